Background: an optimization exercise with open tools, aiming at small area, a short achievable clock period and few clock cycles per item. Do not read the settings as production practice. Where RTL was checked, it was by simulation tests only, not by an equivalence proof against the original. Runs are listed by start time; runs that overlapped did not see each other's results, and the first one shown may already differ from the original design. The series may have gaps, and a smaller design here may also do less where the tests do not look. The RTL of runs 5, 8, 12 and 20 was laid out without a check of its function.

==> design/flow/design.v <==
module tau_cfg_regs (
	input  logic                   i_clk,
	input  logic                   i_rst_n,
	input  logic                   i_wb_cyc,
	input  logic                   i_wb_stb,
	input  logic                   i_wb_we,
	input  logic [3:0]             i_wb_adr,
	input  logic [31:0]            i_wb_dat,
	output logic                   o_wb_ack,
	output logic [31:0]            o_wb_dat,
	output logic [(4 * (2 * (2 * (3 + 3 + 1)) + 16 + 2 * 16))-1:0] o_cfg_tab
);
	localparam int ENT_BW = $clog2(4);
	localparam int DIM_BW = 2 * 16;
	localparam int STR_BW = (2 * (3 + 3 + 1));
	localparam logic [1:0] CFG_WORD_BASE    = 2'd0;
	localparam logic [1:0] CFG_WORD_PITCH   = 2'd1;
	localparam logic [1:0] CFG_WORD_BSTRIDE = 2'd2;
	localparam logic [1:0] CFG_WORD_ASTRIDE = 2'd3;
	logic                   wb_req;
	logic                   wb_hit;
	logic [ENT_BW-1:0]      ent_idx;
	logic [1:0]             word_idx;
	logic [(2 * (2 * (3 + 3 + 1)) + 16 + 2 * 16)-1:0] sel_ent;
	logic [31:0]            rd_word;
	logic                   ack_r;
	logic [31:0]            rd_dat_r;
	logic [(4 * (2 * (2 * (3 + 3 + 1)) + 16 + 2 * 16))-1:0] tab_r;
	assign ent_idx  = i_wb_adr[3:2];
	assign word_idx = i_wb_adr[1:0];
	assign sel_ent  = tab_r[ent_idx*(2 * (2 * (3 + 3 + 1)) + 16 + 2 * 16) +: (2 * (2 * (3 + 3 + 1)) + 16 + 2 * 16)];
	assign wb_req = i_wb_cyc && i_wb_stb;
	assign wb_hit = wb_req && !ack_r;
	always_comb begin
		rd_word = '0;
		case (word_idx)
			CFG_WORD_BASE:    rd_word[DIM_BW-1:0] = sel_ent[(2 * (2 * (3 + 3 + 1)) + 16) +: DIM_BW];
			CFG_WORD_PITCH:   rd_word[16-1:0] = sel_ent[(2 * (2 * (3 + 3 + 1))) +: 16];
			CFG_WORD_BSTRIDE: rd_word[STR_BW-1:0] = sel_ent[((2 * (3 + 3 + 1))) +: STR_BW];
			default:          rd_word[STR_BW-1:0] = sel_ent[0 +: STR_BW];
		endcase
	end
	always_ff @(posedge i_clk) begin
		if (!i_rst_n) begin
			tab_r <= '0;
			ack_r <= 1'b0;
		end else begin
			ack_r <= wb_hit;
			if (wb_hit && i_wb_we) begin
				for (int e = 0; e < 4; e++) begin
					if (ent_idx == ENT_BW'(e)) begin
						case (word_idx)
							CFG_WORD_BASE:
								tab_r[e*(2 * (2 * (3 + 3 + 1)) + 16 + 2 * 16) + (2 * (2 * (3 + 3 + 1)) + 16) +: DIM_BW] <= i_wb_dat[DIM_BW-1:0];
							CFG_WORD_PITCH:
								tab_r[e*(2 * (2 * (3 + 3 + 1)) + 16 + 2 * 16) + (2 * (2 * (3 + 3 + 1))) +: 16] <= i_wb_dat[16-1:0];
							CFG_WORD_BSTRIDE:
								tab_r[e*(2 * (2 * (3 + 3 + 1)) + 16 + 2 * 16) + ((2 * (3 + 3 + 1))) +: STR_BW] <= i_wb_dat[STR_BW-1:0];
							default:
								tab_r[e*(2 * (2 * (3 + 3 + 1)) + 16 + 2 * 16) + 0 +: STR_BW] <= i_wb_dat[STR_BW-1:0];
						endcase
					end
				end
			end
		end
	end
	always_ff @(posedge i_clk) begin
		if (wb_hit) begin
			rd_dat_r <= rd_word;
		end
	end
	assign o_wb_ack  = ack_r;
	assign o_wb_dat  = rd_dat_r;
	assign o_cfg_tab = tab_r;
endmodule
module tau_chunk_head (
	input  logic                     i_clk,
	input  logic                     i_rst_n,
	input  logic                     i_req_rdy,
	input  logic [(2 * 3 + 2 * 2 * 16)-1:0]   i_req,
	input  logic [(4 * (2 * (2 * (3 + 3 + 1)) + 16 + 2 * 16))-1:0]   i_cfg_tab,
	input  logic                     i_mofs_ack,
	output logic                     o_req_ack,
	output logic                     o_mofs_rdy,
	output logic [(3 + 2 * 16)-1:0]  o_mofs
);
	localparam int ENT_BW  = $clog2(4);
	localparam int WBW     = 16;
	localparam int IBW     = 3;
	localparam int SHUF_BW = $clog2(2);
	localparam logic [1:0] HEAD_IDLE = 2'd0;
	localparam logic [1:0] HEAD_INIT = 2'd1;
	localparam logic [1:0] HEAD_EMIT = 2'd2;
	logic [1:0]                     state_r;
	logic [IBW-1:0]                 cur_id_r;
	logic [IBW-1:0]                 cur_id_nxt;
	logic [IBW-1:0]                 req_beg;
	logic [IBW-1:0]                 req_end;
	logic                           is_last;
	logic                           load;
	logic                           mofs_rdy_r;
	logic [(3 + 2 * 16)-1:0]        mofs_r;
	logic [(2 * (2 * (3 + 3 + 1)) + 16 + 2 * 16)-1:0]         cur_cfg;
	logic [(2 * (3 + 3 + 1))-1:0]         cur_bstr;
	logic [(2 * (3 + 3 + 1))-1:0]         cur_astr;
	logic [(3 + 3 + 1)-1:0]        bfld;
	logic [(3 + 3 + 1)-1:0]        afld;
	logic [2-1:0][WBW-1:0]  bofs;
	logic [2-1:0][WBW-1:0]  aofs;
	logic [2-1:0][WBW-1:0]  bterm;
	logic [2-1:0][WBW-1:0]  aterm;
	logic [2-1:0][WBW-1:0]   mofs_sum;
	assign req_end = i_req[0 +: IBW];
	assign req_beg = i_req[IBW +: IBW];
	assign aofs    = i_req[(2 * 3) +: 2*WBW];
	assign bofs    = i_req[(2 * 3 + 2 * 16) +: 2*WBW];
	assign cur_cfg  = i_cfg_tab[cur_id_r[ENT_BW-1:0]*(2 * (2 * (3 + 3 + 1)) + 16 + 2 * 16) +: (2 * (2 * (3 + 3 + 1)) + 16 + 2 * 16)];
	assign cur_bstr = cur_cfg[((2 * (3 + 3 + 1))) +: (2 * (3 + 3 + 1))];
	assign cur_astr = cur_cfg[0 +: (2 * (3 + 3 + 1))];
	assign cur_id_nxt = cur_id_r + 1'b1;
	assign is_last    = cur_id_nxt == req_end;
	assign load = (state_r == HEAD_EMIT) && (!mofs_rdy_r || i_mofs_ack);
	assign o_req_ack = load && is_last;
	always_comb begin
		for (int i = 0; i < 2; i++) begin
			bfld = cur_bstr[i*(3 + 3 + 1) +: (3 + 3 + 1)];
			afld = cur_astr[i*(3 + 3 + 1) +: (3 + 3 + 1)];
			bterm[i] = (bofs[i] * bfld[3 +: 3]) << bfld[0 +: 3];
			aterm[i] = (aofs[i] * afld[3 +: 3]) << afld[0 +: 3];
		end
	end
	always_comb begin
		for (int d = 0; d < 2; d++) begin
			mofs_sum[d] = cur_cfg[(2 * (2 * (3 + 3 + 1)) + 16) + d*WBW +: WBW];
			for (int i = 0; i < 2; i++) begin
				if (cur_bstr[i*(3 + 3 + 1) + (3 + 3 + 1) - SHUF_BW +: SHUF_BW] == SHUF_BW'(d)) begin
					mofs_sum[d] = mofs_sum[d] + bterm[i];
				end
				if (cur_astr[i*(3 + 3 + 1) + (3 + 3 + 1) - SHUF_BW +: SHUF_BW] == SHUF_BW'(d)) begin
					mofs_sum[d] = mofs_sum[d] + aterm[i];
				end
			end
		end
	end
	always_ff @(posedge i_clk) begin
		if (!i_rst_n) begin
			state_r    <= HEAD_IDLE;
			cur_id_r   <= '0;
			mofs_rdy_r <= 1'b0;
		end else begin
			case (state_r)
				HEAD_IDLE: begin
					if (i_req_rdy) begin
						state_r  <= HEAD_INIT;
						cur_id_r <= req_beg;
					end
				end
				HEAD_INIT: state_r <= HEAD_EMIT;
				HEAD_EMIT: begin
					if (load) begin
						cur_id_r <= cur_id_nxt;
						if (is_last) begin
							state_r <= HEAD_IDLE;
						end
					end
				end
				default: state_r <= HEAD_IDLE;
			endcase
			mofs_rdy_r <= load || (mofs_rdy_r && !i_mofs_ack);
		end
	end
	always_ff @(posedge i_clk) begin
		if (load) begin
			mofs_r <= {mofs_sum, cur_id_r};
		end
	end
	assign o_mofs_rdy = mofs_rdy_r;
	assign o_mofs     = mofs_r;
endmodule
module tau_linearize (
	input  logic                     i_clk,
	input  logic                     i_rst_n,
	input  logic                     i_mofs_rdy,
	input  logic [(3 + 2 * 16)-1:0]  i_mofs,
	input  logic [(4 * (2 * (2 * (3 + 3 + 1)) + 16 + 2 * 16))-1:0]   i_cfg_tab,
	input  logic                     i_addr_ack,
	output logic                     o_mofs_ack,
	output logic                     o_addr_rdy,
	output logic [(3 + 16)-1:0]  o_addr
);
	localparam int ENT_BW = $clog2(4);
	localparam int WBW    = 16;
	localparam int IBW    = 3;
	logic [IBW-1:0]          mofs_id;
	logic [WBW-1:0]          mofs0;
	logic [WBW-1:0]          mofs1;
	logic [WBW-1:0]          pitch;
	logic [WBW-1:0]          flat;
	logic                    take;
	logic                    addr_rdy_r;
	logic [(3 + 16)-1:0] addr_r;
	assign mofs_id = i_mofs[0 +: IBW];
	assign mofs0   = i_mofs[IBW +: WBW];
	assign mofs1   = i_mofs[IBW + WBW +: WBW];
	assign pitch = i_cfg_tab[mofs_id[ENT_BW-1:0]*(2 * (2 * (3 + 3 + 1)) + 16 + 2 * 16) + (2 * (2 * (3 + 3 + 1))) +: WBW];
	assign flat = mofs0 + mofs1 * pitch;
	assign o_mofs_ack = !addr_rdy_r || i_addr_ack;
	assign take       = i_mofs_rdy && o_mofs_ack;
	always_ff @(posedge i_clk) begin
		if (!i_rst_n) begin
			addr_rdy_r <= 1'b0;
		end else begin
			addr_rdy_r <= take || (addr_rdy_r && !i_addr_ack);
		end
	end
	always_ff @(posedge i_clk) begin
		if (take) begin
			addr_r <= {flat, mofs_id};
		end
	end
	assign o_addr_rdy = addr_rdy_r;
	assign o_addr     = addr_r;
endmodule
module tau_top (
	input  logic        i_clk,
	input  logic        i_rst_n,
	input  logic        i_wb_cyc,
	input  logic        i_wb_stb,
	input  logic        i_wb_we,
	input  logic [3:0]  i_wb_adr,
	input  logic [31:0] i_wb_dat,
	output logic        o_wb_ack,
	output logic [31:0] o_wb_dat,
	input  logic        i_req_rdy,
	input  logic [69:0] i_req,
	output logic        o_req_ack,
	output logic        o_addr_rdy,
	output logic [18:0] o_addr,
	input  logic        i_addr_ack
);
	logic [(4 * (2 * (2 * (3 + 3 + 1)) + 16 + 2 * 16))-1:0]  cfg_tab;
	logic      mofs_rdy;
	logic      mofs_ack;
	logic [(3 + 2 * 16)-1:0] mofs;
	tau_cfg_regs u_cfg (
		.i_clk     (i_clk),
		.i_rst_n   (i_rst_n),
		.i_wb_cyc  (i_wb_cyc),
		.i_wb_stb  (i_wb_stb),
		.i_wb_we   (i_wb_we),
		.i_wb_adr  (i_wb_adr),
		.i_wb_dat  (i_wb_dat),
		.o_wb_ack  (o_wb_ack),
		.o_wb_dat  (o_wb_dat),
		.o_cfg_tab (cfg_tab)
	);
	tau_chunk_head u_head (
		.i_clk      (i_clk),
		.i_rst_n    (i_rst_n),
		.i_req_rdy  (i_req_rdy),
		.i_req      (i_req),
		.i_cfg_tab  (cfg_tab),
		.i_mofs_ack (mofs_ack),
		.o_req_ack  (o_req_ack),
		.o_mofs_rdy (mofs_rdy),
		.o_mofs     (mofs)
	);
	tau_linearize u_lin (
		.i_clk      (i_clk),
		.i_rst_n    (i_rst_n),
		.i_mofs_rdy (mofs_rdy),
		.i_mofs     (mofs),
		.i_cfg_tab  (cfg_tab),
		.i_addr_ack (i_addr_ack),
		.o_mofs_ack (mofs_ack),
		.o_addr_rdy (o_addr_rdy),
		.o_addr     (o_addr)
	);
endmodule
==> design/flow/run.sh <==
#!/bin/bash
# synth_recipe.tcl (not shown) runs the flow's synth.tcl, then flattens the netlist and writes it again
# the make line also repeats each setting of config.mk as NAME=value (left out here)
make -C /OpenROAD-flow-scripts/flow DESIGN_CONFIG=/design/flow/config.mk WORK_HOME=/design/flow/orfs CLKGATE_MAP_FILE= SYNTH_SCRIPT=/design/flow/synth_recipe.tcl finish
==> design/flow/config.mk <==
export PLATFORM = sky130hd
export DESIGN_NAME = tau_top
export DESIGN_NICKNAME = tau_top
export VERILOG_FILES = /design/flow/design.v
export SDC_FILE = /design/flow/constraint.sdc
export NUM_CORES = 4
export LEC_CHECK = 0
export CAP_MARGIN = 20
export CORE_MARGIN = 2
export CORE_UTILIZATION = 40
export SLEW_MARGIN = 20
==> design/flow/constraint.sdc <==
create_clock -name core_clock -period 12.0 [get_ports {i_clk}]
set_input_delay 2.4000 -clock core_clock [delete_from_list [all_inputs] [get_ports {i_clk}]]
set_output_delay 2.4000 -clock core_clock [all_outputs]
set_load 0.01 [all_outputs]
==> results of run 1 <==
## flip-flops by register name (all words and copies together), names as in the netlist
| name | count |
|---|---|
| u_head.mofs_rdy_r | 1 |
| u_head.state_r | 2 |
| u_head.mofs_r | 35 |
| u_cfg.tab_r | 304 |
| u_cfg.rd_dat_r | 32 |
| u_cfg.ack_r | 1 |
| u_lin.addr_rdy_r | 1 |
| u_head.cur_id_r | 3 |
| u_lin.addr_r | 19 |
## per-stage QoR
step	hold WS (ns)	instance area, µm²
final	0.414	47700
after global placement	0.406	45900
after floorplan	0.400	43100
after detailed placement	0.416	45900
after global routing	0.432	47700
after CTS	0.413	47700
## worst paths after layout
| check | start | endpoint | slack, ns | cells past startpoint |
|---|---|---|---|---|
| max | i_req[40] | u_head.mofs_r[34] | 0.75 | 41 |
| min | u_head.mofs_r[2] | u_lin.addr_r[2] | 0.41 | 0 |
| min reg2reg | u_head.mofs_r[2] | u_lin.addr_r[2] | 0.41 | 0 |
| max reg2reg | u_head.cur_id_r[0] | u_head.mofs_r[34] | 1.40 | 41 |
## layout make-up
cell class | count | area (µm²)
antenna | 5 | 12.5
clock buffer | 68 | 1470
clock inverter | 25 | 310
fill | 10300 | 59300
inverter | 327 | 1230
multi-input combinational | 3715 | 31900
sequential | 398 | 8840
tap | 1403 | 1760
timing repair buffer | 243 | 2240
## metal layers
metal / global-route usage, % / part of all wire [%] / vias up
met3: 5.43 / 8.5 / 466
li1: - / - / 16800
met1: 35.6 / 38 / 18600
met4: 18.5 / 7.4 / 0
met5: 0 / 0 / -
met2: 47.7 / 47 / 1901
## cell families after synthesis
group	Yosys count	synth area share, %
xor+xnor	195	4.02
fa+ha+maj	391	14.1
simple gates	1593	15.5
buf+inv	652	5.95
flops	398	20.5
mux	574	24.9
compound gates	962	15.0
## worst register-to-register path, delay by kind of cell (launching register included)
family	cells	cell delay [ns]
muxes	5	1.60
AOI/OAI and AO/OA	15	2.88
buffers and inverters	3	0.20
DFF	1	0.70
xor gates and xnor gates	2	0.35
adders and majority gates	7	2.35
and+or+nand+nor	9	2.23
## cells in the final DEF (no fill, tap or decap), drive strengths merged, types with 19 or more instances in the layout
master         count
nand2           1092
mux4             392
inv              328
dfxtp            312
a21boi           304
ha               233
nor2             200
a21oi            188
o21ai            183
clkdlybuf4s50    162
fa               158
xnor2            130
mux2i            109
edfxtp            86
buf               81
and2              76
mux2              73
clkbuf            68
xor2              63
nor2b             53
nor3              45
a21o              41
nand3             35
o31ai             27
o21a              26
o21bai            26
a211oi            24
a31oi             23
nand2b            19
==> summary.txt, run 1 <==
Clock tree
  – TritonCTS Buffers: 50
  – CTS tree: done
  – Clk root buf: clkbuf_16
  – CTS H-tree depth: 2
  – Clk slew on worst S/H paths: 0.07 ns
  – PostCTS Resize Cnt: 0
  – CTS max path bufs: 3
  – Cts hold-fix bufs: 0
  – Worst skew pair latency: 0.66 ns
  – Setup Buffers After CTS: 0
  – Clock Sinks: 398

Die
  – Row count: 120
  – Ports: 167
  – Core area: 0.107 mm²
  – Die height: 332 µm
  – Starting Density: 40.3%
  – Die width: 332 µm
  – Die area: 0.110 mm²

Yosys
  – Synth top area cells: mux4_2 (20%), dfxtp_1 (14%), nand2_1 (9.5%)
  – Register area share after synthesis: 20.5%
  – Synth Register Bits: 398
  – Post-Synthesis Cells: 4765
  – Count leader, synth: nand2_1
  – Share of the synthesized area in the top cell type: 20.5%
  – Primary FF master, synth: dfxtp_1
  – Synth area leader: mux4_2
  – Post-synth ARST share: 0%
  – Syn Nets: 5269
  – Yosys warnings: 3
  – Count of cell types in the netlist: 90
  – Post-Synthesis Cell Area: 0.0431 mm²
  – Post-synth EDFFs: 86
  – Top post-synthesis cells by count: nand2_1 (1092), mux4_2 (392), inv_1 (323)
  – Avg Inst Size Synth: 9.05 µm²

Timing
  – Period minus WS final: 11.25 ns
  – Worst Max-Slew Pin Slew: 1.24 ns
  – Relative slew margins: 17.0%
  – RSZ-0062 raised after global routing: no
  – Maximum clock frequency: 0.0889 GHz
  – Max Slew Vio Count: 0
  – Setup WS post-layout: 0.754 ns
  – Final Cycle Share: 93.7%
  – Hold Fails Final Rpt: 0
  – # setup viols final: 0
  – Final Skew: 0.0418 ns
  – TNS Setup: 0 ns

Placed design
  – Placer Congestion: 1.01
  – Worst slack, placed: 0.183 ns
  – Placed Cells: 6086
  – # port buffers: 166
  – HPWL after DPL: 122 mm

Route
  – Drt wl/cell: 26.5 µm
  – 1st-iter DRT viols: 4140
  – Via/cell ratio: 6.12
  – DRT Wirelength: 164 mm
  – Drc violations: 0
  – Drt first pass iters: 8
  – ANT nets after route: 0
  – Vias: 37800

Global route
  – Global route overflow: 0
  – Antenna violations before repair: 4
  – First-pass GRT wire length: 242 mm
  – Vias in the first global route: 36600
  – Largest net degree at the start of global routing: 127
  – All-layer global routing usage: 29.2%

Worst setup path
  – Crit path kind: input port to register
  – Arrival @ worst endpoint: 11.63 ns
  – Crit start category: input port
  – Crit path max-delay cell type: fa_1
  – Slowest stage delay, CP: 0.54 ns
  – Crit. End Element: register
  – Buf/Inv on CP: 4
  – Largest delay share family, worst path: compound AO/OA/AOI/OAI gates
  – Required time of the worst setup path: 12.38 ns
  – CP Max Fanout: 5

Job
  – Max Cap Viol: 0

Min path
  – Worst Hold Class: register to register

Layout
  – P&R area growth vs syn: 10.6%
  – Layout cell share with drive strength beyond 1: 14.7%
  – Fin cells: 6184
  – Post-layout util: 44.6%
  – Final nets: 5239

Outcome
  – Run status: complete, no violations
Testbench counts, summed over its fixed seeds: cycles 8,966, items 4,150.
Power of run 1 is not shown: the default activity estimate is doubtful for this run.
==> inputs of run 2 (changes only) <==
==> design/flow/design.v (replaced) <==
module tau_top (
	input  logic        i_clk,
	input  logic        i_rst_n,
	input  logic        i_wb_cyc,
	input  logic        i_wb_stb,
	input  logic        i_wb_we,
	input  logic [3:0]  i_wb_adr,
	input  logic [31:0] i_wb_dat,
	output logic        o_wb_ack,
	output logic [31:0] o_wb_dat,
	input  logic        i_req_rdy,
	input  logic [69:0] i_req,
	output logic        o_req_ack,
	output logic        o_addr_rdy,
	output logic [18:0] o_addr,
	input  logic        i_addr_ack
);
	function automatic logic [31:0] csa(input logic [15:0] a, input logic [15:0] b, input logic [15:0] c);
		logic [15:0] s;
		logic [15:0] y;
		s = a ^ b ^ c;
		y = (a & b) | (a & c) | (b & c);
		csa = {y[14:0], 1'b0, s};
	endfunction
	logic [3:0][15:0] base0;
	logic [3:0][15:0] base1;
	logic [3:0][15:0] pitch;
	logic [3:0][13:0] bstr;
	logic [3:0][13:0] astr;
	logic        wb_hit;
	logic        ack_r;
	logic [31:0] wdat;
	logic [31:0] rd_word;
	logic [31:0] rd_dat_r;
	assign wb_hit = i_wb_cyc && i_wb_stb && !ack_r;
	assign wdat   = i_wb_dat & {32{i_rst_n}};
	for (genvar e = 0; e < 4; e++) begin : g_tab
		logic [3:0] wen;
		for (genvar w = 0; w < 4; w++) begin : g_w
			assign wen[w] = !i_rst_n || (wb_hit && i_wb_we && i_wb_adr == 4'(e * 4 + w));
		end
		always_ff @(posedge i_clk) begin
			if (wen[0]) begin
				base0[e] <= wdat[15:0];
				base1[e] <= wdat[31:16];
			end
			if (wen[1]) pitch[e] <= wdat[15:0];
			if (wen[2]) bstr[e]  <= wdat[13:0];
			if (wen[3]) astr[e]  <= wdat[13:0];
		end
	end
	always_comb begin
		case (i_wb_adr[1:0])
			2'd0:    rd_word = {base1[i_wb_adr[3:2]], base0[i_wb_adr[3:2]]};
			2'd1:    rd_word = {16'd0, pitch[i_wb_adr[3:2]]};
			2'd2:    rd_word = {18'd0, bstr[i_wb_adr[3:2]]};
			default: rd_word = {18'd0, astr[i_wb_adr[3:2]]};
		endcase
	end
	always_ff @(posedge i_clk) begin
		if (!i_rst_n) ack_r <= 1'b0;
		else          ack_r <= wb_hit;
	end
	always_ff @(posedge i_clk) rd_dat_r <= rd_word;
	assign o_wb_ack = ack_r;
	assign o_wb_dat = rd_dat_r;
	logic        adv;        
	logic        kv;         
	logic        ov;         
	logic        o_free;
	logic        rv;
	logic [63:0] r_ofs;      
	logic [1:0]  r_id;
	logic [1:0]  r_last_id;
	logic [27:0] ctl_r;      
	logic        r_last;
	logic        free;
	logic [3:0][27:0] ctl_tab;
	for (genvar e = 0; e < 4; e++) begin : g_ctl
		assign ctl_tab[e] = {bstr[e], astr[e]};
	end
	assign adv    = !kv;
	assign r_last = r_id == r_last_id;
	assign free   = !rv || (adv && r_last);
	assign o_req_ack = free;
	always_ff @(posedge i_clk) begin
		if (!i_rst_n) rv <= 1'b0;
		else if (free) rv <= i_req_rdy;
	end
	always_ff @(posedge i_clk) begin
		if (free) begin
			r_ofs     <= i_req[69:6];
			r_last_id <= 2'(i_req[2:0] - 3'd1);
			r_id      <= i_req[4:3];
			ctl_r     <= ctl_tab[i_req[4:3]];
		end else if (adv) begin
			r_id      <= r_id + 2'd1;
			ctl_r     <= ctl_tab[r_id + 2'd1];
		end
	end
	logic [1:0][12:0][15:0] d_l0;
	logic [1:0][8:0][15:0]  d_l1;
	logic [1:0][5:0][15:0]  d_l2;
	logic [1:0][3:0][15:0]  d_l3;
	logic [1:0][2:0][15:0]  d_l4;
	logic [1:0][1:0][15:0]  d_l5;
	always_comb begin
		logic [15:0] sh;
		logic [6:0]  fld;
		for (int k = 0; k < 4; k++) begin
			fld = ctl_r[7*k +: 7];
			sh  = r_ofs[16*k +: 16] << fld[2:0];
			for (int j = 0; j < 3; j++) begin
				for (int d = 0; d < 2; d++) begin
					d_l0[d][3*k + j] = (sh << j) & {16{fld[3 + j] && (fld[6] == 1'(d))}};
				end
			end
		end
		d_l0[0][12] = base0[r_id];
		d_l0[1][12] = base1[r_id];
		for (int d = 0; d < 2; d++) begin
			for (int g = 0; g < 4; g++) {d_l1[d][2*g+1], d_l1[d][2*g]} = csa(d_l0[d][3*g], d_l0[d][3*g+1], d_l0[d][3*g+2]);
			d_l1[d][8] = d_l0[d][12];
			for (int g = 0; g < 3; g++) {d_l2[d][2*g+1], d_l2[d][2*g]} = csa(d_l1[d][3*g], d_l1[d][3*g+1], d_l1[d][3*g+2]);
			for (int g = 0; g < 2; g++) {d_l3[d][2*g+1], d_l3[d][2*g]} = csa(d_l2[d][3*g], d_l2[d][3*g+1], d_l2[d][3*g+2]);
			{d_l4[d][1], d_l4[d][0]} = csa(d_l3[d][0], d_l3[d][1], d_l3[d][2]);
			d_l4[d][2] = d_l3[d][3];
			{d_l5[d][1], d_l5[d][0]} = csa(d_l4[d][0], d_l4[d][1], d_l4[d][2]);
		end
	end
	logic                   s1_v;
	logic [1:0]             s1_id;
	logic [1:0][1:0][15:0]  s1_m;    
	always_ff @(posedge i_clk) begin
		if (!i_rst_n) s1_v <= 1'b0;
		else if (adv) s1_v <= rv;
	end
	always_ff @(posedge i_clk) begin
		if (adv) begin
			s1_id <= r_id;
			s1_m  <= d_l5;
		end
	end
	logic [15:0]            m1;
	logic [15:0]            pit;
	logic [17:0][15:0]      p_l0;
	logic [11:0][15:0]      p_l1;
	logic [7:0][15:0]       p_l2;
	logic [5:0][15:0]       p_l3;
	assign m1  = s1_m[1][0] + s1_m[1][1];
	assign pit = pitch[s1_id];
	always_comb begin
		for (int j = 0; j < 16; j++) begin
			p_l0[j] = (m1 << j) & {16{pit[j]}};
		end
		p_l0[16] = s1_m[0][0];
		p_l0[17] = s1_m[0][1];
		for (int g = 0; g < 6; g++) {p_l1[2*g+1], p_l1[2*g]} = csa(p_l0[3*g], p_l0[3*g+1], p_l0[3*g+2]);
		for (int g = 0; g < 4; g++) {p_l2[2*g+1], p_l2[2*g]} = csa(p_l1[3*g], p_l1[3*g+1], p_l1[3*g+2]);
		for (int g = 0; g < 2; g++) {p_l3[2*g+1], p_l3[2*g]} = csa(p_l2[3*g], p_l2[3*g+1], p_l2[3*g+2]);
		p_l3[4] = p_l2[6];
		p_l3[5] = p_l2[7];
	end
	logic              s2_v;
	logic [1:0]        s2_id;
	logic [5:0][15:0]  s2_r;
	always_ff @(posedge i_clk) begin
		if (!i_rst_n) s2_v <= 1'b0;
		else if (adv) s2_v <= s1_v;
	end
	always_ff @(posedge i_clk) begin
		if (adv) begin
			s2_id <= s1_id;
			s2_r  <= p_l3;
		end
	end
	logic [3:0][15:0] q_l1;
	logic [2:0][15:0] q_l2;
	logic [1:0][15:0] q_l3;
	logic [17:0]      item;
	logic [17:0]      o_r;
	logic [17:0]      k_r;
	always_comb begin
		for (int g = 0; g < 2; g++) {q_l1[2*g+1], q_l1[2*g]} = csa(s2_r[3*g], s2_r[3*g+1], s2_r[3*g+2]);
		{q_l2[1], q_l2[0]} = csa(q_l1[0], q_l1[1], q_l1[2]);
		q_l2[2] = q_l1[3];
		{q_l3[1], q_l3[0]} = csa(q_l2[0], q_l2[1], q_l2[2]);
	end
	assign item   = {q_l3[0] + q_l3[1], s2_id};
	assign o_free = !ov || i_addr_ack;
	always_ff @(posedge i_clk) begin
		if (!i_rst_n) begin
			ov <= 1'b0;
			kv <= 1'b0;
		end else if (o_free) begin
			ov <= kv || (adv && s2_v);
			kv <= 1'b0;
		end else if (adv && s2_v) begin
			kv <= 1'b1;
		end
	end
	always_ff @(posedge i_clk) begin
		if (o_free) o_r <= kv ? k_r : item;
		if (adv)    k_r <= item;
	end
	assign o_addr_rdy = ov;
	assign o_addr     = {o_r[17:2], 1'b0, o_r[1:0]};
endmodule
==> summary.txt, run 2 <==
Outcome
  – Run status: complete, no violations

Clock tree
  – CTS max path bufs: 3
  – CTS tree: done
  – Setup Buffers After CTS: 0
  – Clk slew on worst S/H paths: 0.06 ns
  – TritonCTS Buffers: 72
  – CTS H-tree depth: 3
  – Worst skew pair latency: 0.65 ns
  – Cts hold-fix bufs: 0
  – Clk root buf: clkbuf_16
  – PostCTS Resize Cnt: 0
  – Clock Sinks: 609

Die
  – Starting Density: 40.4%
  – Die area: 0.102 mm²
  – Core area: 0.0984 mm²
  – Die height: 319 µm
  – Die width: 319 µm
  – Ports: 167
  – Row count: 115

Yosys
  – Synth area leader: edfxtp_1
  – Count leader, synth: edfxtp_1
  – Share of the synthesized area in the top cell type: 41.8%
  – Post-Synthesis Cell Area: 0.0397 mm²
  – Primary FF master, synth: edfxtp_1
  – Synth top area cells: edfxtp_1 (42%), fa_1 (20%), mux4_2 (7.2%)
  – Syn Nets: 3693
  – Top post-synthesis cells by count: edfxtp_1 (553), fa_1 (394), inv_1 (357)
  – Post-Synthesis Cells: 3078
  – Count of cell types in the netlist: 60
  – Register area share after synthesis: 44.6%
  – Yosys warnings: 1
  – Synth Register Bits: 609
  – Post-synth EDFFs: 553
  – Post-synth ARST share: 0%
  – Avg Inst Size Synth: 12.9 µm²

Worst setup path
  – Crit path to: s2_r[15]
  – Crit. End Element: register
  – CP Max Fanout: 6
  – Crit path kind: register to register
  – Critical R2R Capture: s2_r[15]
  – Required time of the worst setup path: 12.38 ns
  – Arrival @ worst endpoint: 6.51 ns
  – R2r setup slk: 5.86 ns
  – Crit path from: s1_m[34]
  – R2R Path Start: s1_m[34]
  – Crit start category: register
  – R2R depth: 19

Timing
  – Period minus WS final: 6.14 ns
  – Max Slew Vio Count: 0
  – Worst Max-Slew Pin Slew: 1.13 ns
  – Min Hold Slack: 0.429 ns
  – # setup viols final: 0
  – Hold Fails Final Rpt: 0
  – Relative slew margins: 24.7%
  – TNS Setup: 0 ns
  – Final Skew: 0.0259 ns
  – Final Cycle Share: 51.2%
  – RSZ-0062 raised after global routing: no
  – Maximum clock frequency: 0.163 GHz

Layout
  – Layout cell share with drive strength beyond 1: 10.7%
  – Filler Cell Count: 8964
  – Commonest non-fill, non-tap cell in the layout: edfxtp_1
  – Reg with most FFs: s2_r
  – Max reg flops: 71
  – Final nets: 3820
  – P&R area growth vs syn: 14.2%
  – Most frequent cells in the layout: edfxtp_1 (553), fa_1 (394), inv_1 (356), nand2_1 (320), nor2_1 (243)

Route
  – ANT nets after route: 0
  – 1st-iter DRT viols: 1829
  – Via/cell ratio: 5.26
  – Drt first pass iters: 6
  – Vias: 23900
  – Drc violations: 0
  – Drt wl/cell: 22.6 µm
  – DRT Wirelength: 103 mm

Global route
  – Antenna violations before repair: 1
  – First-pass GRT wire length: 156 mm
  – Vias in the first global route: 25300
  – All-layer global routing usage: 20.6%
  – Largest net degree at the start of global routing: 84
  – Global route overflow: 0

Placed design
  – HPWL after DPL: 77.7 mm
  – # port buffers: 163
  – Placer Congestion: 0.916

Min path
  – Worst Hold Class: register to register
  – Worst Hold Depth: 0

Job
  – Max Cap Viol: 0
-- run 2: final cells by class --
| class | count | area (µm²) | area share (%) |
|---|---|---|---|
| clock buffers | 93 | 2040 | 4.49 |
| well taps | 1287 | 1610 | 3.55 |
| inverters | 357 | 1350 | 2.96 |
| diodes | 1 | 2.50 | 0.00551 |
| flip-flops and latches | 609 | 17700 | 39.1 |
| repair buffers | 200 | 1910 | 4.21 |
| multi-input cells | 1965 | 20200 | 44.6 |
| clock inverters | 41 | 502 | 1.11 |
-- run 2: worst min path at each step --
| stage | endpoint | slack [ns] | start |
|---|---|---|---|
| detailed placement | s2_r[65] | 0.42 | s1_m[1] |
| global placement | s2_r[65] | 0.43 | s1_m[1] |
| global route | s2_r[64] | 0.44 | s1_m[0] |
| CTS | s2_r[65] | 0.43 | s1_m[1] |
| floorplan | s2_r[64] | 0.40 | s1_m[0] |
| finish | s2_r[65] | 0.43 | s1_m[1] |
-- run 2: cells by family (layout without fill, tap and decap cells) --
group           Yosys count  after routing  synth area share (%)
simple gates            787            787                  8.82
flops                   609            609                  44.6
buf+inv                 504            691                  4.78
fa+ha+maj               502            502                  23.2
mux                     333            333                  12.5
compound gates          245            245                  3.77
xor+xnor                 97             97                  2.28
other cells               1              2               0.00944
-- run 2: critical path: stages, from the launching register on --
cell and delay (ns):
edfxtp_1 0.36, ha_1 0.25, fa_1 0.45, a211oi_1 0.41, o21ai_1 0.18, a211oi_1 0.39
nor2_1 0.11, xnor2_1 0.60, nand2_1 0.16, fa_1 0.53, inv_1 0.05, fa_1 0.43
xnor2_1 0.38, xnor2_4 0.16, xnor2_1 0.09, xnor2_1 0.25, xnor2_2 0.15, xnor2_1 0.14
xnor3_1 0.43, xor3_1 0.35
-- run 2: stage by stage --
step	std cells	util, %	setup slack [ns]	area, µm²
floorplan	3078	-	5.88	39700
global placement	4418	43.5	6.01	42800
detailed placement	4418	43.5	5.93	42800
CTS	4552	46.1	5.90	45400
global route	4552	46.1	5.50	45400
finish	4553	46.1	5.86	45400
-- run 2: layer usage --
| metal | track usage (%) | vias up | wire length, µm |
|---|---|---|---|
| met5 | 0 | - | 13 |
| met4 | 6.46 | 2 | 3170 |
| met3 | 3.64 | 155 | 6380 |
| met2 | 35.8 | 756 | 52400 |
| met1 | 26.1 | 12300 | 40800 |
| li1 | - | 10800 | - |
Testbench counts for the RTL of run 2, summed over its fixed seeds: cycles 4,182, items 4,150.
Power of run 2 is not shown: the default activity estimate is doubtful for this run.
==> inputs of run 3 (changes only) <==
==> design/flow/config.mk (replaced) <==
export PLATFORM = sky130hd
export DESIGN_NAME = tau_top
export DESIGN_NICKNAME = tau_top
export VERILOG_FILES = /design/flow/design.v
export SDC_FILE = /design/flow/constraint.sdc
export NUM_CORES = 4
export LEC_CHECK = 0
export CAP_MARGIN = 80
export CORE_MARGIN = 2
export CORE_UTILIZATION = 60
export CTS_BUF_LIST = sky130_fd_sc_hd__clkbuf_8
export SLEW_MARGIN = 80
==> summary.txt, run 3 <==
Yosys
  – Post-synth ARST share: 0%
  – Synth top area cells: edfxtp_1 (42%), fa_1 (20%), mux4_2 (7.2%)
  – Syn Nets: 3693
  – Register area share after synthesis: 44.6%
  – Share of the synthesized area in the top cell type: 41.8%
  – Top post-synthesis cells by count: edfxtp_1 (553), fa_1 (394), inv_1 (357)
  – Post-Synthesis Cell Area: 0.0397 mm²
  – Avg Inst Size Synth: 12.9 µm²
  – Synth area leader: edfxtp_1
  – Yosys warnings: 1
  – Post-Synthesis Cells: 3078
  – Count of cell types in the netlist: 60
  – Post-synth EDFFs: 553
  – Count leader, synth: edfxtp_1
  – Primary FF master, synth: edfxtp_1
  – Synth Register Bits: 609

Clock tree
  – Clk root buf: clkbuf_8
  – CTS tree: done
  – Clk slew on worst S/H paths: 0.06 ns
  – Setup Buffers After CTS: 0
  – TritonCTS Buffers: 99
  – CTS max path bufs: 3
  – Worst skew pair latency: 0.77 ns
  – Cts hold-fix bufs: 0
  – Clock Sinks: 609
  – PostCTS Resize Cnt: 0
  – CTS H-tree depth: 3

Die
  – Starting Density: 60.6%
  – Row count: 94
  – Die area: 0.0683 mm²
  – Ports: 167
  – Core area: 0.0656 mm²
  – Die width: 261 µm
  – Die height: 261 µm

Global route
  – First-pass GRT wire length: 157 mm
  – Global route overflow: 0
  – Vias in the first global route: 26600
  – Largest net degree at the start of global routing: 64
  – All-layer global routing usage: 31.5%
  – Antenna violations before repair: 3

Timing
  – Final Skew: 0.0619 ns
  – # setup viols final: 0
  – Maximum clock frequency: 0.156 GHz
  – Period minus WS final: 6.42 ns
  – TNS Setup: 0 ns
  – Hold Fails Final Rpt: 0
  – Max Slew Vio Count: 0
  – RSZ-0062 raised after global routing: no
  – Final Cycle Share: 53.5%

Route
  – ANT nets after route: 0
  – Drc violations: 0
  – Vias: 25600
  – Drt first pass iters: 6
  – 1st-iter DRT viols: 2036
  – DRT Wirelength: 105 mm
  – Drt wl/cell: 23.9 µm
  – Via/cell ratio: 5.82

Layout
  – Most frequent cells in the layout: edfxtp_1 (553), fa_1 (389), inv_1 (384), nand2_1 (312), nor2_1 (236)
  – Max reg flops: 71
  – Storage cell area: 0.0177 mm²
  – Layout cell share with drive strength beyond 1: 22.0%
  – Commonest non-fill, non-tap cell in the layout: edfxtp_1
  – P&R area growth vs syn: 20.7%
  – Multi-input logic area: 0.0218 mm²
  – Final nets: 4059
  – Filler Cell Count: 4324
  – Reg with most FFs: s2_r

Worst setup path
  – Required time of the worst setup path: 12.46 ns
  – Crit. End Element: register
  – CP Max Fanout: 6
  – Arrival @ worst endpoint: 6.88 ns
  – Crit path kind: register to register
  – Crit start category: register

Min path
  – Worst Hold Class: register to register

Placed design
  – # port buffers: 163
  – HPWL after DPL: 83.7 mm
  – Placer Congestion: 0.911

Job
  – Max Cap Viol: 0

Outcome
  – Run status: complete, no violations
-- run 3: worst paths after layout --
| kind | start | endpoint | slack [ns] | cells past startpoint |
|---|---|---|---|---|
| worst max-delay path | ctl_r[14] | s1_m[15] | 5.58 | 22 |
| worst min-delay path | s1_m[1] | s2_r[65] | 0.42 | 0 |
| worst max register to register | ctl_r[14] | s1_m[15] | 5.58 | 22 |
| worst min register to register | s1_m[1] | s2_r[65] | 0.42 | 0 |
-- run 3: critical path, cell delays in order, from the launching register on --
cell and delay, ns:
edfxtp_1 0.41, clkdlybuf4s18_2 0.29, buf_1 0.16, buf_2 0.18, clkdlybuf4s15_2 0.26, buf_2 0.16, inv_2 0.19, mux2_2 0.37
o21a_1 0.26, or2_1 0.26, fa_1 0.50, fa_1 0.52, inv_1 0.08, fa_1 0.54, fa_1 0.41, xnor2_1 0.27
xnor2_2 0.12, xnor2_2 0.27, xnor2_1 0.13, xnor2_1 0.26, xnor2_2 0.12, xnor2_2 0.15, clkdlybuf4s15_2 0.24
-- run 3: cells by family after synthesis --
logic type / Yosys count / synth area share (%)
and+or+nand+nor: 787 / 8.82
DFF: 609 / 44.6
buffers and inverters: 504 / 4.78
adders and majority gates: 502 / 23.2
muxes: 333 / 12.5
AOI/OAI and AO/OA: 245 / 3.77
xor gates and xnor gates: 97 / 2.28
other: 1 / 0.00944
-- run 3: routing by layer --
metal  GRT usage (%)  up-vias  wire, µm
met4            15.0        0      5430
met2            51.3     1037     51400
met1            40.6    13100     39300
met3            7.13      232      8910
met5               0        -         0
li1                -    11200         -
-- run 3: per-stage QoR --
stage	cells	util (%)	hold slack (ns)	worst slack [ns]	area, µm²
after CTS	4388	72.6	0.415	5.63	47600
after global placement	3988	64.3	0.407	5.91	42200
after floorplan	3078	-	0.400	5.88	39700
after global routing	4395	73.1	0.432	5.31	48000
final	4396	73.1	0.416	5.58	48000
after detailed placement	4203	69.5	0.405	5.64	45600
-- run 3: final cells by class --
cell class                 instances  area share (%)
timing repair buffer             412            8.15
clock inverter                    74            1.05
inverter                         357            2.86
multi-input combinational       1965            45.5
antenna                            4          0.0209
tap                              864            2.25
clock buffer                     111            3.18
sequential                       609            36.9
Power of run 3 is not shown: the default activity estimate is doubtful for this run.
==> inputs of run 4 (changes only) <==
--- a/design/flow/config.mk
+++ b/design/flow/config.mk
@@ -7,6 +7,5 @@
 export LEC_CHECK = 0
 export CAP_MARGIN = 80
 export CORE_MARGIN = 2
-export CORE_UTILIZATION = 60
-export CTS_BUF_LIST = sky130_fd_sc_hd__clkbuf_8
+export CORE_UTILIZATION = 40
 export SLEW_MARGIN = 80
==> summary.txt, run 4 <==
Clock tree
  – Clk root buf: clkbuf_16
  – CTS max path bufs: 3
  – TritonCTS Buffers: 70
  – Clk slew on worst S/H paths: 0.07 ns
  – Worst skew pair latency: 0.65 ns
  – Setup Buffers After CTS: 0
  – CTS tree: done
  – Clock Sinks: 609
  – Cts hold-fix bufs: 0
  – CTS H-tree depth: 3
  – PostCTS Resize Cnt: 0

Die
  – Die height: 319 µm
  – Core area: 0.0984 mm²
  – Starting Density: 40.4%
  – Ports: 167
  – Row count: 115
  – Die area: 0.102 mm²
  – Die width: 319 µm

Global route
  – Antenna violations before repair: 0
  – First-pass GRT wire length: 160 mm
  – Largest net degree at the start of global routing: 60
  – Vias in the first global route: 26400
  – All-layer global routing usage: 20.9%
  – Global route overflow: 0

Worst setup path
  – Crit path kind: register to register
  – R2R depth: 20
  – CP Max Fanout: 3
  – Crit. End Element: register
  – Required time of the worst setup path: 12.39 ns
  – Arrival @ worst endpoint: 6.25 ns
  – Crit start category: register

Timing
  – Hold Fails Final Rpt: 0
  – Max Slew Vio Count: 0
  – Final Cycle Share: 48.8%
  – TNS Setup: 0 ns
  – Final Skew: 0.0248 ns
  – Period minus WS final: 5.86 ns
  – Maximum clock frequency: 0.171 GHz
  – RSZ-0062 raised after global routing: no
  – # setup viols final: 0

Layout
  – Reg with most FFs: s2_r
  – Most frequent cells in the layout: edfxtp_1 (553), fa_1 (392), inv_1 (351), nand2_1 (313), nor2_1 (240)
  – Layout cell share with drive strength beyond 1: 20.8%
  – Final nets: 4016
  – Commonest non-fill, non-tap cell in the layout: edfxtp_1
  – P&R area growth vs syn: 22.4%
  – Max reg flops: 71

Yosys
  – Post-synth ARST share: 0%
  – Post-synth EDFFs: 553
  – Post-Synthesis Cell Area: 0.0397 mm²
  – Avg Inst Size Synth: 12.9 µm²
  – Syn Nets: 3693
  – Register area share after synthesis: 44.6%
  – Post-Synthesis Cells: 3078
  – Synth area leader: edfxtp_1
  – Synth Register Bits: 609
  – Primary FF master, synth: edfxtp_1
  – Count of cell types in the netlist: 60
  – Count leader, synth: edfxtp_1
  – Yosys warnings: 1
  – Share of the synthesized area in the top cell type: 41.8%
  – Synth top area cells: edfxtp_1 (42%), fa_1 (20%), mux4_2 (7.2%)
  – Top post-synthesis cells by count: edfxtp_1 (553), fa_1 (394), inv_1 (357)

Placed design
  – HPWL after DPL: 82.9 mm
  – Placer Congestion: 0.916
  – # port buffers: 163

Outcome
  – Run status: complete, no violations

Route
  – 1st-iter DRT viols: 1974
  – Drt wl/cell: 22.0 µm
  – DRT Wirelength: 105 mm
  – Drt first pass iters: 5
  – Drc violations: 0
  – Via/cell ratio: 5.24
  – Vias: 24900
  – ANT nets after route: 0

Min path
  – Worst Hold Class: register to register
  – Worst Hold Depth: 0

Job
  – Max Cap Viol: 0
run 4: area by class of cell:
type,count,area (µm²)
Tap cell,1287,1610
Timing Repair Buffer,398,3770
Clock buffer,93,1950
Inverter,357,1370
Antenna cell,3,7.51
Clock inverter,34,418
Sequential cell,609,17700
Multi-Input combinational cell,1965,21800
Fill cell,8572,49800
run 4: logic make-up after synthesis:
family | share of synthesized area, %
AOI/OAI and AO/OA | 3.77
xor gates and xnor gates | 2.28
adders and majority gates | 23.2
buffers and inverters | 4.78
DFF | 44.6
muxes | 12.5
other | 0.00944
and+or+nand+nor | 8.82
run 4: final timing paths:
kind / start / end / slack (ns)
setup / recovery: s1_m[35] / s2_r[15] / 6.14
hold / removal: s1_m[1] / s2_r[65] / 0.43
setup reg to reg: s1_m[35] / s2_r[15] / 6.14
hold reg to reg: s1_m[1] / s2_r[65] / 0.43
run 4: per-stage QoR:
stage | util, % | std cells | hold WS (ns) | area, µm² | worst slack [ns]
2_1_floorplan | - | 3078 | 0.400 | 39700 | 5.88
4_1_cts | 49.2 | 4735 | 0.430 | 48400 | 6.15
3_3_place_gp | 43.5 | 4418 | 0.429 | 42800 | 6.01
5_1_grt | 49.4 | 4743 | 0.433 | 48600 | 5.90
3_5_place_dp | 46.8 | 4608 | 0.414 | 46000 | 6.16
6_report | 49.4 | 4746 | 0.428 | 48700 | 6.14
run 4: layer usage:
metal / wire length [µm] / vias up / part of all wire (%) / global-route usage [%]
met2: 53600 / 836 / 51 / 36.4
met3: 6110 / 169 / 5.8 / 2.98
met1: 40900 / 12700 / 39 / 26.5
li1: - / 11200 / - / -
met4: 4000 / 0 / 3.8 / 8.05
met5: 0 / - / 0 / 0
run 4: worst max-delay path, cell delays in order, from the launching register on:
cell,delay (ns)
edfxtp_1,0.43
ha_1,0.33
a211o_1,0.37
a211o_1,0.33
a21o_1,0.20
a41o_1,0.27
or3_1,0.35
a21oi_2,0.25
xnor2_2,0.18
nand2_1,0.11
fa_1,0.51
inv_1,0.05
fa_1,0.40
xnor2_2,0.29
xnor2_4,0.15
xnor2_1,0.09
xnor2_1,0.25
xnor2_2,0.15
xnor2_1,0.14
xnor3_1,0.43
xor3_1,0.35
Power of run 4 is not shown: the default activity estimate is doubtful for this run.
==> inputs of run 5 (changes only) <==
--- a/design/flow/design.v
+++ b/design/flow/design.v
@@ -29,15 +29,23 @@
 	logic [3:0][13:0] astr;
 	logic        wb_hit;
 	logic        ack_r;
+	logic        wq_v;
+	logic [3:0]  wq_adr;
+	logic [31:0] wq_dat;
 	logic [31:0] wdat;
 	logic [31:0] rd_word;
 	logic [31:0] rd_dat_r;
 	assign wb_hit = i_wb_cyc && i_wb_stb && !ack_r;
-	assign wdat   = i_wb_dat & {32{i_rst_n}};
+	always_ff @(posedge i_clk) begin
+		wq_v   <= i_rst_n && wb_hit && i_wb_we;
+		wq_adr <= i_wb_adr;
+		wq_dat <= i_wb_dat;
+	end
+	assign wdat   = wq_dat & {32{i_rst_n}};
 	for (genvar e = 0; e < 4; e++) begin : g_tab
 		logic [3:0] wen;
 		for (genvar w = 0; w < 4; w++) begin : g_w
-			assign wen[w] = !i_rst_n || (wb_hit && i_wb_we && i_wb_adr == 4'(e * 4 + w));
+			assign wen[w] = !i_rst_n || (wq_v && wq_adr == 4'(e * 4 + w));
 		end
 		always_ff @(posedge i_clk) begin
 			if (wen[0]) begin
@@ -72,30 +80,52 @@
 	logic [63:0] r_ofs;      
 	logic [1:0]  r_id;
 	logic [1:0]  r_last_id;
-	logic [27:0] ctl_r;      
 	logic        r_last;
-	logic        free;
-	logic [3:0][27:0] ctl_tab;
-	for (genvar e = 0; e < 4; e++) begin : g_ctl
-		assign ctl_tab[e] = {bstr[e], astr[e]};
-	end
+	logic        free;       
+	logic [35:0] ctl_r;      
+	logic [1:0]  beg;
+	logic [1:0]  lst;
+	logic [1:0]  nxt_id;
+	logic        rv_n;
+	logic        kv_n;
+	logic        r_last_n;
+	logic        s3_v;
+	function automatic logic [35:0] ctl_dec(input logic [13:0] b, input logic [13:0] a);
+		logic [27:0] f;
+		logic [6:0]  l;
+		f = {b, a};
+		for (int k = 0; k < 4; k++) begin
+			l = f[7*k +: 7];
+			ctl_dec[9*k +: 3] = l[2:0];
+			for (int j = 0; j < 3; j++) begin
+				ctl_dec[9*k + 3 + 2*j]     = l[3 + j] && !l[6];
+				ctl_dec[9*k + 3 + 2*j + 1] = l[3 + j] && l[6];
+			end
+		end
+	endfunction
+	assign beg    = i_req[4:3];
+	assign lst    = 2'(i_req[2:0] - 3'd1);
+	assign nxt_id = r_id + 2'd1;
 	assign adv    = !kv;
-	assign r_last = r_id == r_last_id;
-	assign free   = !rv || (adv && r_last);
+	assign rv_n     = i_rst_n && (free ? i_req_rdy : rv);
+	assign kv_n     = i_rst_n && !o_free && (kv || (adv && s3_v));
+	assign r_last_n = free ? (beg == lst) : (adv ? (nxt_id == r_last_id) : r_last);
+	always_ff @(posedge i_clk) begin
+		rv     <= rv_n;
+		kv     <= kv_n;
+		r_last <= r_last_n;
+		free   <= !rv_n || (!kv_n && r_last_n);
+	end
 	assign o_req_ack = free;
-	always_ff @(posedge i_clk) begin
-		if (!i_rst_n) rv <= 1'b0;
-		else if (free) rv <= i_req_rdy;
-	end
 	always_ff @(posedge i_clk) begin
 		if (free) begin
 			r_ofs     <= i_req[69:6];
-			r_last_id <= 2'(i_req[2:0] - 3'd1);
-			r_id      <= i_req[4:3];
-			ctl_r     <= ctl_tab[i_req[4:3]];
+			r_last_id <= lst;
+			r_id      <= beg;
+			ctl_r     <= ctl_dec(bstr[beg], astr[beg]);
 		end else if (adv) begin
-			r_id      <= r_id + 2'd1;
-			ctl_r     <= ctl_tab[r_id + 2'd1];
+			r_id      <= nxt_id;
+			ctl_r     <= ctl_dec(bstr[nxt_id], astr[nxt_id]);
 		end
 	end
 	logic [1:0][12:0][15:0] d_l0;
@@ -106,13 +136,11 @@
 	logic [1:0][1:0][15:0]  d_l5;
 	always_comb begin
 		logic [15:0] sh;
-		logic [6:0]  fld;
 		for (int k = 0; k < 4; k++) begin
-			fld = ctl_r[7*k +: 7];
-			sh  = r_ofs[16*k +: 16] << fld[2:0];
+			sh = r_ofs[16*k +: 16] << ctl_r[9*k +: 3];
 			for (int j = 0; j < 3; j++) begin
 				for (int d = 0; d < 2; d++) begin
-					d_l0[d][3*k + j] = (sh << j) & {16{fld[3 + j] && (fld[6] == 1'(d))}};
+					d_l0[d][3*k + j] = (sh << j) & {16{ctl_r[9*k + 3 + 2*j + d]}};
 				end
 			end
 		end
@@ -141,63 +169,66 @@
 			s1_m  <= d_l5;
 		end
 	end
-	logic [15:0]            m1;
-	logic [15:0]            pit;
-	logic [17:0][15:0]      p_l0;
-	logic [11:0][15:0]      p_l1;
-	logic [7:0][15:0]       p_l2;
-	logic [5:0][15:0]       p_l3;
-	assign m1  = s1_m[1][0] + s1_m[1][1];
-	assign pit = pitch[s1_id];
+	logic              s2_v;
+	logic [1:0]        s2_id;
+	logic [15:0]       s2_m1;
+	logic [15:0]       s2_p;
+	logic [1:0][15:0]  s2_m0;
+	always_ff @(posedge i_clk) begin
+		if (!i_rst_n) s2_v <= 1'b0;
+		else if (adv) s2_v <= s1_v;
+	end
+	always_ff @(posedge i_clk) begin
+		if (adv) begin
+			s2_id <= s1_id;
+			s2_m1 <= s1_m[1][0] + s1_m[1][1];
+			s2_p  <= pitch[s1_id];
+			s2_m0 <= s1_m[0];
+		end
+	end
+	logic [17:0][15:0]  p_l0;
+	logic [11:0][15:0]  p_l1;
+	logic [7:0][15:0]   p_l2;
+	logic [5:0][15:0]   p_l3;
+	logic [3:0][15:0]   p_l4;
+	logic [2:0][15:0]   p_l5;
+	logic [1:0][15:0]   p_l6;
 	always_comb begin
 		for (int j = 0; j < 16; j++) begin
-			p_l0[j] = (m1 << j) & {16{pit[j]}};
-		end
-		p_l0[16] = s1_m[0][0];
-		p_l0[17] = s1_m[0][1];
+			p_l0[j] = (s2_m1 << j) & {16{s2_p[j]}};
+		end
+		p_l0[16] = s2_m0[0];
+		p_l0[17] = s2_m0[1];
 		for (int g = 0; g < 6; g++) {p_l1[2*g+1], p_l1[2*g]} = csa(p_l0[3*g], p_l0[3*g+1], p_l0[3*g+2]);
 		for (int g = 0; g < 4; g++) {p_l2[2*g+1], p_l2[2*g]} = csa(p_l1[3*g], p_l1[3*g+1], p_l1[3*g+2]);
 		for (int g = 0; g < 2; g++) {p_l3[2*g+1], p_l3[2*g]} = csa(p_l2[3*g], p_l2[3*g+1], p_l2[3*g+2]);
 		p_l3[4] = p_l2[6];
 		p_l3[5] = p_l2[7];
-	end
-	logic              s2_v;
-	logic [1:0]        s2_id;
-	logic [5:0][15:0]  s2_r;
-	always_ff @(posedge i_clk) begin
-		if (!i_rst_n) s2_v <= 1'b0;
-		else if (adv) s2_v <= s1_v;
+		for (int g = 0; g < 2; g++) {p_l4[2*g+1], p_l4[2*g]} = csa(p_l3[3*g], p_l3[3*g+1], p_l3[3*g+2]);
+		{p_l5[1], p_l5[0]} = csa(p_l4[0], p_l4[1], p_l4[2]);
+		p_l5[2] = p_l4[3];
+		{p_l6[1], p_l6[0]} = csa(p_l5[0], p_l5[1], p_l5[2]);
+	end
+	logic [1:0]        s3_id;
+	logic [1:0][15:0]  s3_r;
+	always_ff @(posedge i_clk) begin
+		if (!i_rst_n) s3_v <= 1'b0;
+		else if (adv) s3_v <= s2_v;
 	end
 	always_ff @(posedge i_clk) begin
 		if (adv) begin
-			s2_id <= s1_id;
-			s2_r  <= p_l3;
-		end
-	end
-	logic [3:0][15:0] q_l1;
-	logic [2:0][15:0] q_l2;
-	logic [1:0][15:0] q_l3;
+			s3_id <= s2_id;
+			s3_r  <= p_l6;
+		end
+	end
 	logic [17:0]      item;
 	logic [17:0]      o_r;
 	logic [17:0]      k_r;
-	always_comb begin
-		for (int g = 0; g < 2; g++) {q_l1[2*g+1], q_l1[2*g]} = csa(s2_r[3*g], s2_r[3*g+1], s2_r[3*g+2]);
-		{q_l2[1], q_l2[0]} = csa(q_l1[0], q_l1[1], q_l1[2]);
-		q_l2[2] = q_l1[3];
-		{q_l3[1], q_l3[0]} = csa(q_l2[0], q_l2[1], q_l2[2]);
-	end
-	assign item   = {q_l3[0] + q_l3[1], s2_id};
+	assign item   = {s3_r[0] + s3_r[1], s3_id};
 	assign o_free = !ov || i_addr_ack;
 	always_ff @(posedge i_clk) begin
-		if (!i_rst_n) begin
-			ov <= 1'b0;
-			kv <= 1'b0;
-		end else if (o_free) begin
-			ov <= kv || (adv && s2_v);
-			kv <= 1'b0;
-		end else if (adv && s2_v) begin
-			kv <= 1'b1;
-		end
+		if (!i_rst_n)    ov <= 1'b0;
+		else if (o_free) ov <= kv || (adv && s3_v);
 	end
 	always_ff @(posedge i_clk) begin
 		if (o_free) o_r <= kv ? k_r : item;
--- a/design/flow/config.mk
+++ b/design/flow/config.mk
@@ -5,7 +5,7 @@
 export SDC_FILE = /design/flow/constraint.sdc
 export NUM_CORES = 4
 export LEC_CHECK = 0
-export CAP_MARGIN = 80
+export CAP_MARGIN = 20
 export CORE_MARGIN = 2
 export CORE_UTILIZATION = 40
-export SLEW_MARGIN = 80
+export SLEW_MARGIN = 20
==> summary.txt, run 5 <==
Clock tree
  – Clock Sinks: 680
  – CTS max path bufs: 3
  – Cts hold-fix bufs: 0
  – Clk root buf: clkbuf_16
  – Worst skew pair latency: 0.69 ns
  – TritonCTS Buffers: 76
  – CTS H-tree depth: 3
  – CTS tree: done
  – PostCTS Resize Cnt: 0
  – Setup Buffers After CTS: 0
  – Clk slew on worst S/H paths: 0.07 ns

Worst setup path
  – Buf/Inv on CP: 2
  – Path length in cells of the critical path: 17
  – Arrival @ worst endpoint: 6.24 ns
  – Crit. End Element: register
  – Crit-path most repeated cell: xnor2_1
  – Crit path max-delay cell type: edfxtp_1
  – CP Max Fanout: 16
  – Required time of the worst setup path: 12.37 ns
  – Slowest stage delay, CP: 0.91 ns
  – R2R depth: 17
  – Crit path kind: register to register
  – Largest delay share family, worst path: adder cells
  – Crit start category: register
  – Crit-path cells: mux2i_1 > mux2i_1 > nand2_1 > o221ai_1 > and2_1 > fa_1 > inv_1 > fa_1 > inv_1 > fa_1 > fa_1 > xnor2_1 > xnor2_1 > xnor2_1 > xnor2_1 > xnor3_1 > xnor2_1

Yosys
  – Synth area leader: edfxtp_1
  – Top post-synthesis cells by count: edfxtp_1 (584), fa_1 (394), inv_1 (356)
  – Synth Register Bits: 680
  – Post-synth ARST share: 0%
  – Synth top area cells: edfxtp_1 (42%), fa_1 (19%), mux4_2 (10%)
  – Primary FF master, synth: edfxtp_1
  – Avg Inst Size Synth: 13.9 µm²
  – Post-Synthesis Cells: 3036
  – Count of cell types in the netlist: 68
  – Post-Synthesis Cell Area: 0.0422 mm²
  – Syn Nets: 3651
  – Yosys warnings: 1
  – Count leader, synth: edfxtp_1
  – Post-synth EDFFs: 584
  – Register area share after synthesis: 46.1%
  – Share of the synthesized area in the top cell type: 41.5%

Die
  – Die height: 329 µm
  – Row count: 119
  – Die width: 329 µm
  – Die area: 0.108 mm²
  – Starting Density: 40.2%
  – Core area: 0.105 mm²
  – Ports: 167

Placed design
  – Placer Congestion: 0.855
  – HPWL after DPL: 80.1 mm
  – # port buffers: 163

Global route
  – All-layer global routing usage: 20.4%
  – GR Util met3: 3.35%
  – M2 GR Usage: 35.3%
  – Vias in the first global route: 25400
  – Most Crowded Layer GR: met2
  – Global route overflow: 0
  – Met1 Use GR: 25.7%
  – Largest net degree at the start of global routing: 74
  – Antenna violations before repair: 5
  – First-pass GRT wire length: 162 mm

Min path
  – Worst Hold Class: register to register
  – Worst Hold Depth: 0

Route
  – Drc violations: 0
  – DRT Wirelength: 108 mm
  – Drt first pass iters: 5
  – Drt wl/cell: 23.3 µm
  – Vias: 24100
  – Via/cell ratio: 5.22
  – ANT nets after route: 0
  – 1st-iter DRT viols: 1869

Layout
  – Final nets: 3786
  – Layout cell share with drive strength beyond 1: 13.2%
  – Most frequent cells in the layout: edfxtp_1 (584), fa_1 (394), inv_1 (355), nand2_1 (328), mux4_2 (192)
  – Commonest non-fill, non-tap cell in the layout: edfxtp_1
  – P&R area growth vs syn: 13.6%
  – Filler Cell Count: 9370

Timing
  – Relative slew margins: 22.9%
  – # setup viols final: 0
  – Maximum clock frequency: 0.170 GHz
  – Worst Max-Slew Pin Slew: 1.16 ns
  – TNS Setup: 0 ns
  – Period minus WS final: 5.87 ns
  – Hold Fails Final Rpt: 0
  – Max Slew Vio Count: 0
  – RSZ-0062 raised after global routing: no
  – Final Cycle Share: 48.9%
  – Final Skew: 0.0727 ns

Job
  – Max Cap Viol: 0

Outcome
  – Run status: complete, no violations
==> run 5: path summary, 6_finish.rpt <==
path / start / end / slack [ns]
max: ctl_r[1] / s1_m[47] / 6.13
min: s1_m[33] / s2_m1[1] / 0.41
max reg2reg: ctl_r[1] / s1_m[47] / 6.13
min reg2reg: s1_m[33] / s2_m1[1] / 0.41
==> run 5: per-stage QoR <==
| step | utilization, % | worst slack [ns] | instance area, µm² | hold WS, ns | instances |
|---|---|---|---|---|---|
| after global routing | 45.7 | 5.92 | 48000 | 0.422 | 4625 |
| after global placement | 43.2 | 6.16 | 45300 | 0.401 | 4483 |
| after detailed placement | 43.2 | 6.20 | 45300 | 0.405 | 4484 |
| after CTS | 45.7 | 6.16 | 47900 | 0.418 | 4625 |
| final | 45.7 | 6.13 | 48000 | 0.415 | 4626 |
| after floorplan | - | 7.00 | 42200 | 0.400 | 3036 |
==> run 5: area by class of cell <==
| type | count | area [µm²] | share of cell area [%] |
|---|---|---|---|
| Antenna cell | 1 | 2.50 | 0.00522 |
| Clock buffer | 104 | 2170 | 4.53 |
| Clock inverter | 37 | 457 | 0.952 |
| Inverter | 359 | 1350 | 2.82 |
| Multi-Input combinational cell | 1864 | 21000 | 43.7 |
| Sequential cell | 680 | 19500 | 40.6 |
| Tap cell | 1391 | 1740 | 3.63 |
| Timing Repair Buffer | 190 | 1820 | 3.80 |
==> run 5: cell families (layout without fill, tap and decap cells) <==
kind of cell               count (synthesis)  in the layout  share of synthesized area, %
muxes                                    317            317                          13.5
xor gates and xnor gates                 100            100                          2.20
other                                      1              2                       0.00888
DFF                                      680            680                          46.1
and+or+nand+nor                          758            758                          9.04
AOI/OAI and AO/OA                        186            186                          2.79
adders and majority gates                502            502                          21.9
buffers and inverters                    492            690                          4.53
==> run 5: layer usage <==
metal / vias up / wire length (µm)
met2: 681 / 55500
met5: - / 0
met4: 0 / 3890
li1: 10700 / -
met3: 163 / 5990
met1: 12600 / 42600
Power of run 5 is not shown: the default activity estimate is doubtful for this run.
==> inputs of run 6 (changes only) <==
==> design/flow/design.v: back to that of run 2 <==
--- a/design/flow/config.mk
+++ b/design/flow/config.mk
@@ -8,4 +8,5 @@
 export CAP_MARGIN = 20
 export CORE_MARGIN = 2
 export CORE_UTILIZATION = 40
+export CTS_BUF_LIST = sky130_fd_sc_hd__clkbuf_4
 export SLEW_MARGIN = 20
==> summary.txt, run 6 <==
Placed design
  – # port buffers: 163
  – Post-DP Area: 0.0428 mm²
  – HPWL after DPL: 77.7 mm
  – Placer Congestion: 0.916

Die
  – Row count: 115
  – Starting Density: 40.4%
  – Ports: 167
  – Die area: 0.102 mm²
  – Die width: 319 µm
  – Die height: 319 µm
  – Core area: 0.0984 mm²

Layout
  – Commonest non-fill, non-tap cell in the layout: edfxtp_1
  – P&R area growth vs syn: 13.4%
  – Most frequent cells in the layout: edfxtp_1 (553), fa_1 (394), inv_1 (356), nand2_1 (320), nor2_1 (243)
  – Layout cell share with drive strength beyond 1: 14.3%
  – Design area: 0.0451 mm²
  – Reg with most FFs: s2_r
  – Max reg flops: 71
  – Post-layout util: 45.8%
  – Final nets: 3915

Yosys
  – Count of cell types in the netlist: 60
  – Synth top area cells: edfxtp_1 (42%), fa_1 (20%), mux4_2 (7.2%)
  – Syn Nets: 3693
  – Mux cell area share after synthesis: 12.5%
  – Synth Register Bits: 609
  – Synth area leader: edfxtp_1
  – Simple-Gate Fraction of Synth Area: 8.82%
  – Largest family of logic cells by synthesized area: adder cells
  – XOR/XNOR Fraction of Synth Area: 2.28%
  – Post-Synthesis Cell Area: 0.0397 mm²
  – Post-Synthesis Cells: 3078
  – Count leader, synth: edfxtp_1
  – Top post-synthesis cells by count: edfxtp_1 (553), fa_1 (394), inv_1 (357)
  – Post-synth ARST share: 0%
  – Post-synth EDFFs: 553
  – Compound-Gate Fraction of Synth Area: 3.77%
  – Adder-cell share of the synthesized area: 23.2%
  – Yosys warnings: 1
  – Primary FF master, synth: edfxtp_1
  – Register area share after synthesis: 44.6%
  – Share of the synthesized area in the top cell type: 41.8%
  – Avg Inst Size Synth: 12.9 µm²

Clock tree
  – PostCTS Resize Cnt: 0
  – Worst skew pair latency: 1.10 ns
  – Cts hold-fix bufs: 0
  – CTS H-tree depth: 4
  – CTS max path bufs: 3
  – Setup Buffers After CTS: 0
  – Clk slew on worst S/H paths: 0.06 ns
  – TritonCTS Buffers: 167
  – CTS tree: done
  – Clk root buf: clkbuf_4
  – Clock Sinks: 609

Route
  – Vias: 24600
  – Drt wl/cell: 21.9 µm
  – DRT Wirelength: 103 mm
  – Drc violations: 0
  – Via/cell ratio: 5.20
  – ANT nets after route: 0
  – Drt first pass iters: 5
  – 1st-iter DRT viols: 1877

Min path
  – Worst Hold Endpoint: s2_r[65]
  – Worst Hold Class: register to register
  – Worst Hold Depth: 0
  – Hold path startpoint: s1_m[1]

Timing
  – RSZ-0062 raised after global routing: no
  – Relative slew margins: 24.7%
  – Worst Max-Slew Pin Slew: 1.13 ns
  – Maximum clock frequency: 0.163 GHz
  – Final Skew: 0.0745 ns
  – Final Cycle Share: 51.0%
  – TNS Setup: 0 ns
  – # setup viols final: 0
  – Max Slew Vio Count: 0
  – Hold Fails Final Rpt: 0
  – Period minus WS final: 6.12 ns

Job
  – Max Cap Viol: 0

Worst setup path
  – R2R depth: 19
  – Crit start category: register
  – R2r setup slk: 5.88 ns
  – Arrival @ worst endpoint: 6.92 ns
  – Crit path kind: register to register
  – Crit. End Element: register
  – CP Max Fanout: 6
  – R2R Path Start: s1_m[34]
  – Required time of the worst setup path: 12.80 ns
  – Critical R2R Capture: s2_r[15]

Global route
  – Largest net degree at the start of global routing: 84
  – Global route overflow: 0
  – Antenna violations before repair: 2
  – All-layer global routing usage: 20.8%
  – Vias in the first global route: 26100
  – First-pass GRT wire length: 157 mm

Outcome
  – Run status: complete, no violations
-- run 6: changes by cell type in the layout (fill, tap and decap cells not counted), sizes merged, moves of 31 or more --
cell | before | now
nor2 | 45 | 243
clkbuf | 104 | 239
mux2i | 72 | 169
nor2b | 116 | 34
and2 | 191 | 111
mux4 | 192 | 127
dfxtp | 96 | 56
a21oi | 34 | 65
edfxtp | 584 | 553
-- run 6: logic make-up after synthesis --
family,after synthesis
adder cells (fa/ha/maj),502
buffers and inverters,504
AND/OR/NAND/NOR,787
XOR/XNOR,97
AO/OA/AOI/OAI,245
other,1
flip-flops,609
multiplexers,333
-- run 6: worst max-delay path by stage --
stage / depth (start not counted) / slack [ns] / end / start
final: 19 / 5.88 / s2_r[15] / s1_m[34]
after global routing: 19 / 5.51 / s2_r[15] / s1_m[34]
after CTS: 21 / 5.90 / s2_r[15] / s1_m[34]
after detailed placement: 19 / 5.93 / s2_r[15] / s1_m[34]
after global placement: 21 / 6.01 / s2_r[15] / s1_m[34]
after floorplan: 6 / 5.88 / base0[48] / i_wb_adr[2]
-- run 6: final cells by class --
type	instances	area [µm²]
clock inverters	62	439
flip-flops and latches	609	17700
well taps	1287	1610
inverters	357	1350
fillers	9125	53300
diodes	4	10.0
multi-input cells	1965	20200
clock buffers	239	1790
repair buffers	200	1910
-- run 6: stage by stage --
stage	setup WS (ns)	cells	hold slack, ns
3_5_place_dp	5.93	4418	0.415
6_report	5.88	4723	0.433
2_1_floorplan	5.88	3078	0.400
5_1_grt	5.51	4721	0.431
3_3_place_gp	6.01	4418	0.429
4_1_cts	5.90	4719	0.432
-- run 6: critical path, stage by stage (launching register included) --
cell and delay [ns]:
edfxtp_1 0.36, ha_1 0.25, fa_1 0.44, a211oi_1 0.40
o21ai_1 0.18, a211oi_1 0.37, nor2_1 0.11, xnor2_1 0.59
nand2_1 0.16, fa_1 0.53, inv_1 0.05, fa_1 0.43
xnor2_1 0.39, xnor2_4 0.16, xnor2_1 0.09, xnor2_1 0.25
xnor2_2 0.15, xnor2_1 0.14, xnor3_1 0.44, xor3_1 0.36
-- run 6: routing by layer --
layer / GRT usage [%] / share of wire (%)
met4: 8.09 / 3.4
met5: 0 / 0
met1: 26.0 / 40
met3: 4.03 / 6.0
met2: 35.5 / 51
Testbench counts for the RTL of run 6, summed over its fixed seeds: cycles 4,182, items 4,150.
Power of run 6 is not shown: the default activity estimate is doubtful for this run.
==> inputs of run 7 (changes only) <==
--- a/design/flow/config.mk
+++ b/design/flow/config.mk
@@ -8,5 +8,6 @@
 export CAP_MARGIN = 20
 export CORE_MARGIN = 2
 export CORE_UTILIZATION = 40
-export CTS_BUF_LIST = sky130_fd_sc_hd__clkbuf_4
+export CTS_BUF_LIST = sky130_fd_sc_hd__clkbuf_8
+export CTS_CLUSTER_SIZE = 30
 export SLEW_MARGIN = 20
==> summary.txt, run 7 <==
Global route
  – Antenna violations before repair: 2
  – All-layer global routing usage: 20.6%
  – Largest net degree at the start of global routing: 84
  – First-pass GRT wire length: 156 mm
  – Global route overflow: 0
  – Vias in the first global route: 25600

Route
  – Via/cell ratio: 5.22
  – Drt wl/cell: 22.3 µm
  – Drc violations: 0
  – DRT Wirelength: 103 mm
  – 1st-iter DRT viols: 1937
  – Drt first pass iters: 7
  – ANT nets after route: 0
  – Vias: 24100

Placed design
  – HPWL after DPL: 77.7 mm
  – Placer Congestion: 0.916
  – Worst slack, placed: 5.93 ns
  – Post-DP Area: 0.0428 mm²
  – # port buffers: 163

Clock tree
  – Clk slew on worst S/H paths: 0.06 ns
  – CTS max path bufs: 3
  – Clock Sinks: 609
  – TritonCTS Buffers: 105
  – CTS H-tree depth: 3
  – Worst skew pair latency: 0.77 ns
  – Clk root buf: clkbuf_8
  – Setup Buffers After CTS: 0
  – CTS tree: done
  – Cts hold-fix bufs: 0
  – PostCTS Resize Cnt: 0

Layout
  – Final nets: 3853
  – P&R area growth vs syn: 13.6%
  – Layout cell share with drive strength beyond 1: 11.7%
  – Storage cell area: 0.0177 mm²
  – Max reg flops: 71
  – Commonest non-fill, non-tap cell in the layout: edfxtp_1
  – Most frequent cells in the layout: edfxtp_1 (553), fa_1 (394), inv_1 (384), nand2_1 (320), nor2_1 (243)
  – Multi-input logic area: 0.0202 mm²
  – Design area: 0.0452 mm²
  – Reg with most FFs: s2_r
  – Filler Cell Count: 9040

Worst setup path
  – Required time of the worst setup path: 12.50 ns
  – Critical R2R Capture: s2_r[15]
  – Crit-path cells: ha_1 > fa_1 > a211oi_1 > o21ai_1 > a211oi_1 > nor2_1 > xnor2_1 > nand2_1 > fa_1 > inv_1 > fa_1 > xnor2_1 > xnor2_4 > xnor2_1 > xnor2_1 > xnor2_2 > xnor2_1 > xnor3_1 > xor3_1
  – Crit. End Element: register
  – Crit-path most repeated cell: xnor2_1
  – Slowest stage delay, CP: 0.58 ns
  – Arrival @ worst endpoint: 6.60 ns
  – R2r setup slk: 5.90 ns
  – Crit start category: register
  – R2R depth: 19
  – R2R Path Start: s1_m[34]
  – CP Max Fanout: 6
  – Crit path max-delay cell type: xnor2_1
  – Crit path kind: register to register

Yosys
  – Synth area leader: edfxtp_1
  – Post-Synthesis Cells: 3078
  – Primary FF master, synth: edfxtp_1
  – Top post-synthesis cells by count: edfxtp_1 (553), fa_1 (394), inv_1 (357)
  – Synth Register Bits: 609
  – Post-Synthesis Cell Area: 0.0397 mm²
  – Synth top area cells: edfxtp_1 (42%), fa_1 (20%), mux4_2 (7.2%)
  – Share of the synthesized area in the top cell type: 41.8%
  – Count of cell types in the netlist: 60
  – Yosys warnings: 1
  – Count leader, synth: edfxtp_1
  – Post-synth ARST share: 0%
  – Syn Nets: 3693
  – Avg Inst Size Synth: 12.9 µm²
  – Post-synth EDFFs: 553
  – Register area share after synthesis: 44.6%

Min path
  – Hold path startpoint: s1_m[1]
  – Worst Hold Depth: 0
  – Worst Hold Class: register to register
  – Worst Hold Endpoint: s2_r[65]

Timing
  – TNS Setup: 0 ns
  – Setup WS post-layout: 5.90 ns
  – Worst Max-Slew Pin Slew: 1.13 ns
  – Min Hold Slack: 0.429 ns
  – RSZ-0062 raised after global routing: no
  – # setup viols final: 0
  – Maximum clock frequency: 0.164 GHz
  – Final Skew: 0.0425 ns
  – Period minus WS final: 6.10 ns
  – Relative slew margins: 24.6%
  – Hold Fails Final Rpt: 0
  – Max Slew Vio Count: 0
  – Final Cycle Share: 50.8%

Die
  – Die height: 319 µm
  – Die width: 319 µm
  – Starting Density: 40.4%
  – Die area: 0.102 mm²
  – Ports: 167
  – Row count: 115
  – Core area: 0.0984 mm²

Outcome
  – Run status: complete, no violations

Job
  – Max Cap Viol: 0
[run 7: cell counts after synthesis]
Identical to the previous run, type by type.
[run 7: how the worst max path moves through the flow]
stage,from,slack (ns),cells past startpoint,to
finish,s1_m[34],5.90,19,s2_r[15]
global placement,s1_m[34],6.01,21,s2_r[15]
CTS,s1_m[34],5.84,21,s2_r[15]
global route,s1_m[34],5.49,19,s2_r[15]
floorplan,i_wb_adr[2],5.88,6,base0[48]
detailed placement,s1_m[34],5.93,19,s2_r[15]
[run 7: layout make-up]
type                       instances  share of cell area, %
timing repair buffer             200                   4.23
antenna                            5                 0.0277
clock inverter                    77                   1.39
tap                             1287                   3.57
multi-input combinational       1965                   44.8
clock buffer                     122                   3.72
sequential                       609                   39.3
inverter                         357                   2.98
[run 7: critical path: cells and delay by family (launching register included)]
kind                     cells  cell delay, ns
XOR/XNOR                     9            2.53
AND/OR/NAND/NOR              2            0.28
adder cells (fa/ha/maj)      4            1.65
AO/OA/AOI/OAI                3            0.95
buffers and inverters        1            0.06
flip-flops                   1            0.37
[run 7: stage by stage]
stage,utilization [%],std cells
floorplan,-,3078
global placement,43.5,4418
detailed placement,43.5,4418
CTS,45.8,4617
global route,45.9,4619
finish,45.9,4622
[run 7: cell families (layout without fill, tap and decap cells)]
logic type / after synthesis / after routing / share of synthesized area [%]
DFF: 609 / 609 / 44.6
AOI/OAI and AO/OA: 245 / 245 / 3.77
xor gates and xnor gates: 97 / 97 / 2.28
muxes: 333 / 333 / 12.5
adders and majority gates: 502 / 502 / 23.2
other: 1 / 6 / 0.00944
buffers and inverters: 504 / 756 / 4.78
and+or+nand+nor: 787 / 787 / 8.82
[run 7: metal layers]
layer | GRT usage (%) | vias to the layer above | wire length, µm
met5 | 0 | - | 13
met4 | 7.59 | 2 | 3420
met3 | 3.61 | 161 | 6190
met2 | 35.5 | 702 | 52400
met1 | 26.0 | 12500 | 41000
li1 | - | 10800 | -
Power of run 7 is not shown: the default activity estimate is doubtful for this run.
==> inputs of run 8 (changes only) <==
==> design/flow/design.v (replaced) <==
module tau_top (
	input  logic        i_clk,
	input  logic        i_rst_n,
	input  logic        i_wb_cyc,
	input  logic        i_wb_stb,
	input  logic        i_wb_we,
	input  logic [3:0]  i_wb_adr,
	input  logic [31:0] i_wb_dat,
	output logic        o_wb_ack,
	output logic [31:0] o_wb_dat,
	input  logic        i_req_rdy,
	input  logic [69:0] i_req,
	output logic        o_req_ack,
	output logic        o_addr_rdy,
	output logic [18:0] o_addr,
	input  logic        i_addr_ack
);
	function automatic logic [31:0] csa(input logic [15:0] a, input logic [15:0] b, input logic [15:0] c);
		logic [15:0] s;
		logic [15:0] y;
		s = a ^ b ^ c;
		y = (a & b) | (a & c) | (b & c);
		csa = {y[14:0], 1'b0, s};
	endfunction
	logic [3:0][15:0] base0;
	logic [3:0][15:0] base1;
	logic [3:0][15:0] pitch;
	logic [3:0][13:0] bstr;
	logic [3:0][13:0] astr;
	logic        wb_hit;
	logic        ack_r;
	logic        wq_v;
	logic [3:0]  wq_adr;
	logic [31:0] wq_dat;
	logic [31:0] wdat;
	logic [31:0] rd_word;
	logic [31:0] rd_dat_r;
	assign wb_hit = i_wb_cyc && i_wb_stb && !ack_r;
	always_ff @(posedge i_clk) begin
		wq_v   <= i_rst_n && wb_hit && i_wb_we;
		wq_adr <= i_wb_adr;
		wq_dat <= i_wb_dat;
	end
	assign wdat   = wq_dat & {32{i_rst_n}};
	for (genvar e = 0; e < 4; e++) begin : g_tab
		logic [3:0] wen;
		for (genvar w = 0; w < 4; w++) begin : g_w
			assign wen[w] = !i_rst_n || (wq_v && wq_adr == 4'(e * 4 + w));
		end
		always_ff @(posedge i_clk) begin
			if (wen[0]) begin
				base0[e] <= wdat[15:0];
				base1[e] <= wdat[31:16];
			end
			if (wen[1]) pitch[e] <= wdat[15:0];
			if (wen[2]) bstr[e]  <= wdat[13:0];
			if (wen[3]) astr[e]  <= wdat[13:0];
		end
	end
	always_comb begin
		case (i_wb_adr[1:0])
			2'd0:    rd_word = {base1[i_wb_adr[3:2]], base0[i_wb_adr[3:2]]};
			2'd1:    rd_word = {16'd0, pitch[i_wb_adr[3:2]]};
			2'd2:    rd_word = {18'd0, bstr[i_wb_adr[3:2]]};
			default: rd_word = {18'd0, astr[i_wb_adr[3:2]]};
		endcase
	end
	always_ff @(posedge i_clk) begin
		if (!i_rst_n) ack_r <= 1'b0;
		else          ack_r <= wb_hit;
	end
	always_ff @(posedge i_clk) rd_dat_r <= rd_word;
	assign o_wb_ack = ack_r;
	assign o_wb_dat = rd_dat_r;
	logic        adv;        
	logic        kv;         
	logic        ov;         
	logic        o_free;
	logic        rv;
	logic [63:0] r_ofs;      
	logic [1:0]  r_id;
	logic [1:0]  r_last_id;
	logic        r_last;
	logic        free;       
	logic [1:0]  beg;
	logic [1:0]  lst;
	logic [1:0]  nxt_id;
	logic        rv_n;
	logic        kv_n;
	logic        r_last_n;
	logic        s3_v;
	assign beg    = i_req[4:3];
	assign lst    = 2'(i_req[2:0] - 3'd1);
	assign nxt_id = r_id + 2'd1;
	assign adv    = !kv;
	assign rv_n     = i_rst_n && (free ? i_req_rdy : rv);
	assign kv_n     = i_rst_n && !o_free && (kv || (adv && s3_v));
	assign r_last_n = free ? (beg == lst) : (adv ? (nxt_id == r_last_id) : r_last);
	always_ff @(posedge i_clk) begin
		rv     <= rv_n;
		kv     <= kv_n;
		r_last <= r_last_n;
		free   <= !rv_n || (!kv_n && r_last_n);
	end
	assign o_req_ack = free;
	always_ff @(posedge i_clk) begin
		if (free) begin
			r_ofs     <= i_req[69:6];
			r_last_id <= lst;
			r_id      <= beg;
		end else if (adv) begin
			r_id      <= nxt_id;
		end
	end
	logic [27:0]            lanes;
	logic [3:0][15:0]       sh_n;
	logic [3:0][1:0][4:0]   sel_n;
	assign lanes = {bstr[r_id], astr[r_id]};
	always_comb begin
		logic [6:0] l;
		logic       dm;
		for (int k = 0; k < 4; k++) begin
			l = lanes[7*k +: 7];
			sh_n[k] = r_ofs[16*k +: 16] << l[2:0];
			for (int d = 0; d < 2; d++) begin
				dm = l[6] == 1'(d);
				sel_n[k][d][0] = dm && l[3];
				sel_n[k][d][1] = dm && l[4] && !l[3];
				sel_n[k][d][2] = dm && l[4];
				sel_n[k][d][3] = dm && (l[5] ^ l[4]);
				sel_n[k][d][4] = dm && l[5] && l[4];
			end
		end
	end
	logic                   sh_v;
	logic [1:0]             sh_id;
	logic [3:0][15:0]       sh_a;
	logic [3:0][1:0][4:0]   sh_sel;
	always_ff @(posedge i_clk) begin
		if (!i_rst_n) sh_v <= 1'b0;
		else if (adv) sh_v <= rv;
	end
	always_ff @(posedge i_clk) begin
		if (adv) begin
			sh_id  <= r_id;
			sh_a   <= sh_n;
			sh_sel <= sel_n;
		end
	end
	logic [1:0][8:0][15:0]  d_l0;
	logic [1:0][5:0][15:0]  d_l1;
	logic [1:0][3:0][15:0]  d_l2;
	logic [1:0][2:0][15:0]  d_l3;
	logic [1:0][1:0][15:0]  d_l4;
	always_comb begin
		logic [15:0] a;
		logic [4:0]  s;
		for (int d = 0; d < 2; d++) begin
			for (int k = 0; k < 4; k++) begin
				a = sh_a[k];
				s = sh_sel[k][d];
				d_l0[d][k] = (({16{s[0]}} & a) | ({16{s[1]}} & {a[14:0], 1'b0})) ^ {16{s[2]}};
				d_l0[d][4 + k] = ({16{s[3]}} & {a[13:0], 2'b0}) | ({16{s[4]}} & {a[12:0], 3'b0}) | {15'd0, s[2]};
			end
		end
		d_l0[0][8] = base0[sh_id];
		d_l0[1][8] = base1[sh_id];
		for (int d = 0; d < 2; d++) begin
			for (int g = 0; g < 3; g++) {d_l1[d][2*g+1], d_l1[d][2*g]} = csa(d_l0[d][3*g], d_l0[d][3*g+1], d_l0[d][3*g+2]);
			for (int g = 0; g < 2; g++) {d_l2[d][2*g+1], d_l2[d][2*g]} = csa(d_l1[d][3*g], d_l1[d][3*g+1], d_l1[d][3*g+2]);
			{d_l3[d][1], d_l3[d][0]} = csa(d_l2[d][0], d_l2[d][1], d_l2[d][2]);
			d_l3[d][2] = d_l2[d][3];
			{d_l4[d][1], d_l4[d][0]} = csa(d_l3[d][0], d_l3[d][1], d_l3[d][2]);
		end
	end
	logic                   s1_v;
	logic [1:0]             s1_id;
	logic [1:0][1:0][15:0]  s1_m;    
	always_ff @(posedge i_clk) begin
		if (!i_rst_n) s1_v <= 1'b0;
		else if (adv) s1_v <= sh_v;
	end
	always_ff @(posedge i_clk) begin
		if (adv) begin
			s1_id <= sh_id;
			s1_m  <= d_l4;
		end
	end
	logic [15:0]       pit;
	logic [7:0][2:0]   pb_n;     
	assign pit = pitch[s1_id];
	always_comb begin
		logic [2:0] t;
		for (int i = 0; i < 8; i++) begin
			t = {pit[2*i + 1], pit[2*i], (i == 0) ? 1'b0 : pit[2*i - 1]};
			pb_n[i][0] = t[1] ^ t[0];
			pb_n[i][1] = (t[2] && !t[1] && !t[0]) || (!t[2] && t[1] && t[0]);
			pb_n[i][2] = t[2];
		end
	end
	logic              s2_v;
	logic [1:0]        s2_id;
	logic [15:0]       s2_m1;
	logic [15:0]       s2_m0;
	logic [7:0][2:0]   s2_pb;
	always_ff @(posedge i_clk) begin
		if (!i_rst_n) s2_v <= 1'b0;
		else if (adv) s2_v <= s1_v;
	end
	always_ff @(posedge i_clk) begin
		if (adv) begin
			s2_id <= s1_id;
			s2_m1 <= s1_m[1][0] + s1_m[1][1];
			s2_m0 <= s1_m[0][0] + s1_m[0][1];
			s2_pb <= pb_n;
		end
	end
	logic [8:0][15:0]  p_l0;
	logic [5:0][15:0]  p_l1;
	logic [3:0][15:0]  p_l2;
	logic [2:0][15:0]  p_l3;
	logic [1:0][15:0]  p_l4;
	always_comb begin
		logic [15:0] row;
		for (int i = 0; i < 8; i++) begin
			row = (({16{s2_pb[i][0]}} & s2_m1) | ({16{s2_pb[i][1]}} & {s2_m1[14:0], 1'b0})) ^ {16{s2_pb[i][2]}};
			p_l0[i] = row << (2 * i);
			if (i > 0) p_l0[i][2*i - 2] = s2_pb[i - 1][2];
		end
		p_l0[8] = {1'b0, s2_pb[7][2], 14'd0};
		for (int g = 0; g < 3; g++) {p_l1[2*g+1], p_l1[2*g]} = csa(p_l0[3*g], p_l0[3*g+1], p_l0[3*g+2]);
		for (int g = 0; g < 2; g++) {p_l2[2*g+1], p_l2[2*g]} = csa(p_l1[3*g], p_l1[3*g+1], p_l1[3*g+2]);
		{p_l3[1], p_l3[0]} = csa(p_l2[0], p_l2[1], p_l2[2]);
		p_l3[2] = p_l2[3];
		{p_l4[1], p_l4[0]} = csa(p_l3[0], p_l3[1], p_l3[2]);
	end
	logic [1:0]        s3_id;
	logic [15:0]       s3_m0;
	logic [1:0][15:0]  s3_r;
	always_ff @(posedge i_clk) begin
		if (!i_rst_n) s3_v <= 1'b0;
		else if (adv) s3_v <= s2_v;
	end
	always_ff @(posedge i_clk) begin
		if (adv) begin
			s3_id <= s2_id;
			s3_m0 <= s2_m0;
			s3_r  <= p_l4;
		end
	end
	logic [1:0][15:0] q;
	logic [17:0]      item;
	logic [17:0]      o_r;
	logic [17:0]      k_r;
	assign q      = csa(s3_r[0], s3_r[1], s3_m0);
	assign item   = {q[0] + q[1], s3_id};
	assign o_free = !ov || i_addr_ack;
	always_ff @(posedge i_clk) begin
		if (!i_rst_n)    ov <= 1'b0;
		else if (o_free) ov <= kv || (adv && s3_v);
	end
	always_ff @(posedge i_clk) begin
		if (o_free) o_r <= kv ? k_r : item;
		if (adv)    k_r <= item;
	end
	assign o_addr_rdy = ov;
	assign o_addr     = {o_r[17:2], 1'b0, o_r[1:0]};
endmodule
--- a/design/flow/config.mk
+++ b/design/flow/config.mk
@@ -8,6 +8,4 @@
 export CAP_MARGIN = 20
 export CORE_MARGIN = 2
 export CORE_UTILIZATION = 40
-export CTS_BUF_LIST = sky130_fd_sc_hd__clkbuf_8
-export CTS_CLUSTER_SIZE = 30
 export SLEW_MARGIN = 20
==> summary.txt, run 8 <==
Outcome
  – Run status: complete, no violations

Worst setup path
  – R2R depth: 12
  – R2R Path Start: sh_id[1]
  – Buf/Inv on CP: 3
  – Crit path kind: register to register
  – Critical R2R Capture: s1_m[15]
  – R2r setup slk: 7.46 ns
  – Required time of the worst setup path: 12.41 ns
  – Crit-path most repeated cell: xnor2_1
  – Crit path max-delay cell type: edfxtp_1
  – Crit. End Element: register
  – Largest delay share family, worst path: adder cells
  – Crit-path cells: buf_4 > mux4_2 > inv_1 > fa_1 > fa_1 > inv_1 > fa_1 > xnor2_1 > xnor2_1 > xnor2_1 > xnor2_1 > xnor2_1
  – Arrival @ worst endpoint: 4.94 ns
  – Slowest stage delay, CP: 0.93 ns
  – CP Max Fanout: 17
  – Crit start category: register

Global route
  – All-layer global routing usage: 19.7%
  – Antenna violations before repair: 0
  – First-pass GRT wire length: 159 mm
  – Global route overflow: 0
  – Vias in the first global route: 25500
  – Largest net degree at the start of global routing: 88

Die
  – Ports: 167
  – Die height: 329 µm
  – Die area: 0.108 mm²
  – Die width: 329 µm
  – Starting Density: 40.2%
  – Row count: 119
  – Core area: 0.105 mm²

Yosys
  – Syn Nets: 3353
  – Top post-synthesis cells by count: edfxtp_1 (661), inv_1 (287), a22oi_1 (242), fa_1 (242), xnor2_1 (237)
  – Avg Inst Size Synth: 14.4 µm²
  – Yosys warnings: 1
  – Post-Synthesis Cell Area: 0.0421 mm²
  – Post-synth ARST share: 0%
  – Synth top area cells: edfxtp_1 (47%), fa_1 (11%), mux4_2 (8.7%)
  – Post-synth EDFFs: 661
  – Count leader, synth: edfxtp_1
  – Post-Synthesis Cells: 2921
  – Primary FF master, synth: edfxtp_1
  – Register area share after synthesis: 51.7%
  – Synth Register Bits: 758
  – Count of cell types in the netlist: 57
  – Synth area leader: edfxtp_1
  – Share of the synthesized area in the top cell type: 47.1%

Route
  – Drc violations: 0
  – ANT nets after route: 0
  – Via/cell ratio: 5.46
  – Drt wl/cell: 23.7 µm
  – DRT Wirelength: 106 mm
  – Vias: 24400
  – 1st-iter DRT viols: 2197
  – Drt first pass iters: 6

Layout
  – Commonest non-fill, non-tap cell in the layout: edfxtp_1
  – Multi-input logic area: 0.0184 mm²
  – Filler Cell Count: 9203
  – Most frequent cells in the layout: edfxtp_1 (661), inv_1 (287), a22oi_1 (242), fa_1 (242), xnor2_1 (237)
  – Fin cells: 4457
  – Storage cell area: 0.0218 mm²
  – P&R area growth vs syn: 13.2%
  – Final nets: 3425
  – Layout cell share with drive strength beyond 1: 12.7%

Clock tree
  – Clk root buf: clkbuf_16
  – Clk slew on worst S/H paths: 0.06 ns
  – CTS tree: done
  – CTS max path bufs: 3
  – Worst skew pair latency: 0.68 ns
  – Setup Buffers After CTS: 0
  – PostCTS Resize Cnt: 0
  – CTS H-tree depth: 3
  – TritonCTS Buffers: 86
  – Cts hold-fix bufs: 0
  – Clock Sinks: 758

Timing
  – Hold Fails Final Rpt: 0
  – Max Slew Vio Count: 0
  – Setup WS post-layout: 7.46 ns
  – Final Cycle Share: 37.8%
  – Worst Max-Slew Pin Slew: 1.14 ns
  – Maximum clock frequency: 0.220 GHz
  – Period minus WS final: 4.54 ns
  – Final Skew: 0.0668 ns
  – TNS Setup: 0 ns
  – Relative slew margins: 23.9%
  – RSZ-0062 raised after global routing: no
  – # setup viols final: 0

Placed design
  – # port buffers: 163
  – Placed Cells: 4294
  – HPWL after DPL: 77.8 mm
  – Placer Congestion: 0.883
  – Worst slack, placed: 6.81 ns

Min path
  – Worst Hold Depth: 0
  – Worst Hold Endpoint: s2_m1[1]
  – Worst Hold Class: register to register
  – Hold path startpoint: s1_m[33]

Job
  – Max Cap Viol: 0
==> run 8: cell count changes in the layout (fill, tap and decap cells not counted), sizes merged, moves of 31 or more <==
cell    before  now
a22o         0   46
a22oi        0  242
and2       111   49
dfxtp       56   97
edfxtp     553  661
fa         394  242
ha         108   77
inv        388  293
mux2i      169   94
mux4       127  164
nand2      321   63
nor2       243   46
xnor2       77  237
xor2        18   52
==> run 8: worst reg2reg max path: stages, from the launching register on <==
cell and delay [ns]:
edfxtp_1 0.93, buf_4 0.50, mux4_2 0.46, inv_1 0.16, fa_1 0.43, fa_1 0.52
inv_1 0.06, fa_1 0.43, xnor2_1 0.21, xnor2_1 0.17, xnor2_1 0.16, xnor2_1 0.16
xnor2_1 0.10
==> run 8: cell type report <==
class | count | area share, %
flip-flops and latches | 758 | 45.7
multi-input cells | 1666 | 38.6
clock buffers | 106 | 4.84
repair buffers | 193 | 3.91
well taps | 1391 | 3.65
inverters | 288 | 2.28
clock inverters | 54 | 1.04
diodes | 1 | 0.00525
==> run 8: how the worst max path moves through the flow <==
stage / startpoint / slack, ns / to / cells after the start
2_1_floorplan: kv / 3.88 / o_r[16] / 3
3_3_place_gp: i_wb_adr[1] / 6.83 / rd_dat_r[13] / 6
3_5_place_dp: i_wb_adr[1] / 6.81 / rd_dat_r[9] / 6
4_1_cts: sh_id[1] / 7.42 / s1_m[15] / 12
5_1_grt: sh_id[1] / 7.27 / s1_m[47] / 12
6_report: sh_id[1] / 7.46 / s1_m[15] / 12
==> run 8: cell families after synthesis <==
kind of cell               share of synthesized area, %
and+or+nand+nor                                    3.72
xor gates and xnor gates                           6.01
muxes                                              12.3
adders and majority gates                          13.8
DFF                                                51.7
other                                           0.00890
buffers and inverters                              4.83
AOI/OAI and AO/OA                                  7.65
==> run 8: routing by layer <==
layer  wire [µm]  GRT usage, %  vias to the layer above
met5           0             0                        -
met4        3170          6.75                        0
met3        6030          2.58                      160
met2       53300          33.8                      873
met1       43300          25.9                    12600
li1            -             -                    10800
==> run 8: per-stage QoR <==
stage	area [µm²]	utilization (%)	hold slack, ns
6_report	47700	45.5	0.393
5_1_grt	47700	45.5	0.394
2_1_floorplan	42100	-	0.400
3_3_place_gp	44800	42.8	0.404
3_5_place_dp	44900	42.8	0.405
4_1_cts	47700	45.5	0.396
Power of run 8 is not shown: the default activity estimate is doubtful for this run.
==> inputs of run 9 (changes only) <==
--- a/design/flow/design.v
+++ b/design/flow/design.v
@@ -147,7 +147,7 @@
 			sh_sel <= sel_n;
 		end
 	end
-	logic [1:0][8:0][15:0]  d_l0;
+	logic [1:0][7:0][15:0]  d_l0;
 	logic [1:0][5:0][15:0]  d_l1;
 	logic [1:0][3:0][15:0]  d_l2;
 	logic [1:0][2:0][15:0]  d_l3;
@@ -163,10 +163,10 @@
 				d_l0[d][4 + k] = ({16{s[3]}} & {a[13:0], 2'b0}) | ({16{s[4]}} & {a[12:0], 3'b0}) | {15'd0, s[2]};
 			end
 		end
-		d_l0[0][8] = base0[sh_id];
-		d_l0[1][8] = base1[sh_id];
 		for (int d = 0; d < 2; d++) begin
-			for (int g = 0; g < 3; g++) {d_l1[d][2*g+1], d_l1[d][2*g]} = csa(d_l0[d][3*g], d_l0[d][3*g+1], d_l0[d][3*g+2]);
+			for (int g = 0; g < 2; g++) {d_l1[d][2*g+1], d_l1[d][2*g]} = csa(d_l0[d][3*g], d_l0[d][3*g+1], d_l0[d][3*g+2]);
+			d_l1[d][4] = d_l0[d][6];
+			d_l1[d][5] = d_l0[d][7];
 			for (int g = 0; g < 2; g++) {d_l2[d][2*g+1], d_l2[d][2*g]} = csa(d_l1[d][3*g], d_l1[d][3*g+1], d_l1[d][3*g+2]);
 			{d_l3[d][1], d_l3[d][0]} = csa(d_l2[d][0], d_l2[d][1], d_l2[d][2]);
 			d_l3[d][2] = d_l2[d][3];
@@ -176,6 +176,7 @@
 	logic                   s1_v;
 	logic [1:0]             s1_id;
 	logic [1:0][1:0][15:0]  s1_m;    
+	logic [1:0][15:0]       s1_base;
 	always_ff @(posedge i_clk) begin
 		if (!i_rst_n) s1_v <= 1'b0;
 		else if (adv) s1_v <= sh_v;
@@ -184,10 +185,14 @@
 		if (adv) begin
 			s1_id <= sh_id;
 			s1_m  <= d_l4;
+			s1_base <= {base1[sh_id], base0[sh_id]};
 		end
 	end
 	logic [15:0]       pit;
 	logic [7:0][2:0]   pb_n;     
+	logic [1:0][1:0][15:0] m_cs;
+	assign m_cs[0] = csa(s1_m[0][0], s1_m[0][1], s1_base[0]);
+	assign m_cs[1] = csa(s1_m[1][0], s1_m[1][1], s1_base[1]);
 	assign pit = pitch[s1_id];
 	always_comb begin
 		logic [2:0] t;
@@ -210,8 +215,8 @@
 	always_ff @(posedge i_clk) begin
 		if (adv) begin
 			s2_id <= s1_id;
-			s2_m1 <= s1_m[1][0] + s1_m[1][1];
-			s2_m0 <= s1_m[0][0] + s1_m[0][1];
+			s2_m1 <= m_cs[1][0] + m_cs[1][1];
+			s2_m0 <= m_cs[0][0] + m_cs[0][1];
 			s2_pb <= pb_n;
 		end
 	end
==> summary.txt, run 9 <==
Outcome
  – Run status: complete, no violations

Timing
  – Relative slew margins: 25.9%
  – Final Cycle Share: 37.7%
  – Max Slew Vio Count: 0
  – TNS Setup: 0 ns
  – Maximum clock frequency: 0.221 GHz
  – Period minus WS final: 4.52 ns
  – RSZ-0062 raised after global routing: no
  – Hold Fails Final Rpt: 0
  – # setup viols final: 0
  – Worst Max-Slew Pin Slew: 1.11 ns
  – Final Skew: 0.0453 ns

Route
  – 1st-iter DRT viols: 2538
  – DRT Wirelength: 112 mm
  – Via/cell ratio: 5.52
  – Vias: 24800
  – Drc violations: 0
  – ANT nets after route: 0
  – Drt first pass iters: 6
  – Drt wl/cell: 24.9 µm

Yosys
  – Synth area leader: edfxtp_1
  – Adder-cell share of the synthesized area: 13.6%
  – Count of cell types in the netlist: 57
  – Syn Nets: 3367
  – Synth Register Bits: 790
  – XOR/XNOR Fraction of Synth Area: 5.89%
  – Largest family of logic cells by synthesized area: adder cells
  – Register area share after synthesis: 52.8%
  – Count leader, synth: edfxtp_1
  – Compound-Gate Fraction of Synth Area: 7.61%
  – Avg Inst Size Synth: 14.7 µm²
  – Share of the synthesized area in the top cell type: 48.3%
  – Yosys warnings: 1
  – Mux cell area share after synthesis: 12.0%
  – Post-Synthesis Cells: 2929
  – Post-synth EDFFs: 693
  – Synth top area cells: edfxtp_1 (48%), fa_1 (11%), mux4_2 (8.3%)
  – Top post-synthesis cells by count: edfxtp_1 (693), inv_1 (255), a22oi_1 (244)
  – Post-Synthesis Cell Area: 0.0431 mm²
  – Post-synth ARST share: 0%
  – Primary FF master, synth: edfxtp_1
  – Simple-Gate Fraction of Synth Area: 3.59%

Global route
  – First-pass GRT wire length: 169 mm
  – Largest net degree at the start of global routing: 108
  – Vias in the first global route: 26500
  – All-layer global routing usage: 20.5%
  – Antenna violations before repair: 8
  – Global route overflow: 0

Clock tree
  – Clk root buf: clkbuf_16
  – CTS max path bufs: 3
  – Worst skew pair latency: 0.69 ns
  – TritonCTS Buffers: 88
  – PostCTS Resize Cnt: 0
  – CTS H-tree depth: 3
  – Clock Sinks: 790
  – Setup Buffers After CTS: 0
  – Cts hold-fix bufs: 0
  – CTS tree: done
  – Clk slew on worst S/H paths: 0.06 ns

Layout
  – N_diodes: 0
  – Commonest non-fill, non-tap cell in the layout: edfxtp_1
  – Design area: 0.0489 mm²
  – P&R area growth vs syn: 13.3%
  – Post-layout util: 45.6%
  – Most frequent cells in the layout: edfxtp_1 (693), inv_1 (254), a22oi_1 (244), fa_1 (240), xnor2_1 (235)
  – Layout cell share with drive strength beyond 1: 13.1%
  – Final nets: 3445

Die
  – Starting Density: 40.3%
  – Die height: 332 µm
  – Ports: 167
  – Die area: 0.110 mm²
  – Core area: 0.107 mm²
  – Die width: 332 µm
  – Row count: 120

Worst setup path
  – R2R depth: 7
  – Crit path kind: input port to register
  – Critical R2R Capture: s1_m[14]
  – R2r setup slk: 7.95 ns
  – R2R Path Start: sh_sel[12]
  – Crit. End Element: register
  – Arrival @ worst endpoint: 5.08 ns
  – Crit start category: input port
  – Required time of the worst setup path: 12.56 ns
  – CP Max Fanout: 28

Min path
  – Worst Hold Endpoint: s3_m0[0]
  – Hold path startpoint: s2_m0[0]
  – Worst Hold Class: register to register
  – Worst Hold Depth: 0

Placed design
  – # port buffers: 163
  – Placer Congestion: 0.892
  – HPWL after DPL: 79.4 mm
  – Post-DP Area: 0.0459 mm²

Job
  – Max Cap Viol: 0
run 9: changes by cell type after synthesis, sizes merged, moves of 4 or more:
cell    delta
and2b      +4
o21bai     +5
ha         +8
edfxtp    +32
inv       -32
o21a       -4
clkbuf     +6
nor2b      -7
buf        -5
nor2       -8
a211oi     +6
run 9: cell type report:
class                   instances  area, µm²
clock buffers                 117       2470
fillers                      9370      58200
clock inverters                46        457
well taps                    1403       1760
repair buffers                198       1900
inverters                     255        965
flip-flops and latches        790      22800
multi-input cells            1674      18600
run 9: layer usage:
metal	track usage, %	vias to the layer above	wire (µm)
met5	0	-	13
met4	5.89	2	2580
met3	3.87	153	8050
met2	34.0	957	54300
met1	27.4	12700	46700
li1	-	10900	-
run 9: per-stage QoR:
stage,worst slack [ns],cells,hold slack (ns)
global route,7.40,4483,0.428
floorplan,4.59,2929,0.400
global placement,6.82,4318,0.403
detailed placement,6.79,4318,0.405
CTS,7.52,4481,0.413
finish,7.48,4483,0.412
run 9: logic make-up (layout without fill, tap and decap cells):
logic type	Yosys count	count (layout)
DFF	790	790
buffers and inverters	465	616
AOI/OAI and AO/OA	464	464
adders and majority gates	325	325
muxes	306	306
xor gates and xnor gates	290	290
and+or+nand+nor	288	288
other	1	1
run 9: worst max-delay path, cell delays in order:
cell and delay [ns]:
clkdlybuf4s50_1 0.45, buf_4 0.38, nor2b_4 0.22, buf_4 0.49
mux4_2 0.60, mux4_2 0.49
run 9: how the worst max path moves through the flow:
stage | from | to | slack (ns) | cells after the start
6_report | i_wb_adr[1] | rd_dat_r[6] | 7.48 | 6
2_1_floorplan | kv | free | 4.59 | 4
4_1_cts | i_wb_adr[1] | rd_dat_r[9] | 7.52 | 6
3_3_place_gp | i_wb_adr[1] | rd_dat_r[6] | 6.82 | 6
3_5_place_dp | i_wb_adr[1] | rd_dat_r[6] | 6.79 | 6
5_1_grt | i_wb_adr[1] | rd_dat_r[10] | 7.40 | 6
Testbench counts for the RTL of run 9, summed over its fixed seeds: cycles 4,198, items 4,150.
Power of run 9 is not shown: the default activity estimate is doubtful for this run.
==> inputs of run 10 (changes only) <==
==> design/flow/flow/run.sh (new file) <==
#!/bin/bash
set -euo pipefail
export BUFFER_PORTS_ARGS="-buffer_cell sky130_fd_sc_hd__buf_4"
bash standard.sh > standard.log 2>&1
==> design/flow/standard.sh (new file) <==
#!/bin/bash
# synth_recipe.tcl (not shown) runs the flow's synth.tcl, then flattens the netlist and writes it again
# the make line also repeats each setting of config.mk as NAME=value (left out here)
make -C /OpenROAD-flow-scripts/flow DESIGN_CONFIG=/design/flow/config.mk WORK_HOME=/design/flow/orfs CLKGATE_MAP_FILE= SYNTH_SCRIPT=/design/flow/synth_recipe.tcl "${@:-finish}"
removed: design/flow/run.sh
==> summary.txt, run 10 <==
Clock tree
  – Clk slew on worst S/H paths: 0.06 ns
  – Setup Buffers After CTS: 0
  – CTS H-tree depth: 3
  – Clock Sinks: 790
  – Cts hold-fix bufs: 0
  – Worst skew pair latency: 0.68 ns
  – CTS max path bufs: 3
  – TritonCTS Buffers: 87
  – CTS tree: done
  – Clk root buf: clkbuf_16
  – PostCTS Resize Cnt: 0

Timing
  – Final Skew: 0.0602 ns
  – # setup viols final: 0
  – Final Cycle Share: 35.6%
  – Hold Fails Final Rpt: 0
  – Max Slew Vio Count: 0
  – TNS Setup: 0 ns
  – Period minus WS final: 4.27 ns
  – RSZ-0062 raised after global routing: no
  – Worst Max-Slew Pin Slew: 1.10 ns
  – Maximum clock frequency: 0.234 GHz
  – Relative slew margins: 26.7%

Yosys
  – Post-Synthesis Cell Area: 0.0431 mm²
  – Count of cell types in the netlist: 57
  – Post-synth ARST share: 0%
  – Synth area leader: edfxtp_1
  – Share of the synthesized area in the top cell type: 48.3%
  – Top post-synthesis cells by count: edfxtp_1 (693), inv_1 (255), a22oi_1 (244)
  – Post-synth EDFFs: 693
  – Synth top area cells: edfxtp_1 (48%), fa_1 (11%), mux4_2 (8.3%)
  – Count leader, synth: edfxtp_1
  – Synth Register Bits: 790
  – Post-Synthesis Cells: 2929
  – Avg Inst Size Synth: 14.7 µm²
  – Syn Nets: 3367
  – Yosys warnings: 1
  – Register area share after synthesis: 52.8%
  – Primary FF master, synth: edfxtp_1

Global route
  – Vias in the first global route: 26300
  – All-layer global routing usage: 20.4%
  – First-pass GRT wire length: 168 mm
  – Largest net degree at the start of global routing: 106
  – Antenna violations before repair: 5
  – Global route overflow: 0

Layout
  – Multi-input logic area: 0.0185 mm²
  – P&R area growth vs syn: 12.5%
  – Layout cell share with drive strength beyond 1: 17.9%
  – Commonest non-fill, non-tap cell in the layout: edfxtp_1
  – Storage cell area: 0.0228 mm²
  – Final nets: 3443
  – N_diodes: 0
  – Filler Cell Count: 9322
  – Most frequent cells in the layout: edfxtp_1 (693), inv_1 (254), a22oi_1 (244), fa_1 (240), xnor2_1 (235)

Worst setup path
  – CP Max Fanout: 41
  – Crit start category: input port
  – Crit. End Element: register
  – R2R Path Start: sh_sel[2]
  – Required time of the worst setup path: 12.54 ns
  – Arrival @ worst endpoint: 4.81 ns
  – Largest delay share family, worst path: buffers and inverters
  – Crit path max-delay cell type: buf_4
  – Crit path kind: input port to register
  – Buf/Inv on CP: 2
  – Crit-path cells: buf_4 > buf_4 > mux4_2 > mux4_2
  – Crit path from: i_wb_adr[2]
  – Slowest stage delay, CP: 0.76 ns

Route
  – Vias: 24700
  – Via/cell ratio: 5.52
  – ANT nets after route: 0
  – Drt first pass iters: 5
  – Drc violations: 0
  – Drt wl/cell: 25.1 µm
  – DRT Wirelength: 113 mm
  – 1st-iter DRT viols: 2197

Die
  – Ports: 167
  – Core area: 0.107 mm²
  – Die height: 332 µm
  – Row count: 120
  – Die width: 332 µm
  – Starting Density: 40.3%
  – Die area: 0.110 mm²

Outcome
  – Run status: complete, no violations

Placed design
  – # port buffers: 163
  – Placer Congestion: 0.926
  – HPWL after DPL: 79.3 mm

Min path
  – Hold path startpoint: s2_m0[15]
  – Worst Hold Class: register to register

Job
  – Max Cap Viol: 0
[run 10: cell counts after synthesis]
Identical to the previous run, type by type.
[run 10: kinds of logic after synthesis]
| family | after synthesis | share of synthesized area (%) |
|---|---|---|
| AOI/OAI and AO/OA | 464 | 7.61 |
| other | 1 | 0.00870 |
| muxes | 306 | 12.0 |
| xor gates and xnor gates | 290 | 5.89 |
| buffers and inverters | 465 | 4.49 |
| adders and majority gates | 325 | 13.6 |
| DFF | 790 | 52.8 |
| and+or+nand+nor | 288 | 3.59 |
[run 10: per-layer routing]
layer	vias up	part of all wire [%]	global-route usage (%)
met1	12700	41	26.8
li1	10900	-	-
met3	170	8.0	4.45
met4	2	2.6	6.27
met5	-	0.011	0
met2	980	49	33.8
[run 10: stage by stage]
step	hold WS, ns	std cells	util, %	worst slack, ns	cell area (µm²)
global placement	0.405	4317	42.4	7.03	45400
floorplan	0.400	2929	-	4.59	43100
global route	0.432	4480	45.3	7.59	48500
finish	0.420	4480	45.3	7.73	48500
CTS	0.420	4479	45.3	7.73	48500
detailed placement	0.407	4318	42.5	7.00	45500
[run 10: path summary, 6_finish.rpt]
check / to / slack [ns] / cells past startpoint
max: rd_dat_r[0] / 7.73 / 4
min: s3_m0[15] / 0.42 / 0
max reg2reg: s1_m[14] / 7.89 / 7
min reg2reg: s3_m0[15] / 0.42 / 0
[run 10: worst register-to-register path: stages (launching register included)]
cell and delay (ns):
edfxtp_1 1.07, inv_1 0.50, xnor2_1 0.27, fa_1 0.50
inv_1 0.05, fa_1 0.44, fa_1 0.54, fa_1 0.47
[run 10: final cells by class]
type	count	area share (%)
multi-input combinational	1674	38.2
inverter	255	1.99
clock inverter	42	1.27
tap	1403	3.62
timing repair buffer	197	3.11
sequential	790	46.9
clock buffer	119	4.94
Power of run 10 is not shown: the default activity estimate is doubtful for this run.
==> inputs of run 11 (changes only) <==
--- a/design/flow/config.mk
+++ b/design/flow/config.mk
@@ -5,7 +5,7 @@
 export SDC_FILE = /design/flow/constraint.sdc
 export NUM_CORES = 4
 export LEC_CHECK = 0
-export CAP_MARGIN = 20
+export CAP_MARGIN = 60
 export CORE_MARGIN = 2
 export CORE_UTILIZATION = 40
 export SLEW_MARGIN = 20
==> summary.txt, run 11 <==
Outcome
  – Run status: complete, no violations

Min path
  – Worst Hold Class: register to register
  – Worst Hold Depth: 0
  – Hold path startpoint: s2_m0[15]

Yosys
  – Post-synth EDFFs: 693
  – Register area share after synthesis: 52.8%
  – Primary FF master, synth: edfxtp_1
  – Synth area leader: edfxtp_1
  – Share of the synthesized area in the top cell type: 48.3%
  – Avg Inst Size Synth: 14.7 µm²
  – Post-Synthesis Cell Area: 0.0431 mm²
  – Syn Nets: 3367
  – Synth Register Bits: 790
  – Count of cell types in the netlist: 57
  – Yosys warnings: 1
  – Post-Synthesis Cells: 2929
  – Post-synth ARST share: 0%
  – Synth top area cells: edfxtp_1 (48%), fa_1 (11%), mux4_2 (8.3%)
  – Top post-synthesis cells by count: edfxtp_1 (693), inv_1 (255), a22oi_1 (244)
  – Count leader, synth: edfxtp_1

Timing
  – Hold Fails Final Rpt: 0
  – Relative slew margins: 56.8%
  – Final Skew: 0.0699 ns
  – Worst Max-Slew Pin Slew: 0.648 ns
  – Final Cycle Share: 33.6%
  – Maximum clock frequency: 0.248 GHz
  – # setup viols final: 0
  – TNS Setup: 0 ns
  – Period minus WS final: 4.03 ns
  – RSZ-0062 raised after global routing: no
  – Max Slew Vio Count: 0

Layout
  – P&R area growth vs syn: 14.7%
  – Final nets: 3517
  – Most frequent cells in the layout: edfxtp_1 (693), inv_1 (254), a22oi_1 (244), fa_1 (240), xnor2_1 (235)
  – Filler Cell Count: 9328
  – Commonest non-fill, non-tap cell in the layout: edfxtp_1
  – Layout cell share with drive strength beyond 1: 20.0%

Worst setup path
  – Crit path kind: input port to register
  – CP Max Fanout: 28
  – Arrival @ worst endpoint: 4.58 ns
  – Crit. End Element: register
  – R2R depth: 11
  – R2r setup slk: 8.13 ns
  – Crit start category: input port
  – R2R Path Start: s2_pb[8]
  – Crit path from: i_wb_adr[1]
  – Required time of the worst setup path: 12.54 ns

Global route
  – Antenna violations before repair: 4
  – Largest net degree at the start of global routing: 55
  – First-pass GRT wire length: 169 mm
  – Global route overflow: 0
  – All-layer global routing usage: 20.5%
  – Vias in the first global route: 26600

Placed design
  – # port buffers: 163
  – HPWL after DPL: 83.6 mm
  – Placer Congestion: 0.926

Route
  – Drc violations: 0
  – Drt wl/cell: 24.7 µm
  – DRT Wirelength: 112 mm
  – Vias: 25200
  – Drt first pass iters: 6
  – Via/cell ratio: 5.54
  – ANT nets after route: 0
  – 1st-iter DRT viols: 2463

Clock tree
  – PostCTS Resize Cnt: 0
  – Setup Buffers After CTS: 0
  – Clk slew on worst S/H paths: 0.06 ns
  – Clk root buf: clkbuf_16
  – Cts hold-fix bufs: 0
  – CTS max path bufs: 3
  – CTS tree: done
  – Clock Sinks: 790
  – TritonCTS Buffers: 86
  – CTS H-tree depth: 3
  – Worst skew pair latency: 0.67 ns

Die
  – Starting Density: 40.3%
  – Ports: 167
  – Die area: 0.110 mm²
  – Die height: 332 µm
  – Row count: 120
  – Core area: 0.107 mm²
  – Die width: 332 µm

Job
  – Max Cap Viol: 0
## run 11: changes by cell type in the layout (fill, tap and decap cells not counted), sizes merged
cell,delta
clkinvlp,+2
clkbuf,-2
buf,+75
clkinv,+2
bufinv,-6
diode,+1
## run 11: worst max-delay path, cell delays in order
cell	delay (ns)
buf_4	0.37
nor2b_4	0.22
buf_4	0.47
mux4_2	0.60
mux4_2	0.49
## run 11: routing by layer
metal / global-route usage (%) / wire (µm) / up-vias
met3: 3.97 / 8510 / 186
met1: 26.8 / 45800 / 13000
met5: 0 / 0 / -
met4: 6.93 / 3280 / 0
met2: 34.1 / 54800 / 1029
li1: - / - / 11000
## run 11: final cells by class
| type | instances | area (µm²) | area share, % |
|---|---|---|---|
| sequential | 790 | 22800 | 46.0 |
| multi-input combinational | 1674 | 18500 | 37.4 |
| timing repair buffer | 272 | 2570 | 5.21 |
| clock buffer | 117 | 2440 | 4.94 |
| tap | 1403 | 1760 | 3.55 |
| inverter | 255 | 965 | 1.95 |
| clock inverter | 40 | 445 | 0.900 |
| antenna | 1 | 2.50 | 0.00506 |
## run 11: worst paths after layout
path,to
max reg2reg,s3_r[15]
min reg2reg,s3_m0[15]
min,s3_m0[15]
max,rd_dat_r[6]
## run 11: kinds of logic after synthesis
kind of cell | Yosys count | synth area share [%]
AO/OA/AOI/OAI | 464 | 7.61
XOR/XNOR | 290 | 5.89
adder cells (fa/ha/maj) | 325 | 13.6
buffers and inverters | 465 | 4.49
flip-flops | 790 | 52.8
multiplexers | 306 | 12.0
other | 1 | 0.00870
AND/OR/NAND/NOR | 288 | 3.59
## run 11: stage by stage
stage,setup WS [ns],std cells,hold slack [ns],cell area [µm²],util [%]
6_report,7.97,4552,0.418,49500,46.2
2_1_floorplan,4.59,2929,0.400,43100,-
3_3_place_gp,7.03,4317,0.405,45400,42.4
4_1_cts,8.00,4550,0.420,49500,46.2
5_1_grt,7.89,4551,0.432,49500,46.2
3_5_place_dp,7.27,4393,0.407,46600,43.5
Power of run 11 is not shown: the default activity estimate is doubtful for this run.
==> inputs of run 12 (changes only) <==
--- a/design/flow/design.v
+++ b/design/flow/design.v
@@ -136,6 +136,7 @@
 	logic [1:0]             sh_id;
 	logic [3:0][15:0]       sh_a;
 	logic [3:0][1:0][4:0]   sh_sel;
+	logic [3:0][1:0][4:0]   sh_seln;   
 	always_ff @(posedge i_clk) begin
 		if (!i_rst_n) sh_v <= 1'b0;
 		else if (adv) sh_v <= rv;
@@ -145,6 +146,7 @@
 			sh_id  <= r_id;
 			sh_a   <= sh_n;
 			sh_sel <= sel_n;
+			sh_seln <= ~sel_n;
 		end
 	end
 	logic [1:0][7:0][15:0]  d_l0;
@@ -155,12 +157,20 @@
 	always_comb begin
 		logic [15:0] a;
 		logic [4:0]  s;
+		logic [4:0]  t;
+		logic [15:0] r0;
+		logic [15:0] r1;
 		for (int d = 0; d < 2; d++) begin
 			for (int k = 0; k < 4; k++) begin
 				a = sh_a[k];
 				s = sh_sel[k][d];
-				d_l0[d][k] = (({16{s[0]}} & a) | ({16{s[1]}} & {a[14:0], 1'b0})) ^ {16{s[2]}};
-				d_l0[d][4 + k] = ({16{s[3]}} & {a[13:0], 2'b0}) | ({16{s[4]}} & {a[12:0], 3'b0}) | {15'd0, s[2]};
+				t = ~sh_seln[k][d];
+				r0 = (({16{s[0]}} & a) | ({16{s[1]}} & {a[14:0], 1'b0})) ^ {16{s[2]}};
+				r1 = (({16{t[0]}} & a) | ({16{t[1]}} & {a[14:0], 1'b0})) ^ {16{t[2]}};
+				d_l0[d][k] = {r1[15:8], r0[7:0]};
+				r0 = ({16{s[3]}} & {a[13:0], 2'b0}) | ({16{s[4]}} & {a[12:0], 3'b0}) | {15'd0, s[2]};
+				r1 = ({16{t[3]}} & {a[13:0], 2'b0}) | ({16{t[4]}} & {a[12:0], 3'b0});
+				d_l0[d][4 + k] = {r1[15:8], r0[7:0]};
 			end
 		end
 		for (int d = 0; d < 2; d++) begin
@@ -208,6 +218,7 @@
 	logic [15:0]       s2_m1;
 	logic [15:0]       s2_m0;
 	logic [7:0][2:0]   s2_pb;
+	logic [7:0][2:0]   s2_pbn;   
 	always_ff @(posedge i_clk) begin
 		if (!i_rst_n) s2_v <= 1'b0;
 		else if (adv) s2_v <= s1_v;
@@ -218,6 +229,7 @@
 			s2_m1 <= m_cs[1][0] + m_cs[1][1];
 			s2_m0 <= m_cs[0][0] + m_cs[0][1];
 			s2_pb <= pb_n;
+			s2_pbn <= ~pb_n;
 		end
 	end
 	logic [8:0][15:0]  p_l0;
@@ -227,8 +239,13 @@
 	logic [1:0][15:0]  p_l4;
 	always_comb begin
 		logic [15:0] row;
+		logic [15:0] rowh;
+		logic [2:0]  u;
 		for (int i = 0; i < 8; i++) begin
-			row = (({16{s2_pb[i][0]}} & s2_m1) | ({16{s2_pb[i][1]}} & {s2_m1[14:0], 1'b0})) ^ {16{s2_pb[i][2]}};
+			u    = ~s2_pbn[i];
+			row  = (({16{s2_pb[i][0]}} & s2_m1) | ({16{s2_pb[i][1]}} & {s2_m1[14:0], 1'b0})) ^ {16{s2_pb[i][2]}};
+			rowh = (({16{u[0]}} & s2_m1) | ({16{u[1]}} & {s2_m1[14:0], 1'b0})) ^ {16{u[2]}};
+			row  = (row & (16'hFFFF >> (8 + i))) | (rowh & ~(16'hFFFF >> (8 + i)));
 			p_l0[i] = row << (2 * i);
 			if (i > 0) p_l0[i][2*i - 2] = s2_pb[i - 1][2];
 		end
==> summary.txt, run 12 <==
Route
  – ANT nets after route: 0
  – Via/cell ratio: 5.32
  – Drt first pass iters: 7
  – Vias: 25700
  – Drt wl/cell: 23.1 µm
  – 1st-iter DRT viols: 2333
  – Drc violations: 0
  – DRT Wirelength: 111 mm

Die
  – Core area: 0.112 mm²
  – Row count: 123
  – Die height: 340 µm
  – Starting Density: 40.3%
  – Ports: 167
  – Die area: 0.116 mm²
  – Die width: 340 µm

Worst setup path
  – Required time of the worst setup path: 12.57 ns
  – R2r setup slk: 8.17 ns
  – Slowest stage delay, CP: 0.56 ns
  – Largest delay share family, worst path: buffers and inverters
  – CP Max Fanout: 29
  – Arrival @ worst endpoint: 4.69 ns
  – Crit-path cells: buf_4 > buf_4 > buf_16 > mux4_2 > mux4_2
  – Crit start category: input port
  – Crit. End Element: register
  – Crit path max-delay cell type: buf_4
  – Crit path kind: input port to register
  – Buf/Inv on CP: 3

Clock tree
  – Clock Sinks: 853
  – Worst skew pair latency: 0.70 ns
  – TritonCTS Buffers: 95
  – CTS tree: done
  – Clk root buf: clkbuf_16
  – CTS H-tree depth: 3
  – PostCTS Resize Cnt: 0
  – Cts hold-fix bufs: 0
  – Clk slew on worst S/H paths: 0.06 ns
  – CTS max path bufs: 3
  – Setup Buffers After CTS: 0

Yosys
  – Primary FF master, synth: edfxtp_1
  – Synth area leader: edfxtp_1
  – Post-synth ARST share: 0%
  – Post-Synthesis Cells: 3096
  – Avg Inst Size Synth: 14.6 µm²
  – Count leader, synth: edfxtp_1
  – Share of the synthesized area in the top cell type: 50.1%
  – Yosys warnings: 1
  – Synth top area cells: edfxtp_1 (50%), fa_1 (11%), mux4_2 (7.8%)
  – Synth Register Bits: 853
  – Register area share after synthesis: 54.4%
  – Post-synth EDFFs: 756
  – Top post-synthesis cells by count: edfxtp_1 (756), inv_1 (373), fa_1 (240)
  – Post-Synthesis Cell Area: 0.0453 mm²
  – Syn Nets: 3534
  – Count of cell types in the netlist: 66

Timing
  – Period minus WS final: 4.12 ns
  – Hold Fails Final Rpt: 0
  – Final Skew: 0.0434 ns
  – Max Slew Vio Count: 0
  – Worst Max-Slew Pin Slew: 0.929 ns
  – TNS Setup: 0 ns
  – Maximum clock frequency: 0.243 GHz
  – Relative slew margins: 38.1%
  – # setup viols final: 0
  – RSZ-0062 raised after global routing: no
  – Final Cycle Share: 34.4%

Layout
  – Commonest non-fill, non-tap cell in the layout: edfxtp_1
  – N_diodes: 0
  – Layout cell share with drive strength beyond 1: 18.3%
  – Most frequent cells in the layout: edfxtp_1 (756), inv_1 (373), fa_1 (240), xnor2_1 (218), buf_4 (198)
  – P&R area growth vs syn: 14.1%
  – Final nets: 3684

Global route
  – Antenna violations before repair: 7
  – Vias in the first global route: 26500
  – First-pass GRT wire length: 167 mm
  – All-layer global routing usage: 19.5%
  – Global route overflow: 0
  – Largest net degree at the start of global routing: 158

Placed design
  – HPWL after DPL: 81.8 mm
  – # port buffers: 163
  – Placer Congestion: 0.931

Job
  – Max Cap Viol: 0

Min path
  – Worst Hold Class: register to register

Outcome
  – Run status: complete, no violations
==> run 12: kinds of logic after synthesis <==
kind of cell	Yosys count	share of synthesized area (%)
compound gates	470	7.03
xor+xnor	287	5.58
fa+ha+maj	325	13.0
buf+inv	541	4.91
flops	853	54.4
mux	309	11.6
other cells	1	0.00828
simple gates	310	3.54
==> run 12: worst paths after layout <==
check / from / endpoint / cells after the start
worst min-delay path: s2_m0[0] / s3_m0[0] / 0
worst max register to register: s2_m1[3] / s3_r[15] / 12
worst min register to register: s2_m0[0] / s3_m0[0] / 0
worst max-delay path: i_wb_adr[2] / rd_dat_r[8] / 5
==> run 12: layer usage <==
layer | vias up | GRT usage [%] | wire length, µm
li1 | 11600 | - | -
met1 | 12900 | 26.4 | 46600
met2 | 976 | 31.2 | 52600
met3 | 180 | 3.59 | 8020
met4 | 0 | 7.42 | 4170
met5 | - | 0 | 0
==> run 12: final cells by class <==
type                       count  area, µm²
sequential                   853      24600
multi-input combinational   1702      18500
timing repair buffer         220       1870
clock inverter                64        835
fill                        9892      60700
clock buffer                 115       2510
inverter                     374       1410
tap                         1500       1880
==> run 12: metrics by stage <==
stage               util, %  hold WS [ns]  setup slack (ns)  instance area [µm²]  instances
finish                 46.0         0.416              7.88                51700       4828
CTS                    46.0         0.417              7.86                51700       4826
floorplan                 -         0.400              1.94                45300       3096
detailed placement     43.0         0.405              7.12                48300       4647
global route           46.0         0.424              7.74                51700       4828
global placement       42.7         0.403              6.99                48000       4624
Power of run 12 is not shown: the default activity estimate is doubtful for this run.
==> inputs of run 13 (changes only) <==
--- a/design/flow/design.v
+++ b/design/flow/design.v
@@ -34,6 +34,7 @@
 	logic [31:0] wq_dat;
 	logic [31:0] wdat;
 	logic [31:0] rd_word;
+	logic [3:0][31:0] rd_w;
 	logic [31:0] rd_dat_r;
 	assign wb_hit = i_wb_cyc && i_wb_stb && !ack_r;
 	always_ff @(posedge i_clk) begin
@@ -58,12 +59,15 @@
 		end
 	end
 	always_comb begin
-		case (i_wb_adr[1:0])
-			2'd0:    rd_word = {base1[i_wb_adr[3:2]], base0[i_wb_adr[3:2]]};
-			2'd1:    rd_word = {16'd0, pitch[i_wb_adr[3:2]]};
-			2'd2:    rd_word = {18'd0, bstr[i_wb_adr[3:2]]};
-			default: rd_word = {18'd0, astr[i_wb_adr[3:2]]};
-		endcase
+		for (int e = 0; e < 4; e++) begin
+			case (i_wb_adr[1:0])
+				2'd0:    rd_w[e] = {base1[e], base0[e]};
+				2'd1:    rd_w[e] = {16'd0, pitch[e]};
+				2'd2:    rd_w[e] = {18'd0, bstr[e]};
+				default: rd_w[e] = {18'd0, astr[e]};
+			endcase
+		end
+		rd_word = rd_w[i_wb_adr[3:2]];
 	end
 	always_ff @(posedge i_clk) begin
 		if (!i_rst_n) ack_r <= 1'b0;
@@ -82,6 +86,7 @@
 	logic [1:0]  r_last_id;
 	logic        r_last;
 	logic        free;       
+	logic        ack_n;      
 	logic [1:0]  beg;
 	logic [1:0]  lst;
 	logic [1:0]  nxt_id;
@@ -101,8 +106,9 @@
 		kv     <= kv_n;
 		r_last <= r_last_n;
 		free   <= !rv_n || (!kv_n && r_last_n);
-	end
-	assign o_req_ack = free;
+		ack_n  <= rv_n && (kv_n || !r_last_n);
+	end
+	assign o_req_ack = !ack_n;
 	always_ff @(posedge i_clk) begin
 		if (free) begin
 			r_ofs     <= i_req[69:6];
@@ -136,7 +142,6 @@
 	logic [1:0]             sh_id;
 	logic [3:0][15:0]       sh_a;
 	logic [3:0][1:0][4:0]   sh_sel;
-	logic [3:0][1:0][4:0]   sh_seln;   
 	always_ff @(posedge i_clk) begin
 		if (!i_rst_n) sh_v <= 1'b0;
 		else if (adv) sh_v <= rv;
@@ -146,7 +151,6 @@
 			sh_id  <= r_id;
 			sh_a   <= sh_n;
 			sh_sel <= sel_n;
-			sh_seln <= ~sel_n;
 		end
 	end
 	logic [1:0][7:0][15:0]  d_l0;
@@ -157,20 +161,12 @@
 	always_comb begin
 		logic [15:0] a;
 		logic [4:0]  s;
-		logic [4:0]  t;
-		logic [15:0] r0;
-		logic [15:0] r1;
 		for (int d = 0; d < 2; d++) begin
 			for (int k = 0; k < 4; k++) begin
 				a = sh_a[k];
 				s = sh_sel[k][d];
-				t = ~sh_seln[k][d];
-				r0 = (({16{s[0]}} & a) | ({16{s[1]}} & {a[14:0], 1'b0})) ^ {16{s[2]}};
-				r1 = (({16{t[0]}} & a) | ({16{t[1]}} & {a[14:0], 1'b0})) ^ {16{t[2]}};
-				d_l0[d][k] = {r1[15:8], r0[7:0]};
-				r0 = ({16{s[3]}} & {a[13:0], 2'b0}) | ({16{s[4]}} & {a[12:0], 3'b0}) | {15'd0, s[2]};
-				r1 = ({16{t[3]}} & {a[13:0], 2'b0}) | ({16{t[4]}} & {a[12:0], 3'b0});
-				d_l0[d][4 + k] = {r1[15:8], r0[7:0]};
+				d_l0[d][k] = (({16{s[0]}} & a) | ({16{s[1]}} & {a[14:0], 1'b0})) ^ {16{s[2]}};
+				d_l0[d][4 + k] = ({16{s[3]}} & {a[13:0], 2'b0}) | ({16{s[4]}} & {a[12:0], 3'b0}) | {15'd0, s[2]};
 			end
 		end
 		for (int d = 0; d < 2; d++) begin
@@ -218,7 +214,6 @@
 	logic [15:0]       s2_m1;
 	logic [15:0]       s2_m0;
 	logic [7:0][2:0]   s2_pb;
-	logic [7:0][2:0]   s2_pbn;   
 	always_ff @(posedge i_clk) begin
 		if (!i_rst_n) s2_v <= 1'b0;
 		else if (adv) s2_v <= s1_v;
@@ -229,7 +224,6 @@
 			s2_m1 <= m_cs[1][0] + m_cs[1][1];
 			s2_m0 <= m_cs[0][0] + m_cs[0][1];
 			s2_pb <= pb_n;
-			s2_pbn <= ~pb_n;
 		end
 	end
 	logic [8:0][15:0]  p_l0;
@@ -239,13 +233,8 @@
 	logic [1:0][15:0]  p_l4;
 	always_comb begin
 		logic [15:0] row;
-		logic [15:0] rowh;
-		logic [2:0]  u;
 		for (int i = 0; i < 8; i++) begin
-			u    = ~s2_pbn[i];
-			row  = (({16{s2_pb[i][0]}} & s2_m1) | ({16{s2_pb[i][1]}} & {s2_m1[14:0], 1'b0})) ^ {16{s2_pb[i][2]}};
-			rowh = (({16{u[0]}} & s2_m1) | ({16{u[1]}} & {s2_m1[14:0], 1'b0})) ^ {16{u[2]}};
-			row  = (row & (16'hFFFF >> (8 + i))) | (rowh & ~(16'hFFFF >> (8 + i)));
+			row = (({16{s2_pb[i][0]}} & s2_m1) | ({16{s2_pb[i][1]}} & {s2_m1[14:0], 1'b0})) ^ {16{s2_pb[i][2]}};
 			p_l0[i] = row << (2 * i);
 			if (i > 0) p_l0[i][2*i - 2] = s2_pb[i - 1][2];
 		end
--- a/design/flow/config.mk
+++ b/design/flow/config.mk
@@ -8,4 +8,6 @@
 export CAP_MARGIN = 60
 export CORE_MARGIN = 2
 export CORE_UTILIZATION = 40
+export CTS_CLUSTER_DIAMETER = 100
+export CTS_CLUSTER_SIZE = 27
 export SLEW_MARGIN = 20
==> summary.txt, run 13 <==
Worst setup path
  – Crit. End Element: register
  – Arrival @ worst endpoint: 4.28 ns
  – Crit path to: rd_dat_r[5]
  – R2r setup slk: 8.32 ns
  – Crit path from: i_wb_adr[0]
  – Crit path kind: input port to register
  – R2R depth: 11
  – Crit start category: input port
  – CP Max Fanout: 34
  – R2R Path Start: s2_m1[3]
  – Critical R2R Capture: s3_r[15]
  – Required time of the worst setup path: 12.51 ns

Timing
  – RSZ-0062 raised after global routing: no
  – Final Cycle Share: 31.4%
  – Final Skew: 0.0381 ns
  – Hold Fails Final Rpt: 0
  – Max Slew Vio Count: 0
  – Period minus WS final: 3.77 ns
  – # setup viols final: 0
  – Relative slew margins: 51.1%
  – Worst Max-Slew Pin Slew: 0.724 ns
  – Maximum clock frequency: 0.265 GHz
  – TNS Setup: 0 ns

Global route
  – First-pass GRT wire length: 160 mm
  – Vias in the first global route: 24700
  – Largest net degree at the start of global routing: 90
  – Antenna violations before repair: 2
  – Global route overflow: 0
  – All-layer global routing usage: 19.3%

Placed design
  – # port buffers: 163
  – HPWL after DPL: 79.2 mm
  – Placer Congestion: 0.908
  – Placed Cells: 4402

Route
  – Vias: 24200
  – Drt first pass iters: 6
  – Via/cell ratio: 5.42
  – DRT Wirelength: 107 mm
  – 1st-iter DRT viols: 2124
  – ANT nets after route: 0
  – Drc violations: 0
  – Drt wl/cell: 24.0 µm

Clock tree
  – Cts hold-fix bufs: 0
  – Setup Buffers After CTS: 0
  – Clk slew on worst S/H paths: 0.10 ns
  – Clk root buf: clkbuf_16
  – CTS H-tree depth: 2
  – Clock Sinks: 791
  – PostCTS Resize Cnt: 0
  – TritonCTS Buffers: 37
  – CTS tree: done
  – CTS max path bufs: 3
  – Worst skew pair latency: 0.64 ns

Layout
  – Final nets: 3476
  – Commonest non-fill, non-tap cell in the layout: edfxtp_1
  – Fin cells: 4471
  – Layout cell share with drive strength beyond 1: 16.1%
  – Most frequent cells in the layout: edfxtp_1 (693), inv_1 (264), a22oi_1 (244), fa_1 (240), xnor2_1 (237)
  – P&R area growth vs syn: 9.92%

Yosys
  – Count of cell types in the netlist: 57
  – Register area share after synthesis: 52.7%
  – Post-Synthesis Cell Area: 0.0432 mm²
  – Synth Register Bits: 791
  – Post-synth EDFFs: 693
  – Yosys warnings: 1
  – Post-synth ARST share: 0%
  – Avg Inst Size Synth: 14.6 µm²
  – Post-Synthesis Cells: 2966
  – Synth top area cells: edfxtp_1 (48%), fa_1 (11%), mux4_2 (8.1%)
  – Top post-synthesis cells by count: edfxtp_1 (693), inv_1 (265), a22oi_1 (244)
  – Synth area leader: edfxtp_1
  – Share of the synthesized area in the top cell type: 48.2%
  – Primary FF master, synth: edfxtp_1
  – Syn Nets: 3404
  – Count leader, synth: edfxtp_1

Die
  – Row count: 120
  – Die height: 333 µm
  – Die area: 0.111 mm²
  – Starting Density: 40.3%
  – Die width: 333 µm
  – Core area: 0.107 mm²
  – Ports: 167

Min path
  – Worst Hold Class: register to register

Job
  – Max Cap Viol: 0

Outcome
  – Run status: complete, no violations
## run 13: kinds of logic after synthesis
family          Yosys count  share of synthesized area, %
mux                     312                          11.9
xor+xnor                295                          5.98
flops                   791                          52.7
buf+inv                 479                          4.63
fa+ha+maj               325                          13.6
simple gates            281                          3.39
other cells               1                       0.00868
compound gates          482                          7.81
## run 13: how the worst min path moves through the flow
stage	start	to	slack, ns	cells after the start
global route	s2_m0[13]	s3_m0[13]	0.44	0
CTS	s2_m0[13]	s3_m0[13]	0.42	0
floorplan	s2_id[0]	s3_id[0]	0.40	0
detailed placement	s2_m0[0]	s3_m0[0]	0.40	0
global placement	s2_m0[5]	s3_m0[5]	0.40	0
finish	s2_m0[13]	s3_m0[13]	0.43	0
## run 13: critical path: stages
cell and delay, ns:
buf_4 0.11, buf_16 0.23, buf_4 0.22, buf_12 0.25, mux4_2 0.55, mux4_2 0.48
## run 13: area by class of cell
cell class / count / area [µm²]
fill: 9490 / 59600
sequential: 791 / 22800
multi-input combinational: 1696 / 18500
timing repair buffer: 247 / 2320
tap: 1403 / 1760
clock buffer: 59 / 1040
inverter: 265 / 1000
clock inverter: 9 / 115
antenna: 1 / 2.50
## run 13: routing by layer
layer | vias to the layer above | global-route usage [%] | part of all wire [%]
li1 | 10900 | - | -
met1 | 12400 | 26.5 | 42
met2 | 807 | 32.0 | 49
met3 | 107 | 3.04 | 6.4
met4 | 2 | 4.71 | 2.4
met5 | - | 0 | 0.014
## run 13: through the flow
step                      worst slack (ns)  util [%]  hold WS [ns]  cell area (µm²)
after floorplan                       4.25         -         0.400            43200
after global placement                7.21      42.5         0.404            45500
after detailed placement              7.57      43.3         0.405            46300
after CTS                             8.23      44.3         0.422            47500
after global routing                  8.16      44.3         0.435            47500
final                                 8.23      44.3         0.427            47500
Testbench counts for the RTL of run 13, summed over its fixed seeds: cycles 4,198, items 4,150.
Power of run 13 is not shown: the default activity estimate is doubtful for this run.
==> inputs of run 14 (changes only) <==
--- a/design/flow/config.mk
+++ b/design/flow/config.mk
@@ -8,6 +8,6 @@
 export CAP_MARGIN = 60
 export CORE_MARGIN = 2
 export CORE_UTILIZATION = 40
-export CTS_CLUSTER_DIAMETER = 100
-export CTS_CLUSTER_SIZE = 27
+export CTS_CLUSTER_DIAMETER = 70
+export CTS_CLUSTER_SIZE = 30
 export SLEW_MARGIN = 20
==> summary.txt, run 14 <==
Timing
  – Final Cycle Share: 31.1%
  – # setup viols final: 0
  – Worst Max-Slew Pin Slew: 0.722 ns
  – RSZ-0062 raised after global routing: no
  – Relative slew margins: 51.3%
  – Hold Fails Final Rpt: 0
  – TNS Setup: 0 ns
  – Max Slew Vio Count: 0
  – Final Skew: 0.0564 ns
  – Maximum clock frequency: 0.268 GHz
  – Period minus WS final: 3.74 ns

Job
  – Max Cap Viol: 0

Yosys
  – Primary FF master, synth: edfxtp_1
  – Register area share after synthesis: 52.7%
  – Post-synth EDFFs: 693
  – Synth top area cells: edfxtp_1 (48%), fa_1 (11%), mux4_2 (8.1%)
  – Share of the synthesized area in the top cell type: 48.2%
  – Post-Synthesis Cells: 2966
  – Count of cell types in the netlist: 57
  – Post-Synthesis Cell Area: 0.0432 mm²
  – Post-synth ARST share: 0%
  – Synth area leader: edfxtp_1
  – Syn Nets: 3404
  – Top post-synthesis cells by count: edfxtp_1 (693), inv_1 (265), a22oi_1 (244)
  – Synth Register Bits: 791
  – Avg Inst Size Synth: 14.6 µm²
  – Yosys warnings: 1
  – Count leader, synth: edfxtp_1

Min path
  – Worst Hold Class: register to register

Die
  – Die width: 333 µm
  – Row count: 120
  – Die height: 333 µm
  – Core area: 0.107 mm²
  – Die area: 0.111 mm²
  – Starting Density: 40.3%
  – Ports: 167

Worst setup path
  – Crit-path cells: buf_4 > buf_16 > buf_4 > buf_12 > mux4_2 > mux4_2
  – CP Max Fanout: 34
  – Largest delay share family, worst path: multiplexers
  – Crit path kind: input port to register
  – Crit path max-delay cell type: mux4_2
  – Crit. End Element: register
  – Crit start category: input port
  – Slowest stage delay, CP: 0.54 ns
  – Required time of the worst setup path: 12.52 ns
  – Arrival @ worst endpoint: 4.26 ns
  – Buf/Inv on CP: 4

Clock tree
  – CTS H-tree depth: 2
  – CTS max path bufs: 3
  – Clk root buf: clkbuf_16
  – Setup Buffers After CTS: 0
  – TritonCTS Buffers: 44
  – PostCTS Resize Cnt: 0
  – Clk slew on worst S/H paths: 0.10 ns
  – CTS tree: done
  – Worst skew pair latency: 0.66 ns
  – Clock Sinks: 791
  – Cts hold-fix bufs: 0

Global route
  – Global route overflow: 0
  – Vias in the first global route: 24700
  – All-layer global routing usage: 19.2%
  – Largest net degree at the start of global routing: 90
  – Antenna violations before repair: 2
  – First-pass GRT wire length: 160 mm

Route
  – Via/cell ratio: 5.43
  – Vias: 24300
  – 1st-iter DRT viols: 2422
  – Drc violations: 0
  – ANT nets after route: 0
  – DRT Wirelength: 107 mm
  – Drt first pass iters: 6
  – Drt wl/cell: 23.9 µm

Layout
  – Most frequent cells in the layout: edfxtp_1 (693), inv_1 (264), a22oi_1 (244), fa_1 (240), xnor2_1 (237)
  – P&R area growth vs syn: 11.0%
  – Layout cell share with drive strength beyond 1: 16.9%
  – Final nets: 3483
  – N_diodes: 0
  – Commonest non-fill, non-tap cell in the layout: edfxtp_1

Outcome
  – Run status: complete, no violations

Placed design
  – # port buffers: 163
  – Placer Congestion: 0.908
  – HPWL after DPL: 79.2 mm
-- run 14: cell types whose count changed in the layout (fill, tap and decap cells not counted), moves of 3 or more --
cell,previous run,this run
clkinv_4,0,5
clkinv_8,1,6
inv_16,1,4
clkbuf_1,20,4
clkbuf_16,38,45
-- run 14: kinds of logic after synthesis --
family                   Yosys count  synth area share, %
other                              1              0.00868
AND/OR/NAND/NOR                  281                 3.39
XOR/XNOR                         295                 5.98
adder cells (fa/ha/maj)          325                 13.6
buffers and inverters            479                 4.63
AO/OA/AOI/OAI                    482                 7.81
multiplexers                     312                 11.9
flip-flops                       791                 52.7
-- run 14: through the flow --
stage               hold WS, ns  cells  utilization [%]  cell area (µm²)  setup slack [ns]
floorplan                 0.400   2966                -            43200              4.25
global placement          0.404   4349             42.5            45500              7.21
detailed placement        0.405   4402             43.3            46300              7.57
CTS                       0.381   4483             44.8            47900              8.25
global route              0.385   4483             44.8            47900              8.15
finish                    0.386   4483             44.8            47900              8.26
-- run 14: worst paths after layout --
| check | start | endpoint | slack [ns] | cells past startpoint |
|---|---|---|---|---|
| worst max-delay path | i_wb_adr[0] | rd_dat_r[9] | 8.26 | 6 |
| worst min-delay path | s2_m0[13] | s3_m0[13] | 0.39 | 0 |
| worst max register to register | s2_m1[4] | s3_r[15] | 8.31 | 11 |
| worst min register to register | s2_m0[13] | s3_m0[13] | 0.39 | 0 |
-- run 14: area by class of cell --
type                            count  area [µm²]
Timing Repair Buffer              247        2320
Sequential cell                   791       22800
Fill cell                        9453       59100
Multi-Input combinational cell   1696       18500
Tap cell                         1403        1760
Clock buffer                       51        1160
Inverter                          265        1000
Clock inverter                     30         444
-- run 14: per-layer routing --
metal	share of wire, %	up-vias	wire length [µm]	track usage, %
met5	0	-	0	0
met1	42	12500	45300	26.3
met4	2.4	0	2590	4.85
met2	49	820	52300	32.0
li1	-	10900	-	-
met3	6.6	107	7080	3.17
Power of run 14 is not shown: the default activity estimate is doubtful for this run.
==> inputs of run 15 (changes only) <==
--- a/design/flow/config.mk
+++ b/design/flow/config.mk
@@ -8,6 +8,5 @@
 export CAP_MARGIN = 60
 export CORE_MARGIN = 2
 export CORE_UTILIZATION = 40
-export CTS_CLUSTER_DIAMETER = 70
-export CTS_CLUSTER_SIZE = 30
+export CTS_CLUSTER_SIZE = 25
 export SLEW_MARGIN = 20
==> summary.txt, run 15 <==
Worst setup path
  – Crit start category: input port
  – R2r setup slk: 8.34 ns
  – CP Max Fanout: 34
  – Path length in cells of the critical path: 6
  – Crit path to: rd_dat_r[9]
  – R2R depth: 11
  – Crit path max-delay cell type: mux4_2
  – Crit-path cells: buf_4 > buf_16 > buf_4 > buf_12 > mux4_2 > mux4_2
  – R2R Path Start: s2_m1[4]
  – Crit path from: i_wb_adr[0]
  – Largest delay share family, worst path: multiplexers
  – Arrival @ worst endpoint: 4.26 ns
  – Crit. End Element: register
  – Crit path kind: input port to register
  – Slowest stage delay, CP: 0.54 ns
  – Required time of the worst setup path: 12.52 ns
  – Critical R2R Capture: s3_r[15]
  – Buf/Inv on CP: 4

Yosys
  – Post-Synthesis Cells: 2966
  – Post-synth EDFFs: 693
  – Synth area leader: edfxtp_1
  – Post-Synthesis Cell Area: 0.0432 mm²
  – Primary FF master, synth: edfxtp_1
  – Synth Register Bits: 791
  – Post-synth ARST share: 0%
  – Count of cell types in the netlist: 57
  – Synth top area cells: edfxtp_1 (48%), fa_1 (11%), mux4_2 (8.1%)
  – Yosys warnings: 1
  – Avg Inst Size Synth: 14.6 µm²
  – Top post-synthesis cells by count: edfxtp_1 (693), inv_1 (265), a22oi_1 (244)
  – Syn Nets: 3404
  – Register area share after synthesis: 52.7%
  – Share of the synthesized area in the top cell type: 48.2%
  – Count leader, synth: edfxtp_1

Clock tree
  – Setup Buffers After CTS: 0
  – CTS max path bufs: 3
  – CTS tree: done
  – Cts hold-fix bufs: 0
  – Clk slew on worst S/H paths: 0.06 ns
  – Clk root buf: clkbuf_16
  – Worst skew pair latency: 0.65 ns
  – TritonCTS Buffers: 84
  – CTS H-tree depth: 3
  – Clock Sinks: 791
  – PostCTS Resize Cnt: 0

Global route
  – Global route overflow: 0
  – All-layer global routing usage: 19.5%
  – Antenna violations before repair: 1
  – GR Util met3: 3.42%
  – M2 GR Usage: 32.1%
  – Vias in the first global route: 25200
  – Met1 Use GR: 26.5%
  – First-pass GRT wire length: 162 mm
  – Largest net degree at the start of global routing: 90
  – Most Crowded Layer GR: met2

Die
  – Die width: 333 µm
  – Die height: 333 µm
  – Ports: 167
  – Die area: 0.111 mm²
  – Core area: 0.107 mm²
  – Row count: 120
  – Starting Density: 40.3%

Layout
  – P&R area growth vs syn: 14.0%
  – Most frequent cells in the layout: edfxtp_1 (693), inv_1 (264), a22oi_1 (244), fa_1 (240), xnor2_1 (237)
  – Final nets: 3523
  – Commonest non-fill, non-tap cell in the layout: edfxtp_1
  – Layout cell share with drive strength beyond 1: 18.4%

Timing
  – Final Cycle Share: 31.1%
  – # setup viols final: 0
  – RSZ-0062 raised after global routing: no
  – Worst Max-Slew Pin Slew: 0.709 ns
  – Relative slew margins: 52.1%
  – TNS Setup: 0 ns
  – Hold Fails Final Rpt: 0
  – Final Skew: 0.0339 ns
  – Maximum clock frequency: 0.268 GHz
  – Period minus WS final: 3.74 ns
  – Max Slew Vio Count: 0

Placed design
  – # port buffers: 163
  – Placer Congestion: 0.908
  – HPWL after DPL: 79.2 mm

Route
  – Vias: 24600
  – Drt first pass iters: 7
  – DRT Wirelength: 109 mm
  – Drc violations: 0
  – 1st-iter DRT viols: 2393
  – ANT nets after route: 0
  – Via/cell ratio: 5.40
  – Drt wl/cell: 23.8 µm

Job
  – Max Cap Viol: 0

Min path
  – Worst Hold Class: register to register

Outcome
  – Run status: complete, no violations
[run 15: cell counts after synthesis]
No cell type changed its count.
[run 15: cell type report]
cell class / count / area, µm²
Sequential cell: 791 / 22800
Tap cell: 1403 / 1760
Fill cell: 9342 / 57800
Multi-Input combinational cell: 1696 / 18500
Antenna cell: 2 / 5.00
Clock inverter: 36 / 399
Inverter: 265 / 1000
Clock buffer: 118 / 2520
Timing Repair Buffer: 247 / 2320
[run 15: how the worst min path moves through the flow]
stage          slack (ns)  depth (start not counted)        end  startpoint
3_5_place_dp         0.40                          0   s3_m0[0]    s2_m0[0]
3_3_place_gp         0.40                          0   s3_m0[5]    s2_m0[5]
4_1_cts              0.42                          0   s3_m0[0]    s2_m0[0]
5_1_grt              0.43                          0  s3_m0[13]   s2_m0[13]
6_report             0.41                          0  s3_m0[13]   s2_m0[13]
2_1_floorplan        0.40                          0   s3_id[0]    s2_id[0]
[run 15: stage by stage]
stage / std cells / setup WS, ns / utilization [%] / cell area (µm²) / hold WS, ns
CTS: 4556 / 8.26 / 46.0 / 49200 / 0.419
finish: 4558 / 8.26 / 46.0 / 49200 / 0.413
global placement: 4349 / 7.21 / 42.5 / 45500 / 0.404
detailed placement: 4402 / 7.57 / 43.3 / 46300 / 0.405
global route: 4556 / 8.18 / 46.0 / 49200 / 0.429
floorplan: 2966 / 4.25 / - / 43200 / 0.400
[run 15: kinds of logic after synthesis]
logic type	after synthesis	synth area share, %
buffers and inverters	479	4.63
AND/OR/NAND/NOR	281	3.39
flip-flops	791	52.7
adder cells (fa/ha/maj)	325	13.6
XOR/XNOR	295	5.98
multiplexers	312	11.9
other	1	0.00868
AO/OA/AOI/OAI	482	7.81
[run 15: routing by layer]
metal / routed length (µm) / vias to the layer above / part of all wire, %
li1: - / 11100 / -
met1: 45400 / 12500 / 42
met2: 52600 / 885 / 48
met3: 7580 / 143 / 7.0
met4: 2980 / 0 / 2.7
met5: 0 / - / 0
Power of run 15 is not shown: the default activity estimate is doubtful for this run.
==> inputs of run 16 (changes only) <==
--- a/design/flow/design.v
+++ b/design/flow/design.v
@@ -197,7 +197,9 @@
 	logic [15:0]       pit;
 	logic [7:0][2:0]   pb_n;     
 	logic [1:0][1:0][15:0] m_cs;
-	assign m_cs[0] = csa(s1_m[0][0], s1_m[0][1], s1_base[0]);
+	logic [15:0]       base0_c;
+	assign base0_c = {s1_base[0][15] ^ (s1_base[0][14] & pit[15]), s1_base[0][14] ^ pit[15], s1_base[0][13:0]};
+	assign m_cs[0] = csa(s1_m[0][0], s1_m[0][1], base0_c);
 	assign m_cs[1] = csa(s1_m[1][0], s1_m[1][1], s1_base[1]);
 	assign pit = pitch[s1_id];
 	always_comb begin
@@ -238,7 +240,7 @@
 			p_l0[i] = row << (2 * i);
 			if (i > 0) p_l0[i][2*i - 2] = s2_pb[i - 1][2];
 		end
-		p_l0[8] = {1'b0, s2_pb[7][2], 14'd0};
+		p_l0[8] = s2_m0;
 		for (int g = 0; g < 3; g++) {p_l1[2*g+1], p_l1[2*g]} = csa(p_l0[3*g], p_l0[3*g+1], p_l0[3*g+2]);
 		for (int g = 0; g < 2; g++) {p_l2[2*g+1], p_l2[2*g]} = csa(p_l1[3*g], p_l1[3*g+1], p_l1[3*g+2]);
 		{p_l3[1], p_l3[0]} = csa(p_l2[0], p_l2[1], p_l2[2]);
@@ -246,7 +248,6 @@
 		{p_l4[1], p_l4[0]} = csa(p_l3[0], p_l3[1], p_l3[2]);
 	end
 	logic [1:0]        s3_id;
-	logic [15:0]       s3_m0;
 	logic [1:0][15:0]  s3_r;
 	always_ff @(posedge i_clk) begin
 		if (!i_rst_n) s3_v <= 1'b0;
@@ -255,16 +256,13 @@
 	always_ff @(posedge i_clk) begin
 		if (adv) begin
 			s3_id <= s2_id;
-			s3_m0 <= s2_m0;
 			s3_r  <= p_l4;
 		end
 	end
-	logic [1:0][15:0] q;
 	logic [17:0]      item;
 	logic [17:0]      o_r;
 	logic [17:0]      k_r;
-	assign q      = csa(s3_r[0], s3_r[1], s3_m0);
-	assign item   = {q[0] + q[1], s3_id};
+	assign item   = {s3_r[0] + s3_r[1], s3_id};
 	assign o_free = !ov || i_addr_ack;
 	always_ff @(posedge i_clk) begin
 		if (!i_rst_n)    ov <= 1'b0;
--- a/design/flow/config.mk
+++ b/design/flow/config.mk
@@ -8,5 +8,6 @@
 export CAP_MARGIN = 60
 export CORE_MARGIN = 2
 export CORE_UTILIZATION = 40
-export CTS_CLUSTER_SIZE = 25
+export CTS_CLUSTER_DIAMETER = 100
+export CTS_CLUSTER_SIZE = 27
 export SLEW_MARGIN = 20
==> summary.txt, run 16 <==
Placed design
  – HPWL after DPL: 82.2 mm
  – Placer Congestion: 0.912
  – Worst slack, placed: 7.28 ns
  – # port buffers: 163

Timing
  – Final Cycle Share: 33.6%
  – Maximum clock frequency: 0.248 GHz
  – Max Slew Vio Count: 0
  – Hold Fails Final Rpt: 0
  – # setup viols final: 0
  – Setup WS post-layout: 7.97 ns
  – Relative slew margins: 57.7%
  – RSZ-0062 raised after global routing: no
  – Period minus WS final: 4.03 ns
  – Final Skew: 0.0538 ns
  – Worst Max-Slew Pin Slew: 0.635 ns
  – TNS Setup: 0 ns

Worst setup path
  – Crit-path cells: buf_4 > buf_4 > buf_12 > mux4_2 > mux4_2
  – Critical R2R Capture: s3_r[15]
  – R2R Path Start: s2_m1[1]
  – Crit path max-delay cell type: mux4_2
  – Crit path kind: input port to register
  – R2r setup slk: 8.22 ns
  – R2R depth: 11
  – CP Max Fanout: 30
  – Slowest stage delay, CP: 0.55 ns
  – Required time of the worst setup path: 12.52 ns
  – Crit start category: input port
  – Arrival @ worst endpoint: 4.55 ns
  – Crit. End Element: register

Yosys
  – Top post-synthesis cells by count: edfxtp_1 (680), inv_1 (264), a22oi_1 (244)
  – Register area share after synthesis: 52.4%
  – Avg Inst Size Synth: 14.6 µm²
  – Synth top area cells: edfxtp_1 (48%), fa_1 (11%), mux4_2 (8.5%)
  – Post-Synthesis Cell Area: 0.0427 mm²
  – Post-Synthesis Cells: 2918
  – Share of the synthesized area in the top cell type: 47.8%
  – Yosys warnings: 1
  – Primary FF master, synth: edfxtp_1
  – Synth area leader: edfxtp_1
  – Post-synth EDFFs: 680
  – Count of cell types in the netlist: 60
  – Synth Register Bits: 778
  – Count leader, synth: edfxtp_1
  – Post-synth ARST share: 0%
  – Syn Nets: 3352

Clock tree
  – TritonCTS Buffers: 38
  – CTS H-tree depth: 2
  – Clk root buf: clkbuf_16
  – PostCTS Resize Cnt: 0
  – CTS max path bufs: 3
  – CTS tree: done
  – Setup Buffers After CTS: 0
  – Clk slew on worst S/H paths: 0.10 ns
  – Worst skew pair latency: 0.65 ns
  – Clock Sinks: 778
  – Cts hold-fix bufs: 0

Global route
  – Largest net degree at the start of global routing: 79
  – All-layer global routing usage: 20.2%
  – Antenna violations before repair: 1
  – First-pass GRT wire length: 164 mm
  – Vias in the first global route: 26000
  – Global route overflow: 0

Die
  – Die area: 0.110 mm²
  – Die width: 331 µm
  – Starting Density: 40.4%
  – Ports: 167
  – Die height: 331 µm
  – Core area: 0.106 mm²
  – Row count: 119

Job
  – Max Cap Viol: 0

Layout
  – Final nets: 3435
  – P&R area growth vs syn: 10.2%
  – Commonest non-fill, non-tap cell in the layout: edfxtp_1
  – N_diodes: 0
  – Most frequent cells in the layout: edfxtp_1 (680), inv_1 (263), a22oi_1 (244), fa_1 (241), xnor2_1 (226)
  – Layout cell share with drive strength beyond 1: 17.7%

Outcome
  – Run status: complete, no violations

Route
  – 1st-iter DRT viols: 2578
  – Via/cell ratio: 5.59
  – ANT nets after route: 0
  – Drc violations: 0
  – Drt wl/cell: 24.9 µm
  – Vias: 24700
  – Drt first pass iters: 5
  – DRT Wirelength: 110 mm

Min path
  – Worst Hold Class: register to register
  – Worst Hold Endpoint: s3_id[0]
  – Worst Hold Depth: 0
  – Hold path startpoint: s2_id[0]
==> run 16: changes by cell type after synthesis, moves of 7 or more <==
| cell | previous run | this run |
|---|---|---|
| mux2_1 | 12 | 0 |
| a21oi_1 | 39 | 26 |
| nor2b_1 | 57 | 50 |
| edfxtp_1 | 693 | 680 |
| clkbuf_2 | 17 | 30 |
| xnor2_1 | 237 | 226 |
| mux2_2 | 36 | 48 |
| o21ai_1 | 15 | 0 |
| buf_1 | 25 | 10 |
==> run 16: worst max path at each step <==
| stage | startpoint | endpoint | slack (ns) | depth (start not counted) |
|---|---|---|---|---|
| after global placement | i_wb_adr[0] | rd_dat_r[7] | 7.22 | 4 |
| after global routing | i_wb_adr[0] | rd_dat_r[7] | 7.88 | 5 |
| after CTS | i_wb_adr[0] | rd_dat_r[7] | 7.97 | 5 |
| after detailed placement | i_wb_adr[0] | rd_dat_r[7] | 7.28 | 5 |
| final | i_wb_adr[0] | rd_dat_r[7] | 7.97 | 5 |
| after floorplan | kv | ack_n | 4.80 | 4 |
==> run 16: logic make-up after synthesis <==
family                     count (synthesis)  synth area share (%)
DFF                                      778                  52.4
buffers and inverters                    475                  4.67
AOI/OAI and AO/OA                        469                  7.84
adders and majority gates                321                  13.6
muxes                                    314                  12.2
xor gates and xnor gates                 289                  5.92
and+or+nand+nor                          271                  3.33
other                                      1               0.00877
==> run 16: layer usage <==
layer | global-route usage [%] | up-vias | routed length (µm)
met3 | 2.97 | 196 | 7780
met5 | 0 | - | 0
met2 | 34.1 | 1068 | 54100
li1 | - | 10800 | -
met4 | 6.86 | 0 | 3890
met1 | 26.7 | 12600 | 44200
==> run 16: per-stage QoR <==
stage | util (%) | hold slack (ns) | instances | cell area, µm²
2_1_floorplan | - | 0.400 | 2918 | 42700
3_3_place_gp | 42.6 | 0.416 | 4292 | 45000
3_5_place_dp | 43.4 | 0.415 | 4352 | 45900
4_1_cts | 44.6 | 0.437 | 4421 | 47100
5_1_grt | 44.6 | 0.446 | 4421 | 47100
6_report | 44.6 | 0.441 | 4421 | 47100
==> run 16: cell type report <==
type,instances,area (µm²)
fillers,9340,58600
flip-flops and latches,778,22400
multi-input cells,1665,18400
repair buffers,254,2330
well taps,1391,1740
clock buffers,55,1040
inverters,264,998
clock inverters,14,195
==> run 16: worst max-delay path: cells and delay by family <==
kind / cells / cell delay [ns]
multiplexers: 2 / 1.03
buffers and inverters: 3 / 1.04
Testbench counts for the RTL of run 16, summed over its fixed seeds: cycles 4,198, items 4,150.
Power of run 16 is not shown: the default activity estimate is doubtful for this run.
==> inputs of run 17 (changes only) <==
--- a/design/flow/config.mk
+++ b/design/flow/config.mk
@@ -5,7 +5,7 @@
 export SDC_FILE = /design/flow/constraint.sdc
 export NUM_CORES = 4
 export LEC_CHECK = 0
-export CAP_MARGIN = 60
+export CAP_MARGIN = 45
 export CORE_MARGIN = 2
 export CORE_UTILIZATION = 40
 export CTS_CLUSTER_DIAMETER = 100
==> summary.txt, run 17 <==
Yosys
  – Synth Register Bits: 778
  – Synth area leader: edfxtp_1
  – Post-Synthesis Cells: 2918
  – Count leader, synth: edfxtp_1
  – Top post-synthesis cells by count: edfxtp_1 (680), inv_1 (264), a22oi_1 (244)
  – Post-synth ARST share: 0%
  – Yosys warnings: 1
  – Register area share after synthesis: 52.4%
  – Count of cell types in the netlist: 60
  – Synth top area cells: edfxtp_1 (48%), fa_1 (11%), mux4_2 (8.5%)
  – Post-synth EDFFs: 680
  – Avg Inst Size Synth: 14.6 µm²
  – Primary FF master, synth: edfxtp_1
  – Post-Synthesis Cell Area: 0.0427 mm²
  – Share of the synthesized area in the top cell type: 47.8%
  – Syn Nets: 3352

Worst setup path
  – Largest delay share family, worst path: multiplexers
  – Arrival @ worst endpoint: 4.41 ns
  – Crit start category: input port
  – Crit path max-delay cell type: mux4_2
  – Slowest stage delay, CP: 0.55 ns
  – Required time of the worst setup path: 12.52 ns
  – Crit. End Element: register
  – Buf/Inv on CP: 3
  – CP Max Fanout: 39
  – Crit path kind: input port to register
  – Crit-path cells: buf_4 > buf_4 > buf_16 > mux4_2 > mux4_2

Die
  – Ports: 167
  – Die width: 331 µm
  – Die height: 331 µm
  – Core area: 0.106 mm²
  – Die area: 0.110 mm²
  – Starting Density: 40.4%
  – Row count: 119

Clock tree
  – Clk slew on worst S/H paths: 0.10 ns
  – Setup Buffers After CTS: 0
  – Worst skew pair latency: 0.66 ns
  – CTS tree: done
  – Cts hold-fix bufs: 0
  – PostCTS Resize Cnt: 0
  – Clk root buf: clkbuf_16
  – Clock Sinks: 778
  – CTS H-tree depth: 2
  – CTS max path bufs: 3
  – TritonCTS Buffers: 38

Min path
  – Worst Hold Class: register to register

Global route
  – All-layer global routing usage: 20.2%
  – Vias in the first global route: 25700
  – Global route overflow: 0
  – First-pass GRT wire length: 164 mm
  – Antenna violations before repair: 0
  – Largest net degree at the start of global routing: 79

Route
  – Drt first pass iters: 6
  – 1st-iter DRT viols: 2500
  – Vias: 24400
  – Drc violations: 0
  – DRT Wirelength: 110 mm
  – ANT nets after route: 0
  – Drt wl/cell: 25.2 µm
  – Via/cell ratio: 5.58

Timing
  – Maximum clock frequency: 0.257 GHz
  – Period minus WS final: 3.89 ns
  – Final Skew: 0.0621 ns
  – Hold Fails Final Rpt: 0
  – RSZ-0062 raised after global routing: no
  – Worst Max-Slew Pin Slew: 0.922 ns
  – Final Cycle Share: 32.4%
  – Max Slew Vio Count: 0
  – # setup viols final: 0
  – Relative slew margins: 38.6%
  – TNS Setup: 0 ns

Layout
  – Most frequent cells in the layout: edfxtp_1 (680), inv_1 (263), a22oi_1 (244), fa_1 (241), xnor2_1 (226)
  – P&R area growth vs syn: 9.12%
  – Filler Cell Count: 9360
  – Commonest non-fill, non-tap cell in the layout: edfxtp_1
  – Layout cell share with drive strength beyond 1: 16.6%
  – N_diodes: 0
  – Final nets: 3395

Placed design
  – Placer Congestion: 0.912
  – # port buffers: 163
  – HPWL after DPL: 79.3 mm

Job
  – Max Cap Viol: 0

Outcome
  – Run status: complete, no violations
run 17: cell counts after synthesis:
Identical to the previous run, type by type.
run 17: kinds of logic after synthesis:
family,Yosys count,share of synthesized area [%]
mux,314,12.2
flops,778,52.4
xor+xnor,289,5.92
simple gates,271,3.33
fa+ha+maj,321,13.6
other cells,1,0.00877
compound gates,469,7.84
buf+inv,475,4.67
run 17: metal layers:
layer	vias to the layer above	share of wire, %	global-route usage (%)
met5	-	0	0
met2	992	49	34.1
li1	10700	-	-
met1	12600	41	26.9
met3	163	6.8	3.10
met4	0	3.1	6.31
run 17: worst paths after layout:
path / endpoint / startpoint / slack [ns] / cells past startpoint
worst max-delay path: rd_dat_r[7] / i_wb_adr[0] / 8.11 / 5
worst min-delay path: s3_id[0] / s2_id[0] / 0.44 / 0
worst max register to register: s1_m[45] / sh_sel[36] / 8.20 / 8
worst min register to register: s3_id[0] / s2_id[0] / 0.44 / 0
run 17: layout make-up:
class	instances	area [µm²]	share of cell area (%)
repair buffers	214	1840	3.95
clock inverters	15	196	0.421
flip-flops and latches	778	22400	48.0
clock buffers	54	1040	2.23
multi-input cells	1665	18400	39.5
inverters	264	998	2.14
well taps	1391	1740	3.73
run 17: metrics by stage:
stage               hold slack (ns)  cells  worst slack, ns  instance area (µm²)  util [%]
detailed placement            0.415   4306             7.15                45300      42.8
floorplan                     0.400   2918             4.80                42700         -
global placement              0.416   4292             7.22                45000      42.6
finish                        0.436   4381             8.11                46600      44.1
CTS                           0.436   4375             7.84                46500      44.0
global route                  0.445   4381             7.98                46600      44.1
Power of run 17 is not shown: the default activity estimate is doubtful for this run.
==> inputs of run 18 (changes only) <==
--- a/design/flow/config.mk
+++ b/design/flow/config.mk
@@ -5,6 +5,7 @@
 export SDC_FILE = /design/flow/constraint.sdc
 export NUM_CORES = 4
 export LEC_CHECK = 0
+export ABC_AREA = 1
 export CAP_MARGIN = 45
 export CORE_MARGIN = 2
 export CORE_UTILIZATION = 40
==> summary.txt, run 18 <==
Yosys
  – Post-Synthesis Cells: 4298
  – Count leader, synth: nand2_1
  – Syn Nets: 4732
  – Yosys warnings: 1
  – Count of cell types in the netlist: 60
  – Avg Inst Size Synth: 10.3 µm²
  – Post-Synthesis Cell Area: 0.0442 mm²
  – Synth area leader: edfxtp_1
  – Synth top area cells: edfxtp_1 (46%), fa_1 (11%), nand2_1 (5.8%)
  – Synth Register Bits: 778
  – Post-synth ARST share: 0%
  – Post-synth EDFFs: 680
  – Primary FF master, synth: edfxtp_1
  – Share of the synthesized area in the top cell type: 46.2%
  – Register area share after synthesis: 50.7%
  – Top post-synthesis cells by count: nand2_1 (682), edfxtp_1 (680), inv_1 (653)

Timing
  – Maximum clock frequency: 0.244 GHz
  – Period minus WS final: 4.09 ns
  – Final Skew: 0.0562 ns
  – Hold Fails Final Rpt: 0
  – Min Hold Slack: 0.438 ns
  – Relative slew margins: 33.6%
  – TNS Setup: 0 ns
  – Max Slew Vio Count: 0
  – # setup viols final: 0
  – Worst Max-Slew Pin Slew: 0.996 ns
  – Final Cycle Share: 34.1%
  – RSZ-0062 raised after global routing: no

Outcome
  – Run status: complete, no violations

Worst setup path
  – Crit-path cells: buf_4 > nand2_1 > buf_8 > inv_1 > buf_4 > nand2_1 > nand4_1 > nand2_1 > o21ai_1 > nor2_1 > a31oi_1
  – R2r setup slk: 7.94 ns
  – Arrival @ worst endpoint: 4.67 ns
  – CP Max Fanout: 28
  – R2R Path Start: sh_sel[20]
  – Crit path kind: input port to register
  – Required time of the worst setup path: 12.58 ns
  – Crit start category: input port
  – R2R depth: 17
  – Critical R2R Capture: s1_m[15]
  – Crit path max-delay cell type: buf_4
  – Crit-path most repeated cell: nand2_1
  – Slowest stage delay, CP: 0.48 ns
  – Crit. End Element: register

Layout
  – P&R area growth vs syn: 9.23%
  – N_diodes: 0
  – Filler Cell Count: 10300
  – Most frequent cells in the layout: nand2_1 (682), edfxtp_1 (680), inv_1 (651), o22ai_1 (310), nor2_1 (299)
  – Layout cell share with drive strength beyond 1: 8.10%
  – Commonest non-fill, non-tap cell in the layout: nand2_1
  – Final nets: 4801
  – Design area: 0.0482 mm²

Placed design
  – HPWL after DPL: 88.8 mm
  – # port buffers: 163
  – Placer Congestion: 0.943
  – Post-DP Area: 0.0469 mm²

Min path
  – Worst Hold Depth: 1
  – Worst Hold Endpoint: ack_r
  – Worst Hold Class: register to register
  – Hold path startpoint: ack_r

Clock tree
  – PostCTS Resize Cnt: 0
  – Cts hold-fix bufs: 0
  – Clk slew on worst S/H paths: 0.11 ns
  – CTS max path bufs: 3
  – Clock Sinks: 778
  – Worst skew pair latency: 0.66 ns
  – Setup Buffers After CTS: 0
  – TritonCTS Buffers: 39
  – CTS H-tree depth: 2
  – CTS tree: done
  – Clk root buf: clkbuf_16

Route
  – Via/cell ratio: 5.29
  – Drt first pass iters: 6
  – Drt wl/cell: 21.1 µm
  – Drc violations: 0
  – ANT nets after route: 0
  – Vias: 31000
  – DRT Wirelength: 124 mm
  – 1st-iter DRT viols: 2725

Die
  – Die height: 336 µm
  – Die area: 0.113 mm²
  – Starting Density: 40.5%
  – Core area: 0.109 mm²
  – Row count: 121
  – Ports: 167
  – Die width: 336 µm

Global route
  – Largest net degree at the start of global routing: 89
  – Antenna violations before repair: 1
  – All-layer global routing usage: 21.8%
  – Global route overflow: 0
  – Vias in the first global route: 30400
  – First-pass GRT wire length: 185 mm

Job
  – Max Cap Viol: 0
[run 18: cell count changes in the layout (fill, tap and decap cells not counted), moves of 50 or more]
cell / before / now
nor2b_1: 50 / 0
o21ai_0: 55 / 234
mux4_2: 161 / 0
xnor2_1: 226 / 28
nor2_1: 36 / 299
mux2i_1: 104 / 17
o22ai_1: 9 / 310
xor2_1: 63 / 219
o21ai_1: 5 / 55
nand3_1: 5 / 109
a22oi_1: 244 / 2
a21oi_1: 26 / 147
nand2_1: 76 / 682
inv_1: 263 / 651
[run 18: stage by stage]
stage | setup WS [ns] | util (%) | instances
finish | 7.91 | 44.2 | 5871
global route | 7.73 | 44.2 | 5871
CTS | 7.96 | 44.2 | 5869
detailed placement | 7.25 | 43.0 | 5800
global placement | 6.98 | 42.8 | 5785
floorplan | 2.78 | - | 4298
[run 18: worst max path at each step]
stage,slack (ns),endpoint,cells past startpoint,start
CTS,7.96,rd_dat_r[11],11,i_wb_adr[0]
floorplan,2.78,s1_base[0],2,kv
global placement,6.98,rd_dat_r[11],10,i_wb_adr[0]
global route,7.73,s1_m[15],17,sh_sel[20]
detailed placement,7.25,rd_dat_r[11],11,i_wb_adr[0]
finish,7.91,rd_dat_r[11],11,i_wb_adr[0]
[run 18: area by class of cell]
type                       instances  area, µm²  share of cell area, %
timing repair buffer             222       1800                   3.73
tap                             1476       1850                   3.83
clock inverter                    13        238                  0.493
multi-input combinational       2647      18300                   38.0
sequential                       778      22400                   46.4
clock buffer                      56       1070                   2.22
inverter                         679       2560                   5.31
[run 18: logic make-up after synthesis]
group / share of synthesized area, %
other: 0.00849
buffers and inverters: 7.95
AO/OA/AOI/OAI: 12.1
adder cells (fa/ha/maj): 13.2
multiplexers: 0.436
flip-flops: 50.7
AND/OR/NAND/NOR: 10.7
XOR/XNOR: 4.90
[run 18: per-layer routing]
metal	global-route usage (%)	routed length (µm)
met5	0	0
met2	34.8	56900
met4	10.7	6630
met1	29.3	51400
met3	2.64	8790
[run 18: critical path: cells and delay by family]
family          cells  cell delay (ns)
compound gates      2             0.30
simple gates        5             0.59
buf+inv             4             1.35
Power of run 18 is not shown: the default activity estimate is doubtful for this run.
==> inputs of run 19 (changes only) <==
==> design/flow/flow/run.sh (replaced) <==
#!/bin/bash
set -euo pipefail
export BUFFER_PORTS_ARGS="-buffer_cell sky130_fd_sc_hd__buf_2"
bash standard.sh > standard.log 2>&1
--- a/design/flow/config.mk
+++ b/design/flow/config.mk
@@ -5,7 +5,6 @@
 export SDC_FILE = /design/flow/constraint.sdc
 export NUM_CORES = 4
 export LEC_CHECK = 0
-export ABC_AREA = 1
 export CAP_MARGIN = 45
 export CORE_MARGIN = 2
 export CORE_UTILIZATION = 40
==> summary.txt, run 19 <==
Route
  – Via/cell ratio: 5.60
  – ANT nets after route: 0
  – Drc violations: 0
  – Drt wl/cell: 25.1 µm
  – DRT Wirelength: 110 mm
  – Vias: 24500
  – Drt first pass iters: 5
  – 1st-iter DRT viols: 2474

Timing
  – Final Skew: 0.0455 ns
  – Hold Fails Final Rpt: 0
  – RSZ-0062 raised after global routing: no
  – Maximum clock frequency: 0.257 GHz
  – Period minus WS final: 3.89 ns
  – TNS Setup: 0 ns
  – Worst Max-Slew Pin Slew: 0.883 ns
  – Relative slew margins: 41.1%
  – Final Cycle Share: 32.4%
  – # setup viols final: 0
  – Max Slew Vio Count: 0

Clock tree
  – CTS H-tree depth: 2
  – Clk slew on worst S/H paths: 0.10 ns
  – CTS max path bufs: 3
  – Setup Buffers After CTS: 0
  – PostCTS Resize Cnt: 0
  – Clk root buf: clkbuf_16
  – TritonCTS Buffers: 36
  – Cts hold-fix bufs: 0
  – Clock Sinks: 778
  – Worst skew pair latency: 0.63 ns
  – CTS tree: done

Layout
  – Final nets: 3400
  – Fin cells: 4381
  – Commonest non-fill, non-tap cell in the layout: edfxtp_1
  – P&R area growth vs syn: 7.98%
  – Most frequent cells in the layout: edfxtp_1 (680), inv_1 (263), a22oi_1 (244), fa_1 (241), xnor2_1 (226)
  – Layout cell share with drive strength beyond 1: 16.6%

Yosys
  – Synth area leader: edfxtp_1
  – Register area share after synthesis: 52.4%
  – Post-Synthesis Cell Area: 0.0427 mm²
  – Synth Register Bits: 778
  – Post-synth ARST share: 0%
  – Post-synth EDFFs: 680
  – Count of cell types in the netlist: 60
  – Share of the synthesized area in the top cell type: 47.8%
  – Top post-synthesis cells by count: edfxtp_1 (680), inv_1 (264), a22oi_1 (244)
  – Synth top area cells: edfxtp_1 (48%), fa_1 (11%), mux4_2 (8.5%)
  – Primary FF master, synth: edfxtp_1
  – Avg Inst Size Synth: 14.6 µm²
  – Yosys warnings: 1
  – Count leader, synth: edfxtp_1
  – Syn Nets: 3352
  – Post-Synthesis Cells: 2918

Global route
  – Global route overflow: 0
  – Most Crowded Layer GR: met2
  – First-pass GRT wire length: 164 mm
  – Largest net degree at the start of global routing: 83
  – M2 GR Usage: 34.3%
  – GR Util met3: 2.46%
  – Antenna violations before repair: 1
  – Vias in the first global route: 25600
  – Met1 Use GR: 27.0%
  – All-layer global routing usage: 20.2%

Die
  – Die height: 331 µm
  – Row count: 119
  – Core area: 0.106 mm²
  – Die width: 331 µm
  – Die area: 0.110 mm²
  – Starting Density: 40.4%
  – Ports: 167

Min path
  – Worst Hold Class: register to register

Placed design
  – Placer Congestion: 0.918
  – Placed Cells: 4315
  – HPWL after DPL: 79.8 mm
  – # port buffers: 163

Worst setup path
  – Crit. End Element: register
  – CP Max Fanout: 39
  – Arrival @ worst endpoint: 4.37 ns
  – Crit path kind: input port to register
  – Crit start category: input port
  – Required time of the worst setup path: 12.49 ns

Job
  – Max Cap Viol: 0

Outcome
  – Run status: complete, no violations
-- run 19: critical path: stages --
cell and delay, ns:
buf_4 0.40, buf_4 0.24, buf_16 0.27, mux4_2 0.54, mux4_2 0.49
-- run 19: area by class of cell --
type | count | area, µm²
antenna | 1 | 2.50
tap | 1391 | 1740
multi-input combinational | 1665 | 18400
fill | 9451 | 59600
clock inverter | 11 | 144
sequential | 778 | 22400
timing repair buffer | 221 | 1500
clock buffer | 50 | 953
inverter | 264 | 998
-- run 19: cell families (layout without fill, tap and decap cells) --
family                   count (synthesis)  count (layout)  synth area share, %
flip-flops                             778             778                 52.4
buffers and inverters                  475             546                 4.67
AO/OA/AOI/OAI                          469             469                 7.84
adder cells (fa/ha/maj)                321             321                 13.6
multiplexers                           314             314                 12.2
XOR/XNOR                               289             289                 5.92
AND/OR/NAND/NOR                        271             271                 3.33
other                                    1               2              0.00877
-- run 19: stage by stage --
step | cell area (µm²) | hold slack [ns] | setup slack [ns] | util, %
2_1_floorplan | 42700 | 0.400 | 4.80 | -
5_1_grt | 46200 | 0.456 | 8.01 | 43.7
6_report | 46200 | 0.437 | 8.11 | 43.7
4_1_cts | 46100 | 0.442 | 7.84 | 43.6
3_5_place_dp | 45000 | 0.414 | 7.16 | 42.6
3_3_place_gp | 44700 | 0.414 | 7.25 | 42.3
-- run 19: worst paths after layout --
check	startpoint	end	cells after the start	slack, ns
max	i_wb_adr[0]	rd_dat_r[3]	5	8.11
min	s2_id[1]	s3_id[1]	0	0.44
max reg2reg	sh_sel[36]	s1_m[45]	8	8.17
min reg2reg	s2_id[1]	s3_id[1]	0	0.44
-- run 19: layer usage --
metal / vias up / share of wire [%] / wire, µm
met5: - / 0 / 0
met4: 0 / 3.1 / 3400
met3: 141 / 6.6 / 7250
met2: 975 / 50 / 54600
met1: 12700 / 41 / 44800
li1: 10700 / - / -
Power of run 19 is not shown: the default activity estimate is doubtful for this run.
==> inputs of run 20 (changes only) <==
--- a/design/flow/design.v
+++ b/design/flow/design.v
@@ -120,28 +120,21 @@
 	end
 	logic [27:0]            lanes;
 	logic [3:0][15:0]       sh_n;
-	logic [3:0][1:0][4:0]   sel_n;
+	logic [3:0][3:0]        fld_n;
 	assign lanes = {bstr[r_id], astr[r_id]};
 	always_comb begin
 		logic [6:0] l;
-		logic       dm;
 		for (int k = 0; k < 4; k++) begin
 			l = lanes[7*k +: 7];
-			sh_n[k] = r_ofs[16*k +: 16] << l[2:0];
-			for (int d = 0; d < 2; d++) begin
-				dm = l[6] == 1'(d);
-				sel_n[k][d][0] = dm && l[3];
-				sel_n[k][d][1] = dm && l[4] && !l[3];
-				sel_n[k][d][2] = dm && l[4];
-				sel_n[k][d][3] = dm && (l[5] ^ l[4]);
-				sel_n[k][d][4] = dm && l[5] && l[4];
-			end
+			sh_n[k]  = r_ofs[16*k +: 16] << l[2:0];
+			fld_n[k] = l[6:3];
 		end
 	end
 	logic                   sh_v;
 	logic [1:0]             sh_id;
 	logic [3:0][15:0]       sh_a;
-	logic [3:0][1:0][4:0]   sh_sel;
+	logic [3:0][3:0]        sh_fld;
+	logic [3:0][1:0][4:0]   sh_sel;    
 	always_ff @(posedge i_clk) begin
 		if (!i_rst_n) sh_v <= 1'b0;
 		else if (adv) sh_v <= rv;
@@ -150,7 +143,22 @@
 		if (adv) begin
 			sh_id  <= r_id;
 			sh_a   <= sh_n;
-			sh_sel <= sel_n;
+			sh_fld <= fld_n;
+		end
+	end
+	always_comb begin
+		logic [3:0] l;
+		logic       dm;
+		for (int k = 0; k < 4; k++) begin
+			l = sh_fld[k];
+			for (int d = 0; d < 2; d++) begin
+				dm = l[3] == 1'(d);
+				sh_sel[k][d][0] = dm && l[0];
+				sh_sel[k][d][1] = dm && l[1] && !l[0];
+				sh_sel[k][d][2] = dm && l[1];
+				sh_sel[k][d][3] = dm && (l[2] ^ l[1]);
+				sh_sel[k][d][4] = dm && l[2] && l[1];
+			end
 		end
 	end
 	logic [1:0][7:0][15:0]  d_l0;
==> summary.txt, run 20 <==
Outcome
  – Run status: complete, no violations

Yosys
  – Count of cell types in the netlist: 62
  – Post-Synthesis Cell Area: 0.0422 mm²
  – Compound-Gate Fraction of Synth Area: 5.59%
  – Post-Synthesis Cells: 3044
  – Simple-Gate Fraction of Synth Area: 6.83%
  – Register area share after synthesis: 51.3%
  – Mux cell area share after synthesis: 13.4%
  – Primary FF master, synth: edfxtp_1
  – Avg Inst Size Synth: 13.9 µm²
  – Count leader, synth: edfxtp_1
  – Syn Nets: 3478
  – Synth Register Bits: 754
  – Largest family of logic cells by synthesized area: adder cells
  – Share of the synthesized area in the top cell type: 46.7%
  – Post-synth EDFFs: 656
  – Yosys warnings: 1
  – Synth top area cells: edfxtp_1 (47%), fa_1 (11%), mux4_2 (8.6%)
  – Post-synth ARST share: 0%
  – Adder-cell share of the synthesized area: 13.8%
  – Top post-synthesis cells by count: edfxtp_1 (656), inv_1 (266), fa_1 (241)
  – Synth area leader: edfxtp_1
  – XOR/XNOR Fraction of Synth Area: 4.64%

Global route
  – Vias in the first global route: 24800
  – Antenna violations before repair: 0
  – GR Util met3: 2.08%
  – Global route overflow: 0
  – M2 GR Usage: 32.7%
  – Met1 Use GR: 25.4%
  – First-pass GRT wire length: 154 mm
  – All-layer global routing usage: 19.0%
  – Largest net degree at the start of global routing: 109
  – Most Crowded Layer GR: met2

Clock tree
  – Worst skew pair latency: 0.64 ns
  – Clk slew on worst S/H paths: 0.10 ns
  – Cts hold-fix bufs: 0
  – Clock Sinks: 754
  – PostCTS Resize Cnt: 0
  – CTS max path bufs: 3
  – Clk root buf: clkbuf_16
  – TritonCTS Buffers: 38
  – Setup Buffers After CTS: 0
  – CTS tree: done
  – CTS H-tree depth: 2

Layout
  – N_diodes: 0
  – Commonest non-fill, non-tap cell in the layout: edfxtp_1
  – Final nets: 3564
  – Post-layout util: 43.6%
  – Filler Cell Count: 9580
  – Layout cell share with drive strength beyond 1: 15.8%
  – Multi-input logic area: 0.0187 mm²
  – Most frequent cells in the layout: edfxtp_1 (656), inv_1 (266), fa_1 (241), mux4_2 (162), buf_2 (161)
  – Storage cell area: 0.0217 mm²
  – P&R area growth vs syn: 8.52%
  – Fin cells: 4551

Route
  – Drc violations: 0
  – DRT Wirelength: 101 mm
  – Drt first pass iters: 6
  – ANT nets after route: 0
  – Drt wl/cell: 22.1 µm
  – 1st-iter DRT viols: 1909
  – Vias: 23800
  – Via/cell ratio: 5.24

Timing
  – Final Cycle Share: 35.5%
  – Period minus WS final: 4.27 ns
  – RSZ-0062 raised after global routing: no
  – Maximum clock frequency: 0.234 GHz
  – # setup viols final: 0
  – Hold Fails Final Rpt: 0
  – Final Skew: 0.0474 ns
  – Min Hold Slack: 0.447 ns
  – Max Slew Vio Count: 0
  – Worst Max-Slew Pin Slew: 0.803 ns
  – Relative slew margins: 46.5%
  – TNS Setup: 0 ns

Min path
  – Worst Hold Depth: 0
  – Hold path startpoint: s2_id[1]
  – Worst Hold Class: register to register
  – Worst Hold Endpoint: s3_id[1]

Worst setup path
  – Arrival @ worst endpoint: 4.62 ns
  – Required time of the worst setup path: 12.35 ns
  – Crit path kind: register to register
  – Crit start category: register
  – Crit. End Element: register
  – R2R Path Start: sh_fld[1]
  – Crit path from: sh_fld[1]
  – R2R depth: 10
  – CP Max Fanout: 60
  – R2r setup slk: 7.73 ns
  – Critical R2R Capture: s1_m[5]

Die
  – Die area: 0.108 mm²
  – Core area: 0.105 mm²
  – Die height: 329 µm
  – Starting Density: 40.2%
  – Row count: 119
  – Ports: 167
  – Die width: 329 µm

Placed design
  – Placer Congestion: 0.836
  – # port buffers: 163
  – HPWL after DPL: 72.0 mm
  – Placed Cells: 4480

Job
  – Max Cap Viol: 0
==> run 20: per-stage QoR <==
| step | setup WS (ns) | cell area (µm²) |
|---|---|---|
| after floorplan | 7.46 | 42200 |
| after global placement | 7.19 | 44400 |
| after detailed placement | 7.19 | 44500 |
| after CTS | 7.76 | 45800 |
| after global routing | 7.51 | 45800 |
| final | 7.73 | 45800 |
==> run 20: worst max-delay path, cell delays in order (launching register included) <==
cell and delay [ns]:
edfxtp_1 0.50, buf_4 0.62, xor2_1 0.29, a21oi_1 0.32, nor2_1 0.10, fa_1 0.52
inv_1 0.06, fa_1 0.49, fa_1 0.50, inv_1 0.05, fa_1 0.49
==> run 20: how the worst max path moves through the flow <==
stage	end	cells after the start
after floorplan	base0[48]	3
after global routing	s1_m[47]	13
after global placement	rd_dat_r[0]	4
after CTS	s1_m[5]	10
final	s1_m[5]	10
after detailed placement	rd_dat_r[7]	4
==> run 20: cell families after synthesis <==
family | count (synthesis)
compound gates | 392
simple gates | 553
mux | 357
other cells | 1
xor+xnor | 222
flops | 754
buf+inv | 444
fa+ha+maj | 321
==> run 20: layer usage <==
layer	part of all wire (%)	up-vias	wire length [µm]
met5	0	-	0
met1	42	12100	42700
met4	2.8	0	2870
met3	4.5	117	4510
met2	50	579	50700
li1	-	11000	-
==> run 20: layout make-up <==
cell class	count	share of cell area, %
clock inverters	14	0.410
inverters	268	2.21
repair buffers	222	3.00
well taps	1391	3.80
clock buffers	56	2.32
multi-input cells	1846	40.9
flip-flops and latches	754	47.3
Power of run 20 is not shown: the default activity estimate is doubtful for this run.
==> inputs of run 21 (changes only) <==
--- a/design/flow/design.v
+++ b/design/flow/design.v
@@ -120,21 +120,28 @@
 	end
 	logic [27:0]            lanes;
 	logic [3:0][15:0]       sh_n;
-	logic [3:0][3:0]        fld_n;
+	logic [3:0][1:0][4:0]   sel_n;
 	assign lanes = {bstr[r_id], astr[r_id]};
 	always_comb begin
 		logic [6:0] l;
+		logic       dm;
 		for (int k = 0; k < 4; k++) begin
 			l = lanes[7*k +: 7];
-			sh_n[k]  = r_ofs[16*k +: 16] << l[2:0];
-			fld_n[k] = l[6:3];
+			sh_n[k] = r_ofs[16*k +: 16] << l[2:0];
+			for (int d = 0; d < 2; d++) begin
+				dm = l[6] == 1'(d);
+				sel_n[k][d][0] = dm && l[3];
+				sel_n[k][d][1] = dm && l[4] && !l[3];
+				sel_n[k][d][2] = dm && l[4];
+				sel_n[k][d][3] = dm && (l[5] ^ l[4]);
+				sel_n[k][d][4] = dm && l[5] && l[4];
+			end
 		end
 	end
 	logic                   sh_v;
 	logic [1:0]             sh_id;
 	logic [3:0][15:0]       sh_a;
-	logic [3:0][3:0]        sh_fld;
-	logic [3:0][1:0][4:0]   sh_sel;    
+	logic [3:0][1:0][4:0]   sh_sel;
 	always_ff @(posedge i_clk) begin
 		if (!i_rst_n) sh_v <= 1'b0;
 		else if (adv) sh_v <= rv;
@@ -143,22 +150,7 @@
 		if (adv) begin
 			sh_id  <= r_id;
 			sh_a   <= sh_n;
-			sh_fld <= fld_n;
-		end
-	end
-	always_comb begin
-		logic [3:0] l;
-		logic       dm;
-		for (int k = 0; k < 4; k++) begin
-			l = sh_fld[k];
-			for (int d = 0; d < 2; d++) begin
-				dm = l[3] == 1'(d);
-				sh_sel[k][d][0] = dm && l[0];
-				sh_sel[k][d][1] = dm && l[1] && !l[0];
-				sh_sel[k][d][2] = dm && l[1];
-				sh_sel[k][d][3] = dm && (l[2] ^ l[1]);
-				sh_sel[k][d][4] = dm && l[2] && l[1];
-			end
+			sh_sel <= sel_n;
 		end
 	end
 	logic [1:0][7:0][15:0]  d_l0;
--- a/design/flow/config.mk
+++ b/design/flow/config.mk
@@ -7,7 +7,7 @@
 export LEC_CHECK = 0
 export CAP_MARGIN = 45
 export CORE_MARGIN = 2
-export CORE_UTILIZATION = 40
+export CORE_UTILIZATION = 60
 export CTS_CLUSTER_DIAMETER = 100
 export CTS_CLUSTER_SIZE = 27
 export SLEW_MARGIN = 20
==> summary.txt, run 21 <==
Layout
  – Storage cell area: 0.0224 mm²
  – Commonest non-fill, non-tap cell in the layout: edfxtp_1
  – Multi-input logic area: 0.0184 mm²
  – Layout cell share with drive strength beyond 1: 16.0%
  – Filler Cell Count: 5140
  – Most frequent cells in the layout: edfxtp_1 (680), inv_1 (263), a22oi_1 (244), fa_1 (241), xnor2_1 (226)
  – Final nets: 3386
  – P&R area growth vs syn: 6.34%

Route
  – Drt first pass iters: 6
  – 1st-iter DRT viols: 2982
  – Vias: 24700
  – Drc violations: 0
  – Via/cell ratio: 6.31
  – DRT Wirelength: 107 mm
  – ANT nets after route: 0
  – Drt wl/cell: 27.2 µm

Placed design
  – Placer Congestion: 0.947
  – # port buffers: 163
  – HPWL after DPL: 77.5 mm

Yosys
  – Post-Synthesis Cells: 2918
  – Top post-synthesis cells by count: edfxtp_1 (680), inv_1 (264), a22oi_1 (244)
  – Yosys warnings: 1
  – Avg Inst Size Synth: 14.6 µm²
  – Synth top area cells: edfxtp_1 (48%), fa_1 (11%), mux4_2 (8.5%)
  – Share of the synthesized area in the top cell type: 47.8%
  – Post-Synthesis Cell Area: 0.0427 mm²
  – Synth area leader: edfxtp_1
  – Count of cell types in the netlist: 60
  – Syn Nets: 3352
  – Synth Register Bits: 778
  – Post-synth ARST share: 0%
  – Post-synth EDFFs: 680
  – Primary FF master, synth: edfxtp_1
  – Count leader, synth: edfxtp_1
  – Register area share after synthesis: 52.4%

Clock tree
  – Clk slew on worst S/H paths: 0.10 ns
  – Worst skew pair latency: 0.62 ns
  – CTS max path bufs: 3
  – CTS tree: done
  – Cts hold-fix bufs: 0
  – Clk root buf: clkbuf_16
  – TritonCTS Buffers: 36
  – PostCTS Resize Cnt: 0
  – Setup Buffers After CTS: 0
  – Clock Sinks: 778
  – CTS H-tree depth: 2

Global route
  – Global route overflow: 0
  – Vias in the first global route: 25200
  – All-layer global routing usage: 29.3%
  – First-pass GRT wire length: 159 mm
  – Antenna violations before repair: 5
  – Largest net degree at the start of global routing: 181

Outcome
  – Run status: complete, no violations

Worst setup path
  – R2R depth: 9
  – Required time of the worst setup path: 12.49 ns
  – Crit. End Element: register
  – Crit path max-delay cell type: buf_4
  – Path length in cells of the critical path: 4
  – Arrival @ worst endpoint: 4.65 ns
  – Buf/Inv on CP: 2
  – CP Max Fanout: 36
  – Largest delay share family, worst path: multiplexers
  – Slowest stage delay, CP: 0.67 ns
  – Crit-path cells: buf_4 > buf_4 > mux4_2 > mux4_2
  – Crit start category: input port
  – Crit path kind: input port to register

Timing
  – Max Slew Vio Count: 0
  – Maximum clock frequency: 0.240 GHz
  – Worst Max-Slew Pin Slew: 1.12 ns
  – TNS Setup: 0 ns
  – Relative slew margins: 25.1%
  – Final Skew: 0.0234 ns
  – Period minus WS final: 4.16 ns
  – Final Cycle Share: 34.7%
  – Hold Fails Final Rpt: 0
  – # setup viols final: 0
  – RSZ-0062 raised after global routing: no

Job
  – Max Cap Viol: 0

Die
  – Ports: 167
  – Die area: 0.0734 mm²
  – Die height: 271 µm
  – Starting Density: 60.8%
  – Die width: 271 µm
  – Row count: 97
  – Core area: 0.0703 mm²

Min path
  – Worst Hold Depth: 0
  – Worst Hold Class: register to register
## run 21: metal layers
metal | track usage [%] | vias up | share of wire (%)
met5 | 0 | - | 0
met4 | 8.36 | 0 | 2.9
met3 | 4.89 | 145 | 8.7
met2 | 46.3 | 1104 | 48
met1 | 42.5 | 12800 | 41
li1 | - | 10700 | -
## run 21: cell families (layout without fill, tap and decap cells)
family / after synthesis / count (layout) / share of synthesized area, %
compound gates: 469 / 469 / 7.84
xor+xnor: 289 / 289 / 5.92
fa+ha+maj: 321 / 321 / 13.6
buf+inv: 475 / 535 / 4.67
flops: 778 / 778 / 52.4
mux: 314 / 314 / 12.2
other cells: 1 / 4 / 0.00877
simple gates: 271 / 271 / 3.33
## run 21: path summary, 6_finish.rpt
kind               start           to  slack [ns]
max          i_wb_adr[0]  rd_dat_r[8]        7.84
min             s2_id[1]     s3_id[1]        0.44
max reg2reg    sh_sel[0]     s1_m[15]        8.14
min reg2reg     s2_id[1]     s3_id[1]        0.44
## run 21: final cells by class
class | instances | share of cell area, %
inverters | 264 | 2.20
clock buffers | 56 | 2.22
multi-input cells | 1665 | 40.5
clock inverters | 8 | 0.306
flip-flops and latches | 778 | 49.2
repair buffers | 207 | 2.92
diodes | 3 | 0.0165
well taps | 940 | 2.59
## run 21: through the flow
step / area [µm²] / setup WS (ns) / std cells / hold WS [ns] / utilization (%)
finish: 45500 / 7.84 / 3921 / 0.438 / 64.7
global route: 45500 / 7.70 / 3918 / 0.450 / 64.7
CTS: 45400 / 7.81 / 3914 / 0.439 / 64.6
detailed placement: 44200 / 7.16 / 3850 / 0.415 / 62.9
global placement: 44000 / 7.24 / 3839 / 0.418 / 62.7
floorplan: 42700 / 4.80 / 2918 / 0.400 / -
Testbench counts for the RTL of run 21, summed over its fixed seeds: cycles 4,198, items 4,150.
Power of run 21 is not shown: the default activity estimate is doubtful for this run.
==> inputs of run 22 (changes only) <==
--- a/design/flow/config.mk
+++ b/design/flow/config.mk
@@ -7,7 +7,7 @@
 export LEC_CHECK = 0
 export CAP_MARGIN = 45
 export CORE_MARGIN = 2
-export CORE_UTILIZATION = 60
+export CORE_UTILIZATION = 50
 export CTS_CLUSTER_DIAMETER = 100
 export CTS_CLUSTER_SIZE = 27
 export SLEW_MARGIN = 20
==> summary.txt, run 22 <==
Worst setup path
  – Required time of the worst setup path: 12.51 ns
  – Crit path kind: input port to register
  – Slowest stage delay, CP: 0.65 ns
  – Crit-path cells: buf_4 > buf_4 > mux4_2 > mux4_2
  – Crit path max-delay cell type: buf_4
  – CP Max Fanout: 35
  – Crit start category: input port
  – Arrival @ worst endpoint: 4.63 ns
  – Crit. End Element: register

Placed design
  – Placer Congestion: 0.943
  – Placed Cells: 4066
  – # port buffers: 163
  – HPWL after DPL: 80.1 mm

Yosys
  – Top post-synthesis cells by count: edfxtp_1 (680), inv_1 (264), a22oi_1 (244)
  – Share of the synthesized area in the top cell type: 47.8%
  – Largest family of logic cells by synthesized area: adder cells
  – Register area share after synthesis: 52.4%
  – Synth top area cells: edfxtp_1 (48%), fa_1 (11%), mux4_2 (8.5%)
  – Synth area leader: edfxtp_1
  – Mux cell area share after synthesis: 12.2%
  – Simple-Gate Fraction of Synth Area: 3.33%
  – Count leader, synth: edfxtp_1
  – Compound-Gate Fraction of Synth Area: 7.84%
  – Syn Nets: 3352
  – Yosys warnings: 1
  – Primary FF master, synth: edfxtp_1
  – Post-Synthesis Cells: 2918
  – Adder-cell share of the synthesized area: 13.6%
  – XOR/XNOR Fraction of Synth Area: 5.92%
  – Post-synth EDFFs: 680
  – Avg Inst Size Synth: 14.6 µm²
  – Post-Synthesis Cell Area: 0.0427 mm²
  – Synth Register Bits: 778
  – Post-synth ARST share: 0%
  – Count of cell types in the netlist: 60

Clock tree
  – Clock Sinks: 778
  – CTS H-tree depth: 2
  – Worst skew pair latency: 0.64 ns
  – Setup Buffers After CTS: 0
  – Cts hold-fix bufs: 0
  – CTS tree: done
  – CTS max path bufs: 3
  – TritonCTS Buffers: 38
  – Clk slew on worst S/H paths: 0.11 ns
  – PostCTS Resize Cnt: 0
  – Clk root buf: clkbuf_16

Global route
  – All-layer global routing usage: 25.3%
  – Met1 Use GR: 35.8%
  – GR Util met3: 3.32%
  – Global route overflow: 0
  – Vias in the first global route: 25100
  – Antenna violations before repair: 3
  – First-pass GRT wire length: 162 mm
  – M2 GR Usage: 41.6%
  – Most Crowded Layer GR: met2
  – Largest net degree at the start of global routing: 107

Route
  – ANT nets after route: 0
  – Via/cell ratio: 5.94
  – Vias: 24600
  – 1st-iter DRT viols: 2598
  – DRT Wirelength: 110 mm
  – Drc violations: 0
  – Drt first pass iters: 6
  – Drt wl/cell: 26.5 µm

Layout
  – Most frequent cells in the layout: edfxtp_1 (680), inv_1 (263), a22oi_1 (244), fa_1 (241), xnor2_1 (226)
  – P&R area growth vs syn: 7.38%
  – Layout cell share with drive strength beyond 1: 16.6%
  – Final nets: 3399
  – Filler Cell Count: 6959
  – Post-layout util: 54.0%
  – Commonest non-fill, non-tap cell in the layout: edfxtp_1
  – Fin cells: 4139
  – N_diodes: 0

Die
  – Die width: 296 µm
  – Die area: 0.0879 mm²
  – Die height: 296 µm
  – Ports: 167
  – Core area: 0.0850 mm²
  – Starting Density: 50.3%
  – Row count: 107

Outcome
  – Run status: complete, no violations

Timing
  – Min Hold Slack: 0.464 ns
  – # setup viols final: 0
  – Period minus WS final: 4.12 ns
  – Relative slew margins: 37.5%
  – Hold Fails Final Rpt: 0
  – TNS Setup: 0 ns
  – Maximum clock frequency: 0.243 GHz
  – Worst Max-Slew Pin Slew: 0.938 ns
  – Final Skew: 0.0675 ns
  – Final Cycle Share: 34.3%
  – Max Slew Vio Count: 0
  – RSZ-0062 raised after global routing: no

Min path
  – Worst Hold Class: register to register

Job
  – Max Cap Viol: 0
[run 22: cell count changes in the layout (fill, tap and decap cells not counted), moves of 2 or more]
| cell | delta |
|---|---|
| buf_8 | +3 |
| inv_6 | +3 |
| diode_2 | -3 |
| clkinv_16 | +2 |
| o21ai_1 | -7 |
| o21ai_2 | +7 |
| clkbuf_1 | +2 |
| buf_4 | +9 |
[run 22: layer usage]
layer | vias to the layer above | wire length, µm
li1 | 10700 | -
met1 | 12700 | 45900
met2 | 984 | 53200
met3 | 131 | 7780
met4 | 0 | 2740
met5 | - | 0
[run 22: final cells by class]
type / instances / area, µm² / share of cell area [%]
flip-flops and latches: 778 / 22400 / 48.8
multi-input cells: 1665 / 18400 / 40.2
well taps: 1144 / 1430 / 3.12
repair buffers: 218 / 1410 / 3.07
clock buffers: 59 / 1040 / 2.26
inverters: 264 / 998 / 2.18
clock inverters: 11 / 193 / 0.420
[run 22: cells by family (layout without fill, tap and decap cells)]
logic type	after synthesis	count (layout)
AO/OA/AOI/OAI	469	469
XOR/XNOR	289	289
adder cells (fa/ha/maj)	321	321
buffers and inverters	475	552
flip-flops	778	778
multiplexers	314	314
other	1	1
AND/OR/NAND/NOR	271	271
[run 22: final timing paths]
path / from / to / slack (ns) / cells past startpoint
worst max-delay path: i_wb_adr[0] / rd_dat_r[3] / 7.88 / 4
worst min-delay path: k_r[7] / k_r[7] / 0.46 / 2
worst max register to register: sh_sel[15] / s1_m[46] / 8.12 / 7
worst min register to register: k_r[7] / k_r[7] / 0.46 / 2
[run 22: through the flow]
step	setup slack [ns]	area, µm²
after global placement	7.27	44400
after global routing	7.73	45900
final	7.88	45900
after CTS	7.89	45900
after detailed placement	7.22	44600
after floorplan	4.80	42700
[run 22: critical path, delay by kind of cell]
kind	cells	cell delay [ns]
buffers and inverters	2	1.10
muxes	2	1.07
Power of run 22 is not shown: the default activity estimate is doubtful for this run.

-- re-timing with driven ports --
The results above use ideal ports. As a check the final layouts listed here were re-extracted and re-timed, cells and wires unchanged. Step 1 (the two cells are an assumption about what drives the block):
set clk [get_ports {i_clk}]
set_driving_cell -lib_cell sky130_fd_sc_hd__clkbuf_16 $clk
set_driving_cell -lib_cell sky130_fd_sc_hd__buf_2 [delete_from_list [all_inputs] $clk]
Step 2 adds t to the input delays and takes it off the output delays; t is the mean of the earliest and latest rising clock arrival at the registers after step 1. Input paths then give back, and output paths get back, about the clock's delay inside the block. a / b / c = ideal ports / drivers / drivers and shift; a / b = the first two.
| run | t, ns | slack for setup (ns) | worst setup path at the end | clock arrival spread, ns | slew at the worst register clock pin (ns) |
|---|---|---|---|---|---|
| run 1 | 0.714 | 0.754 / 0.794 / 0.080 | input to register | 0.042 / 0.042 | 0.07 / 0.07 |
| run 2 | 0.701 | 5.861 / 5.861 / 5.861 | register to register | 0.026 / 0.026 | 0.07 / 0.07 |
| run 3 | 0.801 | 5.583 / 5.583 / 5.583 | register to register | 0.067 / 0.067 | 0.08 / 0.08 |
| run 4 | 0.701 | 6.139 / 6.139 / 6.139 | register to register | 0.031 / 0.031 | 0.07 / 0.07 |
| run 5 | 0.727 | 6.130 / 6.130 / 6.130 | register to register | 0.074 / 0.074 | 0.07 / 0.07 |
| run 6 | 1.123 | 5.876 / 5.876 / 5.876 | register to register | 0.075 / 0.075 | 0.08 / 0.08 |
| run 7 | 0.818 | 5.904 / 5.904 / 5.904 | register to register | 0.044 / 0.044 | 0.07 / 0.07 |
| run 8 | 0.720 | 7.461 / 7.461 / 6.805 | input to register | 0.070 / 0.071 | 0.06 / 0.06 |
| run 9 | 0.730 | 7.479 / 7.521 / 6.791 | input to register | 0.047 / 0.047 | 0.07 / 0.07 |
| run 10 | 0.727 | 7.734 / 7.783 / 7.056 | input to register | 0.064 / 0.064 | 0.06 / 0.06 |
| run 11 | 0.705 | 7.966 / 8.010 / 7.305 | input to register | 0.072 / 0.071 | 0.06 / 0.06 |
| run 12 | 0.740 | 7.878 / 7.917 / 7.178 | input to register | 0.045 / 0.045 | 0.07 / 0.07 |
| run 13 | 0.692 | 8.232 / 8.239 / 7.547 | input to register | 0.039 / 0.039 | 0.11 / 0.11 |
| run 14 | 0.710 | 8.262 / 8.227 / 7.565 | input to register | 0.059 / 0.059 | 0.11 / 0.11 |
| run 15 | 0.701 | 8.265 / 8.241 / 7.578 | input to register | 0.035 / 0.034 | 0.07 / 0.07 |
| run 16 | 0.689 | 7.970 / 8.007 / 7.318 | input to register | 0.058 / 0.058 | 0.11 / 0.11 |
| run 17 | 0.693 | 8.114 / 8.156 / 7.463 | input to register | 0.062 / 0.062 | 0.11 / 0.11 |
| run 18 | 0.704 | 7.909 / 7.942 / 7.249 | input to register | 0.059 / 0.059 | 0.11 / 0.11 |
| run 19 | 0.680 | 8.112 / 8.149 / 7.469 | input to register | 0.050 / 0.050 | 0.11 / 0.11 |
| run 20 | 0.692 | 7.735 / 7.735 / 7.224 | input to register | 0.060 / 0.059 | 0.11 / 0.11 |
| run 21 | 0.678 | 7.836 / 7.882 / 7.204 | input to register | 0.025 / 0.025 | 0.11 / 0.11 |
| run 22 | 0.677 | 7.881 / 7.909 / 7.232 | input to register | 0.071 / 0.072 | 0.11 / 0.11 |
After both steps setup and hold are still met in every run listed. For run 12, which loses most, drivers alone change the setup slack by +0.039 ns; drivers and shift together by -0.700 ns.
